This is an optimization exercise on Yosys and OpenROAD, whose aim is small area, a short achievable clock period and few clock cycles per item, not a production implementation.
Where RTL was checked, it was by simulation tests only, not by an equivalence proof against the original.
Order is by start time. A run may have started before the one above it ended, and the first run may already hold edits.
The series may have gaps, and a smaller design here may also do less where the tests do not look.
For runs 2 to 4 and 13, only the layout was checked, not whether the RTL still works.

==> design/flow/constraint.sdc <==
create_clock -name core_clock -period 9.0 [get_ports {CLK}]
set_input_delay 1.8000 -clock core_clock [delete_from_list [all_inputs] [get_ports {CLK}]]
set_output_delay 1.8000 -clock core_clock [all_outputs]
set_load 0.01 [all_outputs]
==> design/flow/design.v <==
module ex_stage_mc #(
   parameter int DATA_W  = 32,
   parameter int RADDR_W = 5,
   parameter int MUL_BPC = 1
) (
   input  logic               CLK,
   input  logic               RESET,
   input  logic               in_valid,
   output logic               in_ready,
   input  logic               flush,
   input  logic [DATA_W-1:0]  PCPlus4_in,
   input  logic [DATA_W-1:0]  imm_signExtended_in,
   input  logic [DATA_W-1:0]  imm_zeroExtended_in,
   input  logic [DATA_W-1:0]  rs_reg_in,
   input  logic [DATA_W-1:0]  rt_reg_in,
   input  logic [RADDR_W-1:0] rt_addr_in,
   input  logic [RADDR_W-1:0] rd_addr_in,
   input  logic [4:0]         shamt_in,
   input  logic               RegWriteD,
   input  logic               MemtoRegD,
   input  logic               MemWriteD,
   input  logic               BranchD,
   input  logic               JumpD,
   input  logic               RegDstD,
   input  logic [5:0]         ALUopD,
   input  logic [5:0]         ALUfunctD,
   output logic               out_valid,
   input  logic               out_ready,
   output logic               RegWriteE,
   output logic               MemtoRegE,
   output logic               MemWriteE,
   output logic               BranchE,
   output logic               JumpE,
   output logic [5:0]         ALUopE,
   output logic [DATA_W-1:0]  WriteData_out,
   output logic [DATA_W-1:0]  PCBranch_out,
   output logic [RADDR_W-1:0] wb_addr_out,
   output logic [DATA_W-1:0]  ALUOut,
   output logic [DATA_W-1:0]  hi_out,
   output logic [DATA_W-1:0]  lo_out,
   output logic               busy
);
   localparam int L     = DATA_W / MUL_BPC;
   localparam int CNT_W = $clog2(L + 1);
   typedef enum logic {IDLE, MUL} state_t;
   function automatic logic [DATA_W-1:0] mag(input logic [DATA_W-1:0] x, input logic sgn);
      mag = (sgn && x[DATA_W-1]) ? (~x + 1'b1) : x;
   endfunction
   function automatic logic [2*DATA_W-1:0] cond_neg(input logic [2*DATA_W-1:0] p, input logic n);
      cond_neg = n ? (~p + 1'b1) : p;
   endfunction
   function automatic logic [2*DATA_W-1:0] mul_step(input logic [2*DATA_W-1:0] acc,
                                                    input logic [2*DATA_W-1:0] mc,
                                                    input logic [MUL_BPC-1:0]  bits);
      logic [2*DATA_W-1:0] r;
      r = acc;
      for (int i = 0; i < MUL_BPC; i++)
         if (bits[i]) r = r + (mc << i);
      mul_step = r;
   endfunction
   logic               vld_p1;
   logic [DATA_W-1:0]  pc4_p1, imms_p1, immz_p1, rs_p1, rt_p1;
   logic [RADDR_W-1:0] rta_p1, rda_p1;
   logic [4:0]         shamt_p1;
   logic               regw_p1, m2r_p1, memw_p1, br_p1, jmp_p1, rdst_p1;
   logic [5:0]         op_p1, fn_p1;
   state_t              state;
   logic [CNT_W-1:0]    cnt;
   logic [2*DATA_W-1:0] mcand, acc, acc_nxt;
   logic [DATA_W-1:0]   mplier;
   logic                neg;
   logic [DATA_W-1:0]   hi, lo;
   logic cap, is_mul, mul_sgn;
   logic signed [DATA_W-1:0] rs_s, rt_s, sra_s;
   logic [DATA_W-1:0] alu;
   assign busy      = (state == MUL);
   assign in_ready  = !busy && (!vld_p1 || out_ready);
   assign out_valid = vld_p1 && !busy;
   assign cap       = in_valid && in_ready && !flush;
   assign is_mul    = (ALUopD == 6'h00) && ((ALUfunctD == 6'h18) || (ALUfunctD == 6'h19));
   assign mul_sgn   = (ALUfunctD == 6'h18);
   always_ff @(posedge CLK or posedge RESET) begin
      if (RESET) begin
         vld_p1   <= 1'b0;
         pc4_p1   <= '0;
         imms_p1  <= '0;
         immz_p1  <= '0;
         rs_p1    <= '0;
         rt_p1    <= '0;
         rta_p1   <= '0;
         rda_p1   <= '0;
         shamt_p1 <= '0;
         regw_p1  <= 1'b0;
         m2r_p1   <= 1'b0;
         memw_p1  <= 1'b0;
         br_p1    <= 1'b0;
         jmp_p1   <= 1'b0;
         rdst_p1  <= 1'b0;
         op_p1    <= '0;
         fn_p1    <= '0;
      end else begin
         if (flush)                         vld_p1 <= 1'b0;
         else if (cap)                      vld_p1 <= 1'b1;
         else if (out_valid && out_ready)   vld_p1 <= 1'b0;
         if (cap) begin
            pc4_p1   <= PCPlus4_in;
            imms_p1  <= imm_signExtended_in;
            immz_p1  <= imm_zeroExtended_in;
            rs_p1    <= rs_reg_in;
            rt_p1    <= rt_reg_in;
            rta_p1   <= rt_addr_in;
            rda_p1   <= rd_addr_in;
            shamt_p1 <= shamt_in;
            regw_p1  <= RegWriteD;
            m2r_p1   <= MemtoRegD;
            memw_p1  <= MemWriteD;
            br_p1    <= BranchD;
            jmp_p1   <= JumpD;
            rdst_p1  <= RegDstD;
            op_p1    <= ALUopD;
            fn_p1    <= ALUfunctD;
         end
      end
   end
   assign acc_nxt = mul_step(acc, mcand, mplier[MUL_BPC-1:0]);
   always_ff @(posedge CLK or posedge RESET) begin
      if (RESET) begin
         state  <= IDLE;
         cnt    <= '0;
         mcand  <= '0;
         acc    <= '0;
         mplier <= '0;
         neg    <= 1'b0;
         hi     <= '0;
         lo     <= '0;
      end else if (flush) begin
         state <= IDLE;
      end else begin
         case (state)
            IDLE: if (cap && is_mul) begin
               state  <= MUL;
               cnt    <= '0;
               acc    <= '0;
               mcand  <= {{DATA_W{1'b0}}, mag(rs_reg_in, mul_sgn)};
               mplier <= mag(rt_reg_in, mul_sgn);
               neg    <= mul_sgn && (rs_reg_in[DATA_W-1] ^ rt_reg_in[DATA_W-1]);
            end
            MUL: begin
               acc    <= acc_nxt;
               mcand  <= mcand << MUL_BPC;
               mplier <= mplier >> MUL_BPC;
               cnt    <= cnt + 1'b1;
               if (cnt == CNT_W'(L - 1)) begin
                  {hi, lo} <= cond_neg(acc_nxt, neg);
                  state    <= IDLE;
               end
            end
            default: state <= IDLE;
         endcase
      end
   end
   assign rs_s  = rs_p1;
   assign rt_s  = rt_p1;
   assign sra_s = rt_s >>> shamt_p1;
   always_comb begin
      alu = '0;
      case (op_p1)
         6'h00: case (fn_p1)
            6'h20, 6'h21: alu = rs_p1 + rt_p1;
            6'h22, 6'h23: alu = rs_p1 - rt_p1;
            6'h24:        alu = rs_p1 & rt_p1;
            6'h25:        alu = rs_p1 | rt_p1;
            6'h26:        alu = rs_p1 ^ rt_p1;
            6'h27:        alu = ~(rs_p1 | rt_p1);
            6'h2A:        alu = {{(DATA_W-1){1'b0}}, (rs_s < rt_s)};
            6'h2B:        alu = {{(DATA_W-1){1'b0}}, (rs_p1 < rt_p1)};
            6'h00:        alu = rt_p1 << shamt_p1;
            6'h02:        alu = rt_p1 >> shamt_p1;
            6'h03:        alu = sra_s;
            6'h10:        alu = hi;
            6'h12:        alu = lo;
            default:      alu = '0;
         endcase
         6'h08, 6'h09, 6'h23, 6'h2B: alu = rs_p1 + imms_p1;
         6'h0C:                      alu = rs_p1 & immz_p1;
         6'h0D:                      alu = rs_p1 | immz_p1;
         6'h04, 6'h05:               alu = rs_p1 - rt_p1;
         6'h03:                      alu = pc4_p1;
         default:                    alu = '0;
      endcase
   end
   assign ALUOut        = alu;
   assign PCBranch_out  = pc4_p1 + (imms_p1 << 2);
   assign wb_addr_out   = (op_p1 == 6'h03) ? RADDR_W'(31) : (rdst_p1 ? rda_p1 : rta_p1);
   assign WriteData_out = rt_p1;
   assign ALUopE        = op_p1;
   assign RegWriteE     = regw_p1 && out_valid;
   assign MemtoRegE     = m2r_p1  && out_valid;
   assign MemWriteE     = memw_p1 && out_valid;
   assign BranchE       = br_p1   && out_valid;
   assign JumpE         = jmp_p1  && out_valid;
   assign hi_out        = hi;
   assign lo_out        = lo;
endmodule
==> design/flow/config.mk <==
export PLATFORM = sky130hd
export DESIGN_NAME = ex_stage_mc
export DESIGN_NICKNAME = ex_stage_mc
export VERILOG_FILES = /design/flow/design.v
export SDC_FILE = /design/flow/constraint.sdc
export NUM_CORES = 4
export LEC_CHECK = 0
export CAP_MARGIN = 20
export CORE_MARGIN = 2
export CORE_UTILIZATION = 40
export SLEW_MARGIN = 20
==> design/flow/run.sh <==
#!/bin/bash
# synth_recipe.tcl (not shown) runs the flow's synth.tcl, then flattens the netlist and writes it again
# the make line also repeats each setting of config.mk as NAME=value (left out here)
make -C /OpenROAD-flow-scripts/flow DESIGN_CONFIG=/design/flow/config.mk WORK_HOME=/design/flow/orfs CLKGATE_MAP_FILE= SYNTH_SCRIPT=/design/flow/synth_recipe.tcl finish
==> flow_metrics.tcl, run 1 <==
set metrics [dict create \
    status "no timing/DRC/antenna violations" \
    fillers 9142 \
    yosys.area_share.simple 0.216 \
    met1_usage 0.454 \
    syn-cell-area_sq_mm 0.0369 \
    hp-class "flip-flop to flip-flop" \
    syn_inst 4875 \
    cp_common_cell "a21oi_1" \
    final-seq-area_sq_mm 0.0107 \
    cpLargestDelayFamily "compound AO/OA/AOI/OAI gates" \
    hold_slack_ps 464 \
    final_common_cell "nand2_1" \
    syn2layout_area_growth_pct 17.5 \
    syn_avg_cell_area_sq_um 7.56 \
    seq_area_frac_synth 0.289 \
    setup-tns-final_ps 0 \
    start_util 0.403 \
    reg2reg_from "mcand[0]" \
    postCtsSetupBuffers 0 \
    path_class "flip-flop to output pin" \
    synthArstFlopShare 1.00 \
    ant_nets 0 \
    drive_above_1_share 0.0443 \
    die-area_sq_mm 0.0946 \
    worst_pin_slew_ps 1160 \
    drt_first_pass_iters 6 \
    period_needed_ps 7500 \
    ys_ff_latch 426 \
    gp_congestion 1.06 \
    hpwl_microns 125000 \
    clock.fmax_ghz 0.133 \
    grt_usage 0.332 \
    hold_path_end "jmp_p1" \
    cts_repair_resize_count 0 \
    drc 0 \
    cts_hold_buf 0 \
    min_path_cells 2 \
    maxSlewHeadroom 0.207 \
    min-delay-start "jmp_p1" \
    r2r_slack_ps 2980 \
    cts.sinks 426 \
    core-area_sq_mm 0.0915 \
    drtIter0Drc 4221 \
    critical_path.startpoint "rs_p1[2]" \
    synth.distinct_cells 96 \
    nets 5491 \
    grt-ovfl-total 0 \
    clk_path_buf_depth 3 \
    dieWidth_microns 308 \
    via_count 38000 \
    synth_edf_count 0 \
    startpoint_type "flip-flop" \
    io_buffer_count 376 \
    critPathSlowestCell "a221oi_1" \
    synth-adder-area-share 0.0886 \
    wl_microns 161000 \
    setup_violations 0 \
    cpPeakStageDelay_ps 620 \
    arrival_ps 5700 \
    multi_input_area_sq_mm 0.0246 \
    rsz0062_at_grt "false" \
    htree_levels 2 \
    skew_ps 25.5 \
    r2r_cells 17 \
    synth-compound-area-share 0.251 \
    drv_cap 0 \
    cts_tree "done" \
    synth_comb_area_leader "compound AO/OA/AOI/OAI gates" \
    maxSlewViolCount 0 \
    synthXorXnorAreaFrac 0.0651 \
    clk_latency_ps 660 \
    dp_cells 6190 \
    postLayoutCoreUtil 0.473 \
    grt_pass1_vias 35400 \
    root_buffer "clkbuf_16" \
    grt_max_degree 180 \
    rows 111 \
    wl_per_cell_microns 25.6 \
    pin_count 377 \
    syn-num-nets 5307 \
    cp_max_fo 6 \
    crit_buf_inv 2 \
    grt-busiest-layer "met2" \
    use_met3 0.0627 \
    grt_pass1_wl_microns 236000 \
    regToRegEndpoint "hi[30]" \
    synth_flop_cell "dfrtp_1" \
    die_h_microns 308 \
    path_cells "inv_1 > ha_1 > o21bai_1 > a21oi_1 > o21ai_0 > o211ai_1 > nand3_1 > o211ai_1 > a21oi_1 > a221oi_1 > o221ai_1 > a21oi_1 > xor2_1 > a221o_1 > a221o_1 > clkdlybuf4s50_1" \
    numCtsBuffers 53 \
    use_met2 0.503 \
    antenna_found_initial 11 \
    hold_viol 0 \
    fin_crit_sh 0.834 \
    synth_mux_area_frac 0.0433 \
    clkTransAtPathRegs_ps 60 \
    cp.required_ps 7200 \
    viasPerCell 6.04 \
    ys_warn_count 1 \
    end_kind "output pin" \
    layout_common_cells "1002 x nand2_1, 513 x o21ai_0, 418 x dfrtp_1, 376 x clkdlybuf4s50_1, 375 x a21oi_1" \
    fin_cells 6288 \
]
-- worst max path at each step --
stage,endpoint,depth (start not counted)
finish,ALUOut[30],16
global route,ALUOut[30],16
CTS,ALUOut[30],16
detailed placement,ALUOut[30],16
global placement,ALUOut[27],15
floorplan,acc[0],1
-- synthesized netlist by cell type (all sizes together) (14+ instances only) --
| master | count | area share |
|---|---|---|
| a222oi | 28 | 0.0076 |
| mux2 | 21 | 0.0064 |
| or3 | 41 | 0.0071 |
| mux2i | 129 | 0.035 |
| nor3 | 79 | 0.011 |
| xor2 | 95 | 0.023 |
| nor4 | 23 | 0.0051 |
| a31oi | 35 | 0.0059 |
| a22o | 14 | 0.0033 |
| a221oi | 33 | 0.0078 |
| o21a | 30 | 0.0063 |
| and2 | 30 | 0.0051 |
| buf | 39 | 0.0043 |
| ha | 229 | 0.078 |
| or2 | 17 | 0.0029 |
| nor2 | 335 | 0.034 |
| clkbuf | 263 | 0.027 |
| nand2 | 1003 | 0.10 |
| maj3 | 30 | 0.0081 |
| o21ai | 531 | 0.072 |
| and3 | 26 | 0.0044 |
| xnor2 | 179 | 0.043 |
| dfrtp | 426 | 0.29 |
| nor2b | 45 | 0.0076 |
| o41ai | 15 | 0.0040 |
| nand3 | 74 | 0.010 |
| nand2b | 39 | 0.0068 |
| o22ai | 48 | 0.0081 |
| a21o | 51 | 0.010 |
| a21oi | 378 | 0.052 |
| o21bai | 36 | 0.0073 |
| o31ai | 34 | 0.0069 |
| a211oi | 77 | 0.016 |
| inv | 152 | 0.015 |
| o211ai | 46 | 0.0095 |
| nand4 | 52 | 0.0088 |
-- stage by stage --
stage	worst slack, ps	area, sq um
after floorplan	1450	36900
final	1500	43300
after CTS	1480	43300
after detailed placement	2210	41500
after global routing	1170	43300
after global placement	2310	41500
-- area by class of cell --
type                    count  area share
multi-input cells        3993       0.567
clock buffers              79      0.0352
repair buffers            431      0.0976
well taps                1186      0.0343
flip-flops and latches    426       0.247
diodes                      4    0.000231
inverters                 154      0.0134
clock inverters            15     0.00572
-- layer usage --
layer	wire (microns)	up-vias	part of all wire
li1	-	17700	-
met1	69000	18200	0.43
met2	69400	1739	0.43
met3	13800	316	0.086
met4	8510	8	0.053
met5	56	-	0.00035
-- state kept, by name (all words and copies together) (netlist names), 32 cells and up --
name / flops
rs_p1: 32
mplier: 32
pc4_p1: 32
rt_p1: 32
mcand: 64
acc: 64
lo: 32
hi: 32
imms_p1: 32
immz_p1: 32
-- worst register-to-register path: stages (launching register included) --
cell	delay (ps)
dfrtp_1	380
ha_1	210
inv_1	60
fa_1	390
nand2b_1	190
a21oi_2	320
o211a_1	320
a21oi_2	80
buf_4	170
o21ai_0	820
a211oi_1	200
a2111oi_0	1020
o2111ai_1	370
nor4b_1	590
nand3_1	200
o31ai_1	310
a41o_1	210
nor2_1	40
-- cells by family after synthesis --
logic type / count (synthesis)
AND/OR/NAND/NOR: 1811
AO/OA/AOI/OAI: 1491
buffers and inverters: 456
flip-flops: 426
XOR/XNOR: 274
adder cells (fa/ha/maj): 264
multiplexers: 153
Testbench counts, summed over its fixed seeds: cycles 21,320, instrs 4,000.
Power of run 1 is not shown: the default activity estimate is doubtful for this run.
==> run 2: changes to the inputs <==
==> design/flow/design.v (replaced) <==
module ex_stage_mc #(
   parameter int DATA_W  = 32,
   parameter int RADDR_W = 5,
   parameter int MUL_BPC = 1
) (
   input  logic               CLK,
   input  logic               RESET,
   input  logic               in_valid,
   output logic               in_ready,
   input  logic               flush,
   input  logic [DATA_W-1:0]  PCPlus4_in,
   input  logic [DATA_W-1:0]  imm_signExtended_in,
   input  logic [DATA_W-1:0]  imm_zeroExtended_in,
   input  logic [DATA_W-1:0]  rs_reg_in,
   input  logic [DATA_W-1:0]  rt_reg_in,
   input  logic [RADDR_W-1:0] rt_addr_in,
   input  logic [RADDR_W-1:0] rd_addr_in,
   input  logic [4:0]         shamt_in,
   input  logic               RegWriteD,
   input  logic               MemtoRegD,
   input  logic               MemWriteD,
   input  logic               BranchD,
   input  logic               JumpD,
   input  logic               RegDstD,
   input  logic [5:0]         ALUopD,
   input  logic [5:0]         ALUfunctD,
   output logic               out_valid,
   input  logic               out_ready,
   output logic               RegWriteE,
   output logic               MemtoRegE,
   output logic               MemWriteE,
   output logic               BranchE,
   output logic               JumpE,
   output logic [5:0]         ALUopE,
   output logic [DATA_W-1:0]  WriteData_out,
   output logic [DATA_W-1:0]  PCBranch_out,
   output logic [RADDR_W-1:0] wb_addr_out,
   output logic [DATA_W-1:0]  ALUOut,
   output logic [DATA_W-1:0]  hi_out,
   output logic [DATA_W-1:0]  lo_out,
   output logic               busy
);
   localparam int W  = DATA_W;
   localparam int SW = W + 8;           
   logic               vld;             
   logic               mrun;            
   logic [1:0]         cnt;             
   logic               msgn;            
   logic               bprev;           
   logic [W-1:0]       alu_q, pcb_q, wd_q, hi, lo;
   logic [RADDR_W-1:0] wb_q;
   logic [5:0]         op_q;
   logic               regw_q, m2r_q, memw_q, br_q, jmp_q;
   logic cap, is_mul;
   assign out_valid = vld && !mrun;
   assign busy      = vld && mrun;
   assign in_ready  = !mrun && (!vld || out_ready);
   assign cap       = in_valid && in_ready && !flush;
   logic [5:0] op, fn;
   logic rtype, s_add, s_sub, s_and, s_or, s_xor, s_nor, s_slt, s_sltu;
   logic s_sll, s_srl, s_sra, s_hi, s_lo, s_pc, s_imm, s_immz;
   assign op     = ALUopD;
   assign fn     = ALUfunctD;
   assign rtype  = (op == 6'h00);
   assign is_mul = rtype && (fn[5:1] == 5'b01100);
   assign s_imm  = (op == 6'h08) || (op == 6'h09) || (op == 6'h23) || (op == 6'h2B);
   assign s_sub  = (rtype && ((fn == 6'h22) || (fn == 6'h23) || (fn == 6'h2A) || (fn == 6'h2B)))
                   || (op == 6'h04) || (op == 6'h05);
   assign s_add  = (rtype && (fn[5:2] == 4'b1000)) || s_imm || (op == 6'h04) || (op == 6'h05);
   assign s_immz = (op == 6'h0C) || (op == 6'h0D);
   assign s_and  = (rtype && (fn == 6'h24)) || (op == 6'h0C);
   assign s_or   = (rtype && (fn == 6'h25)) || (op == 6'h0D);
   assign s_xor  = rtype && (fn == 6'h26);
   assign s_nor  = rtype && (fn == 6'h27);
   assign s_slt  = rtype && (fn == 6'h2A);
   assign s_sltu = rtype && (fn == 6'h2B);
   assign s_sll  = rtype && (fn == 6'h00);
   assign s_srl  = rtype && (fn == 6'h02);
   assign s_sra  = rtype && (fn == 6'h03);
   assign s_hi   = rtype && (fn == 6'h10);
   assign s_lo   = rtype && (fn == 6'h12);
   assign s_pc   = (op == 6'h03);
   logic [W-1:0] rs, rt, addb, lopb, sum, shin, shout, shres, alu;
   logic [W:0]   sumc;
   logic         sltu, slt;
   assign rs   = rs_reg_in;
   assign rt   = rt_reg_in;
   assign addb = s_sub ? ~rt : (s_imm ? imm_signExtended_in : rt);
   assign sumc = {1'b0, rs} + {1'b0, addb} + {{W{1'b0}}, s_sub};
   assign sum  = sumc[W-1:0];
   assign sltu = !sumc[W];
   assign slt  = (rs[W-1] ^ rt[W-1]) ? rs[W-1] : sum[W-1];
   assign lopb = s_immz ? imm_zeroExtended_in : rt;
   always_comb begin
      for (int i = 0; i < W; i++) shin[i] = s_sll ? rt[W-1-i] : rt[i];
   end
   assign shout = W'($signed({s_sra && rt[W-1], shin}) >>> shamt_in);
   always_comb begin
      for (int i = 0; i < W; i++) shres[i] = s_sll ? shout[W-1-i] : shout[i];
   end
   assign alu = ({W{s_add}} & sum)
              | ({W{s_and}} & (rs & lopb))
              | ({W{s_or}}  & (rs | lopb))
              | ({W{s_xor}} & (rs ^ rt))
              | ({W{s_nor}} & ~(rs | rt))
              | {{(W-1){1'b0}}, (s_slt && slt) || (s_sltu && sltu)}
              | ({W{s_sll || s_srl || s_sra}} & shres)
              | ({W{s_hi}} & hi)
              | ({W{s_lo}} & lo)
              | ({W{s_pc}} & PCPlus4_in);
   always_ff @(posedge CLK or posedge RESET) begin
      if (RESET)                         vld <= 1'b0;
      else if (flush)                    vld <= 1'b0;
      else if (cap)                      vld <= 1'b1;
      else if (out_valid && out_ready)   vld <= 1'b0;
   end
   always_ff @(posedge CLK) begin
      if (cap) begin
         alu_q  <= alu;
         pcb_q  <= PCPlus4_in + (imm_signExtended_in << 2);
         wd_q   <= rt_reg_in;
         wb_q   <= (op == 6'h03) ? RADDR_W'(31) : (RegDstD ? rd_addr_in : rt_addr_in);
         op_q   <= ALUopD;
         regw_q <= RegWriteD;
         m2r_q  <= MemtoRegD;
         memw_q <= MemWriteD;
         br_q   <= BranchD;
         jmp_q  <= JumpD;
      end
   end
   logic [W:0]    a33;                  
   logic [W+1:0]  ax;                   
   logic [8:0]    mb;                   
   logic [W+1:0]  row [4];
   logic [7:0]    negs;
   logic [SW-1:0] s, ext, rsum;
   logic          last;
   assign a33  = {msgn && wd_q[W-1], wd_q};
   assign ax   = {a33[W], a33};
   assign mb   = {lo[7:0], bprev};
   assign last = (cnt == 2'd3);
   always_comb begin
      negs = '0;
      for (int d = 0; d < 4; d++) begin
         logic bh, bm, bl, one, two, neg;
         bh  = mb[2*d+2];
         bm  = mb[2*d+1];
         bl  = mb[2*d];
         neg = bh && !(bm && bl);
         one = bm ^ bl;
         two = (bh && !bm && !bl) || (!bh && bm && bl);
         for (int j = 0; j < W + 2; j++)
            row[d][j] = ((one && ax[j]) || (two && (j > 0 ? ax[j-1] : 1'b0))) ^ neg;
         negs[2*d] = neg;
      end
   end
   assign ext = (last && !msgn && lo[7]) ? {wd_q, 8'h00} : '0;
   localparam logic [SW-1:0] BIAS = -((SW'(1) << (W-1)) + (SW'(1) << (W+1)) + (SW'(1) << (W+3))
                                      + (SW'(1) << (W+5)) + (SW'(1) << (W+7)));
   assign s = SW'({~hi[W-1], hi[W-2:0]})
            + SW'({~row[0][W+1], row[0][W:0]})
            + (SW'({~row[1][W+1], row[1][W:0]}) << 2)
            + (SW'({~row[2][W+1], row[2][W:0]}) << 4)
            + (SW'({~row[3][W+1], row[3][W:0]}) << 6)
            + SW'(negs) + ext + BIAS;
   always_ff @(posedge CLK or posedge RESET) begin
      if (RESET) begin
         mrun <= 1'b0;
         hi   <= '0;
         lo   <= '0;
      end else if (cap && is_mul) begin
         mrun <= 1'b1;
         hi   <= '0;
         lo   <= rs_reg_in;
      end else if (mrun) begin
         hi   <= s[SW-1:8];
         lo   <= {s[7:0], lo[W-1:8]};
         if (last) mrun <= 1'b0;
      end
   end
   always_ff @(posedge CLK) begin
      if (cap && is_mul) begin
         cnt   <= 2'd0;
         msgn  <= !fn[0];
         bprev <= 1'b0;
      end else if (mrun) begin
         cnt   <= cnt + 2'd1;
         bprev <= lo[7];
      end
   end
   assign ALUOut        = alu_q;
   assign PCBranch_out  = pcb_q;
   assign WriteData_out = wd_q;
   assign wb_addr_out   = wb_q;
   assign ALUopE        = op_q;
   assign RegWriteE     = regw_q && out_valid;
   assign MemtoRegE     = m2r_q  && out_valid;
   assign MemWriteE     = memw_q && out_valid;
   assign BranchE       = br_q   && out_valid;
   assign JumpE         = jmp_q  && out_valid;
   assign hi_out        = hi;
   assign lo_out        = lo;
endmodule
==> run 2 against run 1 <==
Clock skew is 3.7 ps lower. Cell area is 33% lower. Core utilization is 1.8 points higher. Count of clock-buffer cells in the layout is 61 lower. Still clean on timing, DRC and antenna. Worst hold slack better by 19 ps. Routed wire length is 24% lower. Via count is 36% lower.
==> flow_metrics.tcl, run 2 <==
set metrics [dict create \
    drc 0 \
    via_count 24300 \
    io_buffer_count 376 \
    clkTransAtPathRegs_ps 80 \
    syn_avg_cell_area_sq_um 8.92 \
    arrival_ps 7840 \
    r2r_slack_ps 1550 \
    grt_pass1_vias 23200 \
    min_path_cells 2 \
    ys_ff_latch 182 \
    cts_repair_resize_count 0 \
    numCtsBuffers 17 \
    antenna_found_initial 6 \
    grt_pass1_wl_microns 171000 \
    syn-num-nets 3178 \
    crit_buf_inv 3 \
    setup-tns-final_ps 0 \
    hp-class "flip-flop to flip-flop" \
    synth.distinct_cells 92 \
    yosysMostFrequentCell "inv_1" \
    syn_inst 2665 \
    maxSlewHeadroom 0.235 \
    wl_microns 122000 \
    cts_tree "done" \
    cp_max_fo 22 \
    min-delay-start "cnt[1]" \
    yosysTopAreaCell "edfxtp_1" \
    clk_latency_ps 500 \
    synthTopCellsByCount "256 x inv_1, 237 x nand2_1, 188 x ha_1" \
    path_cells "ha_1 > buf_4 > a22oi_1 > xnor2_1 > fa_1 > fa_1 > inv_1 > fa_1 > ha_1 > ha_1 > nand4_1 > inv_1 > a211oi_1 > a31oi_1 > a31oi_1 > o2111ai_1 > a31oi_1 > nor4b_1 > a211o_1" \
    cp.required_ps 9380 \
    cts.sinks 182 \
    cts_hold_buf 0 \
    setup_violations 0 \
    die_h_microns 248 \
    reg2reg_from "lo[0]" \
    fin_crit_sh 0.828 \
    hold_slack_ps 483 \
    htree_levels 4 \
    r2r_cells 19 \
    viasPerCell 6.55 \
    nets 3440 \
    maxSlewViolCount 0 \
    clk_path_buf_depth 2 \
    syn2layout_area_growth_pct 21.6 \
    regToRegEndpoint "hi[28]" \
    core-area_sq_mm 0.0589 \
    layout_common_cells "376 x clkdlybuf4s50_1, 255 x inv_1, 237 x nand2_1, 188 x ha_1, 186 x a22oi_1" \
    dieWidth_microns 248 \
    syn-cell-area_sq_mm 0.0238 \
    cpLargestDelayFamily "adder cells" \
    ys_warn_count 2 \
    hold_viol 0 \
    hpwl_microns 95200 \
    postCtsSetupBuffers 0 \
    startpoint_type "flip-flop" \
    root_buffer "clkbuf_16" \
    clock.fmax_ghz 0.134 \
    rows 89 \
    skew_ps 21.8 \
    period_needed_ps 7450 \
    start_util 0.403 \
    end_kind "flip-flop" \
    path_class "flip-flop to flip-flop" \
    drv_cap 0 \
    fillers 5605 \
    status "no timing/DRC/antenna violations" \
    gp_congestion 1.03 \
    worst_pin_slew_ps 1140 \
    ant_nets 0 \
    drive_above_1_share 0.0578 \
    grt-ovfl-total 0 \
    critPathSlowestCell "ha_1" \
    synthArstFlopShare 0.363 \
    wl_per_cell_microns 32.8 \
    drt_first_pass_iters 7 \
    seq_area_frac_synth 0.215 \
    die-area_sq_mm 0.0614 \
    grt_usage 0.392 \
    final_common_cell "clkdlybuf4s50_1" \
    drtIter0Drc 3647 \
    yosysTopAreaCellShare 0.143 \
    hold_path_end "cnt[1]" \
    synth_flop_cell "edfxtp_1" \
    grt_max_degree 70 \
    cpPeakStageDelay_ps 1120 \
    synth_edf_count 113 \
    pin_count 377 \
    rsz0062_at_grt "false" \
    synth.area.top_cells "edfxtp_1 14%, fa_1 11%, ha_1 9.9%" \
]
==> run 2: routing by layer <==
layer | wire length, microns | global-route usage | vias up
li1 | - | - | 10300
met2 | 53400 | 0.595 | 1698
met3 | 13100 | 0.0987 | 269
met1 | 49300 | 0.531 | 12000
met5 | 15 | 0 | -
met4 | 5880 | 0.163 | 4
==> run 2: cell families after synthesis <==
group | Yosys count | synth area share
xor gates and xnor gates | 220 | 0.0811
adders and majority gates | 315 | 0.206
and+or+nand+nor | 530 | 0.106
buffers and inverters | 459 | 0.0745
AOI/OAI and AO/OA | 824 | 0.241
DFF | 182 | 0.215
muxes | 135 | 0.0764
==> run 2: layout make-up <==
type,count,area (sq um),area share
diodes,1,2.50,0.0000866
repair buffers,441,4250,0.147
inverters,261,981,0.0339
clock inverters,14,188,0.00649
well taps,773,967,0.0335
multi-input cells,2024,17000,0.588
flip-flops and latches,182,5110,0.177
clock buffers,18,429,0.0148
==> run 2: tightest hold or removal path: cells and delay by family (launching register included) <==
| kind | cells | cell delay [ps] |
|---|---|---|
| DFF | 1 | 320 |
| and+or+nand+nor | 1 | 50 |
| AOI/OAI and AO/OA | 1 | 60 |
==> run 2: worst max-delay path by stage <==
stage	startpoint	endpoint	slack (ps)	cells after the start
final	lo[0]	hi[28]	1550	19
after global routing	lo[0]	hi[24]	1370	19
after CTS	lo[0]	hi[28]	1570	19
after detailed placement	ALUopD[2]	alu_q[27]	1340	17
after global placement	ALUopD[3]	alu_q[27]	1450	17
after floorplan	out_ready	msgn	2410	7
==> run 2: per-stage QoR <==
step                worst slack [ps]  cell area [sq um]  instances  utilization
floorplan                       2410              23800       2665            -
global route                    1370              28900       3714        0.491
global placement                1450              28300       3681        0.480
detailed placement              1340              28300       3681        0.480
finish                          1550              28900       3714        0.491
CTS                             1570              28900       3713        0.491
Power of run 2 is not shown: the default activity estimate is doubtful for this run.
==> run 3: changes to the inputs <==
--- a/design/flow/design.v
+++ b/design/flow/design.v
@@ -47,5 +47,4 @@
    logic [1:0]         cnt;             
    logic               msgn;            
-   logic               bprev;           
    logic [W-1:0]       alu_q, pcb_q, wd_q, hi, lo;
    logic [RADDR_W-1:0] wb_q;
@@ -131,37 +130,58 @@
    logic [W:0]    a33;                  
    logic [W+1:0]  ax;                   
-   logic [8:0]    mb;                   
+   logic [11:0]   bsel, bsel_nxt;       
+   logic          bext, bext_nxt;       
    logic [W+1:0]  row [4];
-   logic [7:0]    negs;
-   logic [SW-1:0] s, ext, rsum;
+   logic [SW-1:0] o [6];
+   logic [SW-1:0] s1, c1, s2, c2, s3, c3, s4, c4, s;
    logic          last;
+   localparam logic [SW-1:0] CK = (SW'(1) << (W+2)) | (SW'(1) << (W+4)) | (SW'(1) << (W+6));
+   function automatic logic [2:0] booth(input logic [2:0] b);
+      booth[2] = b[2] && !(b[1] && b[0]);                           
+      booth[1] = (b[2] && !b[1] && !b[0]) || (!b[2] && b[1] && b[0]);  
+      booth[0] = b[1] ^ b[0];                                       
+   endfunction
    assign a33  = {msgn && wd_q[W-1], wd_q};
    assign ax   = {a33[W], a33};
-   assign mb   = {lo[7:0], bprev};
    assign last = (cnt == 2'd3);
    always_comb begin
-      negs = '0;
+      logic [8:0] nb;
+      nb = cap ? {rs_reg_in[7:0], 1'b0} : lo[15:7];
+      for (int d = 0; d < 4; d++) bsel_nxt[3*d +: 3] = booth(nb[2*d +: 3]);
+      bext_nxt = cap ? 1'b0 : ((cnt == 2'd2) && !msgn && lo[15]);
+   end
+   always_comb begin
+      for (int d = 0; d < 4; d++)
+         for (int j = 0; j < W + 2; j++)
+            row[d][j] = ((bsel[3*d] && ax[j]) || (bsel[3*d+1] && (j > 0 ? ax[j-1] : 1'b0)))
+                        ^ bsel[3*d+2];
+   end
+   always_comb begin
+      for (int k = 0; k < 6; k++) o[k] = '0;
+      o[0][W-1:0] = {hi[W-1], hi[W-2:0]};
+      o[0][W]     = hi[W-1];
+      o[0][W+1]   = !hi[W-1];
       for (int d = 0; d < 4; d++) begin
-         logic bh, bm, bl, one, two, neg;
-         bh  = mb[2*d+2];
-         bm  = mb[2*d+1];
-         bl  = mb[2*d];
-         neg = bh && !(bm && bl);
-         one = bm ^ bl;
-         two = (bh && !bm && !bl) || (!bh && bm && bl);
-         for (int j = 0; j < W + 2; j++)
-            row[d][j] = ((one && ax[j]) || (two && (j > 0 ? ax[j-1] : 1'b0))) ^ neg;
-         negs[2*d] = neg;
-      end
-   end
-   assign ext = (last && !msgn && lo[7]) ? {wd_q, 8'h00} : '0;
-   localparam logic [SW-1:0] BIAS = -((SW'(1) << (W-1)) + (SW'(1) << (W+1)) + (SW'(1) << (W+3))
-                                      + (SW'(1) << (W+5)) + (SW'(1) << (W+7)));
-   assign s = SW'({~hi[W-1], hi[W-2:0]})
-            + SW'({~row[0][W+1], row[0][W:0]})
-            + (SW'({~row[1][W+1], row[1][W:0]}) << 2)
-            + (SW'({~row[2][W+1], row[2][W:0]}) << 4)
-            + (SW'({~row[3][W+1], row[3][W:0]}) << 6)
-            + SW'(negs) + ext + BIAS;
+         o[d+1][2*d +: W+2] = {!row[d][W+1], row[d][W:0]};
+         o[5][2*d]          = bsel[3*d+2];    
+      end
+      o[5][SW-1:8] = bext ? wd_q : '0;
+      o[1] = o[1] | CK;
+   end
+   function automatic logic [SW-1:0] fa_s(input logic [SW-1:0] a, b, c);
+      fa_s = a ^ b ^ c;
+   endfunction
+   function automatic logic [SW-1:0] fa_c(input logic [SW-1:0] a, b, c);
+      fa_c = ((a & b) | (a & c) | (b & c)) << 1;
+   endfunction
+   assign s1 = fa_s(o[0], o[1], o[2]);
+   assign c1 = fa_c(o[0], o[1], o[2]);
+   assign s2 = fa_s(o[3], o[4], o[5]);
+   assign c2 = fa_c(o[3], o[4], o[5]);
+   assign s3 = fa_s(s1, c1, s2);
+   assign c3 = fa_c(s1, c1, s2);
+   assign s4 = fa_s(s3, c3, c2);
+   assign c4 = fa_c(s3, c3, c2);
+   assign s  = s4 + c4;
    always_ff @(posedge CLK or posedge RESET) begin
       if (RESET) begin
@@ -183,8 +203,10 @@
          cnt   <= 2'd0;
          msgn  <= !fn[0];
-         bprev <= 1'b0;
       end else if (mrun) begin
          cnt   <= cnt + 2'd1;
-         bprev <= lo[7];
+      end
+      if ((cap && is_mul) || mrun) begin
+         bsel  <= bsel_nxt;
+         bext  <= bext_nxt;
       end
    end
--- a/design/flow/config.mk
+++ b/design/flow/config.mk
@@ -8,4 +8,5 @@
 export CAP_MARGIN = 20
 export CORE_MARGIN = 2
-export CORE_UTILIZATION = 40
+export CORE_UTILIZATION = 60
+export SETUP_SLACK_MARGIN = 4.5
 export SLEW_MARGIN = 20
==> run 3 against run 2 <==
The flow now stops in global routing. Synthesized cell count down 1.2%. Area after synthesis up 0.25%.
==> flow_metrics.tcl, run 3 <==
set metrics [dict create \
    grt_max_degree 67 \
    numCtsBuffers 17 \
    synth.area.top_cells "edfxtp_1 16%, fa_1 11%, ha_1 7.8%" \
    cts.sinks 194 \
    syn-cell-area_sq_mm 0.0238 \
    start_util 0.604 \
    crit_endpoint "hi[25]$_DFFE_PP0P_/D" \
    place_worst_setup_slack_ps 1400 \
    yosysMostFrequentCell "inv_1" \
    clk_path_buf_depth 2 \
    synth_edf_count 126 \
    seq_area_frac_synth 0.230 \
    root_buffer "clkbuf_16" \
    dieWidth_microns 203 \
    yosysTopAreaCellShare 0.159 \
    pin_count 377 \
    synthArstFlopShare 0.340 \
    yosysTopAreaCell "edfxtp_1" \
    die_h_microns 203 \
    grt_usage 0.827 \
    status "aborted with a tool error" \
    tool.error "[ERROR GRT-0232] Routing congestion too high. Check the congestion heatmap in the GUI." \
    htree_levels 4 \
    io_buffer_count 376 \
    syn-num-nets 3111 \
    synth.distinct_cells 87 \
    syn_avg_cell_area_sq_um 9.05 \
    cts_hold_buf 0 \
    hpwl_microns 82500 \
    rows 73 \
    ys_warn_count 3 \
    grt-ovfl-total 186 \
    ys_ff_latch 194 \
    gp_congestion 1.11 \
    synthTopCellsByCount "230 x inv_1, 223 x nand2_1, 164 x a22oi_1" \
    lastStage "global routing" \
    synth_flop_cell "edfxtp_1" \
    syn_inst 2633 \
    worstEpCategory "register input" \
]
## run 3: changes by cell type after synthesis, moves of 18 or more
cell / before / now
inv_1: 256 / 230
nor2_1: 92 / 126
xor2_1: 108 / 53
xnor2_1: 112 / 156
ha_1: 188 / 149
a22oi_1: 186 / 164
a31oi_1: 47 / 26
o211ai_1: 45 / 24
mux2i_1: 94 / 60
o221a_2: 0 / 18
mux4_2: 26 / 50
a21oi_1: 100 / 134
nor3_1: 18 / 44
## run 3: how the worst min path moves through the flow
stage,end,slack [ps],cells after the start
global placement,cnt[1],480,2
detailed placement,cnt[1],510,2
CTS,cnt[1],520,2
floorplan,cnt[1],460,2
## run 3: layer usage
layer,track usage,GRT overflow
met5,0.502,0
met4,0.810,80
met3,0.724,9
met2,0.940,87
met1,0.834,10
## run 3: per-stage QoR
step / area, sq um / cells / hold slack [ps] / utilization
after floorplan: 24400 / 2633 / 465 / -
after CTS: 31200 / 3553 / 521 / 0.792
after detailed placement: 28300 / 3390 / 509 / 0.716
after global placement: 28300 / 3389 / 476 / 0.716
## run 3: what timing repair did
item | in CTS
pin swaps | 109
setup endpoints to repair | 113
gates cloned | 12
setup buffers | 119
resized for setup | 311
hold endpoints to repair | 0
## run 3: cell families after synthesis
family | Yosys count | share of synthesized area
multiplexers | 124 | 0.0797
buffers and inverters | 430 | 0.0693
adder cells (fa/ha/maj) | 280 | 0.188
AND/OR/NAND/NOR | 587 | 0.116
XOR/XNOR | 209 | 0.0768
flip-flops | 194 | 0.230
AO/OA/AOI/OAI | 809 | 0.240
==> run 4: changes to the inputs <==
--- a/design/flow/design.v
+++ b/design/flow/design.v
@@ -42,5 +42,5 @@
 );
    localparam int W  = DATA_W;
-   localparam int SW = W + 8;           
+   localparam int SW = W + 9;           
    logic               vld;             
    logic               mrun;            
@@ -57,5 +57,5 @@
    assign cap       = in_valid && in_ready && !flush;
    logic [5:0] op, fn;
-   logic rtype, s_add, s_sub, s_and, s_or, s_xor, s_nor, s_slt, s_sltu;
+   logic rtype, s_add, s_and, s_or, s_xor, s_nor, s_slt, s_sltu;
    logic s_sll, s_srl, s_sra, s_hi, s_lo, s_pc, s_imm, s_immz;
    assign op     = ALUopD;
@@ -64,6 +64,4 @@
    assign is_mul = rtype && (fn[5:1] == 5'b01100);
    assign s_imm  = (op == 6'h08) || (op == 6'h09) || (op == 6'h23) || (op == 6'h2B);
-   assign s_sub  = (rtype && ((fn == 6'h22) || (fn == 6'h23) || (fn == 6'h2A) || (fn == 6'h2B)))
-                   || (op == 6'h04) || (op == 6'h05);
    assign s_add  = (rtype && (fn[5:2] == 4'b1000)) || s_imm || (op == 6'h04) || (op == 6'h05);
    assign s_immz = (op == 6'h0C) || (op == 6'h0D);
@@ -81,12 +79,14 @@
    assign s_pc   = (op == 6'h03);
    logic [W-1:0] rs, rt, addb, lopb, sum, shin, shout, shres, alu;
-   logic [W:0]   sumc;
-   logic         sltu, slt;
+   logic [W+1:0] sumc;
+   logic         sltu, slt, a_sub, a_imm;
    assign rs   = rs_reg_in;
    assign rt   = rt_reg_in;
-   assign addb = s_sub ? ~rt : (s_imm ? imm_signExtended_in : rt);
-   assign sumc = {1'b0, rs} + {1'b0, addb} + {{W{1'b0}}, s_sub};
-   assign sum  = sumc[W-1:0];
-   assign sltu = !sumc[W];
+   assign a_sub = op[2] || (fn[1] && !op[3] && !op[5]);
+   assign a_imm = op[3] || op[5];
+   assign addb = a_imm ? imm_signExtended_in : (rt ^ {W{a_sub}});
+   assign sumc = {1'b0, rs, 1'b1} + {1'b0, addb, a_sub};    
+   assign sum  = sumc[W:1];
+   assign sltu = !sumc[W+1];
    assign slt  = (rs[W-1] ^ rt[W-1]) ? rs[W-1] : sum[W-1];
    assign lopb = s_immz ? imm_zeroExtended_in : rt;
@@ -105,5 +105,5 @@
               | {{(W-1){1'b0}}, (s_slt && slt) || (s_sltu && sltu)}
               | ({W{s_sll || s_srl || s_sra}} & shres)
-              | ({W{s_hi}} & hi)
+              | ({W{s_hi}} & hi_v)
               | ({W{s_lo}} & lo)
               | ({W{s_pc}} & PCPlus4_in);
@@ -132,9 +132,14 @@
    logic [11:0]   bsel, bsel_nxt;       
    logic          bext, bext_nxt;       
+   logic          hx;                   
+   logic [3:0]    pend;                 
    logic [W+1:0]  row [4];
    logic [SW-1:0] o [6];
    logic [SW-1:0] s1, c1, s2, c2, s3, c3, s4, c4, s;
+   logic [3:0]    co;
+   logic [W-1:0]  hi_v;                 
    logic          last;
-   localparam logic [SW-1:0] CK = (SW'(1) << (W+2)) | (SW'(1) << (W+4)) | (SW'(1) << (W+6));
+   localparam logic [SW-1:0] CK = (SW'(1) << (W+2)) | (SW'(1) << (W+4)) | (SW'(1) << (W+6))
+                                | (SW'(1) << (W+8));
    function automatic logic [2:0] booth(input logic [2:0] b);
       booth[2] = b[2] && !(b[1] && b[0]);                           
@@ -147,7 +152,7 @@
    always_comb begin
       logic [8:0] nb;
-      nb = cap ? {rs_reg_in[7:0], 1'b0} : lo[15:7];
+      nb = mrun ? lo[15:7] : {rs_reg_in[7:0], 1'b0};
       for (int d = 0; d < 4; d++) bsel_nxt[3*d +: 3] = booth(nb[2*d +: 3]);
-      bext_nxt = cap ? 1'b0 : ((cnt == 2'd2) && !msgn && lo[15]);
+      bext_nxt = mrun && (cnt == 2'd2) && !msgn && lo[15];
    end
    always_comb begin
@@ -159,12 +164,12 @@
    always_comb begin
       for (int k = 0; k < 6; k++) o[k] = '0;
-      o[0][W-1:0] = {hi[W-1], hi[W-2:0]};
-      o[0][W]     = hi[W-1];
-      o[0][W+1]   = !hi[W-1];
+      o[0][W-1:0] = hi;
+      o[0][W]     = hx;
+      o[0][W+1]   = !hx;
       for (int d = 0; d < 4; d++) begin
          o[d+1][2*d +: W+2] = {!row[d][W+1], row[d][W:0]};
          o[5][2*d]          = bsel[3*d+2];    
       end
-      o[5][SW-1:8] = bext ? wd_q : '0;
+      o[5][W+7:8] = bext ? wd_q : '0;
       o[1] = o[1] | CK;
    end
@@ -183,31 +188,39 @@
    assign s4 = fa_s(s3, c3, c2);
    assign c4 = fa_c(s3, c3, c2);
-   assign s  = s4 + c4;
+   always_comb begin
+      logic [9:0] b;
+      for (int k = 0; k < 4; k++) begin
+         b = {1'b0, s4[8*k +: 8], 1'b1} + {1'b0, c4[8*k +: 8], pend[k]};
+         s[8*k +: 8] = b[8:1];
+         co[k]       = b[9];
+      end
+      s[SW-1:32] = s4[SW-1:32] + c4[SW-1:32];
+   end
+   assign hi_v = hi + {pend[3], 7'b0, pend[2], 7'b0, pend[1], 7'b0, pend[0]};
    always_ff @(posedge CLK or posedge RESET) begin
       if (RESET) begin
          mrun <= 1'b0;
          hi   <= '0;
+         hx   <= 1'b0;
+         pend <= '0;
          lo   <= '0;
       end else if (cap && is_mul) begin
          mrun <= 1'b1;
          hi   <= '0;
+         hx   <= 1'b0;
+         pend <= '0;
          lo   <= rs_reg_in;
       end else if (mrun) begin
-         hi   <= s[SW-1:8];
-         lo   <= {s[7:0], lo[W-1:8]};
+         {hx, hi} <= s[SW-1:8];
+         pend     <= co;
+         lo       <= {s[7:0], lo[W-1:8]};
          if (last) mrun <= 1'b0;
       end
    end
    always_ff @(posedge CLK) begin
-      if (cap && is_mul) begin
-         cnt   <= 2'd0;
-         msgn  <= !fn[0];
-      end else if (mrun) begin
-         cnt   <= cnt + 2'd1;
-      end
-      if ((cap && is_mul) || mrun) begin
-         bsel  <= bsel_nxt;
-         bext  <= bext_nxt;
-      end
+      cnt  <= mrun ? cnt + 2'd1 : 2'd0;
+      bsel <= bsel_nxt;
+      bext <= bext_nxt;
+      if (cap) msgn <= !fn[0];
    end
    assign ALUOut        = alu_q;
@@ -221,5 +234,5 @@
    assign BranchE       = br_q   && out_valid;
    assign JumpE         = jmp_q  && out_valid;
-   assign hi_out        = hi;
+   assign hi_out        = hi_v;
    assign lo_out        = lo;
 endmodule
--- a/design/flow/config.mk
+++ b/design/flow/config.mk
@@ -8,5 +8,5 @@
 export CAP_MARGIN = 20
 export CORE_MARGIN = 2
-export CORE_UTILIZATION = 60
+export CORE_UTILIZATION = 45
 export SETUP_SLACK_MARGIN = 4.5
 export SLEW_MARGIN = 20
==> run 4 against run 3 <==
The run now finishes clean. Synthesized cell count increased by 2.8%. Area after synthesis up 1.6%.
==> flow_metrics.tcl, run 4 <==
set metrics [dict create \
    status "no timing/DRC/antenna violations" \
    grt_pass1_vias 24300 \
    nets 3664 \
    cts_tree "done" \
    clock.fmax_ghz 0.209 \
    die-area_sq_mm 0.0557 \
    period_needed_ps 4770 \
    drt_first_pass_iters 7 \
    hold_path_end "cnt[0]" \
    root_buffer "clkbuf_16" \
    met1Wirelength_microns 45400 \
    path_class "input pin to flip-flop" \
    ys_ff_latch 199 \
    wl_per_cell_microns 30.7 \
    io_buffer_count 376 \
    r2r_cells 18 \
    rsz0062_at_grt "true" \
    end_kind "flip-flop" \
    worst_pin_slew_ps 1060 \
    regToRegEndpoint "hi[23]" \
    drive_above_1_share 0.198 \
    clkTransAtPathRegs_ps 80 \
    arrival_ps 5040 \
    drv_cap 0 \
    synth_flop_cell "edfxtp_1" \
    synthArstFlopShare 0.357 \
    syn-cell-area_sq_mm 0.0242 \
    cpPeakStageDelay_ps 580 \
    grt_usage 0.410 \
    grt_pass1_wl_microns 167000 \
    hp-class "flip-flop to flip-flop" \
    setup-tns-final_ps 0 \
    min_path_cells 1 \
    wl_met3_microns 12400 \
    grt_max_degree 65 \
    highest_layer "met5" \
    wl_met2_microns 53800 \
    maxSlewViolCount 0 \
    hpwl_microns 86100 \
    yosysTopAreaCell "edfxtp_1" \
    ys_warn_count 3 \
    fin_crit_sh 0.530 \
    via_count 25300 \
    fillers 4509 \
    ant_nets 0 \
    syn-num-nets 3198 \
    drtIter0Drc 3240 \
    min-delay-start "cnt[0]" \
    rows 85 \
    gp_congestion 1.04 \
    core-area_sq_mm 0.0535 \
    start_util 0.453 \
    numCtsBuffers 17 \
    grt-ovfl-total 0 \
    final_common_cell "inv_1" \
    antenna_found_initial 6 \
    wl_microns 119000 \
    path_cells "buf_6 > or4_4 > nor4b_4 > buf_6 > buf_12 > buf_16 > mux4_2 > mux4_2 > a21o_1 > a21oi_2 > nor2_1 > a211o_1" \
    startpoint_type "input pin" \
    dieWidth_microns 236 \
    reg2reg_from "bsel[7]" \
    yosysMostFrequentCell "inv_1" \
    seq_area_frac_synth 0.226 \
    synth_edf_count 113 \
    setup_violations 0 \
    synth.distinct_cells 86 \
    synthTopCellsByCount "359 x inv_1, 259 x nand2_1, 218 x xnor2_1" \
    htree_levels 4 \
    pin_count 377 \
    yosysTopAreaCellShare 0.140 \
    synth.area.top_cells "edfxtp_1 14%, fa_1 11%, ha_1 8.2%" \
    syn_inst 2707 \
    syn2layout_area_growth_pct 35.2 \
    layout_common_cells "354 x inv_1, 317 x clkdlybuf4s50_1, 254 x nand2_1, 209 x buf_4, 188 x xnor2_1" \
    cts.sinks 199 \
    r2r_slack_ps 4550 \
    cp.required_ps 9270 \
    maxSlewHeadroom 0.296 \
    drc 0 \
    cp_max_fo 6 \
    viasPerCell 6.51 \
    hold_viol 0 \
    syn_avg_cell_area_sq_um 8.94 \
    clk_latency_ps 520 \
    clk_path_buf_depth 2 \
    die_h_microns 236 \
    critPathSlowestCell "mux4_2" \
    skew_ps 14.5 \
]
[run 4: changes by cell type after synthesis, sizes merged, moves of 16 or more]
cell,before,now
inv,235,360
xnor2,156,218
nor2,127,71
nand2,224,259
a21oi,134,111
o22ai,33,13
nor3,44,27
o21a,24,7
o221a,19,2
o21bai,9,25
[run 4: repair_timing]
item / in CTS / in global routing
cloned: 5 / 8
hold buffers: 0 / 0
endpoints found under the hold margin: 0 / 0
pin swaps: 74 / 91
setup buffers: 107 / 85
endpoints found under the setup margin: 100 / 80
gates resized for setup: 389 / 129
[run 4: final cells by class]
| cell class | count | area, sq um | share of cell area |
|---|---|---|---|
| diodes | 3 | 7.51 | 0.000229 |
| clock buffers | 20 | 479 | 0.0146 |
| clock inverters | 12 | 106 | 0.00325 |
| inverters | 363 | 1370 | 0.0418 |
| multi-input cells | 1958 | 18200 | 0.555 |
| flip-flops and latches | 199 | 5530 | 0.169 |
| well taps | 696 | 871 | 0.0266 |
| repair buffers | 634 | 6200 | 0.189 |
[run 4: routing by layer]
| metal | GRT usage | vias to the layer above |
|---|---|---|
| met2 | 0.657 | 1877 |
| met1 | 0.528 | 12500 |
| met4 | 0.196 | 4 |
| met3 | 0.0875 | 396 |
| met5 | 0 | - |
| li1 | - | 10600 |
[run 4: logic make-up (layout without fill, tap and decap cells)]
logic type | after synthesis | count (layout) | synth area share
mux | 121 | 121 | 0.0779
flops | 199 | 199 | 0.226
compound gates | 724 | 724 | 0.209
buf+inv | 550 | 1029 | 0.0873
fa+ha+maj | 293 | 293 | 0.193
xor+xnor | 281 | 281 | 0.102
simple gates | 539 | 539 | 0.105
other cells | 0 | 3 | 0
[run 4: worst max path at each step]
stage,start,end,cells past startpoint
3_5_place_dp,ALUopD[3],alu_q[0],15
2_1_floorplan,ALUfunctD[2],alu_q[6],8
4_1_cts,ALUfunctD[5],alu_q[10],12
3_3_place_gp,ALUfunctD[1],alu_q[0],14
5_1_grt,ALUfunctD[5],alu_q[16],12
6_report,ALUfunctD[5],alu_q[16],12
[run 4: worst max-delay path, delay by kind of cell]
family                 cells  cell delay [ps]
AOI/OAI and AO/OA          3              640
buffers and inverters      4              520
muxes                      2             1140
and+or+nand+nor            3              920
[run 4: stage by stage]
step / hold slack (ps) / setup slack [ps] / instances / utilization / cell area (sq um)
detailed placement: 431 / 2660 / 3645 / 0.536 / 28700
global placement: 410 / 2670 / 3645 / 0.536 / 28700
global route: 456 / 4230 / 3884 / 0.612 / 32700
CTS: 447 / 4340 / 3789 / 0.586 / 31400
floorplan: 402 / 4170 / 2707 / - / 24400
finish: 443 / 4230 / 3885 / 0.612 / 32700
Power of run 4 is not shown: the default activity estimate is doubtful for this run.
==> run 5: changes to the inputs <==
--- a/design/flow/design.v
+++ b/design/flow/design.v
@@ -81,4 +81,5 @@
    logic [W+1:0] sumc;
    logic         sltu, slt, a_sub, a_imm;
+   logic signed [W:0] shx, shy;     
    assign rs   = rs_reg_in;
    assign rt   = rt_reg_in;
@@ -92,9 +93,11 @@
    assign lopb = s_immz ? imm_zeroExtended_in : rt;
    always_comb begin
-      for (int i = 0; i < W; i++) shin[i] = s_sll ? rt[W-1-i] : rt[i];
-   end
-   assign shout = W'($signed({s_sra && rt[W-1], shin}) >>> shamt_in);
-   always_comb begin
-      for (int i = 0; i < W; i++) shres[i] = s_sll ? shout[W-1-i] : shout[i];
+      for (int i = 0; i < W; i++) shin[i] = fn[1] ? rt[i] : rt[W-1-i];
+   end
+   assign shx   = {fn[0] && rt[W-1], shin};
+   assign shy   = shx >>> shamt_in;
+   assign shout = shy[W-1:0];
+   always_comb begin
+      for (int i = 0; i < W; i++) shres[i] = fn[1] ? shout[i] : shout[W-1-i];
    end
    assign alu = ({W{s_add}} & sum)
--- a/design/flow/config.mk
+++ b/design/flow/config.mk
@@ -8,5 +8,5 @@
 export CAP_MARGIN = 20
 export CORE_MARGIN = 2
-export CORE_UTILIZATION = 45
+export CORE_UTILIZATION = 40
 export SETUP_SLACK_MARGIN = 4.5
 export SLEW_MARGIN = 20
==> run 5 against run 4 <==
Sequential share of layout area decreased by 0.38 points. Routed wire length is 7.2% higher. Critical path depth rose by 6. Via count is 1.8% higher. Synthesized cell count increased by 3.9%. Global-route usage down 1.6 points. Cell count rose by 5.9%. Area after synthesis increased by 2.2%.
==> flow_metrics.tcl, run 5 <==
set metrics [dict create \
    htree_levels 4 \
    die_h_microns 253 \
    io_buffer_count 376 \
    crit_end "alu_q[31]" \
    clock.fmax_ghz 0.212 \
    status "no timing/DRC/antenna violations" \
    grt_max_degree 71 \
    period_needed_ps 4730 \
    rsz0062_at_grt "true" \
    core-area_sq_mm 0.0615 \
    cp.required_ps 9260 \
    r2r_slack_ps 4560 \
    synth_flop_cell "edfxtp_1" \
    fin_crit_sh 0.525 \
    path_class "input pin to flip-flop" \
    drive_above_1_share 0.197 \
    nets 3800 \
    start_util 0.403 \
    final_common_cell "inv_1" \
    grt-ovfl-total 0 \
    pin_count 377 \
    viasPerCell 6.26 \
    antenna_found_initial 8 \
    ys_warn_count 3 \
    drtIter0Drc 3306 \
    setup_violations 0 \
    maxSlewViolCount 0 \
    startpoint_type "input pin" \
    syn-cell-area_sq_mm 0.0248 \
    hold_viol 0 \
    worst_pin_slew_ps 1230 \
    path_cells "buf_8 > nor2_4 > a21oi_4 > buf_12 > buf_12 > buf_12 > xnor2_4 > o21ai_2 > ha_4 > a211oi_4 > o211ai_1 > a31oi_2 > a21oi_4 > buf_6 > nor3_4 > o31ai_4 > xor2_1 > a221o_1" \
    die-area_sq_mm 0.0639 \
    ys_ff_latch 199 \
    dieWidth_microns 253 \
    hpwl_microns 95800 \
    yosysTopAreaCellShare 0.137 \
    hp-class "flip-flop to flip-flop" \
    cpPeakStageDelay_ps 360 \
    numCtsBuffers 17 \
    cts.sinks 199 \
    drv_cap 0 \
    syn-num-nets 3303 \
    syn_inst 2812 \
    clkTransAtPathRegs_ps 90 \
    synth.distinct_cells 97 \
    grt_pass1_wl_microns 180000 \
    yosysTopAreaCell "edfxtp_1" \
    setup-tns-final_ps 0 \
    clk_latency_ps 530 \
    critical_path.startpoint "ALUopD[5]" \
    layout_common_cells "353 x inv_1, 314 x clkdlybuf4s50_1, 243 x buf_4, 229 x nand2_1, 179 x xnor2_1" \
    arrival_ps 4990 \
    critPathSlowestCell "nor3_4" \
    via_count 25800 \
    synth_edf_count 113 \
    clk_path_buf_depth 2 \
    syn2layout_area_growth_pct 34.8 \
    skew_ps 19.9 \
    regToRegEndpoint "hi[7]" \
    yosysMostFrequentCell "inv_1" \
    syn_avg_cell_area_sq_um 8.80 \
    r2r_cells 17 \
    maxSlewHeadroom 0.175 \
    ant_nets 0 \
    wl_microns 128000 \
    seq_area_frac_synth 0.221 \
    grt_usage 0.394 \
    reg2reg_from "bsel[7]" \
    synthTopCellsByCount "358 x inv_1, 232 x nand2_1, 214 x xnor2_1" \
    drc 0 \
    synthArstFlopShare 0.357 \
    root_buffer "clkbuf_16" \
    end_kind "flip-flop" \
    cts_hold_buf 0 \
    cp_common_cell "buf_12" \
    synth.area.top_cells "edfxtp_1 14%, fa_1 11%, ha_1 8.0%" \
    cp_max_fo 7 \
    drt_first_pass_iters 10 \
    wl_per_cell_microns 31.1 \
    gp_congestion 1.04 \
    grt_pass1_vias 25200 \
    cts_tree "done" \
    rows 91 \
]
run 5: final cells by class:
type / count / area (sq um)
timing repair buffer: 672 / 6320
tap: 790 / 988
inverter: 361 / 1370
antenna: 3 / 7.51
fill: 5540 / 28100
multi-input combinational: 2058 / 18600
clock inverter: 15 / 178
sequential: 199 / 5510
clock buffer: 17 / 425
run 5: logic make-up after synthesis:
family                     share of synthesized area
AOI/OAI and AO/OA                              0.219
xor gates and xnor gates                      0.0991
and+or+nand+nor                                0.107
buffers and inverters                         0.0879
adders and majority gates                      0.189
DFF                                            0.221
muxes                                         0.0774
run 5: critical path, delay by kind of cell:
family          cells  cell delay, ps
buf+inv             5             670
fa+ha+maj           1             250
simple gates        2             520
compound gates      8            1430
xor+xnor            2             290
run 5: worst min path at each step:
stage,start,endpoint,depth (start not counted)
floorplan,cnt[0],cnt[0],1
global placement,cnt[0],cnt[0],1
detailed placement,cnt[0],cnt[0],1
CTS,cnt[0],cnt[0],1
global route,cnt[0],cnt[0],1
finish,cnt[0],cnt[0],1
run 5: timing repair:
item                                    4_1_cts  5_1_grt
endpoints found under the setup margin      129       71
resized for setup                           322      181
pin swaps                                    86      105
setup buffers                               156       86
gates cloned                                  2        0
run 5: metal layers:
layer | GRT usage | routed length, microns | part of all wire
met5 | 0 | 40 | 0.00031
met4 | 0.249 | 9840 | 0.077
met3 | 0.111 | 13200 | 0.10
met2 | 0.601 | 56200 | 0.44
met1 | 0.489 | 48500 | 0.38
run 5: per-stage QoR:
step	area [sq um]	util	hold slack, ps	instances	setup WS (ps)
final	33400	0.542	454	4115	4270
after global routing	33300	0.542	497	4113	4180
after CTS	32100	0.522	455	4026	4150
after detailed placement	29200	0.474	434	3836	2430
after global placement	29200	0.474	411	3836	2510
after floorplan	24800	-	402	2812	3980
Testbench counts for the RTL of run 5, summed over its fixed seeds: cycles 6,172, instrs 4,000.
Power of run 5 is not shown: the default activity estimate is doubtful for this run.
==> run 6: changes to the inputs <==
--- a/design/flow/config.mk
+++ b/design/flow/config.mk
@@ -9,4 +9,4 @@
 export CORE_MARGIN = 2
 export CORE_UTILIZATION = 40
-export SETUP_SLACK_MARGIN = 4.5
+export SETUP_SLACK_MARGIN = 5.0
 export SLEW_MARGIN = 20
==> run 6 against run 5 <==
Maximum frequency fell by 0.86%. Cell count increased by 4.3%. Clock skew about the same. Via count increased by 5.5%. Cell area rose by 11%. Routed wire length is 6.0% higher.
==> flow_metrics.tcl, run 6 <==
set metrics [dict create \
    crit_cells 9 \
    synthArstFlopShare 0.357 \
    rsz0062_at_grt "true" \
    synth.distinct_cells 97 \
    nets 3970 \
    yosysTopAreaCell "edfxtp_1" \
    clock.fmax_ghz 0.210 \
    final-seq-area_sq_mm 0.00552 \
    syn-cell-area_sq_mm 0.0248 \
    wl_microns 135000 \
    drive_above_1_share 0.315 \
    root_buffer "clkbuf_16" \
    drt_first_pass_iters 8 \
    grt-busiest-layer "met2" \
    synthTopCellsByCount "358 x inv_1, 232 x nand2_1, 214 x xnor2_1" \
    skew_ps 19.9 \
    hpwl_microns 92600 \
    viasPerCell 6.34 \
    cp_max_fo 3 \
    yosysTopAreaCellShare 0.137 \
    dieWidth_microns 253 \
    drc 0 \
    hold_viol 0 \
    multi_input_area_sq_mm 0.0202 \
    grt_max_degree 72 \
    pin_count 377 \
    startpoint_type "flip-flop" \
    grt-ovfl-total 0 \
    ant_nets 0 \
    r2r_cells 19 \
    postLayoutCoreUtil 0.602 \
    use_met3 0.0974 \
    grt_pass1_vias 26900 \
    clk_latency_ps 530 \
    maxSlewHeadroom 0.299 \
    htree_levels 4 \
    numCtsBuffers 17 \
    cts_hold_buf 0 \
    hp-class "flip-flop to flip-flop" \
    cpLargestDelayFamily "compound AO/OA/AOI/OAI gates" \
    crit_buf_inv 3 \
    die_h_microns 253 \
    cp_common_cell "buf_6" \
    syn_avg_cell_area_sq_um 8.80 \
    synth.area.top_cells "edfxtp_1 14%, fa_1 11%, ha_1 8.0%" \
    rows 91 \
    ys_ff_latch 199 \
    syn2layout_area_growth_pct 49.4 \
    final_common_cell "buf_4" \
    seq_area_frac_synth 0.221 \
    ys_warn_count 3 \
    io_buffer_count 376 \
    wl_per_cell_microns 31.6 \
    drv_cap 0 \
    syn_inst 2812 \
    path_class "flip-flop to output pin" \
    die-area_sq_mm 0.0639 \
    period_needed_ps 4770 \
    setup-tns-final_ps 0 \
    status "no timing/DRC/antenna violations" \
    syn-num-nets 3303 \
    worst_pin_slew_ps 1050 \
    arrival_ps 2970 \
    antenna_found_initial 10 \
    path_cells "ha_4 > buf_6 > nand3_4 > o31ai_4 > a21oi_4 > buf_6 > or3_4 > xnor2_4 > buf_6" \
    grt_usage 0.413 \
    use_met2 0.665 \
    yosysMostFrequentCell "inv_1" \
    setup_violations 0 \
    cpPeakStageDelay_ps 450 \
    clk_path_buf_depth 2 \
    cp.required_ps 7200 \
    layout_common_cells "334 x buf_4, 324 x inv_1, 268 x clkdlybuf4s50_1, 217 x nand2_1, 151 x xnor2_1" \
    synth_flop_cell "edfxtp_1" \
    met1_usage 0.487 \
    cts.sinks 199 \
    end_kind "output pin" \
    fillers 5112 \
    hold_slack_ps 456 \
    cts_tree "done" \
    via_count 27200 \
    maxSlewViolCount 0 \
    fin_crit_sh 0.530 \
    critPathSlowestCell "dfrtp_1" \
    core-area_sq_mm 0.0615 \
    gp_congestion 1.02 \
    synth_edf_count 113 \
    grt_pass1_wl_microns 189000 \
    drtIter0Drc 3298 \
    clkTransAtPathRegs_ps 100 \
    min_path_cells 1 \
    start_util 0.403 \
]
[run 6: area by class of cell]
| class | count | share of cell area |
|---|---|---|
| multi-input combinational | 2060 | 0.547 |
| timing repair buffer | 840 | 0.221 |
| sequential | 199 | 0.149 |
| inverter | 361 | 0.0383 |
| tap | 790 | 0.0267 |
| clock buffer | 17 | 0.0115 |
| clock inverter | 15 | 0.00599 |
| antenna | 8 | 0.000541 |
[run 6: metrics by stage]
stage | cell area (sq um) | worst slack (ps) | instances
finish | 37000 | 4230 | 4290
global placement | 29400 | 2780 | 3840
CTS | 34900 | 4240 | 4153
floorplan | 25300 | 3980 | 2812
global route | 37000 | 4220 | 4284
detailed placement | 29400 | 2750 | 3840
[run 6: routing by layer]
layer	vias to the layer above	wire, microns
li1	11400	-
met1	13400	48000
met2	1808	61700
met3	570	13500
met4	8	12100
met5	-	44
[run 6: logic make-up after synthesis]
kind of cell	synth area share
fa+ha+maj	0.189
mux	0.0774
flops	0.221
xor+xnor	0.0991
compound gates	0.219
simple gates	0.107
buf+inv	0.0879
[run 6: worst paths after layout]
path                       slack, ps         end      from
hold / removal                   460      cnt[0]    cnt[0]
setup / recovery                4230  hi_out[19]     hi[0]
hold reg to reg                  460      cnt[0]    cnt[0]
min in group asynchronous       1770        mrun     RESET
setup reg to reg                4610      hi[15]  wd_q[17]
max in group asynchronous       6530      hi[19]     RESET
[run 6: timing repair]
action	CTS	global route
cloned	15	2
gates resized for setup	738	309
pin swaps	272	237
setup endpoints to repair	153	103
setup buffers	266	127
Power of run 6 is not shown: the default activity estimate is doubtful for this run.
==> run 7: changes to the inputs <==
==> design/flow/flow/run.sh (new file) <==
#!/bin/bash
# The standard layout (standard.sh: the ORFS flow, from its standard synthesis to the
# final DEF), with one change: the placer buffers every input and output port with the
# smallest buffer, sky130_fd_sc_hd__buf_1, rather than its default pick (a 10 um2 delay
# buffer). Timing repair still resizes any port buffer that a path needs faster.
# The make output goes to standard.log; ORFS's per-step logs are under orfs/logs/.
set -euo pipefail
export BUFFER_PORTS_ARGS="-buffer_cell sky130_fd_sc_hd__buf_1"
bash standard.sh > standard.log 2>&1
==> design/flow/standard.sh (new file) <==
#!/bin/bash
# synth_recipe.tcl (not shown) runs the flow's synth.tcl, then flattens the netlist and writes it again
# the make line also repeats each setting of config.mk as NAME=value (left out here)
make -C /OpenROAD-flow-scripts/flow DESIGN_CONFIG=/design/flow/config.mk WORK_HOME=/design/flow/orfs CLKGATE_MAP_FILE= SYNTH_SCRIPT=/design/flow/synth_recipe.tcl "${@:-finish}"
--- a/design/flow/config.mk
+++ b/design/flow/config.mk
@@ -9,4 +9,4 @@
 export CORE_MARGIN = 2
 export CORE_UTILIZATION = 40
-export SETUP_SLACK_MARGIN = 5.0
+export SETUP_SLACK_MARGIN = 4.5
 export SLEW_MARGIN = 20
removed: design/flow/run.sh
==> run 7 against run 6 <==
Routed wire length fell by 8.5%. Count of clock-buffer cells in the layout did not move. Register-to-register slack got worse by 40 ps. Core utilization fell by 10 points. Setup slack improved by 120 ps. Global-route usage fell by 3.6 points. Clock skew barely moved. Area after synthesis did not move. Maximum frequency rose by 2.6%. Die area did not move. Sequential share of layout area rose by 3.1 points. Highest routed layer unchanged.
==> flow_metrics.tcl, run 7 <==
set metrics [dict create \
    final-seq-area_sq_mm 0.00551 \
    drt_first_pass_iters 9 \
    fillers 5889 \
    setup_violations 0 \
    syn-num-nets 3303 \
    cp.required_ps 9280 \
    grt_max_degree 65 \
    use_met2 0.576 \
    final_common_cell "inv_1" \
    synth.area.top_cells "edfxtp_1 14%, fa_1 11%, ha_1 8.0%" \
    cts_tree "done" \
    numCtsBuffers 17 \
    met1_usage 0.474 \
    gp_congestion 1.04 \
    path_class "input pin to flip-flop" \
    die-area_sq_mm 0.0639 \
    drv_cap 0 \
    syn_avg_cell_area_sq_um 8.80 \
    grt_pass1_wl_microns 174000 \
    synthArstFlopShare 0.357 \
    syn2layout_area_growth_pct 23.6 \
    layout_common_cells "356 x inv_1, 352 x buf_1, 231 x nand2_1, 216 x buf_4, 194 x xnor2_1" \
    die_h_microns 253 \
    yosysTopAreaCell "edfxtp_1" \
    cts.sinks 199 \
    period_needed_ps 4640 \
    antenna_found_initial 6 \
    maxSlewHeadroom 0.161 \
    yosysTopAreaCellShare 0.137 \
    fin_area_sq_mm 0.0306 \
    grt_pass1_vias 24900 \
    cts_hold_buf 0 \
    setup-tns-final_ps 0 \
    hold_viol 0 \
    postPlaceCellArea_sq_mm 0.0268 \
    multi_input_area_sq_mm 0.0182 \
    clkTransAtPathRegs_ps 100 \
    io_buffer_count 376 \
    grt-ovfl-total 0 \
    skew_ps 19.9 \
    grt-busiest-layer "met2" \
    synth_edf_count 113 \
    pin_count 377 \
    ys_ff_latch 199 \
    startpoint_type "input pin" \
    clk_path_buf_depth 2 \
    use_met3 0.0957 \
    synth.distinct_cells 97 \
    grt_usage 0.377 \
    drc 0 \
    viasPerCell 6.37 \
    hp-class "flip-flop to flip-flop" \
    clk_latency_ps 530 \
    seq_area_frac_synth 0.221 \
    htree_levels 4 \
    hpwl_microns 92200 \
    core-area_sq_mm 0.0615 \
    clock.fmax_ghz 0.215 \
    worst_pin_slew_ps 1250 \
    syn-cell-area_sq_mm 0.0248 \
    status "no timing/DRC/antenna violations" \
    via_count 26000 \
    drive_above_1_share 0.172 \
    synth_flop_cell "edfxtp_1" \
    end_kind "flip-flop" \
    root_buffer "clkbuf_16" \
    yosysMostFrequentCell "inv_1" \
    drtIter0Drc 3630 \
    nets 3765 \
    cp_max_fo 6 \
    synthTopCellsByCount "358 x inv_1, 232 x nand2_1, 214 x xnor2_1" \
    fin_crit_sh 0.516 \
    start_util 0.403 \
    wl_microns 124000 \
    ant_nets 0 \
    arrival_ps 4920 \
    maxSlewViolCount 0 \
    syn_inst 2812 \
    wl_per_cell_microns 30.3 \
    ys_warn_count 3 \
    dieWidth_microns 253 \
    rsz0062_at_grt "true" \
    rows 91 \
]
-- run 7: cell counts after synthesis --
Identical to the previous run, type by type.
-- run 7: path summary, 6_finish.rpt --
kind	startpoint	end	slack, ps	depth (start not counted)
min in group asynchronous	RESET	vld	1150	2
worst max register to register	bsel[9]	pend[3]	4570	18
worst min register to register	cnt[0]	cnt[0]	450	1
worst min-delay path	cnt[0]	cnt[0]	450	1
max in group asynchronous	RESET	pend[1]	6540	3
worst max-delay path	ALUfunctD[1]	alu_q[26]	4360	17
-- run 7: stage by stage --
stage	hold slack, ps	util	instances	setup slack, ps
finish	445	0.497	4083	4360
detailed placement	423	0.436	3834	2710
global route	488	0.497	4077	4260
floorplan	402	-	2812	3980
CTS	446	0.475	3980	4300
global placement	412	0.436	3834	2800
-- run 7: layer usage --
metal	up-vias	routed length, microns	share of wire
met1	12800	45700	0.37
met2	1836	54900	0.44
li1	10900	-	-
met3	413	14000	0.11
met4	6	9200	0.074
met5	-	43	0.00035
-- run 7: cell type report --
type | instances | share of cell area
diodes | 6 | 0.000491
repair buffers | 636 | 0.127
multi-input cells | 2059 | 0.594
well taps | 790 | 0.0323
inverters | 361 | 0.0448
flip-flops and latches | 199 | 0.180
clock inverters | 15 | 0.00683
clock buffers | 17 | 0.0139
-- run 7: what timing repair did --
action | CTS | global route
resized for setup | 186 | 134
pin swaps | 56 | 91
setup buffers | 110 | 94
gates cloned | 4 | 3
endpoints found under the setup margin | 85 | 58
-- run 7: worst max-delay path, stage by stage --
cell	delay [ps]
buf_12	110
buf_12	130
a21oi_4	190
buf_6	150
buf_12	130
buf_12	120
xnor2_2	100
o21ai_1	90
ha_1	320
and3_4	210
and3_4	190
and3_4	180
o311a_4	380
a21boi_4	220
a211oi_4	120
mux2i_1	150
a221o_1	320
-- run 7: cells by family after synthesis --
family                   count (synthesis)  synth area share
multiplexers                           147            0.0774
AND/OR/NAND/NOR                        552             0.107
adder cells (fa/ha/maj)                293             0.189
buffers and inverters                  555            0.0879
AO/OA/AOI/OAI                          786             0.219
XOR/XNOR                               280            0.0991
flip-flops                             199             0.221
Power of run 7 is not shown: the default activity estimate is doubtful for this run.
==> run 8: changes to the inputs <==
--- a/design/flow/config.mk
+++ b/design/flow/config.mk
@@ -9,4 +9,4 @@
 export CORE_MARGIN = 2
 export CORE_UTILIZATION = 40
-export SETUP_SLACK_MARGIN = 4.5
+export SETUP_SLACK_MARGIN = 3.5
 export SLEW_MARGIN = 20
==> run 8 against run 7 <==
Flip-flop and latch count did not move. Count of clock-buffer cells in the layout is the same. Sequential share of layout area is 1.8 points higher. Register-to-register slack lost 760 ps. Maximum frequency is 15% lower. Area after synthesis unchanged. Cell area down 9.6%. Die area did not move. Worst hold slack got worse by 0.93 ps. Still clean. Core utilization shrank 4.8 points. Global-route usage shrank 1.8 points. Via count shrank 6.8%.
==> flow_metrics.tcl, run 8 <==
set metrics [dict create \
    status "no timing/DRC/antenna violations" \
    grt_pass1_vias 23600 \
    hold_viol 0 \
    core-area_sq_mm 0.0615 \
    cts.sinks 199 \
    yosysTopAreaCell "edfxtp_1" \
    ys_warn_count 3 \
    skew_ps 19.4 \
    synth_edf_count 113 \
    layout_common_cells "373 x buf_1, 357 x inv_1, 232 x nand2_1, 206 x xnor2_1, 174 x o21ai_0" \
    io_buffer_count 376 \
    fillers 6155 \
    ant_nets 0 \
    maxSlewViolCount 0 \
    gp_congestion 1.01 \
    final_common_cell "buf_1" \
    cp_common_cell "ha_1" \
    via_count 24200 \
    path_cells "ha_1 > ha_1 > nand4_1 > o21ai_0 > a21oi_1 > o41a_1 > nor3_1 > xnor2_2 > buf_1" \
    synth.distinct_cells 97 \
    synth.area.top_cells "edfxtp_1 14%, fa_1 11%, ha_1 8.0%" \
    final-seq-area_sq_mm 0.00548 \
    pin_count 377 \
    nets 3568 \
    die_h_microns 253 \
    end_kind "output pin" \
    grt_max_degree 72 \
    grt-ovfl-total 0 \
    die-area_sq_mm 0.0639 \
    wl_per_cell_microns 29.6 \
    wl_microns 115000 \
    critPathSlowestCell "dfrtp_1" \
    cp.required_ps 7200 \
    syn_avg_cell_area_sq_um 8.80 \
    htree_levels 4 \
    crit_buf_inv 1 \
    viasPerCell 6.24 \
    startpoint_type "flip-flop" \
    root_buffer "clkbuf_16" \
    fin_area_sq_mm 0.0276 \
    setup-tns-final_ps 0 \
    yosysMostFrequentCell "inv_1" \
    start_util 0.403 \
    numCtsBuffers 17 \
    yosysTopAreaCellShare 0.137 \
    syn-cell-area_sq_mm 0.0248 \
    arrival_ps 3640 \
    cpPeakStageDelay_ps 470 \
    clk_path_buf_depth 2 \
    cp_max_fo 6 \
    synth_flop_cell "edfxtp_1" \
    synthArstFlopShare 0.357 \
    path_class "flip-flop to output pin" \
    synthTopCellsByCount "358 x inv_1, 232 x nand2_1, 214 x xnor2_1" \
    rows 91 \
    ys_ff_latch 199 \
    grt_usage 0.359 \
    syn2layout_area_growth_pct 11.7 \
    syn_inst 2812 \
    multi_input_area_sq_mm 0.0173 \
    seq_area_frac_synth 0.221 \
    clkTransAtPathRegs_ps 90 \
    clk_latency_ps 530 \
    fin_crit_sh 0.605 \
    drive_above_1_share 0.0650 \
    period_needed_ps 5440 \
    clock.fmax_ghz 0.184 \
    worst_pin_slew_ps 1280 \
    drc 0 \
    drv_cap 0 \
    hold_slack_ps 444 \
    drtIter0Drc 2709 \
    maxSlewHeadroom 0.145 \
    antenna_found_initial 10 \
    place_worst_setup_slack_ps 2570 \
    syn-num-nets 3303 \
    worst_slack_ps 3560 \
    setup_violations 0 \
    rsz0062_at_grt "true" \
    grt_pass1_wl_microns 166000 \
    cts_tree "done" \
    hpwl_microns 90900 \
    postPlaceCellArea_sq_mm 0.0269 \
    hp-class "flip-flop to flip-flop" \
    cpLargestDelayFamily "compound AO/OA/AOI/OAI gates" \
    dieWidth_microns 253 \
    drt_first_pass_iters 8 \
]
-- run 8: cells by family (layout without fill, tap and decap cells) --
family	count (synthesis)	after routing	share of synthesized area
multiplexers	147	147	0.0774
adder cells (fa/ha/maj)	293	293	0.189
AND/OR/NAND/NOR	552	552	0.107
XOR/XNOR	280	280	0.0991
buffers and inverters	555	833	0.0879
flip-flops	199	199	0.221
AO/OA/AOI/OAI	786	786	0.219
other	0	5	0
-- run 8: what timing repair did --
item | CTS | global route
gates resized for setup | 3 | 14
hold endpoints to repair | 0 | 0
endpoints found under the setup margin | 12 | 14
setup buffers | 2 | 0
hold buffers | 0 | 0
pin swaps | 1 | 1
-- run 8: final timing paths --
| kind | from | end | slack [ps] | cells after the start |
|---|---|---|---|---|
| max reg2reg | bsel[4] | hx | 3810 | 19 |
| min | cnt[0] | cnt[0] | 440 | 1 |
| max | pend[0] | hi_out[28] | 3560 | 9 |
| min in group asynchronous | RESET | vld | 1450 | 3 |
| min reg2reg | cnt[0] | cnt[0] | 440 | 1 |
| max in group asynchronous | RESET | mrun | 6980 | 3 |
-- run 8: cell type report --
type                       instances  share of cell area
clock inverter                    15             0.00747
sequential                       199               0.198
timing repair buffer             440              0.0691
multi-input combinational       2058               0.625
clock buffer                      17              0.0154
tap                              790              0.0358
antenna                            5            0.000453
inverter                         361              0.0491
-- run 8: layer usage --
metal | share of wire | vias up | GRT usage
li1 | - | 10500 | -
met1 | 0.39 | 12100 | 0.459
met2 | 0.46 | 1318 | 0.574
met3 | 0.092 | 246 | 0.0804
met4 | 0.053 | 6 | 0.173
met5 | 0.00038 | - | 0
-- run 8: stage by stage --
| step | utilization | cells |
|---|---|---|
| 2_1_floorplan | - | 2812 |
| 3_3_place_gp | 0.437 | 3846 |
| 3_5_place_dp | 0.437 | 3846 |
| 4_1_cts | 0.448 | 3880 |
| 5_1_grt | 0.449 | 3881 |
| 6_report | 0.450 | 3885 |
Power of run 8 is not shown: the default activity estimate is doubtful for this run.
==> run 9: changes to the inputs <==
--- a/design/flow/config.mk
+++ b/design/flow/config.mk
@@ -9,4 +9,4 @@
 export CORE_MARGIN = 2
 export CORE_UTILIZATION = 40
-export SETUP_SLACK_MARGIN = 3.5
+export SETUP_SLACK_MARGIN = 4.0
 export SLEW_MARGIN = 20
==> run 9 against run 8 <==
Via count up 1.3%. First-iteration DRC count up 0.70%. Die area unchanged. Cell count unchanged. Register-to-register slack better by 420 ps. Maximum frequency up 10%. Sequential share of layout area down 0.13 points. Area after synthesis unchanged. Largest cell class unchanged. Critical path type unchanged. Worst hold slack better by 2.1 ps. Still clean on timing, DRC and antenna. Non-clock buffer count up 1.
==> flow_metrics.tcl, run 9 <==
set metrics [dict create \
    gp_congestion 1.04 \
    drtIter0Drc 2728 \
    cp.required_ps 7200 \
    nets 3569 \
    place_worst_setup_slack_ps 2960 \
    synth-compound-area-share 0.219 \
    synth.distinct_cells 97 \
    synth-adder-area-share 0.189 \
    syn_avg_cell_area_sq_um 8.80 \
    grt_max_degree 74 \
    io_buffer_count 376 \
    worst_pin_slew_ps 1080 \
    skew_ps 20.4 \
    synth_edf_count 113 \
    layout_common_cells "370 x buf_1, 357 x inv_1, 232 x nand2_1, 202 x xnor2_1, 172 x o21ai_0" \
    die_h_microns 253 \
    ant_nets 0 \
    cp_max_fo 7 \
    maxSlewHeadroom 0.278 \
    final_common_cell "buf_1" \
    synthTopCellsByCount "358 x inv_1, 232 x nand2_1, 214 x xnor2_1" \
    drc 0 \
    clkTransAtPathRegs_ps 90 \
    setup_violations 0 \
    seq_area_frac_synth 0.221 \
    grt-ovfl-total 0 \
    hpwl_microns 88600 \
    postPlaceCellArea_sq_mm 0.0268 \
    synth_flop_cell "edfxtp_1" \
    synthXorXnorAreaFrac 0.0991 \
    via_count 24600 \
    hold_viol 0 \
    rows 91 \
    arrival_ps 3130 \
    wl_per_cell_microns 29.2 \
    start_util 0.403 \
    startpoint_type "flip-flop" \
    core-area_sq_mm 0.0615 \
    synth.area.top_cells "edfxtp_1 14%, fa_1 11%, ha_1 8.0%" \
    drt_first_pass_iters 8 \
    grt_pass1_wl_microns 163000 \
    dieWidth_microns 253 \
    fin_crit_sh 0.548 \
    r2r_cells 18 \
    root_buffer "clkbuf_16" \
    viasPerCell 6.32 \
    wl_microns 113000 \
    status "no timing/DRC/antenna violations" \
    fin_area_sq_mm 0.0279 \
    worst_slack_ps 4070 \
    antenna_found_initial 13 \
    rsz0062_at_grt "true" \
    syn-num-nets 3303 \
    syn_inst 2812 \
    end_kind "output pin" \
    htree_levels 4 \
    ys_ff_latch 199 \
    grt_pass1_vias 24000 \
    clock.fmax_ghz 0.203 \
    yosysTopAreaCell "edfxtp_1" \
    die-area_sq_mm 0.0639 \
    maxSlewViolCount 0 \
    syn2layout_area_growth_pct 12.7 \
    yosysTopAreaCellShare 0.137 \
    hp-class "flip-flop to flip-flop" \
    numCtsBuffers 17 \
    yosys.area_share.simple 0.107 \
    synth_mux_area_frac 0.0774 \
    min_path_cells 1 \
    drv_cap 0 \
    period_needed_ps 4930 \
    yosysMostFrequentCell "inv_1" \
    ys_warn_count 3 \
    path_class "flip-flop to output pin" \
    synthArstFlopShare 0.357 \
    grt_usage 0.352 \
    cts.sinks 199 \
    clk_latency_ps 530 \
    synth_comb_area_leader "compound AO/OA/AOI/OAI gates" \
    syn-cell-area_sq_mm 0.0248 \
    cts_tree "done" \
    pin_count 377 \
    drive_above_1_share 0.0764 \
    clk_path_buf_depth 2 \
    setup-tns-final_ps 0 \
]
-- run 9: cell counts after synthesis --
Identical to the previous run, type by type.
-- run 9: cell type report --
class	count	area (sq um)
Multi-Input combinational cell	2058	17500
Timing Repair Buffer	441	1950
Sequential cell	199	5490
Antenna cell	4	10.0
Tap cell	790	988
Inverter	361	1360
Clock buffer	17	425
Clock inverter	15	184
Fill cell	6019	33600
-- run 9: stage by stage --
stage / utilization / hold slack, ps / std cells
6_report: 0.454 / 446 / 3885
2_1_floorplan: - / 402 / 2812
3_5_place_dp: 0.436 / 432 / 3838
4_1_cts: 0.450 / 446 / 3871
5_1_grt: 0.453 / 489 / 3881
3_3_place_gp: 0.436 / 413 / 3838
-- run 9: what timing repair did --
action	4_1_cts	5_1_grt
pin swaps	1	12
endpoints found under the setup margin	34	30
setup buffers	0	10
gates resized for setup	36	24
gates cloned	1	0
hold buffers	0	0
-- run 9: logic make-up after synthesis --
logic type / Yosys count
AOI/OAI and AO/OA: 786
DFF: 199
and+or+nand+nor: 552
xor gates and xnor gates: 280
buffers and inverters: 555
adders and majority gates: 293
muxes: 147
-- run 9: critical path, cell delays in order, from the launching register on --
cell and delay (ps):
dfrtp_1 570, ha_4 240, nand4_1 130, o21ai_2 240, a21oi_2 150, o41a_1 540
xnor2_2 520, buf_1 220
-- run 9: per-layer routing --
metal / share of wire / track usage / up-vias
li1: - / - / 10500
met1: 0.39 / 0.448 / 12200
met2: 0.45 / 0.559 / 1518
met3: 0.092 / 0.0687 / 312
met4: 0.062 / 0.198 / 8
met5: 0.00050 / 0 / -
-- run 9: final timing paths --
| kind | end | from | slack [ps] |
|---|---|---|---|
| worst max register to register | hi[15] | bsel[5] | 4230 |
| min in group asynchronous | hi[31] | RESET | 1390 |
| worst min register to register | cnt[0] | cnt[0] | 450 |
| worst min-delay path | cnt[0] | cnt[0] | 450 |
| worst max-delay path | hi_out[26] | hi[1] | 4070 |
| max in group asynchronous | hi[0] | RESET | 6950 |
Power of run 9 is not shown: the default activity estimate is doubtful for this run.
==> run 10: changes to the inputs <==
--- a/design/flow/config.mk
+++ b/design/flow/config.mk
@@ -6,7 +6,7 @@
 export NUM_CORES = 4
 export LEC_CHECK = 0
-export CAP_MARGIN = 20
+export CAP_MARGIN = 0
 export CORE_MARGIN = 2
 export CORE_UTILIZATION = 40
 export SETUP_SLACK_MARGIN = 4.0
-export SLEW_MARGIN = 20
+export SLEW_MARGIN = 0
==> run 10 against run 9 <==
Critical path depth unchanged. First-iteration DRC count unchanged. Global-route usage unchanged. Non-clock buffer count unchanged. Die area unchanged. Flip-flop and latch count unchanged. Routed wire length about the same. Synthesized cell count unchanged. Clock skew about the same. Via count about the same. Largest cell class unchanged.
==> flow_metrics.tcl, run 10 <==
set metrics [dict create \
    status "no timing/DRC/antenna violations" \
    cts_hold_buf 0 \
    synth.distinct_cells 97 \
    layout_common_cells "370 x buf_1, 357 x inv_1, 232 x nand2_1, 202 x xnor2_1, 172 x o21ai_0" \
    nets 3569 \
    cpPeakStageDelay_ps 570 \
    met1_usage 0.448 \
    path_cells "ha_4 > nand4_1 > o21ai_2 > a21oi_2 > o41a_1 > xnor2_2 > buf_1" \
    period_needed_ps 4930 \
    syn2layout_area_growth_pct 12.6 \
    skew_ps 20.4 \
    startpoint_type "flip-flop" \
    synth_flop_cell "edfxtp_1" \
    syn_inst 2812 \
    worst_pin_slew_ps 1090 \
    end_kind "output pin" \
    maxSlewViolCount 0 \
    setup-tns-final_ps 0 \
    hold_viol 0 \
    hpwl_microns 88600 \
    drc 0 \
    drive_above_1_share 0.0764 \
    viasPerCell 6.32 \
    cts.sinks 199 \
    dieWidth_microns 253 \
    use_met2 0.559 \
    clk_path_buf_depth 2 \
    syn_avg_cell_area_sq_um 8.80 \
    cp_max_fo 7 \
    cpLargestDelayFamily "compound AO/OA/AOI/OAI gates" \
    syn-cell-area_sq_mm 0.0248 \
    arrival_ps 3130 \
    start_util 0.403 \
    yosysMostFrequentCell "inv_1" \
    critPathSlowestCell "dfrtp_1" \
    wl_per_cell_microns 29.2 \
    clk_latency_ps 530 \
    ant_nets 0 \
    io_buffer_count 376 \
    pin_count 377 \
    rows 91 \
    ys_warn_count 3 \
    cp.required_ps 7200 \
    grt-ovfl-total 0 \
    antenna_found_initial 13 \
    ys_ff_latch 199 \
    htree_levels 4 \
    setup_violations 0 \
    root_buffer "clkbuf_16" \
    seq_area_frac_synth 0.221 \
    use_met3 0.0687 \
    synthArstFlopShare 0.357 \
    cts_tree "done" \
    syn-num-nets 3303 \
    synthTopCellsByCount "358 x inv_1, 232 x nand2_1, 214 x xnor2_1" \
    clock.fmax_ghz 0.203 \
    yosysTopAreaCell "edfxtp_1" \
    wl_microns 113000 \
    fin_crit_sh 0.548 \
    die_h_microns 253 \
    synth.area.top_cells "edfxtp_1 14%, fa_1 11%, ha_1 8.0%" \
    path_class "flip-flop to output pin" \
    drt_first_pass_iters 9 \
    maxSlewHeadroom 0.271 \
    synth_edf_count 113 \
    grt_max_degree 74 \
    final_common_cell "buf_1" \
    grt_pass1_wl_microns 163000 \
    core-area_sq_mm 0.0615 \
    drv_cap 0 \
    rsz0062_at_grt "true" \
    die-area_sq_mm 0.0639 \
    hp-class "flip-flop to flip-flop" \
    via_count 24600 \
    grt-busiest-layer "met2" \
    grt_usage 0.352 \
    crit_buf_inv 1 \
    yosysTopAreaCellShare 0.137 \
    clkTransAtPathRegs_ps 90 \
    drtIter0Drc 2728 \
    numCtsBuffers 17 \
    grt_pass1_vias 24000 \
    gp_congestion 1.04 \
]
## run 10: cell counts after synthesis
No cell type changed its count.
## run 10: cell families (layout without fill, tap and decap cells)
logic type               count (synthesis)  count (layout)  share of synthesized area
adder cells (fa/ha/maj)                293             293                      0.189
XOR/XNOR                               280             280                     0.0991
AO/OA/AOI/OAI                          786             786                      0.219
AND/OR/NAND/NOR                        552             552                      0.107
multiplexers                           147             147                     0.0774
flip-flops                             199             199                      0.221
buffers and inverters                  555             834                     0.0879
other                                    0               4                          0
## run 10: through the flow
step	utilization	cells	setup WS, ps	hold WS (ps)	area [sq um]
after floorplan	-	2812	3890	402	24800
after global placement	0.436	3838	2960	413	26800
after detailed placement	0.436	3838	2960	432	26800
after CTS	0.450	3871	3970	446	27700
after global routing	0.453	3881	3970	489	27900
final	0.453	3885	4070	446	27900
## run 10: path summary, 6_finish.rpt
check / slack, ps / depth (start not counted) / endpoint / startpoint
worst max-delay path: 4070 / 7 / hi_out[26] / hi[1]
worst max register to register: 4230 / 18 / hi[15] / bsel[5]
min in group asynchronous: 1530 / 3 / hi[31] / RESET
worst min register to register: 450 / 1 / cnt[0] / cnt[0]
worst min-delay path: 450 / 1 / cnt[0] / cnt[0]
max in group asynchronous: 6620 / 3 / hi[0] / RESET
## run 10: layout make-up
class / instances / area [sq um]
fill: 6019 / 33600
multi-input combinational: 2058 / 17500
sequential: 199 / 5490
timing repair buffer: 441 / 1950
inverter: 361 / 1360
tap: 790 / 988
clock buffer: 17 / 425
clock inverter: 15 / 184
antenna: 4 / 10.0
## run 10: timing repair
| item | in CTS | in global routing |
|---|---|---|
| setup buffers | 0 | 10 |
| gates cloned | 1 | 0 |
| endpoints found under the setup margin | 34 | 30 |
| pin swaps | 1 | 12 |
| resized for setup | 36 | 25 |
## run 10: metal layers
| metal | up-vias | wire (microns) | share of wire |
|---|---|---|---|
| met5 | - | 57 | 0.00050 |
| met4 | 8 | 7070 | 0.062 |
| met3 | 314 | 10400 | 0.092 |
| met2 | 1502 | 51600 | 0.46 |
| met1 | 12200 | 44200 | 0.39 |
| li1 | 10500 | - | - |
Power of run 10 is not shown: the default activity estimate is doubtful for this run.
==> run 11: changes to the inputs <==
--- a/design/flow/config.mk
+++ b/design/flow/config.mk
@@ -6,7 +6,8 @@
 export NUM_CORES = 4
 export LEC_CHECK = 0
-export CAP_MARGIN = 0
+export CAP_MARGIN = 20
 export CORE_MARGIN = 2
 export CORE_UTILIZATION = 40
 export SETUP_SLACK_MARGIN = 4.0
-export SLEW_MARGIN = 0
+export SLEW_MARGIN = 20
+export TNS_END_PERCENT = 10
==> run 11 against run 10 <==
Sequential share of layout area is essentially flat. Area after synthesis is the same. Flip-flop and latch count is the same. Critical endpoint is now hi_out[21]. Highest routed layer unchanged.
==> flow_metrics.tcl, run 11 <==
set metrics [dict create \
    status "no timing/DRC/antenna violations" \
    die_h_microns 253 \
    ys_ff_latch 199 \
    die-area_sq_mm 0.0639 \
    drive_above_1_share 0.0786 \
    synthXorXnorAreaFrac 0.0991 \
    ant_nets 0 \
    setup_violations 0 \
    synthArstFlopShare 0.357 \
    nets 3571 \
    drtIter0Drc 2895 \
    start_util 0.403 \
    synthTopCellsByCount "358 x inv_1, 232 x nand2_1, 214 x xnor2_1" \
    met1_usage 0.451 \
    fin_crit_sh 0.562 \
    syn_inst 2812 \
    root_buffer "clkbuf_16" \
    final_common_cell "buf_1" \
    grt-ovfl-total 0 \
    cts_hold_buf 0 \
    cp_max_fo 5 \
    use_met3 0.0771 \
    synth.distinct_cells 97 \
    cp.required_ps 7200 \
    yosysTopAreaCellShare 0.137 \
    synth-compound-area-share 0.219 \
    setup-tns-final_ps 0 \
    startpoint_type "flip-flop" \
    via_count 24400 \
    end_kind "output pin" \
    clk_path_buf_depth 2 \
    syn-num-nets 3303 \
    syn_avg_cell_area_sq_um 8.80 \
    io_buffer_count 376 \
    maxSlewHeadroom 0.251 \
    drc 0 \
    htree_levels 4 \
    drt_first_pass_iters 5 \
    hp-class "flip-flop to flip-flop" \
    drv_cap 0 \
    gp_congestion 1.02 \
    synth_comb_area_leader "compound AO/OA/AOI/OAI gates" \
    numCtsBuffers 17 \
    synth_edf_count 113 \
    arrival_ps 3260 \
    synth.area.top_cells "edfxtp_1 14%, fa_1 11%, ha_1 8.0%" \
    clkTransAtPathRegs_ps 90 \
    hold_slack_ps 448 \
    fillers 6051 \
    syn-cell-area_sq_mm 0.0248 \
    clock.fmax_ghz 0.198 \
    yosysTopAreaCell "edfxtp_1" \
    seq_area_frac_synth 0.221 \
    use_met2 0.562 \
    syn2layout_area_growth_pct 12.6 \
    antenna_found_initial 4 \
    grt_pass1_vias 23900 \
    cts.sinks 199 \
    wl_per_cell_microns 29.5 \
    dieWidth_microns 253 \
    skew_ps 23.6 \
    viasPerCell 6.28 \
    layout_common_cells "371 x buf_1, 357 x inv_1, 232 x nand2_1, 204 x xnor2_1, 172 x o21ai_0" \
    rsz0062_at_grt "true" \
    hold_viol 0 \
    grt-busiest-layer "met2" \
    grt_usage 0.357 \
    synth_mux_area_frac 0.0774 \
    cts_tree "done" \
    maxSlewViolCount 0 \
    worst_pin_slew_ps 1120 \
    ys_warn_count 3 \
    clk_latency_ps 530 \
    wl_microns 114000 \
    hpwl_microns 89900 \
    yosys.area_share.simple 0.107 \
    grt_pass1_wl_microns 165000 \
    path_class "flip-flop to output pin" \
    synth-adder-area-share 0.189 \
    rows 91 \
    synth_flop_cell "edfxtp_1" \
    yosysMostFrequentCell "inv_1" \
    period_needed_ps 5060 \
    grt_max_degree 72 \
    core-area_sq_mm 0.0615 \
    pin_count 377 \
]
[run 11: cell types whose count changed in the layout (fill, tap and decap cells not counted), moves of 3 or more]
| cell | delta |
|---|---|
| ha_2 | +6 |
| buf_6 | +3 |
| dfxtp_1 | -3 |
| diode_2 | -3 |
| ha_1 | -3 |
| ha_4 | -3 |
[run 11: critical path: stages (launching register included)]
cell,delay (ps)
dfrtp_1,460
ha_1,390
nand3_1,170
o31ai_4,260
a21oi_2,180
or3_1,350
xnor2_1,710
buf_1,210
[run 11: area by class of cell]
class,instances,area (sq um),share of cell area
clock buffers,17,425,0.0153
well taps,790,988,0.0355
repair buffers,443,1960,0.0703
flip-flops and latches,199,5500,0.197
clock inverters,15,173,0.00619
inverters,361,1370,0.0490
multi-input cells,2058,17500,0.627
diodes,1,2.50,0.0000898
[run 11: worst paths after layout]
kind,slack [ps],cells past startpoint,to,startpoint
min reg2reg,450,1,cnt[0],cnt[0]
max,3940,7,hi_out[21],pend[1]
max reg2reg,4170,19,hx,bsel[5]
max in group asynchronous,6960,3,pend[0],RESET
min in group asynchronous,1460,3,hi[31],RESET
min,450,1,cnt[0],cnt[0]
[run 11: cell families after synthesis]
logic type               after synthesis
buffers and inverters                555
XOR/XNOR                             280
multiplexers                         147
AND/OR/NAND/NOR                      552
adder cells (fa/ha/maj)              293
flip-flops                           199
AO/OA/AOI/OAI                        786
[run 11: stage by stage]
step           instances   util  setup slack [ps]  cell area, sq um
5_1_grt             3883  0.453              3890             27900
2_1_floorplan       2812      -              3360             24800
3_5_place_dp        3843  0.437              2600             26800
6_report            3884  0.453              3940             27900
3_3_place_gp        3843  0.437              2700             26800
4_1_cts             3878  0.449              3930             27600
[run 11: repair_timing]
action / CTS / global route
resized for setup: 27 / 43
setup buffers: 3 / 5
endpoints found under the setup margin: 53 / 42
pin swaps: 2 / 8
[run 11: metal layers]
layer,wire [microns],vias to the layer above
met2,51500,1493
met3,11300,270
met1,44000,12100
met4,7550,4
li1,-,10500
met5,26,-
Power of run 11 is not shown: the default activity estimate is doubtful for this run.
==> run 12: changes to the inputs <==
--- a/design/flow/config.mk
+++ b/design/flow/config.mk
@@ -9,5 +9,4 @@
 export CORE_MARGIN = 2
 export CORE_UTILIZATION = 40
-export SETUP_SLACK_MARGIN = 4.0
+export SETUP_SLACK_MARGIN = 4.2
 export SLEW_MARGIN = 20
-export TNS_END_PERCENT = 10
==> run 12 against run 11 <==
Critical endpoint is now alu_q[26]. Worst hold slack worse by 7.8 ps. First-iteration DRC count is 23% higher. Non-clock buffer count grew 77. Via count up 3.7%. Maximum frequency up 3.9%. Clock skew fell by 3.5 ps. Count of clock-buffer cells in the layout increased by 1.
==> flow_metrics.tcl, run 12 <==
set metrics [dict create \
    rows 91 \
    cpPeakStageDelay_ps 390 \
    hold_viol 0 \
    seq_area_frac_synth 0.221 \
    hp-class "flip-flop to flip-flop" \
    core-area_sq_mm 0.0615 \
    rsz0062_at_grt "true" \
    drv_cap 0 \
    nets 3648 \
    syn-cell-area_sq_mm 0.0248 \
    clk_path_buf_depth 2 \
    die-area_sq_mm 0.0639 \
    drtIter0Drc 3549 \
    start_util 0.403 \
    cp_max_fo 8 \
    synth.distinct_cells 97 \
    gp_congestion 1.03 \
    min-delay-start "cnt[0]" \
    syn_avg_cell_area_sq_um 8.80 \
    dieWidth_microns 253 \
    hold_path_end "cnt[0]" \
    min_path_cells 1 \
    crit_buf_inv 3 \
    grt_pass1_vias 24500 \
    final_common_cell "buf_1" \
    wl_microns 120000 \
    maxSlewViolCount 0 \
    fillers 6073 \
    clk_latency_ps 520 \
    grt-ovfl-total 0 \
    ys_warn_count 3 \
    viasPerCell 6.37 \
    layout_common_cells "363 x buf_1, 357 x inv_1, 228 x nand2_1, 200 x xnor2_1, 166 x o21ai_0" \
    io_buffer_count 376 \
    grt_max_degree 72 \
    wl_per_cell_microns 30.3 \
    clock.fmax_ghz 0.205 \
    fin_crit_sh 0.541 \
    drc 0 \
    cts_hold_buf 0 \
    critPathSlowestCell "o311a_4" \
    die_h_microns 253 \
    synth_edf_count 113 \
    arrival_ps 5140 \
    grt_usage 0.369 \
    clkTransAtPathRegs_ps 80 \
    regToRegEndpoint "hx" \
    syn2layout_area_growth_pct 17.3 \
    end_kind "flip-flop" \
    setup_violations 0 \
    drive_above_1_share 0.117 \
    numCtsBuffers 17 \
    pin_count 377 \
    startpoint_type "input pin" \
    r2r_cells 18 \
    synthTopCellsByCount "358 x inv_1, 232 x nand2_1, 214 x xnor2_1" \
    yosysTopAreaCellShare 0.137 \
    status "no timing/DRC/antenna violations" \
    reg2reg_from "bsel[6]" \
    hpwl_microns 92800 \
    root_buffer "clkbuf_16" \
    yosysMostFrequentCell "inv_1" \
    via_count 25300 \
    r2r_slack_ps 4390 \
    synth_flop_cell "edfxtp_1" \
    ys_ff_latch 199 \
    cpLargestDelayFamily "compound AO/OA/AOI/OAI gates" \
    met1_usage 0.462 \
    drt_first_pass_iters 8 \
    use_met2 0.568 \
    worst_pin_slew_ps 1110 \
    crit_cells 16 \
    setup-tns-final_ps 0 \
    cts.sinks 199 \
    use_met3 0.0871 \
    ant_nets 0 \
    synth.area.top_cells "edfxtp_1 14%, fa_1 11%, ha_1 8.0%" \
    synthArstFlopShare 0.357 \
    syn_inst 2812 \
    cts_tree "done" \
    path_class "input pin to flip-flop" \
    maxSlewHeadroom 0.256 \
    skew_ps 20.1 \
    path_cells "buf_12 > nor2_4 > a21oi_4 > buf_12 > bufbuf_16 > xnor2_1 > o21ai_0 > ha_2 > and3_4 > and3_1 > and3_1 > o311a_4 > a21boi_4 > a211oi_4 > mux2i_1 > a221o_1" \
    antenna_found_initial 10 \
    period_needed_ps 4870 \
    syn-num-nets 3303 \
    grt-busiest-layer "met2" \
    yosysTopAreaCell "edfxtp_1" \
    grt_pass1_wl_microns 170000 \
    htree_levels 4 \
    cp.required_ps 9270 \
]
==> run 12: changes by cell type in the layout (fill, tap and decap cells not counted), sizes merged <==
| cell | change |
|---|---|
| bufbuf | +2 |
| buf | +71 |
| bufinv | +1 |
| inv | -3 |
| diode | +6 |
| clkinvlp | +1 |
| clkbuf | +5 |
==> run 12: per-layer routing <==
layer,vias to the layer above,part of all wire,wire length [microns]
met5,-,0.00042,50
met4,8,0.080,9670
met3,421,0.10,12400
met2,1724,0.44,53000
met1,12400,0.38,45300
li1,10700,-,-
==> run 12: timing repair <==
action / 4_1_cts / 5_1_grt
gates resized for setup: 82 / 98
setup buffers: 17 / 73
gates cloned: 2 / 1
pin swaps: 15 / 36
setup endpoints to repair: 63 / 42
==> run 12: how the worst max path moves through the flow <==
| stage | start | endpoint |
|---|---|---|
| floorplan | ALUfunctD[1] | alu_q[22] |
| global placement | ALUopD[3] | alu_q[31] |
| detailed placement | ALUopD[3] | alu_q[31] |
| CTS | ALUopD[3] | alu_q[16] |
| global route | ALUopD[5] | alu_q[26] |
| finish | ALUopD[5] | alu_q[26] |
==> run 12: logic make-up after synthesis <==
logic type,synth area share
flip-flops,0.221
AO/OA/AOI/OAI,0.219
multiplexers,0.0774
XOR/XNOR,0.0991
AND/OR/NAND/NOR,0.107
buffers and inverters,0.0879
adder cells (fa/ha/maj),0.189
==> run 12: worst reg2reg max path, cell delays in order, from the launching register on <==
cell and delay, ps:
dfxtp_1 350, buf_8 270, a22oi_2 170, xnor2_1 210, fa_1 480, fa_1 590
inv_1 60, fa_1 480, inv_1 40, ha_1 200, fa_1 480, a21o_1 240
a21oi_2 190, o21bai_1 100, a21oi_2 170, o21ai_0 130, xnor2_1 180, nand2_1 70
o31ai_1 100
==> run 12: final cells by class <==
type                    instances  area, sq um  area share
diodes                          7         17.5    0.000603
clock buffers                  18          429      0.0148
clock inverters                14          141     0.00487
inverters                     361         1370      0.0473
multi-input cells            2058        17800       0.611
flip-flops and latches        199         5500       0.190
well taps                     790          988      0.0340
repair buffers                520         2830      0.0975
==> run 12: through the flow <==
step	setup WS, ps	instances	cell area (sq um)	util	hold slack, ps
3_5_place_dp	2970	3835	26800	0.436	431
5_1_grt	4080	3960	29000	0.472	476
6_report	4130	3967	29000	0.472	440
3_3_place_gp	2960	3834	26800	0.436	412
4_1_cts	4120	3886	28000	0.455	447
2_1_floorplan	3980	2812	24800	-	402
Power of run 12 is not shown: the default activity estimate is doubtful for this run.
==> run 13: changes to the inputs <==
--- a/design/flow/design.v
+++ b/design/flow/design.v
@@ -42,5 +42,5 @@
 );
    localparam int W  = DATA_W;
-   localparam int SW = W + 9;           
+   localparam int SW = W + 8;           
    logic               vld;             
    logic               mrun;            
@@ -108,5 +108,5 @@
               | {{(W-1){1'b0}}, (s_slt && slt) || (s_sltu && sltu)}
               | ({W{s_sll || s_srl || s_sra}} & shres)
-              | ({W{s_hi}} & hi_v)
+              | ({W{s_hi}} & hi)
               | ({W{s_lo}} & lo)
               | ({W{s_pc}} & PCPlus4_in);
@@ -135,14 +135,9 @@
    logic [11:0]   bsel, bsel_nxt;       
    logic          bext, bext_nxt;       
-   logic          hx;                   
-   logic [3:0]    pend;                 
    logic [W+1:0]  row [4];
    logic [SW-1:0] o [6];
    logic [SW-1:0] s1, c1, s2, c2, s3, c3, s4, c4, s;
-   logic [3:0]    co;
-   logic [W-1:0]  hi_v;                 
    logic          last;
-   localparam logic [SW-1:0] CK = (SW'(1) << (W+2)) | (SW'(1) << (W+4)) | (SW'(1) << (W+6))
-                                | (SW'(1) << (W+8));
+   localparam logic [SW-1:0] CK = (SW'(1) << (W+2)) | (SW'(1) << (W+4)) | (SW'(1) << (W+6));
    function automatic logic [2:0] booth(input logic [2:0] b);
       booth[2] = b[2] && !(b[1] && b[0]);                           
@@ -167,12 +162,12 @@
    always_comb begin
       for (int k = 0; k < 6; k++) o[k] = '0;
-      o[0][W-1:0] = hi;
-      o[0][W]     = hx;
-      o[0][W+1]   = !hx;
+      o[0][W-1:0] = {hi[W-1], hi[W-2:0]};
+      o[0][W]     = hi[W-1];
+      o[0][W+1]   = !hi[W-1];
       for (int d = 0; d < 4; d++) begin
          o[d+1][2*d +: W+2] = {!row[d][W+1], row[d][W:0]};
          o[5][2*d]          = bsel[3*d+2];    
       end
-      o[5][W+7:8] = bext ? wd_q : '0;
+      o[5][SW-1:8] = bext ? wd_q : '0;
       o[1] = o[1] | CK;
    end
@@ -191,31 +186,17 @@
    assign s4 = fa_s(s3, c3, c2);
    assign c4 = fa_c(s3, c3, c2);
-   always_comb begin
-      logic [9:0] b;
-      for (int k = 0; k < 4; k++) begin
-         b = {1'b0, s4[8*k +: 8], 1'b1} + {1'b0, c4[8*k +: 8], pend[k]};
-         s[8*k +: 8] = b[8:1];
-         co[k]       = b[9];
-      end
-      s[SW-1:32] = s4[SW-1:32] + c4[SW-1:32];
-   end
-   assign hi_v = hi + {pend[3], 7'b0, pend[2], 7'b0, pend[1], 7'b0, pend[0]};
+   assign s  = s4 + c4;
    always_ff @(posedge CLK or posedge RESET) begin
       if (RESET) begin
          mrun <= 1'b0;
          hi   <= '0;
-         hx   <= 1'b0;
-         pend <= '0;
          lo   <= '0;
       end else if (cap && is_mul) begin
          mrun <= 1'b1;
          hi   <= '0;
-         hx   <= 1'b0;
-         pend <= '0;
          lo   <= rs_reg_in;
       end else if (mrun) begin
-         {hx, hi} <= s[SW-1:8];
-         pend     <= co;
-         lo       <= {s[7:0], lo[W-1:8]};
+         hi   <= s[SW-1:8];
+         lo   <= {s[7:0], lo[W-1:8]};
          if (last) mrun <= 1'b0;
       end
@@ -237,5 +218,5 @@
    assign BranchE       = br_q   && out_valid;
    assign JumpE         = jmp_q  && out_valid;
-   assign hi_out        = hi_v;
+   assign hi_out        = hi;
    assign lo_out        = lo;
 endmodule
--- a/design/flow/config.mk
+++ b/design/flow/config.mk
@@ -9,4 +9,4 @@
 export CORE_MARGIN = 2
 export CORE_UTILIZATION = 40
-export SETUP_SLACK_MARGIN = 4.2
+export SETUP_SLACK_MARGIN = 4.0
 export SLEW_MARGIN = 20
==> run 13 against run 12 <==
Routed wire length shrank 3.7%. Area after synthesis shrank 4.1%. Global-route usage grew 0.35 points. First-iteration DRC count shrank 13%. Core utilization grew 0.24 points. Worst hold slack gained 11 ps. Flip-flop and latch count shrank 5. Register-to-register slack lost 340 ps. Largest cell class unchanged. Highest routed layer unchanged.
==> flow_metrics.tcl, run 13 <==
set metrics [dict create \
    hold_viol 0 \
    synth.area.top_cells "edfxtp_1 14%, fa_1 11%, ha_1 8.0%" \
    nets 3478 \
    ant_nets 0 \
    end_kind "flip-flop" \
    drtIter0Drc 3077 \
    die_h_microns 248 \
    critPathSlowestCell "clkdlybuf4s15_1" \
    yosysMostFrequentCell "inv_1" \
    cp_max_fo 8 \
    antenna_found_initial 7 \
    rsz0062_at_grt "true" \
    grt_pass1_vias 22700 \
    seq_area_frac_synth 0.225 \
    hpwl_microns 88100 \
    die-area_sq_mm 0.0613 \
    status "no timing/DRC/antenna violations" \
    clk_path_buf_depth 2 \
    clk_latency_ps 520 \
    syn-num-nets 3136 \
    pin_count 377 \
    clock.fmax_ghz 0.200 \
    path_cells "clkdlybuf4s15_1 > inv_1 > xnor2_1 > o21ai_0 > ha_1 > a21o_1 > a21oi_1 > o21ai_0 > o221ai_1 > a2111oi_0 > and3_1 > o221ai_1" \
    yosysTopAreaCellShare 0.143 \
    start_util 0.404 \
    setup-tns-final_ps 0 \
    grt_usage 0.372 \
    maxSlewViolCount 0 \
    postPlaceCellArea_sq_mm 0.0260 \
    drv_cap 0 \
    dieWidth_microns 248 \
    cp.required_ps 9240 \
    synthArstFlopShare 0.340 \
    drc 0 \
    cpLargestDelayFamily "compound AO/OA/AOI/OAI gates" \
    synthTopCellsByCount "275 x inv_1, 214 x nand2_1, 209 x o21ai_0" \
    root_buffer "clkbuf_16" \
    gp_congestion 0.994 \
    via_count 24100 \
    syn2layout_area_growth_pct 17.6 \
    drive_above_1_share 0.116 \
    yosysTopAreaCell "edfxtp_1" \
    period_needed_ps 4990 \
    syn-cell-area_sq_mm 0.0237 \
    fin_area_sq_mm 0.0279 \
    syn_avg_cell_area_sq_um 8.93 \
    viasPerCell 6.37 \
    fin_crit_sh 0.554 \
    path_class "input pin to flip-flop" \
    io_buffer_count 376 \
    core-area_sq_mm 0.0588 \
    rows 89 \
    skew_ps 18.0 \
    layout_common_cells "368 x buf_1, 274 x inv_1, 213 x nand2_1, 202 x o21ai_0, 148 x xnor2_1" \
    min-delay-start "cnt[0]" \
    grt_max_degree 72 \
    ys_ff_latch 194 \
    htree_levels 4 \
    grt-ovfl-total 0 \
    cts.sinks 194 \
    synth.distinct_cells 76 \
    setup_violations 0 \
    reg2reg_from "wd_q[7]" \
    synth_edf_count 113 \
    maxSlewHeadroom 0.255 \
    wl_microns 116000 \
    arrival_ps 5230 \
    critical_path.startpoint "rt_reg_in[29]" \
    ys_warn_count 3 \
    crit_buf_inv 2 \
    worst_pin_slew_ps 1120 \
    numCtsBuffers 17 \
    synth_flop_cell "edfxtp_1" \
    clkTransAtPathRegs_ps 80 \
    syn_inst 2657 \
    drt_first_pass_iters 10 \
    hp-class "flip-flop to flip-flop" \
    final_common_cell "buf_1" \
    cpPeakStageDelay_ps 720 \
    grt_pass1_wl_microns 164000 \
    startpoint_type "input pin" \
    cts_tree "done" \
    wl_per_cell_microns 30.6 \
]
-- run 13: per-stage QoR --
| step | hold WS, ps | setup slack, ps | cells | util |
|---|---|---|---|---|
| after floorplan | 417 | 3700 | 2657 | - |
| after global placement | 426 | 2390 | 3671 | 0.441 |
| after detailed placement | 436 | 2450 | 3672 | 0.441 |
| after CTS | 452 | 3900 | 3751 | 0.464 |
| after global routing | 474 | 3890 | 3785 | 0.475 |
| final | 451 | 4010 | 3786 | 0.475 |
-- run 13: layer usage --
layer	routed length [microns]	share of wire	global-route usage
met1	45100	0.39	0.482
met5	62	0.00053	0
met4	7810	0.067	0.216
met2	51500	0.44	0.572
met3	11400	0.099	0.0803
-- run 13: kinds of logic (layout without fill, tap and decap cells) --
logic type,after synthesis,count (layout),synth area share
compound gates,779,779,0.223
simple gates,517,517,0.0984
buf+inv,471,826,0.0759
fa+ha+maj,281,281,0.189
xor+xnor,251,251,0.0926
flops,194,194,0.225
mux,164,164,0.0962
other cells,0,1,0
-- run 13: final cells by class --
type / instances / area (sq um)
Multi-Input combinational cell: 1992 / 17100
Antenna cell: 1 / 2.50
Clock buffer: 19 / 454
Timing Repair Buffer: 517 / 2820
Clock inverter: 13 / 179
Tap cell: 773 / 967
Inverter: 277 / 1040
Fill cell: 5728 / 30900
Sequential cell: 194 / 5370
-- run 13: final timing paths --
kind / endpoint / slack, ps / cells past startpoint
worst max-delay path: alu_q[0] / 4010 / 12
worst min-delay path: cnt[0] / 450 / 1
worst max register to register: hi[21] / 4050 / 18
worst min register to register: cnt[0] / 450 / 1
max in group asynchronous: mrun / 6800 / 3
min in group asynchronous: hi[31] / 1550 / 3
-- run 13: repair_timing --
item / 4_1_cts / 5_1_grt
gates cloned: 1 / 3
gates resized for setup: 52 / 72
setup buffers: 46 / 31
hold buffers: 0 / 0
pin swaps: 5 / 24
setup endpoints to repair: 54 / 34
Power of run 13 is not shown: the default activity estimate is doubtful for this run.
==> run 14: changes to the inputs <==
==> design/flow/design.v: back to that of run 5 <==
--- a/design/flow/config.mk
+++ b/design/flow/config.mk
@@ -9,4 +9,5 @@
 export CORE_MARGIN = 2
 export CORE_UTILIZATION = 40
+export GPL_TIMING_DRIVEN = 0
 export SETUP_SLACK_MARGIN = 4.0
 export SLEW_MARGIN = 20
==> run 14 against run 13 <==
Clock skew up 3.2 ps. Die area is 4.2% higher. Synthesized cell count grew 5.8%. Still clean on timing, DRC and antenna. Routed wire length increased by 2.3%. Cell count rose by 7.9%. Maximum frequency is 3.8% lower. Critical endpoint is now alu_q[24]. Sequential share of layout area down 0.59 points. Count of clock-buffer cells in the layout down 1. Core utilization up 0.25 points. Register-to-register slack hardly changed. First-iteration DRC count is 0.49% lower. Setup slack lost 200 ps.
==> flow_metrics.tcl, run 14 <==
set metrics [dict create \
    clk_path_buf_depth 2 \
    synth_edf_count 113 \
    path_cells "buf_2 > or2_2 > buf_2 > buf_2 > o21ai_2 > ha_4 > a211oi_2 > o21bai_2 > o41a_1 > nand4b_1 > buf_4 > a21oi_4 > nor2_2 > xnor2_2 > a221o_1" \
    wl_microns 119000 \
    final_common_cell "buf_1" \
    yosysTopAreaCellShare 0.137 \
    dieWidth_microns 253 \
    synth_flop_cell "edfxtp_1" \
    cts.sinks 199 \
    status "no timing/DRC/antenna violations" \
    htree_levels 4 \
    end_kind "flip-flop" \
    clock.fmax_ghz 0.193 \
    min_path_cells 1 \
    reg2reg_from "bext" \
    nets 3767 \
    viasPerCell 6.19 \
    ys_ff_latch 199 \
    drc 0 \
    hold_path_end "cnt[0]" \
    hold_viol 0 \
    cp.required_ps 9240 \
    wl_per_cell_microns 29.1 \
    drive_above_1_share 0.119 \
    setup_violations 0 \
    cp_common_cell "buf_2" \
    yosysTopAreaCell "edfxtp_1" \
    rows 91 \
    gp_congestion 1.06 \
    path_class "input pin to flip-flop" \
    grt-ovfl-total 0 \
    syn-cell-area_sq_mm 0.0248 \
    synth.area.top_cells "edfxtp_1 14%, fa_1 11%, ha_1 8.0%" \
    r2r_cells 16 \
    seq_area_frac_synth 0.221 \
    hp-class "flip-flop to flip-flop" \
    drt_first_pass_iters 8 \
    syn-num-nets 3303 \
    maxSlewHeadroom 0.201 \
    syn_avg_cell_area_sq_um 8.80 \
    hpwl_microns 95500 \
    startpoint_type "input pin" \
    cpLargestDelayFamily "compound AO/OA/AOI/OAI gates" \
    fin_crit_sh 0.576 \
    period_needed_ps 5190 \
    cts_tree "done" \
    grt_max_degree 49 \
    numCtsBuffers 17 \
    critPathSlowestCell "o41a_1" \
    crit_cells 15 \
    cp_max_fo 10 \
    pin_count 377 \
    crit_buf_inv 4 \
    skew_ps 21.2 \
    grt_pass1_wl_microns 168000 \
    drv_cap 0 \
    die-area_sq_mm 0.0639 \
    clk_latency_ps 530 \
    syn2layout_area_growth_pct 18.6 \
    die_h_microns 253 \
    ant_nets 0 \
    io_buffer_count 372 \
    rsz0062_at_grt "true" \
    layout_common_cells "380 x buf_1, 357 x inv_1, 231 x nand2_1, 195 x xnor2_1, 161 x o21ai_0" \
    start_util 0.403 \
    root_buffer "clkbuf_16" \
    antenna_found_initial 9 \
    cts_hold_buf 0 \
    setup-tns-final_ps 0 \
    drtIter0Drc 3062 \
    cpPeakStageDelay_ps 490 \
    arrival_ps 5430 \
    grt_usage 0.368 \
    yosysMostFrequentCell "inv_1" \
    synth.distinct_cells 97 \
    syn_inst 2812 \
    regToRegEndpoint "hi[15]" \
    synthTopCellsByCount "358 x inv_1, 232 x nand2_1, 214 x xnor2_1" \
    clkTransAtPathRegs_ps 80 \
    core-area_sq_mm 0.0615 \
    r2r_slack_ps 4040 \
    synthArstFlopShare 0.357 \
    grt_pass1_vias 24400 \
    fillers 6152 \
    via_count 25300 \
    ys_warn_count 3 \
    min-delay-start "cnt[0]" \
    maxSlewViolCount 0 \
    worst_pin_slew_ps 1190 \
]
[run 14: cell types whose count changed in the layout (fill, tap and decap cells not counted), moves of 37 or more]
cell	delta
a22oi_1	+37
clkbuf_1	+73
clkbuf_2	+45
inv_1	+83
o21ai_0	-41
xnor2_1	+47
xor2_1	-37
[run 14: per-stage QoR]
step	cells	area (sq um)	util	setup WS [ps]	hold WS [ps]
global placement	3974	27200	0.443	2080	413
finish	4084	29300	0.477	3810	440
global route	4079	29300	0.477	3780	473
detailed placement	3977	27300	0.444	2440	431
floorplan	2812	24800	-	3890	402
CTS	4043	28600	0.466	3840	446
[run 14: cell families after synthesis]
logic type | synth area share
adders and majority gates | 0.189
AOI/OAI and AO/OA | 0.219
and+or+nand+nor | 0.107
DFF | 0.221
buffers and inverters | 0.0879
muxes | 0.0774
xor gates and xnor gates | 0.0991
[run 14: final cells by class]
type                            instances  area [sq um]  area share
Multi-Input combinational cell       2058         17800       0.608
Tap cell                              790           988      0.0337
Buffer                                194          1040      0.0353
Timing Repair Buffer                  445          2040      0.0696
Inverter                              361          1360      0.0463
Antenna cell                            5          12.5    0.000426
Clock inverter                         14           134     0.00456
Clock buffer                           18           450      0.0153
Sequential cell                       199          5480       0.187
[run 14: what timing repair did]
| action | 4_1_cts | 5_1_grt |
|---|---|---|
| setup buffers | 34 | 36 |
| gates resized for setup | 138 | 153 |
| endpoints found under the setup margin | 60 | 51 |
| pin swaps | 39 | 45 |
[run 14: worst register-to-register path: stages, from the launching register on]
cell and delay (ps):
dfxtp_1 510, clkbuf_1 540, and2_1 260, fa_1 430, fa_1 550, inv_1 50, fa_1 470, inv_1 60
fa_1 400, a21o_1 180, a21oi_1 240, o21bai_1 130, a21oi_1 250, o21bai_1 100, a21oi_1 180, xor2_1 310
o22ai_1 140
[run 14: worst max path at each step]
stage                             from    endpoint  slack, ps
after CTS                      pend[0]  hi_out[28]       3840
after floorplan           ALUfunctD[1]   alu_q[26]       3890
final                        ALUopD[3]   alu_q[24]       3810
after global placement       out_ready      lo[29]       2080
after detailed placement  ALUfunctD[1]    alu_q[8]       2440
after global routing      ALUfunctD[1]   alu_q[24]       3780
[run 14: routing by layer]
layer | track usage | vias up | part of all wire
met4 | 0.247 | 4 | 0.078
li1 | - | 10900 | -
met2 | 0.562 | 1680 | 0.43
met1 | 0.453 | 12300 | 0.38
met3 | 0.101 | 387 | 0.11
met5 | 0 | - | 0.00025
Testbench counts for the RTL of run 14, summed over its fixed seeds: cycles 6,172, instrs 4,000.
Power of run 14 is not shown: the default activity estimate is doubtful for this run.
==> run 15: changes to the inputs <==
--- a/design/flow/config.mk
+++ b/design/flow/config.mk
@@ -9,5 +9,5 @@
 export CORE_MARGIN = 2
 export CORE_UTILIZATION = 40
-export GPL_TIMING_DRIVEN = 0
+export PLACE_DENSITY = 0.75
 export SETUP_SLACK_MARGIN = 4.0
 export SLEW_MARGIN = 20
==> run 15 against run 14 <==
Routed wire length decreased by 10%. Sequential share of layout area up 0.99 points. Synthesized cell count unchanged. Still clean on timing, DRC and antenna. Maximum frequency is 4.5% higher. Clock skew down 2.0 ps. Worst hold slack improved by 0.93 ps. Largest cell class unchanged. First-iteration DRC count increased by 1.6%. Non-clock buffer count down 196. Critical path type is now flip-flop to output pin. Critical endpoint is now hi_out[16]. Flip-flop and latch count did not move. Register-to-register slack better by 250 ps. Count of clock-buffer cells in the layout rose by 2.
==> flow_metrics.tcl, run 15 <==
set metrics [dict create \
    yosysTopAreaCellShare 0.137 \
    worst_slack_ps 4040 \
    antenna_found_initial 14 \
    syn2layout_area_growth_pct 12.7 \
    die_h_microns 253 \
    setup-tns-final_ps 0 \
    via_count 24700 \
    numCtsBuffers 17 \
    drc 0 \
    fillers 6028 \
    wl_microns 107000 \
    syn-num-nets 3303 \
    synth_flop_cell "edfxtp_1" \
    highest_layer "met5" \
    hold_viol 0 \
    syn_inst 2812 \
    path_class "flip-flop to output pin" \
    synth.distinct_cells 97 \
    ys_ff_latch 199 \
    viasPerCell 6.35 \
    ant_nets 0 \
    end_kind "output pin" \
    nets 3572 \
    maxSlewHeadroom 0.254 \
    cts_tree "done" \
    hold_slack_ps 441 \
    period_needed_ps 4960 \
    cp_max_fo 6 \
    startpoint_type "flip-flop" \
    setup_violations 0 \
    grt_pass1_vias 23700 \
    clock.fmax_ghz 0.202 \
    synthTopCellsByCount "358 x inv_1, 232 x nand2_1, 214 x xnor2_1" \
    hpwl_microns 81100 \
    drv_cap 0 \
    root_buffer "clkbuf_16" \
    cp.required_ps 7200 \
    core-area_sq_mm 0.0615 \
    wl_met3_microns 13100 \
    postLayoutCoreUtil 0.454 \
    final_common_cell "buf_1" \
    gp_congestion 1.06 \
    clk_path_buf_depth 2 \
    synthArstFlopShare 0.357 \
    drt_first_pass_iters 10 \
    fin_crit_sh 0.551 \
    yosysMostFrequentCell "inv_1" \
    ys_warn_count 3 \
    io_buffer_count 376 \
    skew_ps 19.2 \
    wl_met2_microns 47200 \
    arrival_ps 3160 \
    cts.sinks 199 \
    rows 91 \
    grt_max_degree 75 \
    drive_above_1_share 0.0760 \
    status "no timing/DRC/antenna violations" \
    syn_avg_cell_area_sq_um 8.80 \
    wl_per_cell_microns 27.4 \
    grt_usage 0.328 \
    grt-ovfl-total 0 \
    start_util 0.403 \
    met1Wirelength_microns 38200 \
    clkTransAtPathRegs_ps 80 \
    seq_area_frac_synth 0.221 \
    die-area_sq_mm 0.0639 \
    dieWidth_microns 253 \
    rsz0062_at_grt "false" \
    drtIter0Drc 3111 \
    hp-class "flip-flop to flip-flop" \
    synth.area.top_cells "edfxtp_1 14%, fa_1 11%, ha_1 8.0%" \
    pin_count 377 \
    clk_latency_ps 510 \
    grt_pass1_wl_microns 155000 \
    maxSlewViolCount 0 \
    layout_common_cells "372 x buf_1, 357 x inv_1, 232 x nand2_1, 199 x xnor2_1, 171 x o21ai_0" \
    synth_edf_count 113 \
    yosysTopAreaCell "edfxtp_1" \
    place_worst_setup_slack_ps 3120 \
    htree_levels 4 \
    syn-cell-area_sq_mm 0.0248 \
    worst_pin_slew_ps 1110 \
]
## run 15: cell count changes in the layout (fill, tap and decap cells not counted), moves of 8 or more
cell and change:
clkbuf_2 -49, buf_2 -31, buf_4 -11, clkbuf_1 -73, buf_1 -8, a21oi_1 +9
clkbuf_4 -9, o21ai_0 +10
## run 15: layout make-up
cell class | count | area (sq um) | area share
Antenna cell | 9 | 22.5 | 0.000807
Clock buffer | 20 | 457 | 0.0164
Clock inverter | 12 | 133 | 0.00476
Inverter | 361 | 1370 | 0.0489
Multi-Input combinational cell | 2059 | 17500 | 0.627
Sequential cell | 199 | 5480 | 0.196
Tap cell | 790 | 988 | 0.0354
Timing Repair Buffer | 443 | 1960 | 0.0703
## run 15: cells by family after synthesis
logic type / Yosys count / share of synthesized area
AOI/OAI and AO/OA: 786 / 0.219
xor gates and xnor gates: 280 / 0.0991
adders and majority gates: 293 / 0.189
buffers and inverters: 555 / 0.0879
DFF: 199 / 0.221
muxes: 147 / 0.0774
and+or+nand+nor: 552 / 0.107
## run 15: worst paths after layout
check	from	to	slack [ps]	depth (start not counted)
min in group asynchronous	RESET	vld	1490	3
hold / removal	cnt[0]	cnt[0]	440	1
setup / recovery	hi[3]	hi_out[16]	4040	6
setup reg to reg	bsel[5]	hx	4290	19
max in group asynchronous	RESET	mrun	6900	3
hold reg to reg	cnt[0]	cnt[0]	440	1
## run 15: what timing repair did
action,CTS,global route
setup buffers,3,6
cloned,0,2
endpoints found under the setup margin,49,43
pin swaps,3,11
gates resized for setup,31,29
hold buffers,0,0
## run 15: worst max-delay path, cell delays in order (launching register included)
cell	delay, ps
dfrtp_1	570
nand4_1	360
nor2_1	240
a31oi_1	170
nor4_1	270
xor2_1	830
buf_1	220
## run 15: metrics by stage
step / cell area, sq um / cells
2_1_floorplan: 24800 / 2812
3_3_place_gp: 26800 / 3841
3_5_place_dp: 26800 / 3841
4_1_cts: 27600 / 3876
5_1_grt: 27900 / 3884
6_report: 27900 / 3893
## run 15: per-layer routing
layer,up-vias,GRT usage
li1,10600,-
met1,11900,0.397
met2,1862,0.509
met3,391,0.0945
met4,14,0.211
met5,-,0
Power of run 15 is not shown: the default activity estimate is doubtful for this run.
==> run 16: changes to the inputs <==
--- a/design/flow/config.mk
+++ b/design/flow/config.mk
@@ -8,6 +8,5 @@
 export CAP_MARGIN = 20
 export CORE_MARGIN = 2
-export CORE_UTILIZATION = 40
-export PLACE_DENSITY = 0.75
+export CORE_UTILIZATION = 50
 export SETUP_SLACK_MARGIN = 4.0
 export SLEW_MARGIN = 20
==> run 16 against run 15 <==
Cell count decreased by 3.3%. Synthesized cell count unchanged. Non-clock buffer count grew 6. Cell area fell by 0.28%. Area after synthesis unchanged. Die area fell by 20%. Clock skew is 0.79 ps lower. Register-to-register slack got worse by 50 ps. Flip-flop and latch count did not move. Critical path depth rose by 3. Maximum frequency down 0.28%.
==> flow_metrics.tcl, run 16 <==
set metrics [dict create \
    grt_usage 0.423 \
    cp.required_ps 9240 \
    rsz0062_at_grt "true" \
    drtIter0Drc 2632 \
    wl_per_cell_microns 28.9 \
    pin_count 377 \
    die-area_sq_mm 0.0513 \
    end_kind "flip-flop" \
    gp_congestion 1.03 \
    synthTopCellsByCount "358 x inv_1, 232 x nand2_1, 214 x xnor2_1" \
    start_util 0.506 \
    fillers 4638 \
    ys_ff_latch 199 \
    path_class "input pin to flip-flop" \
    synth.distinct_cells 97 \
    clk_path_buf_depth 2 \
    drive_above_1_share 0.0823 \
    htree_levels 4 \
    hpwl_microns 82600 \
    grt-busiest-layer "met2" \
    via_count 24300 \
    met1_usage 0.517 \
    synthArstFlopShare 0.357 \
    synth_flop_cell "edfxtp_1" \
    rows 81 \
    cp_max_fo 30 \
    drt_first_pass_iters 8 \
    fin_crit_sh 0.553 \
    skew_ps 18.4 \
    status "no timing/DRC/antenna violations" \
    ys_warn_count 3 \
    dieWidth_microns 226 \
    drc 0 \
    viasPerCell 6.47 \
    ant_nets 0 \
    grt_pass1_wl_microns 157000 \
    root_buffer "clkbuf_16" \
    syn-cell-area_sq_mm 0.0248 \
    clock.fmax_ghz 0.201 \
    syn-num-nets 3303 \
    wl_microns 109000 \
    hp-class "flip-flop to flip-flop" \
    startpoint_type "input pin" \
    yosysTopAreaCell "edfxtp_1" \
    layout_common_cells "369 x buf_1, 357 x inv_1, 232 x nand2_1, 201 x xnor2_1, 172 x o21ai_0" \
    syn_inst 2812 \
    core-area_sq_mm 0.0490 \
    grt_max_degree 72 \
    drv_cap 0 \
    synth_edf_count 113 \
    syn_avg_cell_area_sq_um 8.80 \
    worst_pin_slew_ps 1190 \
    setup-tns-final_ps 0 \
    yosysTopAreaCellShare 0.137 \
    die_h_microns 226 \
    yosysMostFrequentCell "inv_1" \
    period_needed_ps 4980 \
    clk_latency_ps 530 \
    cts.sinks 199 \
    use_met3 0.0997 \
    maxSlewHeadroom 0.203 \
    syn2layout_area_growth_pct 12.4 \
    grt-ovfl-total 0 \
    synth.area.top_cells "edfxtp_1 14%, fa_1 11%, ha_1 8.0%" \
    antenna_found_initial 6 \
    final_common_cell "buf_1" \
    nets 3578 \
    grt_pass1_vias 23700 \
    seq_area_frac_synth 0.221 \
    use_met2 0.668 \
    hold_viol 0 \
    io_buffer_count 376 \
    maxSlewViolCount 0 \
    cts_tree "done" \
    clkTransAtPathRegs_ps 80 \
    numCtsBuffers 17 \
    setup_violations 0 \
    arrival_ps 5220 \
]
-- run 16: cell counts after synthesis --
Identical to the previous run, type by type.
-- run 16: logic make-up after synthesis --
kind of cell               after synthesis  synth area share
AOI/OAI and AO/OA                      786             0.219
xor gates and xnor gates               280            0.0991
adders and majority gates              293             0.189
buffers and inverters                  555            0.0879
DFF                                    199             0.221
muxes                                  147            0.0774
and+or+nand+nor                        552             0.107
-- run 16: final timing paths --
path	cells past startpoint	endpoint	startpoint	slack, ps
hold / removal	1	cnt[0]	cnt[0]	440
setup reg to reg	19	hx	bsel[3]	4240
setup / recovery	9	alu_q[19]	ALUopD[0]	4020
hold reg to reg	1	cnt[0]	cnt[0]	440
max in group asynchronous	3	mrun	RESET	6960
min in group asynchronous	3	hi[7]	RESET	1450
-- run 16: area by class of cell --
class | instances | area [sq um] | share of cell area
clock inverter | 13 | 153 | 0.00549
sequential | 199 | 5500 | 0.198
timing repair buffer | 449 | 2010 | 0.0724
antenna | 2 | 5.00 | 0.000180
multi-input combinational | 2059 | 17500 | 0.628
clock buffer | 19 | 464 | 0.0167
tap | 664 | 831 | 0.0299
inverter | 361 | 1360 | 0.0490
-- run 16: metrics by stage --
stage / hold slack (ps) / utilization / cell area [sq um] / cells / setup slack [ps]
after floorplan: 402 / - / 24800 / 2812 / 3890
after global placement: 412 / 0.546 / 26700 / 3718 / 2560
after detailed placement: 424 / 0.546 / 26700 / 3719 / 2450
after CTS: 439 / 0.563 / 27600 / 3753 / 3920
after global routing: 454 / 0.568 / 27800 / 3764 / 3990
final: 442 / 0.568 / 27800 / 3766 / 4020
-- run 16: metal layers --
layer / up-vias / wire length (microns)
li1: 10600 / -
met3: 380 / 10100
met5: - / 57
met1: 12000 / 40900
met4: 8 / 8120
met2: 1433 / 49900
-- run 16: repair_timing --
action	in CTS	in global routing
gates cloned	1	0
resized for setup	38	36
setup buffers	1	10
hold buffers	0	0
endpoints found under the setup margin	65	27
pin swaps	2	8
-- run 16: worst max-delay path: stages --
cell and delay [ps]:
buf_1 640, or3_1 310, nor2_1 220, a32oi_4 670, buf_4 420, o21ai_0 140, a221oi_1 420, o211ai_1 170
a221o_1 380
Power of run 16 is not shown: the default activity estimate is doubtful for this run.
==> run 17: changes to the inputs <==
--- a/design/flow/config.mk
+++ b/design/flow/config.mk
@@ -8,5 +8,5 @@
 export CAP_MARGIN = 20
 export CORE_MARGIN = 2
-export CORE_UTILIZATION = 50
+export CORE_UTILIZATION = 45
 export SETUP_SLACK_MARGIN = 4.0
 export SLEW_MARGIN = 20
==> run 17 against run 16 <==
Clock skew up 0.53 ps. Highest routed layer unchanged. Routed wire length up 4.9%. Global-route usage shrank 2.4 points. Via count rose by 1.4%. Critical path type is now flip-flop to output pin. Worst hold slack better by 13 ps. Register-to-register slack better by 40 ps.
==> flow_metrics.tcl, run 17 <==
set metrics [dict create \
    io_buffer_count 376 \
    cts.sinks 199 \
    clkTransAtPathRegs_ps 90 \
    cp_max_fo 5 \
    startpoint_type "flip-flop" \
    htree_levels 4 \
    cts_tree "done" \
    die_h_microns 239 \
    end_kind "output pin" \
    drt_first_pass_iters 8 \
    drtIter0Drc 3129 \
    synth.area.top_cells "edfxtp_1 14%, fa_1 11%, ha_1 8.0%" \
    synth_edf_count 113 \
    rsz0062_at_grt "true" \
    nets 3583 \
    core-area_sq_mm 0.0541 \
    root_buffer "clkbuf_16" \
    maxSlewViolCount 0 \
    pin_count 377 \
    yosysTopAreaCell "edfxtp_1" \
    syn_avg_cell_area_sq_um 8.80 \
    synthArstFlopShare 0.357 \
    worst_pin_slew_ps 1190 \
    grt_max_degree 67 \
    arrival_ps 3240 \
    period_needed_ps 5040 \
    wl_per_cell_microns 30.0 \
    viasPerCell 6.48 \
    multi_input_area_sq_mm 0.0175 \
    cpPeakStageDelay_ps 520 \
    hp-class "flip-flop to flip-flop" \
    path_class "flip-flop to output pin" \
    synth_flop_cell "edfxtp_1" \
    layout_common_cells "370 x buf_1, 357 x inv_1, 231 x nand2_1, 198 x xnor2_1, 171 x o21ai_0" \
    rows 85 \
    path_cells "ha_1 > nand3_1 > o31ai_4 > a21oi_2 > nor3_2 > o21ai_1 > nor4_2 > xnor2_2 > buf_1" \
    cts_hold_buf 0 \
    dieWidth_microns 239 \
    setup_violations 0 \
    syn-cell-area_sq_mm 0.0248 \
    wl_microns 114000 \
    syn_inst 2812 \
    yosysTopAreaCellShare 0.137 \
    hpwl_microns 89500 \
    clk_path_buf_depth 2 \
    clk_latency_ps 520 \
    drc 0 \
    fillers 5164 \
    grt_usage 0.400 \
    ys_ff_latch 199 \
    drive_above_1_share 0.0841 \
    ys_warn_count 3 \
    start_util 0.457 \
    crit_buf_inv 1 \
    ant_nets 0 \
    hold_slack_ps 455 \
    grt_pass1_vias 24300 \
    status "no timing/DRC/antenna violations" \
    critPathSlowestCell "xnor2_2" \
    grt_pass1_wl_microns 165000 \
    skew_ps 18.9 \
    final_common_cell "buf_1" \
    numCtsBuffers 17 \
    synth.distinct_cells 97 \
    syn2layout_area_growth_pct 13.0 \
    fin_crit_sh 0.560 \
    final-seq-area_sq_mm 0.00548 \
    setup-tns-final_ps 0 \
    drv_cap 0 \
    hold_viol 0 \
    synthTopCellsByCount "358 x inv_1, 232 x nand2_1, 214 x xnor2_1" \
    cpLargestDelayFamily "compound AO/OA/AOI/OAI gates" \
    yosysMostFrequentCell "inv_1" \
    grt-ovfl-total 0 \
    syn-num-nets 3303 \
    die-area_sq_mm 0.0569 \
    antenna_found_initial 11 \
    clock.fmax_ghz 0.198 \
    maxSlewHeadroom 0.205 \
    seq_area_frac_synth 0.221 \
    via_count 24700 \
    gp_congestion 1.02 \
    cp.required_ps 7200 \
]
[run 17: cell counts after synthesis]
Identical to the previous run, type by type.
[run 17: worst register-to-register path, stage by stage, from the launching register on]
cell	delay (ps)
dfxtp_2	320
buf_4	540
xnor2_1	230
fa_1	520
inv_1	50
fa_1	480
inv_1	50
fa_1	470
inv_1	40
ha_1	210
fa_1	460
a21o_1	170
a21oi_1	250
o21bai_1	90
a21oi_1	240
o21ai_0	150
xnor2_1	180
nand2_1	70
o31ai_1	110
[run 17: path summary, 6_finish.rpt]
check | start | to | slack, ps | cells after the start
worst max-delay path | pend[1] | hi_out[29] | 3960 | 9
worst min-delay path | cnt[0] | cnt[0] | 450 | 1
worst max register to register | bsel[2] | hx | 4280 | 18
worst min register to register | cnt[0] | cnt[0] | 450 | 1
max in group asynchronous | RESET | mrun | 6590 | 3
min in group asynchronous | RESET | hi[30] | 1300 | 2
[run 17: metrics by stage]
stage	std cells	worst slack, ps	utilization	instance area, sq um
final	3810	3960	0.517	28000
after global routing	3804	3830	0.516	28000
after CTS	3795	3960	0.512	27700
after detailed placement	3754	2560	0.495	26800
after global placement	3754	2650	0.495	26800
after floorplan	2812	3890	-	24800
[run 17: cell type report]
type,instances,share of cell area
multi-input cells,2059,0.627
flip-flops and latches,199,0.196
repair buffers,454,0.0739
inverters,361,0.0487
well taps,696,0.0311
clock buffers,17,0.0152
clock inverters,15,0.00689
diodes,9,0.000805
[run 17: logic make-up after synthesis]
group                    synth area share
flip-flops                          0.221
multiplexers                       0.0774
AND/OR/NAND/NOR                     0.107
AO/OA/AOI/OAI                       0.219
buffers and inverters              0.0879
adder cells (fa/ha/maj)             0.189
XOR/XNOR                           0.0991
[run 17: metal layers]
layer / routed length, microns / GRT usage
met4: 7590 / 0.234
met1: 42800 / 0.496
met2: 53400 / 0.648
met5: 23 / 0
met3: 10500 / 0.0798
[run 17: repair_timing]
item                                    4_1_cts  5_1_grt
pin swaps                                     5       14
resized for setup                            42       36
endpoints found under the setup margin       55       35
setup buffers                                 8        6
cloned                                        1        0
Power of run 17 is not shown: the default activity estimate is doubtful for this run.
==> run 18: changes to the inputs <==
--- a/design/flow/config.mk
+++ b/design/flow/config.mk
@@ -8,5 +8,5 @@
 export CAP_MARGIN = 20
 export CORE_MARGIN = 2
-export CORE_UTILIZATION = 45
-export SETUP_SLACK_MARGIN = 4.0
+export CORE_UTILIZATION = 40
+export SETUP_SLACK_MARGIN = 4.1
 export SLEW_MARGIN = 20
==> run 18 against run 17 <==
Still clean. Count of clock-buffer cells in the layout grew 2. Die area rose by 12%. Flip-flop and latch count unchanged. Maximum frequency increased by 3.0%. Sequential share of layout area is 0.15 points lower. Critical endpoint is now hi_out[28]. Highest routed layer unchanged.
==> flow_metrics.tcl, run 18 <==
set metrics [dict create \
    synth.area.top_cells "edfxtp_1 14%, fa_1 11%, ha_1 8.0%" \
    htree_levels 4 \
    regToRegEndpoint "hi[15]" \
    syn2layout_area_growth_pct 14.1 \
    period_needed_ps 4900 \
    hp-class "flip-flop to flip-flop" \
    wl_met2_microns 51800 \
    clkTransAtPathRegs_ps 80 \
    seq_area_frac_synth 0.221 \
    yosysTopAreaCellShare 0.137 \
    maxSlewViolCount 0 \
    r2r_slack_ps 4300 \
    postLayoutCoreUtil 0.459 \
    dieWidth_microns 253 \
    hold_path_end "cnt[0]" \
    cpPeakStageDelay_ps 440 \
    cp_common_cell "ha_4" \
    synthTopCellsByCount "358 x inv_1, 232 x nand2_1, 214 x xnor2_1" \
    yosysTopAreaCell "edfxtp_1" \
    synth.distinct_cells 97 \
    skew_ps 19.2 \
    pin_count 377 \
    hold_viol 0 \
    startpoint_type "flip-flop" \
    drive_above_1_share 0.0871 \
    r2r_cells 17 \
    cp_max_fo 6 \
    hpwl_microns 89200 \
    fin_crit_sh 0.544 \
    clock.fmax_ghz 0.204 \
    numCtsBuffers 17 \
    start_util 0.403 \
    grt_usage 0.357 \
    met1Wirelength_microns 44900 \
    syn_inst 2812 \
    yosys.area_share.simple 0.107 \
    nets 3591 \
    gp_congestion 1.02 \
    setup_violations 0 \
    rsz0062_at_grt "true" \
    cp.required_ps 7200 \
    ys_warn_count 3 \
    cts.sinks 199 \
    end_kind "output pin" \
    highest_layer "met5" \
    worst_pin_slew_ps 1030 \
    syn_avg_cell_area_sq_um 8.80 \
    drt_first_pass_iters 9 \
    core-area_sq_mm 0.0615 \
    wl_per_cell_microns 29.7 \
    final_common_cell "buf_1" \
    die_h_microns 253 \
    synth_edf_count 113 \
    root_buffer "clkbuf_16" \
    ant_nets 0 \
    synthArstFlopShare 0.357 \
    ys_ff_latch 199 \
    yosysMostFrequentCell "inv_1" \
    synth-compound-area-share 0.219 \
    setup-tns-final_ps 0 \
    via_count 24700 \
    wl_microns 116000 \
    io_buffer_count 376 \
    clk_latency_ps 530 \
    status "no timing/DRC/antenna violations" \
    maxSlewHeadroom 0.306 \
    antenna_found_initial 10 \
    wl_met3_microns 12000 \
    synth_flop_cell "edfxtp_1" \
    grt_pass1_wl_microns 165000 \
    grt-ovfl-total 0 \
    die-area_sq_mm 0.0639 \
    grt_max_degree 75 \
    grt_pass1_vias 24100 \
    syn-num-nets 3303 \
    drv_cap 0 \
    critPathSlowestCell "dfrtp_1" \
    place_worst_setup_slack_ps 2910 \
    synthXorXnorAreaFrac 0.0991 \
    drtIter0Drc 2916 \
    arrival_ps 3100 \
    synth_mux_area_frac 0.0774 \
    path_cells "ha_4 > ha_4 > nand4_1 > o21ai_2 > a21oi_2 > o41a_1 > buf_4 > nor3_2 > xnor2_2 > buf_2" \
    syn-cell-area_sq_mm 0.0248 \
    viasPerCell 6.32 \
    rows 91 \
    min_path_cells 1 \
    clk_path_buf_depth 2 \
    min-delay-start "cnt[0]" \
    layout_common_cells "369 x buf_1, 357 x inv_1, 232 x nand2_1, 201 x xnor2_1, 172 x o21ai_0" \
    reg2reg_from "wd_q[15]" \
    path_class "flip-flop to output pin" \
    synth_comb_area_leader "compound AO/OA/AOI/OAI gates" \
    drc 0 \
    worst_slack_ps 4100 \
    synth-adder-area-share 0.189 \
    cts_tree "done" \
    fin_area_sq_mm 0.0282 \
    postPlaceCellArea_sq_mm 0.0269 \
]
run 18: cell type report:
class / instances / area (sq um)
diodes: 3 / 7.51
clock buffers: 19 / 443
clock inverters: 13 / 128
fillers: 6096 / 33200
inverters: 361 / 1360
multi-input cells: 2058 / 17600
flip-flops and latches: 199 / 5500
well taps: 790 / 988
repair buffers: 463 / 2250
run 18: kinds of logic after synthesis:
logic type | Yosys count
flip-flops | 199
multiplexers | 147
AND/OR/NAND/NOR | 552
AO/OA/AOI/OAI | 786
adder cells (fa/ha/maj) | 293
XOR/XNOR | 280
buffers and inverters | 555
run 18: worst max-delay path by stage:
stage                      end  slack [ps]  cells after the start    startpoint
floorplan            alu_q[26]        3890                     16  ALUfunctD[1]
global placement     alu_q[31]        2950                     16     ALUopD[3]
detailed placement   alu_q[26]        2910                     15     ALUopD[3]
CTS                         hx        4110                     17       bsel[9]
global route         alu_q[26]        4030                     16     ALUopD[3]
finish              hi_out[28]        4100                     10         hi[0]
run 18: what timing repair did:
action / in CTS / in global routing
setup buffers: 6 / 24
pin swaps: 10 / 13
resized for setup: 53 / 45
gates cloned: 0 / 1
setup endpoints to repair: 47 / 33
hold buffers: 0 / 0
run 18: per-stage QoR:
step,std cells,hold WS (ps)
floorplan,2812,402
global placement,3840,412
detailed placement,3840,422
CTS,3878,442
global route,3905,457
finish,3906,441
run 18: layer usage:
metal / track usage / vias up
met2: 0.554 / 1535
met4: 0.198 / 4
met1: 0.456 / 12200
li1: - / 10600
met5: 0 / -
met3: 0.0884 / 323
run 18: critical path, delay by kind of cell (launching register included):
| family | cells | cell delay, ps |
|---|---|---|
| and+or+nand+nor | 2 | 320 |
| xor gates and xnor gates | 1 | 240 |
| buffers and inverters | 2 | 410 |
| adders and majority gates | 2 | 390 |
| DFF | 1 | 440 |
| AOI/OAI and AO/OA | 3 | 770 |
Power of run 18 is not shown: the default activity estimate is doubtful for this run.
==> run 19: changes to the inputs <==
--- a/design/flow/config.mk
+++ b/design/flow/config.mk
@@ -9,4 +9,4 @@
 export CORE_MARGIN = 2
 export CORE_UTILIZATION = 40
-export SETUP_SLACK_MARGIN = 4.1
+export SETUP_SLACK_MARGIN = 3.9
 export SLEW_MARGIN = 20
==> run 19 against run 18 <==
Setup slack worse by 130 ps. Highest routed layer unchanged. Still clean. Global-route usage is 1.4 points higher. Maximum frequency is 2.5% lower. Critical endpoint unchanged. Clock skew is 3.9 ps higher.
==> flow_metrics.tcl, run 19 <==
set metrics [dict create \
    status "no timing/DRC/antenna violations" \
    pin_count 377 \
    io_buffer_count 376 \
    drive_above_1_share 0.0782 \
    path_class "flip-flop to output pin" \
    cts.sinks 199 \
    root_buffer "clkbuf_16" \
    ys_warn_count 3 \
    arrival_ps 3220 \
    yosysMostFrequentCell "inv_1" \
    core-area_sq_mm 0.0615 \
    setup-tns-final_ps 0 \
    cts_hold_buf 0 \
    grt_pass1_wl_microns 170000 \
    skew_ps 23.0 \
    startpoint_type "flip-flop" \
    cpPeakStageDelay_ps 640 \
    die_h_microns 253 \
    syn-cell-area_sq_mm 0.0248 \
    syn-num-nets 3303 \
    crit_buf_inv 1 \
    yosysTopAreaCellShare 0.137 \
    drc 0 \
    grt-ovfl-total 0 \
    end_kind "output pin" \
    grt_max_degree 65 \
    cts_tree "done" \
    crit_end "hi_out[28]" \
    wl_per_cell_microns 30.9 \
    hold_viol 0 \
    nets 3572 \
    cp_max_fo 6 \
    clk_latency_ps 520 \
    start_util 0.403 \
    antenna_found_initial 12 \
    synth_flop_cell "edfxtp_1" \
    dp_cells 3839 \
    synthXorXnorAreaFrac 0.0991 \
    ant_nets 0 \
    final_common_cell "buf_1" \
    seq_area_frac_synth 0.221 \
    viasPerCell 6.35 \
    gp_congestion 1.03 \
    die-area_sq_mm 0.0639 \
    yosysTopAreaCell "edfxtp_1" \
    drtIter0Drc 3061 \
    clk_path_buf_depth 2 \
    critical_path.startpoint "pend[0]" \
    cp.required_ps 7200 \
    maxSlewHeadroom 0.170 \
    synth.area.top_cells "edfxtp_1 14%, fa_1 11%, ha_1 8.0%" \
    clock.fmax_ghz 0.199 \
    synth-adder-area-share 0.189 \
    critPathSlowestCell "o41a_1" \
    period_needed_ps 5020 \
    htree_levels 4 \
    hp-class "flip-flop to flip-flop" \
    setup_violations 0 \
    rows 91 \
    fin_cells 3891 \
    postLayoutCoreUtil 0.453 \
    crit_cells 9 \
    rsz0062_at_grt "true" \
    worst_pin_slew_ps 1230 \
    cpLargestDelayFamily "compound AO/OA/AOI/OAI gates" \
    wl_microns 120000 \
    ys_ff_latch 199 \
    regToRegEndpoint "hi[23]" \
    grt_usage 0.371 \
    via_count 24700 \
    syn_inst 2812 \
    grt_pass1_vias 23800 \
    dieWidth_microns 253 \
    synthArstFlopShare 0.357 \
    worst_slack_ps 3980 \
    r2r_slack_ps 4160 \
    yosys.area_share.simple 0.107 \
    synthTopCellsByCount "358 x inv_1, 232 x nand2_1, 214 x xnor2_1" \
    place_worst_setup_slack_ps 2590 \
    path_cells "ha_4 > ha_2 > nand4_1 > o21ai_2 > a21oi_2 > o41a_1 > nor3_4 > xnor2_4 > buf_1" \
    fin_crit_sh 0.558 \
    syn_avg_cell_area_sq_um 8.80 \
    synth_comb_area_leader "compound AO/OA/AOI/OAI gates" \
    layout_common_cells "371 x buf_1, 357 x inv_1, 232 x nand2_1, 204 x xnor2_1, 172 x o21ai_0" \
    clkTransAtPathRegs_ps 90 \
    synth-compound-area-share 0.219 \
    maxSlewViolCount 0 \
    synth.distinct_cells 97 \
    synth_edf_count 113 \
    drt_first_pass_iters 7 \
    syn2layout_area_growth_pct 12.6 \
    hpwl_microns 94500 \
    drv_cap 0 \
    r2r_cells 16 \
    synth_mux_area_frac 0.0774 \
    reg2reg_from "wd_q[18]" \
    numCtsBuffers 17 \
]
-- run 19: cell counts after synthesis --
No cell type changed its count.
-- run 19: metal layers --
metal | part of all wire | GRT usage | vias up
met5 | 0.00041 | 0 | -
met4 | 0.060 | 0.198 | 8
met3 | 0.094 | 0.0758 | 297
met2 | 0.45 | 0.587 | 1472
met1 | 0.39 | 0.477 | 12400
li1 | - | - | 10500
-- run 19: repair_timing --
| item | 4_1_cts | 5_1_grt |
|---|---|---|
| pin swaps | 1 | 12 |
| setup buffers | 4 | 9 |
| resized for setup | 32 | 34 |
| endpoints found under the setup margin | 56 | 34 |
-- run 19: cell families after synthesis --
family | Yosys count
compound gates | 786
simple gates | 552
fa+ha+maj | 293
flops | 199
mux | 147
buf+inv | 555
xor+xnor | 280
-- run 19: cell type report --
type                    instances  area [sq um]
clock inverters                14           153
inverters                     361          1370
clock buffers                  18           429
well taps                     790           988
flip-flops and latches        199          5500
diodes                          7          17.5
fillers                      6112         33600
multi-input cells            2058         17500
repair buffers                444          1950
-- run 19: worst min-delay path by stage --
stage | startpoint | slack [ps] | endpoint | cells after the start
2_1_floorplan | cnt[0] | 400 | cnt[0] | 1
3_3_place_gp | cnt[0] | 410 | cnt[0] | 1
3_5_place_dp | cnt[0] | 430 | cnt[0] | 1
4_1_cts | cnt[0] | 440 | cnt[0] | 1
5_1_grt | cnt[0] | 450 | cnt[0] | 1
6_report | cnt[0] | 440 | cnt[0] | 1
-- run 19: through the flow --
step	area (sq um)	hold slack, ps
global placement	26800	412
global route	27900	450
detailed placement	26800	427
CTS	27600	442
finish	27900	443
floorplan	24800	402
Power of run 19 is not shown: the default activity estimate is doubtful for this run.

[what the ideal ports hide]
The flow's constraints put no driver on any port. The routed layouts listed below were extracted and timed again, unchanged, in two steps.
Step 1 sets driving cells, clkbuf_16 on the clock port and buf_2 on the other inputs (assumed; they add their load-dependent delay and slew).
Step 2 also shifts input and output timing later by t, the mid clock arrival at the registers, as if the neighbouring blocks saw the same clock.
Three values: no drivers, after step 1, after step 2; two values: the first two.
run | shift t [ns] | slack for setup (ns) | hold slack, ns
run 1 | 0.724 | 1.498 / 1.426 / 2.149 | 0.464 / 0.464 / 0.464
run 2 | 0.555 | 1.545 / 1.545 / 1.285 | 0.483 / 0.483 / 0.483
run 4 | 0.582 | 4.226 / 4.251 / 3.669 | 0.443 / 0.443 / 0.443
run 5 | 0.575 | 4.275 / 4.230 / 3.719 | 0.454 / 0.454 / 0.454
run 6 | 0.586 | 4.234 / 4.172 / 3.933 | 0.456 / 0.456 / 0.456
run 7 | 0.579 | 4.357 / 4.310 / 3.793 | 0.445 / 0.445 / 0.445
run 8 | 0.579 | 3.559 / 3.497 / 3.113 | 0.444 / 0.444 / 0.444
run 9 | 0.585 | 4.067 / 4.004 / 3.558 | 0.446 / 0.446 / 0.446
run 10 | 0.583 | 4.069 / 4.006 / 3.558 | 0.446 / 0.446 / 0.446
run 11 | 0.577 | 3.942 / 3.882 / 3.484 | 0.448 / 0.448 / 0.448
run 12 | 0.577 | 4.130 / 4.078 / 3.567 | 0.440 / 0.440 / 0.440
run 13 | 0.576 | 4.011 / 4.048 / 3.472 | 0.451 / 0.451 / 0.451
run 14 | 0.581 | 3.814 / 3.837 / 3.256 | 0.440 / 0.440 / 0.440
run 15 | 0.564 | 4.039 / 3.979 / 3.506 | 0.441 / 0.441 / 0.441
run 16 | 0.579 | 4.025 / 4.012 / 3.480 | 0.442 / 0.442 / 0.442
run 17 | 0.575 | 3.957 / 3.895 / 3.484 | 0.455 / 0.455 / 0.455
run 18 | 0.580 | 4.104 / 4.045 / 3.576 | 0.441 / 0.441 / 0.441
run 19 | 0.569 | 3.977 / 3.916 / 3.482 | 0.443 / 0.443 / 0.443
After both steps setup and hold are still met in every run listed. For run 7, which loses most, drivers alone change the setup slack by -0.047 ns; drivers and shift together by -0.564 ns.
